Context: an optimization exercise on an open-source flow, tuned for small area, a short achievable clock period and few clock cycles per item. The choices shown serve that exercise and are no tape-out recipe. The RTL was checked by simulation tests, not by an equivalence proof against the original design. Order is by start time. A run may have started before the one above it ended, and the first run may already hold edits. The series may have gaps, and a smaller design here may also do less where the tests do not look. Power is estimated from default activity; no workload was simulated.

### flow/config.mk
export PLATFORM = sky130hd
export DESIGN_NAME = sorted_priority_queue
export DESIGN_NICKNAME = sorted_priority_queue
export VERILOG_FILES = /design/flow/design.v
export SDC_FILE = /design/flow/constraint.sdc
export NUM_CORES = 4
export LEC_CHECK = 0
export CAP_MARGIN = 20
export CORE_MARGIN = 2
export CORE_UTILIZATION = 40
export SLEW_MARGIN = 20
### flow/constraint.sdc
create_clock -name core_clock -period 6.0 [get_ports {clk}]
set_input_delay 1.2000 -clock core_clock [delete_from_list [all_inputs] [get_ports {clk}]]
set_output_delay 1.2000 -clock core_clock [all_outputs]
set_load 0.01 [all_outputs]
### flow/design.v
package spq_pkg;
  localparam int TAG_W  = 16;
  localparam int PRIO_W = 8;
  localparam logic CMD_ENQ = 1'b0;
  localparam logic CMD_DEQ = 1'b1;
  typedef struct packed {
    logic              cmd;
    logic [TAG_W-1:0]  task_tag;
    logic [PRIO_W-1:0] prio;
  } in_word_t;
  typedef struct packed {
    logic [TAG_W-1:0] front_tag;
    logic             queue_empty;
    logic             overflow;
  } out_word_t;
  typedef struct packed {
    logic load_item;   
    logic exec;        
  } spq_cmd_t;
  typedef struct packed {
    logic full;
    logic empty;
  } spq_status_t;
endpackage
module spq_ctrl (
  input  logic                 clk,
  input  logic                 rst_n,
  input  logic                 in_valid,
  output logic                 in_ready,
  output logic                 out_valid,
  input  logic                 out_ready,
  input  spq_pkg::spq_status_t sts,
  output spq_pkg::spq_cmd_t    cmd
);
  typedef enum logic [1:0] {
    ST_IDLE = 2'b01,
    ST_EXEC = 2'b10
  } state_t;
  state_t state_r, state_nxt;
  logic   out_valid_r, out_valid_nxt;
  logic   accept;
  assign in_ready = (state_r == ST_IDLE) && (!out_valid_r || out_ready);
  assign accept   = in_valid && in_ready;
  always_comb begin
    state_nxt     = state_r;
    out_valid_nxt = out_valid_r;
    if (out_valid_r && out_ready) begin
      out_valid_nxt = 1'b0;
    end
    case (state_r)
      ST_IDLE: begin
        if (accept) begin
          state_nxt = ST_EXEC;
        end
      end
      ST_EXEC: begin
        out_valid_nxt = 1'b1;
        state_nxt     = ST_IDLE;
      end
      default: begin
        state_nxt = ST_IDLE;
      end
    endcase
  end
  always_comb begin
    cmd.load_item = accept;
    cmd.exec      = (state_r == ST_EXEC) && !sts.full | (state_r == ST_EXEC);
  end
  always_ff @(posedge clk) begin
    if (!rst_n) begin
      state_r     <= ST_IDLE;
      out_valid_r <= 1'b0;
    end else begin
      state_r     <= state_nxt;
      out_valid_r <= out_valid_nxt;
    end
  end
  assign out_valid = out_valid_r;
endmodule
module spq_dp #(
  parameter int DEPTH = 16
) (
  input  logic                 clk,
  input  logic                 rst_n,
  input  spq_pkg::in_word_t    in_data,
  input  spq_pkg::spq_cmd_t    cmd,
  output spq_pkg::spq_status_t sts,
  output spq_pkg::out_word_t   out_data
);
  localparam int CNT_W = $clog2(DEPTH + 1);
  logic [spq_pkg::TAG_W-1:0]  tags_r  [DEPTH];
  logic [spq_pkg::PRIO_W-1:0] prios_r [DEPTH];
  logic [spq_pkg::TAG_W-1:0]  tags_nxt  [DEPTH];
  logic [spq_pkg::PRIO_W-1:0] prios_nxt [DEPTH];
  logic [DEPTH-1:0]           ahead;
  logic [CNT_W-1:0]           count_r, count_nxt;
  spq_pkg::in_word_t          item_r;
  spq_pkg::out_word_t         res_r, res_nxt;
  logic                       full, do_enq, do_deq, is_enq;
  logic [spq_pkg::TAG_W-1:0]  front_nxt;
  assign full   = (count_r == CNT_W'(DEPTH));
  assign is_enq = (item_r.cmd == spq_pkg::CMD_ENQ);
  assign do_enq = cmd.exec && is_enq && !full;
  assign do_deq = cmd.exec && !is_enq && (count_r != '0);
  always_comb begin
    for (int i = 0; i < DEPTH; i++) begin
      ahead[i] = (CNT_W'(i) < count_r) && (prios_r[i] > item_r.prio);
    end
  end
  for (genvar g = 0; g < DEPTH; g++) begin : g_cell
    always_comb begin
      tags_nxt[g]  = tags_r[g];
      prios_nxt[g] = prios_r[g];
      if (do_enq && !ahead[g]) begin
        if (g == 0) begin
          tags_nxt[g]  = item_r.task_tag;
          prios_nxt[g] = item_r.prio;
        end else if (ahead[(g > 0) ? g - 1 : 0]) begin
          tags_nxt[g]  = item_r.task_tag;
          prios_nxt[g] = item_r.prio;
        end else begin
          tags_nxt[g]  = tags_r[(g > 0) ? g - 1 : 0];
          prios_nxt[g] = prios_r[(g > 0) ? g - 1 : 0];
        end
      end else if (do_deq && (g < DEPTH - 1)) begin
        tags_nxt[g]  = tags_r[(g < DEPTH - 1) ? g + 1 : g];
        prios_nxt[g] = prios_r[(g < DEPTH - 1) ? g + 1 : g];
      end
    end
  end
  always_comb begin
    count_nxt = count_r;
    if (do_enq) begin
      count_nxt = count_r + CNT_W'(1);
    end else if (do_deq) begin
      count_nxt = count_r - CNT_W'(1);
    end
    front_nxt             = tags_nxt[0];
    res_nxt.queue_empty   = (count_nxt == '0);
    res_nxt.front_tag     = res_nxt.queue_empty ? '0 : front_nxt;
    res_nxt.overflow      = is_enq && full;
  end
  always_ff @(posedge clk) begin
    for (int i = 0; i < DEPTH; i++) begin
      tags_r[i]  <= tags_nxt[i];
      prios_r[i] <= prios_nxt[i];
    end
    if (cmd.load_item) begin
      item_r <= in_data;
    end
    if (cmd.exec) begin
      res_r <= res_nxt;
    end
  end
  always_ff @(posedge clk) begin
    if (!rst_n) begin
      count_r <= '0;
    end else begin
      count_r <= count_nxt;
    end
  end
  assign sts.full  = full;
  assign sts.empty = (count_r == '0);
  assign out_data  = res_r;
endmodule
module sorted_priority_queue #(
  parameter int DEPTH = 16
) (
  input  logic               clk,
  input  logic               rst_n,
  input  logic               in_valid,
  output logic               in_ready,
  input  logic [24:0]        in_data,
  output logic               out_valid,
  input  logic               out_ready,
  output logic [17:0]        out_data
);
  spq_pkg::spq_cmd_t    cmd;
  spq_pkg::spq_status_t sts;
  spq_pkg::in_word_t    in_word;
  spq_pkg::out_word_t   out_word;
  assign in_word  = in_data;
  assign out_data = out_word;
  spq_ctrl u_ctrl (
    .clk       (clk),
    .rst_n     (rst_n),
    .in_valid  (in_valid),
    .in_ready  (in_ready),
    .out_valid (out_valid),
    .out_ready (out_ready),
    .sts       (sts),
    .cmd       (cmd)
  );
  spq_dp #(
    .DEPTH (DEPTH)
  ) u_dp (
    .clk      (clk),
    .rst_n    (rst_n),
    .in_data  (in_word),
    .cmd      (cmd),
    .sts      (sts),
    .out_data (out_word)
  );
endmodule
### flow/run.sh
#!/bin/bash
# synth_recipe.tcl (not shown) runs the flow's synth.tcl, then flattens the netlist and writes it again
# the make line also repeats each setting of config.mk as NAME=value (left out here)
make -C /OpenROAD-flow-scripts/flow DESIGN_CONFIG=/design/flow/config.mk WORK_HOME=/design/flow/orfs CLKGATE_MAP_FILE= SYNTH_SCRIPT=/design/flow/synth_recipe.tcl finish
==> metrics.yaml, run 1 <==
outcome: "timing/DRC/antenna clean"
insertedDiodeCount: 0
drcViolationCount: 0
min_period_ps: 4240
die_area_um2: 63100
stdcell_area_um2: 27100
netSwitchingFraction_pct: 23.1
drtIter0Drc: 1112
syn_inst: 2216
cp.arrival_ps: 4460
gp_congestion: 0.840
critPathKind: "register to register"
fmax_mhz: 236
pwr-share-comb_pct: 6.0
synth_edf_count: 411
yosysMostFrequentCell: "edfxtp_1"
synthToLayoutAreaGrowth_pct: 11.1
htree_levels: 2
worst_pin_slew_ps: 1110
clockPowerShare_pct: 43.0
multi_input_area_um2: 10800
root_buffer: "clkbuf_16"
regArea_um2: 12800
drt_pre_antenna_iters: 5
fillers: 5622
synth_top_area_share_pct: 50.5
initial_core_util_pct: 40.5
cts_made_buffers: 49
vdd_drop_max_mv: 0.219
cts_tree: "done"
relSlewSlack_pct: 26.0
maxCapViolations: 0
grt-ovfl-total: 0
placementRows: 90
grt_setup_unrepaired: "no"
wire_per_inst_um: 21.0
die_y_um: 251
cp.required_ps: 6220
postCtsSetupRepairBufs: 0
endpoint_kind: "register"
yosys_warnings: 6
p_sw_w: 0.00157
via_count: 17400
hold_violations: 0
syn_area_um2: 24400
crit_chain: "inv_1, ha_1, a211o_1, a21oi_1, nand3_1, a21oi_4, or2_2"
hold_buffers: 0
synth_common_cells: "edfxtp_1, a21oi_1, mux2i_1"
grt_use_total_pct: 19.7
portBuffers: 48
vias_per_cell: 5.79
startpoint_type: "register"
finClkSkew_ps: 18.8
timing.final.crit_share_pct: 70.6
ys_types: 62
drt-total-wl_mm: 62.9
core_area_um2: 60400
cts_buffer_depth: 3
p_int_w: 0.00522
clkTransAtPathRegs_ps: 60
power.density_nw_per_um2: 250
leakagePower_nw: 11.3
cp_slowest_stage_delay_ps: 740
setup_viol: 0
ios: 49
path_max_fanout: 24
yosysSeqAreaShare_pct: 52.5
cts_resized: 0
place_area_um2: 25600
clk_latency_ps: 600
ys_async_sr_fraction_pct: 0
grt_first_pass_wirelength_mm: 99.5
die_x_um: 251
synth-seq-cells: 435
ant_nets: 0
grt_pass1_vias: 18500
synthTopCellsByArea: "edfxtp_1, mux2i_1, a21oi_1"
dp_hpwl_mm: 43.2
grt_antenna_before_repair: 1
hold_class: "register to register"
synth_top_area_cell: "edfxtp_1"
syn_area_per_cell_um2: 11.0
tns_ps: 0
final_max_slew_viol_count: 0
clock_sinks: 435
fin_nets: 2340
synth_fp_nets: 2377
p_seq_share_pct: 51.0
utilization_pct: 45.0
cp_slowest_cell: "edfxtp_1"
drive_gt1_share_pct: 7.63
grt_max_degree: 71
synthFlopType: "edfxtp_1"
-- per-stage QoR --
step | cells | hold WS (ps) | total power (W) | worst slack (ps)
3_3_place_gp | 2910 | 523 | 0.00392 | 1780
4_1_cts | 2998 | 553 | 0.00685 | 1700
6_report | 2998 | 563 | 0.00679 | 1760
5_1_grt | 2998 | 593 | 0.00701 | 1530
2_1_floorplan | 2216 | 519 | 0.00378 | 2690
3_5_place_dp | 2910 | 535 | 0.00394 | 1690
-- final timing paths --
| path | from | to | slack (ps) | depth (start not counted) |
|---|---|---|---|---|
| max | u_dp.item_r[5] | u_dp.tags_r[7][8] | 1760 | 7 |
| min reg2reg | u_dp.tags_r[15][3] | u_dp.tags_r[14][3] | 560 | 2 |
| min | u_dp.tags_r[15][3] | u_dp.tags_r[14][3] | 560 | 2 |
| max reg2reg | u_dp.item_r[5] | u_dp.tags_r[7][8] | 1760 | 7 |
-- registers in the layout (all words and copies together) (netlist names) --
| register | flops |
|---|---|
| u_dp.prios_r | 128 |
| u_ctrl.state_r | 2 |
| u_ctrl.out_valid_r | 1 |
| u_dp.count_r | 5 |
| u_dp.res_r | 18 |
| u_dp.tags_r | 256 |
| u_dp.item_r | 25 |
-- kinds of logic after synthesis --
family,Yosys count,share of synthesized area [%]
muxes,348,14.4
AOI/OAI and AO/OA,600,13.9
buffers and inverters,220,3.72
adders and majority gates,132,6.76
DFF,435,52.5
and+or+nand+nor,480,8.75
xor gates and xnor gates,1,0.0359
-- routing by layer --
metal | vias to the layer above | global-route usage, % | wire length (um)
met5 | - | 0 | 0
met3 | 97 | 2.56 | 2610
li1 | 8196 | - | -
met1 | 8723 | 25.5 | 28000
met2 | 346 | 34.3 | 30600
met4 | 0 | 6.11 | 1690
-- cell usage in the layout (no fill, tap or decap), types with 45 or more instances in the layout --
| cell | n |
|---|---|
| edfxtp_1 | 411 |
| a21oi_1 | 335 |
| mux2i_1 | 323 |
| nor2_1 | 252 |
| ha_1 | 132 |
| o21ai_0 | 122 |
| nand2_1 | 108 |
| clkbuf_16 | 50 |
| clkdlybuf4s50_1 | 48 |
| buf_4 | 45 |
-- final cells by class --
class | count | area share [%]
timing repair buffer | 93 | 3.02
clock buffer | 67 | 4.88
sequential | 435 | 47.2
multi-input combinational | 1561 | 40.0
tap | 782 | 3.61
inverter | 39 | 0.549
clock inverter | 21 | 0.733
-- power groups by stage --
| stage | sequential, W | clock, W | combinational (W) |
|---|---|---|---|
| finish | 0.00347 | 0.00292 | 0.000408 |
| floorplan | 0.00347 | 0 | 0.000313 |
| global route | 0.00347 | 0.00308 | 0.000461 |
| global placement | 0.00353 | 0 | 0.000391 |
| detailed placement | 0.00353 | 0 | 0.000407 |
| CTS | 0.00347 | 0.00297 | 0.000409 |
-- worst max-delay path: cells and delay by family, from the launching register on --
| kind | cells | cell delay (ps) |
|---|---|---|
| AO/OA/AOI/OAI | 3 | 1130 |
| buffers and inverters | 1 | 630 |
| adder cells (fa/ha/maj) | 1 | 520 |
| flip-flops | 1 | 740 |
| AND/OR/NAND/NOR | 2 | 840 |
Testbench counts, summed over its fixed seeds: cycles 32,008, items 16,000.
==> run 2: changes to the inputs <==
==> flow/design.v (replaced) <==
package spq_pkg;
  localparam int TAG_W  = 16;
  localparam int PRIO_W = 8;
  localparam logic CMD_ENQ = 1'b0;
  localparam logic CMD_DEQ = 1'b1;
  typedef struct packed {
    logic              cmd;
    logic [TAG_W-1:0]  task_tag;
    logic [PRIO_W-1:0] prio;
  } in_word_t;
  typedef struct packed {
    logic [TAG_W-1:0] front_tag;
    logic             queue_empty;
    logic             overflow;
  } out_word_t;
  typedef struct packed {
    logic load_item;   
    logic exec;        
  } spq_cmd_t;
  typedef struct packed {
    logic full;
    logic empty;
  } spq_status_t;
endpackage
module spq_ctrl (
  input  logic clk,
  input  logic rst_n,
  input  logic in_valid,
  output logic in_ready,
  output logic out_valid,
  input  logic out_ready,
  output logic accept
);
  logic out_valid_r;
  assign in_ready  = !out_valid_r || out_ready;
  assign accept    = in_valid && in_ready;
  assign out_valid = out_valid_r;
  always_ff @(posedge clk) begin
    if (!rst_n) begin
      out_valid_r <= 1'b0;
    end else if (accept) begin
      out_valid_r <= 1'b1;
    end else if (out_ready) begin
      out_valid_r <= 1'b0;
    end
  end
endmodule
module spq_dp #(
  parameter int DEPTH = 16
) (
  input  logic               clk,
  input  logic               rst_n,
  input  logic               accept,
  input  spq_pkg::in_word_t  in_data,
  output spq_pkg::out_word_t out_data
);
  logic [spq_pkg::TAG_W-1:0]  tags_r  [DEPTH];
  logic [spq_pkg::PRIO_W-1:0] prios_r [DEPTH];
  logic [DEPTH-1:0]           valid_r;    
  logic                       ovf_r;
  logic [DEPTH-1:0]           ahead;
  logic                       is_enq, do_enq, do_deq;
  assign is_enq = (in_data.cmd == spq_pkg::CMD_ENQ);
  assign do_enq = accept && is_enq && !valid_r[DEPTH-1];
  assign do_deq = accept && !is_enq;
  always_comb begin
    for (int i = 0; i < DEPTH; i++) begin
      ahead[i] = valid_r[i] && (prios_r[i] > in_data.prio);
    end
  end
  for (genvar g = 0; g < DEPTH; g++) begin : g_cell
    always_ff @(posedge clk) begin
      if (do_enq && !ahead[g]) begin
        if (g == 0 || ahead[(g > 0) ? g - 1 : 0]) begin
          tags_r[g]  <= in_data.task_tag;
          prios_r[g] <= in_data.prio;
        end else begin
          tags_r[g]  <= tags_r[(g > 0) ? g - 1 : 0];
          prios_r[g] <= prios_r[(g > 0) ? g - 1 : 0];
        end
      end else if (do_deq && (g < DEPTH - 1)) begin
        tags_r[g]  <= tags_r[(g < DEPTH - 1) ? g + 1 : g];
        prios_r[g] <= prios_r[(g < DEPTH - 1) ? g + 1 : g];
      end
    end
  end
  always_ff @(posedge clk) begin
    if (!rst_n) begin
      valid_r <= '0;
    end else if (do_enq) begin
      valid_r <= {valid_r[DEPTH-2:0], 1'b1};
    end else if (do_deq) begin
      valid_r <= {1'b0, valid_r[DEPTH-1:1]};
    end
  end
  always_ff @(posedge clk) begin
    if (accept) begin
      ovf_r <= is_enq && valid_r[DEPTH-1];
    end
  end
  assign out_data.front_tag   = valid_r[0] ? tags_r[0] : '0;
  assign out_data.queue_empty = !valid_r[0];
  assign out_data.overflow    = ovf_r;
endmodule
module sorted_priority_queue #(
  parameter int DEPTH = 16
) (
  input  logic               clk,
  input  logic               rst_n,
  input  logic               in_valid,
  output logic               in_ready,
  input  logic [24:0]        in_data,
  output logic               out_valid,
  input  logic               out_ready,
  output logic [17:0]        out_data
);
  spq_pkg::in_word_t  in_word;
  spq_pkg::out_word_t out_word;
  logic               accept;
  assign in_word  = in_data;
  assign out_data = out_word;
  spq_ctrl u_ctrl (
    .clk       (clk),
    .rst_n     (rst_n),
    .in_valid  (in_valid),
    .in_ready  (in_ready),
    .out_valid (out_valid),
    .out_ready (out_ready),
    .accept    (accept)
  );
  spq_dp #(
    .DEPTH (DEPTH)
  ) u_dp (
    .clk      (clk),
    .rst_n    (rst_n),
    .accept   (accept),
    .in_data  (in_word),
    .out_data (out_word)
  );
endmodule
==> run 2 against run 1 <==
Against the previous run: clock skew up 0.73 ps; routed wire length fell by 12%; sequential power is 4% higher; die area shrank 5.6%; sequential share of layout area down 0.73 points; power up 10%; worst hold slack got worse by 11 ps; cell area fell by 5.7%.
==> metrics.yaml, run 2 <==
cts_resized: 0  # unchanged
clk_latency_ps: 600  # about the same
critPathKind: "input pin to register"  # was register to register
drt_pre_antenna_iters: 5  # unchanged
wl_met1_mm: 25.5  # was 28.0 mm
drt-total-wl_mm: 55.6  # was 62.9 mm
final_common_cell: "edfxtp_1"  # unchanged
synthFlopType: "edfxtp_1"  # unchanged
grt_pass1_vias: 17000  # was 18,500
portBuffers: 48  # unchanged
die_x_um: 244  # was 251 um
cp.required_ps: 6310  # was 6220 ps
outcome: "timing/DRC/antenna clean"  # unchanged
synthTopCellsByArea: "edfxtp_1, mux2i_1, a21oi_1"  # unchanged
syn_area_um2: 23000  # was 24,400 um^2
grt_use_total_pct: 18.4  # was 19.7%
min_period_ps: 4130  # was 4240 ps
fmax_mhz: 242  # was 236 MHz
synth_top_area_share_pct: 50.2  # was 50.5%
fin_nets: 2203  # was 2,340
maxCapViolations: 0  # unchanged
die_area_um2: 59500  # was 63,100 um^2
yosys_warnings: 4  # was 6
core_area_um2: 56700  # was 60,400 um^2
ant_nets: 0  # unchanged
synth_edf_count: 385  # was 411
power.density_nw_per_um2: 292  # was 250 nW/um^2
vias_per_cell: 5.63  # was 5.79
gp_congestion: 0.840  # about the same
route.met3.wl_mm: 1.68  # was 2.61 mm
hold_buffers: 0  # unchanged
route.met2.wl_mm: 27.0  # was 30.6 mm
placementRows: 87  # was 90
via_count: 16000  # was 17,400
die_y_um: 244  # was 251 um
synth_fp_nets: 2200  # was 2,377
relSlewSlack_pct: 39.3  # was 26.0%
synth_common_cells: "edfxtp_1, a21oi_1, mux2i_1"  # unchanged
hold_class: "register to register"  # unchanged
yosysMostFrequentCell: "edfxtp_1"  # unchanged
postCtsSetupRepairBufs: 0  # unchanged
insertedDiodeCount: 0  # unchanged
ys_async_sr_fraction_pct: 0  # unchanged
utilization_pct: 45.1  # was 45.0%
top_register: "u_dp.tags_r"  # unchanged
drive_gt1_share_pct: 8.33  # was 7.63%
reg2reg_from: "u_dp.prios_r[11][5]"  # was u_dp.item_r[5]
ys_types: 37  # was 62
crit_path_start: "in_data[6]"  # was u_dp.item_r[5]
grt-ovfl-total: 0  # unchanged
cp.arrival_ps: 4440  # was 4460 ps
wire_per_inst_um: 19.5  # was 21.0 um
ios: 49  # unchanged
pre_cts_slack_ps: 1290  # was 1690 ps
layout.cells.non_filler: 2846  # was 2,998
timing.final.crit_share_pct: 68.9  # was 70.6%
clock_sinks: 402  # was 435
endpoint_kind: "register"  # unchanged
grt_first_pass_wirelength_mm: 88.9  # was 99.5 mm
path_max_fanout: 24  # unchanged
synth_top_area_cell: "edfxtp_1"  # unchanged
largest_reg_flops: 256  # unchanged
htree_levels: 2  # unchanged
min_from: "u_ctrl.out_valid_r"  # was u_dp.tags_r[15][3]
cts_made_buffers: 45  # was 49
worst_pin_slew_ps: 907  # was 1110 ps
top_regs: "u_dp.tags_r: 256 flops, u_dp.prios_r: 128 flops, u_dp.valid_r: 16 flops"  # was u_dp.tags_r: 256 flops, u_dp.prios_r: 128 flops, u_dp.item_r: 25 flops
drtIter0Drc: 870  # was 1,112
grt_setup_unrepaired: "no"  # unchanged
final_cell_mix: "edfxtp_1, a21oi_1, mux2i_1, nor2_1, ha_1"  # unchanged
synth-seq-cells: 402  # was 435
dp_hpwl_mm: 39.7  # was 43.2 mm
dr.max_layer_used: "met4"  # unchanged
root_buffer: "clkbuf_16"  # unchanged
initial_core_util_pct: 40.6  # was 40.5%
clkTransAtPathRegs_ps: 60  # about the same
cts_tree: "done"  # unchanged
placedCellCount: 2763  # was 2,910
cts_buffer_depth: 3  # unchanged
yosysSeqAreaShare_pct: 51.7  # was 52.5%
final_max_slew_viol_count: 0  # unchanged
drcViolationCount: 0  # unchanged
hold_violations: 0  # unchanged
startpoint_type: "input pin"  # was register
worst_slack_ps: 1870  # was 1760 ps
tns_ps: 0  # unchanged
vdd_drop_max_mv: 0.210  # was 0.219 mV
finClkSkew_ps: 19.5  # was 18.8 ps
leakagePower_nw: 11.3  # about the same
synthToLayoutAreaGrowth_pct: 11.1  # about the same
grt_max_degree: 49  # was 71
grt_antenna_before_repair: 0  # was 1
syn_area_per_cell_um2: 11.2  # was 11.0 um^2
syn_inst: 2051  # was 2,216
setup_viol: 0  # unchanged
[run 2: cell count changes after synthesis, sizes merged, moves of 22 or more]
cell    before  now
mux2        25   47
a21oi      343  371
a31oi       24    1
nand2      109   32
edfxtp     411  385
clkbuf     131   58
buf         50   93
o21ai      125   68
nor2       255  317
[run 2: final timing paths]
path	depth (start not counted)	slack, ps	endpoint
worst max-delay path	11	1870	u_dp.tags_r[2][8]
worst min-delay path	2	550	u_ctrl.out_valid_r
worst max register to register	7	3100	u_dp.tags_r[12][9]
worst min register to register	2	550	u_ctrl.out_valid_r
[run 2: kinds of logic (layout without fill, tap and decap cells)]
| kind of cell | after synthesis | count (layout) | share of synthesized area (%) |
|---|---|---|---|
| AO/OA/AOI/OAI | 499 | 499 | 12.1 |
| adder cells (fa/ha/maj) | 120 | 120 | 6.52 |
| buffers and inverters | 177 | 216 | 3.96 |
| flip-flops | 402 | 402 | 51.7 |
| multiplexers | 383 | 383 | 16.9 |
| AND/OR/NAND/NOR | 470 | 470 | 8.83 |
[run 2: power by group]
group | total (W) | switching, W | internal, W
Combinational | 0.00118 | 0.000707 | 0.000474
Clock | 0.00267 | 0.00119 | 0.00148
Sequential | 0.00362 | 0.000178 | 0.00344
[run 2: worst max-delay path: stages]
cell and delay (ps):
clkdlybuf4s50_1 460, buf_4 240, inv_1 230, buf_4 250
ha_1 310, o21a_1 190, a21oi_1 210, nand3_1 200
nand2_2 700, mux2i_1 320, a21oi_1 100
[run 2: area by class of cell]
| type | count | area, um^2 |
|---|---|---|
| clock buffer | 62 | 1260 |
| clock inverter | 21 | 149 |
| fill | 5235 | 31100 |
| inverter | 26 | 97.6 |
| multi-input combinational | 1472 | 10300 |
| sequential | 402 | 11900 |
| tap | 756 | 946 |
| timing repair buffer | 107 | 923 |
[run 2: per-layer routing]
metal	vias to the layer above	track usage [%]
li1	7636	-
met1	8082	24.2
met2	240	31.3
met3	78	2.28
met4	0	6.29
met5	-	0
[run 2: through the flow]
stage / power [W] / hold WS [ps] / area, um^2
6_report: 0.00747 / 552 / 25600
4_1_cts: 0.00755 / 553 / 25600
3_3_place_gp: 0.00481 / 525 / 24200
2_1_floorplan: 0.00448 / 503 / 23000
5_1_grt: 0.00781 / 577 / 25600
3_5_place_dp: 0.00486 / 539 / 24200
Testbench counts for the RTL of run 2, summed over its fixed seeds: cycles 16,008, items 16,000.
==> run 3: changes to the inputs <==
--- a/flow/design.v
+++ b/flow/design.v
@@ -58,6 +58,8 @@
   logic [spq_pkg::PRIO_W-1:0] prios_r [DEPTH];
-  logic [DEPTH-1:0]           valid_r;    
+  logic [DEPTH-1:0]           valid_r;
   logic                       ovf_r;
-  logic [DEPTH-1:0]           ahead;
+  logic [DEPTH-1:0]           above;      
+  logic [DEPTH-1:0]           sel_new, sel_up, is_front;
   logic                       is_enq, do_enq, do_deq;
+  logic [spq_pkg::TAG_W-1:0]  front_tag;
   assign is_enq = (in_data.cmd == spq_pkg::CMD_ENQ);
@@ -65,5 +67,18 @@
   assign do_deq = accept && !is_enq;
+  function automatic logic prio_gt(input logic [spq_pkg::PRIO_W-1:0] a,
+                                   input logic [spq_pkg::PRIO_W-1:0] b);
+    logic gt;
+    gt = 1'b0;
+    for (int k = 0; k < spq_pkg::PRIO_W; k++) begin
+      gt = (a[k] & ~b[k]) | (~(a[k] ^ b[k]) & gt);
+    end
+    prio_gt = gt;
+  endfunction
   always_comb begin
     for (int i = 0; i < DEPTH; i++) begin
-      ahead[i] = valid_r[i] && (prios_r[i] > in_data.prio);
+      above[i] = !valid_r[i] || prio_gt(prios_r[i], in_data.prio);
+    end
+    for (int i = 0; i < DEPTH; i++) begin
+      sel_up[i]  = do_enq && (i > 0) && above[(i > 0) ? i - 1 : 0];
+      sel_new[i] = do_enq && above[i] && ((i == 0) || !above[(i > 0) ? i - 1 : 0]);
     end
@@ -71,15 +86,12 @@
   for (genvar g = 0; g < DEPTH; g++) begin : g_cell
+    localparam int GP = (g > 0) ? g - 1 : 0;
+    logic keep;
+    assign keep = !(sel_up[g] || sel_new[g]);
     always_ff @(posedge clk) begin
-      if (do_enq && !ahead[g]) begin
-        if (g == 0 || ahead[(g > 0) ? g - 1 : 0]) begin
-          tags_r[g]  <= in_data.task_tag;
-          prios_r[g] <= in_data.prio;
-        end else begin
-          tags_r[g]  <= tags_r[(g > 0) ? g - 1 : 0];
-          prios_r[g] <= prios_r[(g > 0) ? g - 1 : 0];
-        end
-      end else if (do_deq && (g < DEPTH - 1)) begin
-        tags_r[g]  <= tags_r[(g < DEPTH - 1) ? g + 1 : g];
-        prios_r[g] <= prios_r[(g < DEPTH - 1) ? g + 1 : g];
-      end
+      tags_r[g]  <= ({spq_pkg::TAG_W{keep}}        & tags_r[g])
+                  | ({spq_pkg::TAG_W{sel_up[g]}}   & tags_r[GP])
+                  | ({spq_pkg::TAG_W{sel_new[g]}}  & in_data.task_tag);
+      prios_r[g] <= ({spq_pkg::PRIO_W{keep}}       & prios_r[g])
+                  | ({spq_pkg::PRIO_W{sel_up[g]}}  & prios_r[GP])
+                  | ({spq_pkg::PRIO_W{sel_new[g]}} & in_data.prio);
     end
@@ -100,3 +112,10 @@
   end
-  assign out_data.front_tag   = valid_r[0] ? tags_r[0] : '0;
+  always_comb begin
+    front_tag = '0;
+    for (int i = 0; i < DEPTH; i++) begin
+      is_front[i] = valid_r[i] && ((i == DEPTH - 1) || !valid_r[(i < DEPTH - 1) ? i + 1 : i]);
+      front_tag   = front_tag | ({spq_pkg::TAG_W{is_front[i]}} & tags_r[i]);
+    end
+  end
+  assign out_data.front_tag   = front_tag;
   assign out_data.queue_empty = !valid_r[0];
==> run 3 against run 2 <==
Against the previous run: power increased by 35%; critical path depth decreased by 6; cell area down 15%; sequential power rose by 27%; clock power shrank 2%; non-clock buffer count rose by 21; utilization is 0.67 points higher; die area fell by 17%.
==> metrics.yaml, run 3 <==
synthFlopType: "dfxtp_1"  # was edfxtp_1
yosysSeqAreaShare_pct: 42.5  # was 51.7%
cp.arrival_ps: 3420  # was 4440 ps
yosysMostFrequentCell: "dfxtp_1"  # was edfxtp_1
clock_sinks: 394  # was 402
final_common_cell: "dfxtp_1"  # was edfxtp_1
timing.final.crit_share_pct: 77.0  # was 68.9%
core_area_um2: 47500  # was 56,700 um^2
grt_antenna_before_repair: 0  # unchanged
grt_max_degree: 152  # was 49
htree_levels: 2  # unchanged
cp.required_ps: 4800  # was 6310 ps
insertedDiodeCount: 0  # unchanged
cts_buffer_depth: 3  # unchanged
synth_edf_count: 25  # was 385
ys_types: 57  # was 37
die_y_um: 223  # was 244 um
fmax_mhz: 217  # was 242 MHz
relSlewSlack_pct: 16.9  # was 39.3%
die_area_um2: 49700  # was 59,500 um^2
hold_class: "register to register"  # unchanged
top_regs: "u_dp.tags_r: 240 flops, u_dp.prios_r: 112 flops, u_dp.valid_r: 16 flops"  # was u_dp.tags_r: 256 flops, u_dp.prios_r: 128 flops, u_dp.valid_r: 16 flops
synthToLayoutAreaGrowth_pct: 13.6  # was 11.1%
grt_first_pass_wirelength_mm: 108  # was 88.9 mm
largest_reg_flops: 240  # was 256
cts_made_buffers: 43  # was 45
synth_common_cells: "dfxtp_1, a221o_1, and3_1"  # was edfxtp_1, a21oi_1, mux2i_1
drcViolationCount: 0  # unchanged
ys_async_sr_fraction_pct: 0  # unchanged
portBuffers: 48  # unchanged
initial_core_util_pct: 40.3  # was 40.6%
cts_resized: 0  # unchanged
ios: 49  # unchanged
startpoint_type: "register"  # was input pin
clk_latency_ps: 580  # was 600 ps
final_max_slew_viol_count: 0  # unchanged
synthTopCellsByArea: "dfxtp_1, a221o_1, and3_1"  # was edfxtp_1, mux2i_1, a21oi_1
hold_violations: 0  # unchanged
layout.cells.non_filler: 2517  # was 2,846
synth_top_area_cell: "dfxtp_1"  # was edfxtp_1
worst_slack_ps: 1380  # was 1870 ps
grt_setup_unrepaired: "no"  # unchanged
syn_inst: 1882  # was 2,051
fillers: 4407  # was 5,235
drtIter0Drc: 2314  # was 870
worst_pin_slew_ps: 1240  # was 907 ps
critPathKind: "register to output port"  # was input pin to register
top_register: "u_dp.tags_r"  # unchanged
syn_area_per_cell_um2: 10.2  # was 11.2 um^2
placedCellCount: 2439  # was 2,763
syn_area_um2: 19200  # was 23,000 um^2
maxCapViolations: 0  # unchanged
setup_viol: 0  # unchanged
drt_pre_antenna_iters: 6  # was 5
path_max_fanout: 16  # was 24
grt_pass1_vias: 16600  # was 17,000
outcome: "timing/DRC/antenna clean"  # unchanged
grt-ovfl-total: 0  # unchanged
finClkSkew_ps: 34.5  # was 19.5 ps
cts_tree: "done"  # unchanged
grt_use_total_pct: 28.3  # was 18.4%
placementRows: 80  # was 87
min_period_ps: 4620  # was 4130 ps
tns_ps: 0  # unchanged
postCtsSetupRepairBufs: 0  # unchanged
dp_hpwl_mm: 45.5  # was 39.7 mm
vdd_drop_max_mv: 0.186  # was 0.210 mV
ant_nets: 0  # unchanged
yosys_warnings: 4  # unchanged
synth-seq-cells: 394  # was 402
hold_buffers: 0  # unchanged
drt-total-wl_mm: 72.3  # was 55.6 mm
fin_nets: 2004  # was 2,203
wire_per_inst_um: 28.7  # was 19.5 um
leakagePower_nw: 9.25  # was 11.3 nW
drive_gt1_share_pct: 10.1  # was 8.33%
gp_congestion: 0.874  # was 0.840
root_buffer: "clkbuf_16"  # unchanged
synth_top_area_share_pct: 38.5  # was 50.2%
power.density_nw_per_um2: 464  # was 292 nW/um^2
pre_cts_slack_ps: 1020  # was 1290 ps
vias_per_cell: 6.83  # was 5.63
final_cell_mix: "dfxtp_1, a221o_1, and3_1, ha_1, buf_4"  # was edfxtp_1, a21oi_1, mux2i_1, nor2_1, ha_1
via_count: 17200  # was 16,000
clkTransAtPathRegs_ps: 60  # about the same
die_x_um: 223  # was 244 um
synth_fp_nets: 2016  # was 2,200
endpoint_kind: "output port"  # was register
[run 3: area by class of cell]
type	instances	area (um^2)	share of cell area (%)
clock buffer	67	1270	5.82
clock inverter	10	90.1	0.414
inverter	35	131	0.604
multi-input combinational	1268	10200	47.1
sequential	394	8140	37.4
tap	615	769	3.54
timing repair buffer	128	1120	5.16
[run 3: path summary, 6_finish.rpt]
check                      start                  end  slack (ps)  depth (start not counted)
max             u_dp.valid_r[10]          out_data[6]        1380                          5
min          u_dp.tags_r[15][13]  u_dp.tags_r[15][13]         490                          2
max reg2reg     u_dp.valid_r[15]    u_dp.tags_r[5][1]        2820                          7
min reg2reg  u_dp.tags_r[15][13]  u_dp.tags_r[15][13]         490                          2
[run 3: critical path, cell delays in order (launching register included)]
cell	delay (ps)
dfxtp_1	570
nor2b_2	1070
a22o_1	290
a221oi_1	70
nand4_1	260
clkdlybuf4s50_1	600
[run 3: power by group]
part	switching (W)	internal, W
sequential	0.000913	0.00369
combinational	0.00140	0.00147
clock	0.00112	0.00149
total	0.00344	0.00666
[run 3: stage by stage]
stage	hold slack, ps	power (W)	utilization (%)	cell area, um^2
after floorplan	456	0.00624	-	19200
after global placement	474	0.00733	42.9	20400
after detailed placement	478	0.00741	42.9	20400
after CTS	490	0.0100	45.8	21800
after global routing	501	0.0105	45.8	21800
final	491	0.0101	45.8	21800
[run 3: routing by layer]
| layer | wire length (um) | share of wire [%] | global-route usage (%) |
|---|---|---|---|
| met1 | 30800 | 43 | 38.5 |
| met2 | 31700 | 44 | 44.0 |
| met3 | 7210 | 10 | 5.89 |
| met4 | 2570 | 3.6 | 11.1 |
| met5 | 0 | 0 | 0 |
[run 3: cell families (layout without fill, tap and decap cells)]
logic type	Yosys count	in the layout	share of synthesized area, %
buffers and inverters	220	240	4.91
AO/OA/AOI/OAI	585	585	27.7
AND/OR/NAND/NOR	562	562	17.3
flip-flops	394	394	42.5
adder cells (fa/ha/maj)	105	105	6.85
multiplexers	16	16	0.835
Testbench counts for the RTL of run 3, summed over its fixed seeds: cycles 16,008, items 16,000.
==> run 4: changes to the inputs <==
--- a/flow/config.mk
+++ b/flow/config.mk
@@ -10,2 +10,3 @@
 export CORE_UTILIZATION = 40
+export SETUP_SLACK_MARGIN = 2.5
 export SLEW_MARGIN = 20
==> run 4 against run 3 <==
Against the previous run: largest power group unchanged; clock power is 6% higher; highest routed layer is now met5; count of clock-buffer cells in the layout is 3 lower; flip-flop and latch count stayed put; critical endpoint is now out_data[16]; worst setup slack better by 1000 ps.
==> metrics.yaml, run 4 <==
outcome: "timing/DRC/antenna clean"  # unchanged
startpoint_type: "register"  # unchanged
vias_per_cell: 6.92  # was 6.83
clkTransAtPathRegs_ps: 60  # about the same
ys_async_sr_fraction_pct: 0  # unchanged
synthXorXnorAreaFrac_pct: 0  # unchanged
grt_pass1_vias: 17500  # was 16,600
path_max_fanout: 8  # was 16
hold_violations: 0  # unchanged
reg2reg_depth: 7  # unchanged
reg2reg_from: "u_dp.valid_r[15]"  # unchanged
grt_max_degree: 170  # was 152
largest_reg_flops: 240  # unchanged
critPathKind: "register to output port"  # unchanged
grt_antenna_before_repair: 4  # was 0
syn_area_um2: 19200  # unchanged
drt-total-wl_mm: 82.4  # was 72.3 mm
grt_first_pass_wirelength_mm: 115  # was 108 mm
worst_pin_slew_ps: 920  # was 1240 ps
drcViolationCount: 0  # unchanged
min_from: "u_dp.tags_r[15][14]"  # was u_dp.tags_r[15][13]
die_y_um: 223  # unchanged
die_area_um2: 49700  # unchanged
clk_latency_ps: 590  # was 580 ps
wire_per_inst_um: 30.4  # was 28.7 um
cts_tree: "done"  # unchanged
tns_ps: 0  # unchanged
ant_nets: 0  # unchanged
core_area_um2: 47500  # unchanged
cts_made_buffers: 44  # was 43
cp.required_ps: 4800  # about the same
grt_setup_unrepaired: "yes"  # was no
yosys_warnings: 4  # unchanged
drt_pre_antenna_iters: 6  # unchanged
synth-compound-area-share_pct: 27.7  # unchanged
synthTopCellsByArea: "dfxtp_1, a221o_1, and3_1"  # unchanged
power.density_nw_per_um2: 440  # was 464 nW/um^2
final_max_slew_viol_count: 0  # unchanged
grt-ovfl-total: 0  # unchanged
maxCapViolations: 0  # unchanged
relSlewSlack_pct: 38.5  # was 16.9%
gp_congestion: 0.879  # was 0.874
synth_top_area_cell: "dfxtp_1"  # unchanged
syn_inst: 1882  # unchanged
synthFlopType: "dfxtp_1"  # unchanged
synth_top_area_share_pct: 38.5  # unchanged
yosysMostFrequentCell: "dfxtp_1"  # unchanged
final_common_cell: "dfxtp_1"  # unchanged
portBuffers: 48  # unchanged
cts_buffer_depth: 3  # unchanged
hold_end: "u_dp.tags_r[15][14]"  # was u_dp.tags_r[15][13]
via_count: 18700  # was 17,200
synth_edf_count: 25  # unchanged
hold_class: "register to register"  # unchanged
synthMuxAreaShare_pct: 0.836  # unchanged
fmax_mhz: 278  # was 217 MHz
cp.arrival_ps: 2400  # was 3420 ps
setup_viol: 0  # unchanged
min_period_ps: 3600  # was 4620 ps
drtIter0Drc: 2826  # was 2,314
clock_sinks: 394  # unchanged
leakagePower_nw: 10.7  # was 9.25 nW
htree_levels: 2  # unchanged
synth_fa_ha_area_share_pct: 6.85  # unchanged
yosysSeqAreaShare_pct: 42.5  # unchanged
drive_gt1_share_pct: 23.3  # was 10.1%
vdd_drop_max_mv: 0.206  # was 0.186 mV
timing.final.crit_share_pct: 60.0  # was 77.0%
hold_depth: 2  # unchanged
die_x_um: 223  # unchanged
synth-seq-cells: 394  # unchanged
synth_comb_area_leader: "compound AO/OA/AOI/OAI gates"  # unchanged
dp_hpwl_mm: 46.4  # was 45.5 mm
placementRows: 80  # unchanged
synthToLayoutAreaGrowth_pct: 29.1  # was 13.6%
syn_area_per_cell_um2: 10.2  # unchanged
root_buffer: "clkbuf_16"  # unchanged
endpoint_kind: "output port"  # unchanged
top_regs: "u_dp.tags_r: 240 flops, u_dp.prios_r: 112 flops, u_dp.valid_r: 16 flops"  # unchanged
r2r_end: "u_dp.tags_r[5][6]"  # was u_dp.tags_r[5][1]
ios: 49  # unchanged
r2r_slack_ps: 3340  # was 2820 ps
synth_fp_nets: 2016  # unchanged
p_total_w: 0.0109  # was 0.0101 W
top_register: "u_dp.tags_r"  # unchanged
synth_common_cells: "dfxtp_1, a221o_1, and3_1"  # unchanged
synth-simple-area-share_pct: 17.3  # unchanged
initial_core_util_pct: 40.3  # unchanged
final_cell_mix: "dfxtp_1, a221o_1, and3_1, buf_4, ha_1"  # was dfxtp_1, a221o_1, and3_1, ha_1, buf_4
ys_types: 57  # unchanged
grt_use_total_pct: 30.7  # was 28.3%
fin_nets: 2189  # was 2,004
finClkSkew_ps: 24.6  # was 34.5 ps
==> run 4: cell counts after synthesis <==
No cell type changed its count.
==> run 4: critical path, cell delays in order, from the launching register on <==
cell and delay, ps:
dfxtp_4 360, nor2b_4 130, buf_12 150, buf_4 170, a22o_1 170, a221oi_1 260, nand4_1 300, buf_2 250
==> run 4: logic make-up (layout without fill, tap and decap cells) <==
kind of cell    count (synthesis)  count (layout)
flops                         394             394
other cells                     0               3
simple gates                  562             563
mux                            16              16
buf+inv                       220             422
fa+ha+maj                     105             105
compound gates                585             589
==> run 4: worst max-delay path by stage <==
stage               slack (ps)       startpoint             endpoint
finish                    2400  u_dp.valid_r[2]         out_data[16]
detailed placement         910       in_data[5]  u_dp.tags_r[11][11]
global placement           990       in_data[4]   u_dp.tags_r[11][8]
global route              2440  u_dp.valid_r[2]         out_data[16]
floorplan                 2530       in_data[5]   u_dp.prios_r[1][6]
CTS                       2420  u_dp.valid_r[7]          out_data[8]
==> run 4: through the flow <==
step                      std cells  hold slack [ps]  cell area, um^2  util (%)  setup WS [ps]
after global routing           2706              508            24800      52.1           2440
final                          2707              487            24800      52.1           2400
after detailed placement       2437              480            20400      42.8            910
after CTS                      2642              489            23700      49.9           2420
after floorplan                1882              456            19200         -           2530
after global placement         2437              474            20400      42.8            993
==> run 4: repair_timing <==
item | 4_1_cts | 5_1_grt
pin swaps | 35 | 37
cloned | 8 | 9
setup buffers | 117 | 53
gates resized for setup | 243 | 88
hold buffers | 0 | 0
endpoints found under the setup margin | 393 | 329
hold endpoints to repair | 0 | 0
==> run 4: power breakdown <==
part	total [W]	switching, W	internal (W)
sequential	0.00468	0.000989	0.00369
clock	0.00277	0.00117	0.00160
combinational	0.00343	0.00165	0.00178
total	0.0109	0.00381	0.00707
==> run 4: area by class of cell <==
class,count,area [um^2]
repair buffers,307,3360
well taps,615,769
diodes,3,7.51
multi-input cells,1273,10800
flip-flops and latches,394,8180
fillers,4147,22800
clock inverters,16,173
inverters,35,158
clock buffers,64,1270
==> run 4: per-layer routing <==
metal / vias up / wire [um] / global-route usage (%)
li1: 7923 / - / -
met3: 265 / 9430 / 6.12
met4: 2 / 4380 / 14.5
met1: 9295 / 32500 / 41.4
met2: 1258 / 36100 / 47.1
met5: - / 19 / 0
==> run 5: changes to the inputs <==
--- a/flow/config.mk
+++ b/flow/config.mk
@@ -7,2 +7,3 @@
 export LEC_CHECK = 0
+export ABC_CLOCK_PERIOD_IN_PS = 3000
 export CAP_MARGIN = 20
==> run 5 against run 4 <==
Against the previous run: still clean on timing, DRC and antenna; synthesized cell count did not move; non-clock buffer count is the same; cell area unchanged; sequential power about the same; maximum frequency unchanged; cell count did not move; routed wire length did not move; synthesized area unchanged; first-iteration DRC count unchanged; highest routed layer unchanged.
==> metrics.yaml, run 5 <==
synth_top_area_share_pct: 38.5  # unchanged
largest_reg_flops: 240  # unchanged
root_buffer: "clkbuf_16"  # unchanged
cts_buffer_depth: 3  # unchanged
crit_chain: "nor2b_4, buf_12, buf_4, a22o_1, a221oi_1, nand4_1, buf_2"  # unchanged
core_area_um2: 47500  # unchanged
worst_slack_ps: 2400  # unchanged
holdWs_ps: 487  # unchanged
path_max_fanout: 8  # unchanged
cp_slowest_stage_delay_ps: 360  # about the same
clock_sinks: 394  # unchanged
leakagePower_nw: 10.7  # unchanged
grt_pass1_vias: 17500  # unchanged
place_area_um2: 20400  # unchanged
top_register: "u_dp.tags_r"  # unchanged
worst_pin_slew_ps: 920  # unchanged
hold_class: "register to register"  # unchanged
cp.required_ps: 4800  # about the same
die_y_um: 223  # unchanged
syn_inst: 1882  # unchanged
maxCapViolations: 0  # unchanged
ys_async_sr_fraction_pct: 0  # unchanged
yosys_warnings: 4  # unchanged
top_regs: "u_dp.tags_r: 240 flops, u_dp.prios_r: 112 flops, u_dp.valid_r: 16 flops"  # unchanged
yosysMostFrequentCell: "dfxtp_1"  # unchanged
cp.arrival_ps: 2400  # about the same
synth_edf_count: 25  # unchanged
drcViolationCount: 0  # unchanged
pre_cts_slack_ps: 910  # unchanged
ys_types: 57  # unchanged
vias_per_cell: 6.92  # unchanged
endpoint_kind: "output port"  # unchanged
drt_pre_antenna_iters: 6  # unchanged
grt_first_pass_wirelength_mm: 115  # unchanged
placementRows: 80  # unchanged
grt_antenna_before_repair: 4  # unchanged
setup_viol: 0  # unchanged
hold_violations: 0  # unchanged
cts_tree: "done"  # unchanged
die_area_um2: 49700  # unchanged
cp_slowest_cell: "dfxtp_4"  # unchanged
crit_cells: 7  # unchanged
fmax_mhz: 278  # unchanged
die_x_um: 223  # unchanged
grt_setup_unrepaired: "yes"  # unchanged
portBuffers: 48  # unchanged
synth_common_cells: "dfxtp_1, a221o_1, and3_1"  # unchanged
timing.final.crit_share_pct: 60.0  # unchanged
critPathKind: "register to output port"  # unchanged
synthToLayoutAreaGrowth_pct: 29.1  # unchanged
power.density_nw_per_um2: 440  # unchanged
reg2reg_depth: 7  # unchanged
grt-ovfl-total: 0  # unchanged
initial_core_util_pct: 40.3  # unchanged
drtIter0Drc: 2826  # unchanged
drt-total-wl_mm: 82.4  # unchanged
vdd_drop_max_mv: 0.206  # unchanged
wire_per_inst_um: 30.4  # unchanged
hold_depth: 2  # unchanged
stdcell_area_um2: 24800  # unchanged
ant_nets: 0  # unchanged
htree_levels: 2  # unchanged
yosysSeqAreaShare_pct: 42.5  # unchanged
synthFlopType: "dfxtp_1"  # unchanged
clkTransAtPathRegs_ps: 60  # about the same
ios: 49  # unchanged
cpLargestDelayFamily: "buffers and inverters"  # unchanged
final_max_slew_viol_count: 0  # unchanged
synth_top_area_cell: "dfxtp_1"  # unchanged
fillers: 4147  # unchanged
synthTopCellsByArea: "dfxtp_1, a221o_1, and3_1"  # unchanged
synth_fp_nets: 2016  # unchanged
via_count: 18700  # unchanged
hold_buffers: 0  # unchanged
gp_congestion: 0.879  # unchanged
finClkSkew_ps: 24.6  # unchanged
tns_ps: 0  # unchanged
p_total_w: 0.0109  # unchanged
clk_latency_ps: 590  # about the same
grt_max_degree: 170  # unchanged
final_common_cell: "dfxtp_1"  # unchanged
startpoint_type: "register"  # unchanged
crit_buf_inv: 3  # unchanged
final_cell_mix: "dfxtp_1, a221o_1, and3_1, buf_4, ha_1"  # unchanged
syn_area_per_cell_um2: 10.2  # unchanged
relSlewSlack_pct: 38.5  # unchanged
outcome: "timing/DRC/antenna clean"  # unchanged
grt_use_total_pct: 30.7  # unchanged
fin_nets: 2189  # unchanged
dp_hpwl_mm: 46.4  # unchanged
drive_gt1_share_pct: 23.3  # unchanged
syn_area_um2: 19200  # unchanged
cts_made_buffers: 44  # unchanged
min_period_ps: 3600  # unchanged
synth-seq-cells: 394  # unchanged
[run 5: report_power, final]
group          switching [W]  leakage [nW]  total (W)  internal, W
combinational        0.00165          6.69    0.00343      0.00178
sequential          0.000989          3.30    0.00468      0.00369
clock                0.00117         0.712    0.00277      0.00160
[run 5: final timing paths]
kind	from	end	slack (ps)
setup / recovery	u_dp.valid_r[2]	out_data[16]	2400
hold / removal	u_dp.tags_r[15][14]	u_dp.tags_r[15][14]	490
setup reg to reg	u_dp.valid_r[15]	u_dp.tags_r[5][6]	3340
hold reg to reg	u_dp.tags_r[15][14]	u_dp.tags_r[15][14]	490
[run 5: cell families after synthesis]
logic type | Yosys count | synth area share (%)
AOI/OAI and AO/OA | 585 | 27.7
adders and majority gates | 105 | 6.85
buffers and inverters | 220 | 4.91
DFF | 394 | 42.5
muxes | 16 | 0.835
and+or+nand+nor | 562 | 17.3
[run 5: what timing repair did]
item                       4_1_cts  5_1_grt
pin swaps                       35       37
gates resized for setup        243       88
gates cloned                     8        9
setup endpoints to repair      393      329
setup buffers                  117       53
[run 5: metrics by stage]
stage | util (%) | instances
after floorplan | - | 1882
after global placement | 42.8 | 2437
after detailed placement | 42.8 | 2437
after CTS | 49.9 | 2642
after global routing | 52.1 | 2706
final | 52.1 | 2707
[run 5: layout make-up]
type                            count  area [um^2]  area share, %
Multi-Input combinational cell   1273        10800           43.8
Tap cell                          615          769           3.11
Clock inverter                     16          173          0.698
Antenna cell                        3         7.51         0.0303
Timing Repair Buffer              307         3360           13.6
Clock buffer                       64         1270           5.12
Sequential cell                   394         8180           33.0
Inverter                           35          158          0.637
[run 5: tightest hold or removal path: cells and delay by family, from the launching register on]
kind | cells | cell delay (ps)
flip-flops | 1 | 310
AND/OR/NAND/NOR | 1 | 90
AO/OA/AOI/OAI | 1 | 40
[run 5: layer usage]
layer / global-route usage, % / wire (um) / up-vias
met1: 41.4 / 32500 / 9295
met5: 0 / 19 / -
met3: 6.12 / 9430 / 265
li1: - / - / 7923
met2: 47.1 / 36100 / 1258
met4: 14.5 / 4380 / 2
==> run 6: changes to the inputs <==
--- a/flow/config.mk
+++ b/flow/config.mk
@@ -7,3 +7,2 @@
 export LEC_CHECK = 0
-export ABC_CLOCK_PERIOD_IN_PS = 3000
 export CAP_MARGIN = 20
@@ -11,3 +10,3 @@
 export CORE_UTILIZATION = 40
-export SETUP_SLACK_MARGIN = 2.5
+export SETUP_SLACK_MARGIN = 3.0
 export SLEW_MARGIN = 20
==> run 6 against run 5 <==
Against the previous run: maximum frequency increased by 2.0%; critical path depth grew 1; cell area increased by 6.3%; synthesized cell count unchanged; critical path type unchanged; critical endpoint is now out_data[5].
==> metrics.yaml, run 6 <==
p_seq_share_pct: 42.5  # was 43.0%
final_max_slew_viol_count: 0  # unchanged
die_area_um2: 49700  # unchanged
reg2reg_depth: 9  # was 7
grt_antenna_before_repair: 7  # was 4
die_x_um: 223  # unchanged
clkTransAtPathRegs_ps: 60  # about the same
synth_top_area_cell: "dfxtp_1"  # unchanged
fin_nets: 2249  # was 2,189
fmax_mhz: 283  # was 278 MHz
largest_reg_flops: 240  # unchanged
final_common_cell: "dfxtp_1"  # unchanged
final_cell_mix: "dfxtp_1, a221o_1, and3_1, buf_4, ha_1"  # unchanged
finClkSkew_ps: 14.4  # was 24.6 ps
placedCellCount: 2429  # was 2,437
wire_per_inst_um: 31.2  # was 30.4 um
hold_violations: 0  # unchanged
critPathKind: "register to output port"  # unchanged
root_buffer: "clkbuf_16"  # unchanged
crit_buf_inv: 4  # was 3
drcViolationCount: 0  # unchanged
syn_area_per_cell_um2: 10.2  # unchanged
top_regs: "u_dp.tags_r: 240 flops, u_dp.prios_r: 112 flops, u_dp.valid_r: 16 flops"  # unchanged
met2_usage_pct: 48.7  # was 47.1%
leakagePower_nw: 11.2  # was 10.7 nW
synthTopCellsByArea: "dfxtp_1, a221o_1, and3_1"  # unchanged
fillers: 3916  # was 4,147
crit_chain: "buf_6, nor2b_4, buf_12, buf_8, a22o_1, a221oi_2, nand4_1, buf_2"  # was nor2b_4, buf_12, buf_4, a22o_1, a221oi_1, nand4_1, buf_2
synth_common_cells: "dfxtp_1, a221o_1, and3_1"  # unchanged
cp_slowest_stage_delay_ps: 310  # was 360 ps
p_sw_w: 0.00391  # was 0.00381 W
tns_ps: 0  # unchanged
setup_viol: 0  # unchanged
synth_top_area_share_pct: 38.5  # unchanged
cp.arrival_ps: 2330  # was 2400 ps
placementRows: 80  # unchanged
htree_levels: 2  # unchanged
multi_input_area_um2: 11500  # was 10,800 um^2
vdd_drop_max_mv: 0.200  # was 0.206 mV
endpoint_kind: "output port"  # unchanged
worst_pin_slew_ps: 1150  # was 920 ps
cp_slowest_cell: "dfxtp_2"  # was dfxtp_4
die_y_um: 223  # unchanged
startpoint_type: "register"  # unchanged
via_count: 19100  # was 18,700
ys_types: 57  # unchanged
hold_class: "register to register"  # unchanged
synthToLayoutAreaGrowth_pct: 37.2  # was 29.1%
crit_cells: 8  # was 7
maxCapViolations: 0  # unchanged
portBuffers: 48  # unchanged
layout.cells.non_filler: 2767  # was 2,707
power.density_nw_per_um2: 423  # was 440 nW/um^2
cpLargestDelayFamily: "buffers and inverters"  # unchanged
min_period_ps: 3530  # was 3600 ps
yosysSeqAreaShare_pct: 42.5  # unchanged
synth_edf_count: 25  # unchanged
clockPowerShare_pct: 24.7  # was 25.4%
clock_sinks: 394  # unchanged
synth_fp_nets: 2016  # unchanged
ys_async_sr_fraction_pct: 0  # unchanged
place_area_um2: 20500  # was 20,400 um^2
grt_pass1_vias: 18000  # was 17,500
drtIter0Drc: 2333  # was 2,826
cp.required_ps: 4800  # about the same
cts_buffer_depth: 3  # unchanged
use_met1_pct: 41.4  # about the same
pwr-share-comb_pct: 32.8  # was 31.6%
cts_made_buffers: 44  # unchanged
synthFlopType: "dfxtp_1"  # unchanged
grt_use_met3_pct: 7.95  # was 6.12%
relSlewSlack_pct: 23.2  # was 38.5%
top_register: "u_dp.tags_r"  # unchanged
drt_pre_antenna_iters: 6  # unchanged
yosysMostFrequentCell: "dfxtp_1"  # unchanged
stdcell_area_um2: 26300  # was 24,800 um^2
clk_latency_ps: 580  # was 590 ps
grt.busiest_layer: "met2"  # unchanged
utilization_pct: 55.3  # was 52.1%
syn_area_um2: 19200  # unchanged
grt_max_degree: 87  # was 170
pre_cts_slack_ps: 1010  # was 910 ps
drive_gt1_share_pct: 29.0  # was 23.3%
grt_first_pass_wirelength_mm: 119  # was 115 mm
outcome: "timing/DRC/antenna clean"  # unchanged
hold_depth: 2  # unchanged
drt-total-wl_mm: 86.3  # was 82.4 mm
netSwitchingFraction_pct: 35.1  # was 35.0%
yosys_warnings: 4  # unchanged
ios: 49  # unchanged
gp_congestion: 0.857  # was 0.879
worst_slack_ps: 2470  # was 2400 ps
dp_hpwl_mm: 46.0  # was 46.4 mm
initial_core_util_pct: 40.3  # unchanged
synth-seq-cells: 394  # unchanged
syn_inst: 1882  # unchanged
grt-ovfl-total: 0  # unchanged
ant_nets: 0  # unchanged
timing.final.crit_share_pct: 58.8  # was 60.0%
vias_per_cell: 6.91  # was 6.92
cts_tree: "done"  # unchanged
grt_setup_unrepaired: "yes"  # unchanged
p_int_w: 0.00722  # was 0.00707 W
regArea_um2: 8190  # was 8180 um^2
core_area_um2: 47500  # unchanged
grt_use_total_pct: 31.7  # was 30.7%
path_max_fanout: 3  # was 8
## run 6: cell counts after synthesis
Identical to the previous run, type by type.
## run 6: path summary, 6_finish.rpt
kind,from,to,slack (ps)
setup / recovery,u_dp.valid_r[9],out_data[5],2470
hold / removal,u_dp.tags_r[15][14],u_dp.tags_r[15][14],490
setup reg to reg,u_dp.valid_r[15],u_dp.tags_r[3][4],3430
hold reg to reg,u_dp.tags_r[15][14],u_dp.tags_r[15][14],490
## run 6: through the flow
| stage | total power [W] | hold slack [ps] |
|---|---|---|
| 2_1_floorplan | 0.00631 | 456 |
| 3_3_place_gp | 0.00736 | 473 |
| 3_5_place_dp | 0.00747 | 479 |
| 4_1_cts | 0.0106 | 493 |
| 5_1_grt | 0.0115 | 517 |
| 6_report | 0.0111 | 492 |
## run 6: cells by family after synthesis
logic type	Yosys count	share of synthesized area, %
flip-flops	394	42.5
adder cells (fa/ha/maj)	105	6.85
buffers and inverters	220	4.91
AO/OA/AOI/OAI	585	27.7
multiplexers	16	0.835
AND/OR/NAND/NOR	562	17.3
## run 6: power groups by stage
stage	sequential (W)	clock, W	combinational [W]
2_1_floorplan	0.00425	0	0.00206
3_3_place_gp	0.00459	0	0.00276
3_5_place_dp	0.00462	0	0.00285
4_1_cts	0.00462	0.00275	0.00326
5_1_grt	0.00480	0.00286	0.00388
6_report	0.00473	0.00275	0.00365
## run 6: worst register-to-register path, delay by kind of cell (launching register included)
kind	cells	cell delay (ps)
flip-flops	1	370
buffers and inverters	4	840
AO/OA/AOI/OAI	3	920
AND/OR/NAND/NOR	2	340
## run 6: cell type report
| cell class | instances | area share (%) |
|---|---|---|
| Multi-Input combinational cell | 1272 | 43.7 |
| Sequential cell | 394 | 31.1 |
| Timing Repair Buffer | 368 | 16.1 |
| Clock buffer | 59 | 4.87 |
| Tap cell | 615 | 2.93 |
| Inverter | 35 | 0.623 |
| Clock inverter | 20 | 0.552 |
| Antenna cell | 4 | 0.0381 |
## run 6: repair_timing
item                                   4_1_cts  5_1_grt
pin swaps                                   71       75
endpoints found under the hold margin        0        0
hold buffers                                 0        0
cloned                                      15       13
setup endpoints to repair                  393      354
resized for setup                          357      129
setup buffers                              168       59
## run 6: per-layer routing
metal  part of all wire, %  vias to the layer above
met5                     0                        -
met4                   6.5                        0
met3                    11                      360
met2                    43                     1236
met1                    39                     9467
li1                      -                     8064
==> run 7: changes to the inputs <==
--- a/flow/design.v
+++ b/flow/design.v
@@ -61,5 +61,7 @@
   logic [DEPTH-1:0]           above;      
-  logic [DEPTH-1:0]           sel_new, sel_up, is_front;
+  logic [DEPTH-1:0]           sel_new, sel_up;
   logic                       is_enq, do_enq, do_deq;
-  logic [spq_pkg::TAG_W-1:0]  front_tag;
+  logic [spq_pkg::TAG_W-1:0]  front_r, second_tag;
+  logic [DEPTH-2:0]           is_second;
+  logic                       any_ahead;
   assign is_enq = (in_data.cmd == spq_pkg::CMD_ENQ);
@@ -113,9 +115,20 @@
   always_comb begin
-    front_tag = '0;
+    any_ahead  = 1'b0;
+    second_tag = '0;
     for (int i = 0; i < DEPTH; i++) begin
-      is_front[i] = valid_r[i] && ((i == DEPTH - 1) || !valid_r[(i < DEPTH - 1) ? i + 1 : i]);
-      front_tag   = front_tag | ({spq_pkg::TAG_W{is_front[i]}} & tags_r[i]);
+      any_ahead = any_ahead || (valid_r[i] && above[i]);
+    end
+    for (int i = 0; i < DEPTH - 1; i++) begin
+      is_second[i] = valid_r[i + 1] && ((i + 2 >= DEPTH) || !valid_r[(i + 2 < DEPTH) ? i + 2 : i]);
+      second_tag   = second_tag | ({spq_pkg::TAG_W{is_second[i]}} & tags_r[i]);
     end
   end
-  assign out_data.front_tag   = front_tag;
+  always_ff @(posedge clk) begin
+    if (do_enq && !any_ahead) begin
+      front_r <= in_data.task_tag;
+    end else if (do_deq) begin
+      front_r <= second_tag;
+    end
+  end
+  assign out_data.front_tag   = front_r;
   assign out_data.queue_empty = !valid_r[0];
--- a/flow/config.mk
+++ b/flow/config.mk
@@ -10,3 +10,3 @@
 export CORE_UTILIZATION = 40
-export SETUP_SLACK_MARGIN = 3.0
+export SETUP_SLACK_MARGIN = 2.5
 export SLEW_MARGIN = 20
==> run 7 against run 6 <==
Against the previous run: still clean; sequential power shrank 9.9%; clock power about the same; routed wire length decreased by 13%; via count down 9.0%; maximum frequency down 0.39%; utilization shrank 6.8 points; clock skew grew 14 ps; die area fell by 0.77%; register-to-register slack worse by 330 ps; critical path type is now input pin to register; critical endpoint is now u_dp.front_r[15]; highest routed layer unchanged.
==> metrics.yaml, run 7 <==
outcome: "timing/DRC/antenna clean"  # unchanged
final_cell_mix: "dfxtp_1, o22ai_1, a2bb2oi_1, a21o_1, a22o_1"  # was dfxtp_1, a221o_1, and3_1, buf_4, ha_1
fin_nets: 2002  # was 2,249
portBuffers: 48  # unchanged
hold_class: "register to register"  # unchanged
tns_ps: 0  # unchanged
top_regs: "u_dp.tags_r: 224 flops, u_dp.prios_r: 112 flops"  # was u_dp.tags_r: 240 flops, u_dp.prios_r: 112 flops, u_dp.valid_r: 16 flops
root_buffer: "clkbuf_16"  # unchanged
grt_antenna_before_repair: 0  # was 7
synthToLayoutAreaGrowth_pct: 19.2  # was 37.2%
startpoint_type: "input pin"  # was register
cts_buffer_depth: 3  # unchanged
multi_input_area_um2: 10300  # was 11,500 um^2
grt-ovfl-total: 0  # unchanged
critPathKind: "input pin to register"  # was register to output port
drt_pre_antenna_iters: 6  # unchanged
cpLargestDelayFamily: "buffers and inverters"  # unchanged
grt_use_total_pct: 29.4  # was 31.7%
grt_setup_unrepaired: "yes"  # unchanged
min_period_ps: 3540  # was 3530 ps
gp_congestion: 0.886  # was 0.857
syn_inst: 1830  # was 1,882
ant_nets: 0  # unchanged
path_max_fanout: 7  # was 3
die_y_um: 222  # was 223 um
relSlewSlack_pct: 43.9  # was 23.2%
worst_pin_slew_ps: 839  # was 1150 ps
synth_common_cells: "dfxtp_1, o22ai_1, a2bb2oi_1"  # was dfxtp_1, a221o_1, and3_1
cp.required_ps: 6350  # was 4800 ps
drtIter0Drc: 2146  # was 2,333
crit_cells: 15  # was 8
htree_levels: 2  # unchanged
drive_gt1_share_pct: 15.3  # was 29.0%
synth_fp_nets: 1964  # was 2,016
regArea_um2: 8300  # was 8190 um^2
synth_edf_count: 41  # was 25
initial_core_util_pct: 40.7  # was 40.3%
synth-seq-cells: 394  # unchanged
syn_area_um2: 19000  # was 19,200 um^2
grt_pass1_vias: 16900  # was 18,000
hold_buffers: 0  # unchanged
grt_first_pass_wirelength_mm: 111  # was 119 mm
leakagePower_nw: 9.26  # was 11.2 nW
power.density_nw_per_um2: 441  # was 423 nW/um^2
synthTopCellsByArea: "dfxtp_1, a2bb2oi_1, o22ai_1"  # was dfxtp_1, a221o_1, and3_1
hold_violations: 0  # unchanged
setup_viol: 0  # unchanged
clkTransAtPathRegs_ps: 60  # about the same
pre_cts_slack_ps: 798  # was 1010 ps
drt-total-wl_mm: 74.9  # was 86.3 mm
largest_reg_flops: 224  # was 240
insertedDiodeCount: 0  # was 4
syn_area_per_cell_um2: 10.4  # was 10.2 um^2
cp_slowest_stage_delay_ps: 470  # was 310 ps
synthFlopType: "dfxtp_1"  # unchanged
yosysMostFrequentCell: "dfxtp_1"  # unchanged
ys_types: 61  # was 57
vias_per_cell: 6.93  # was 6.91
synth_top_area_cell: "dfxtp_1"  # unchanged
die_area_um2: 49300  # was 49,700 um^2
clock_sinks: 394  # unchanged
cp_slowest_cell: "a311oi_2"  # was dfxtp_2
worst_slack_ps: 2460  # was 2470 ps
cts_tree: "done"  # unchanged
crit_buf_inv: 8  # was 4
dp_hpwl_mm: 43.8  # was 46.0 mm
crit_chain: "buf_2, clkinvlp_4, buf_12, buf_4, buf_4, ha_1, nand3_1, a21o_1, a311oi_2, nor4_4, nand4_4, buf_12, buf_8, buf_16, mux2_2"  # was buf_6, nor2b_4, buf_12, buf_8, a22o_1, a221oi_2, nand4_1, buf_2
maxCapViolations: 0  # unchanged
vdd_drop_max_mv: 0.225  # was 0.200 mV
final_common_cell: "dfxtp_1"  # unchanged
timing.final.crit_share_pct: 59.1  # was 58.8%
clk_latency_ps: 610  # was 580 ps
top_register: "u_dp.tags_r"  # unchanged
fmax_mhz: 282  # was 283 MHz
holdWs_ps: 487  # was 492 ps
yosys_warnings: 4  # unchanged
core_area_um2: 46800  # was 47,500 um^2
via_count: 17400  # was 19,100
endpoint_kind: "register"  # was output port
fillers: 4270  # was 3,916
reg2reg_depth: 10  # was 9
finClkSkew_ps: 28.1  # was 14.4 ps
placementRows: 79  # was 80
cp.arrival_ps: 3900  # was 2330 ps
final_max_slew_viol_count: 0  # unchanged
synth_top_area_share_pct: 37.2  # was 38.5%
ys_async_sr_fraction_pct: 0  # unchanged
hold_depth: 1  # was 2
die_x_um: 222  # was 223 um
ios: 49  # unchanged
grt_max_degree: 81  # was 87
yosysSeqAreaShare_pct: 43.6  # was 42.5%
wire_per_inst_um: 29.8  # was 31.2 um
cts_made_buffers: 45  # was 44
drcViolationCount: 0  # unchanged
-- run 7: cell types whose count changed after synthesis, moves of 21 or more --
cell	change
nor2_1	-34
nor3b_1	-21
a221o_1	-312
a21o_1	+105
o22ai_1	+221
a22oi_1	+67
a22o_1	+50
nand3_1	-31
a221oi_1	-49
nand2_1	-24
and2_1	-36
a2bb2oi_1	+216
and3_1	-203
-- run 7: final cells by class --
cell class	instances	area share [%]
Clock buffer	71	5.89
Clock inverter	11	0.547
Multi-Input combinational cell	1229	45.5
Tap cell	607	3.35
Sequential cell	394	36.6
Timing Repair Buffer	172	7.60
Inverter	26	0.547
-- run 7: power by group --
group	switching, W	internal, W
registers	0.000750	0.00351
logic	0.00143	0.00155
clock network	0.00118	0.00158
total	0.00336	0.00664
-- run 7: cell families (layout without fill, tap and decap cells) --
group | count (synthesis) | count (layout) | synth area share [%]
AOI/OAI and AO/OA | 926 | 926 | 38.3
adders and majority gates | 105 | 105 | 6.91
buffers and inverters | 209 | 280 | 4.53
DFF | 394 | 394 | 43.6
muxes | 16 | 16 | 1.12
and+or+nand+nor | 180 | 182 | 5.47
-- run 7: path summary, 6_finish.rpt --
check | to | from | slack, ps
worst max register to register | u_dp.front_r[12] | u_dp.prios_r[4][4] | 3100
worst min register to register | u_dp.tags_r[8][15] | u_dp.tags_r[8][15] | 490
worst max-delay path | u_dp.front_r[15] | in_data[3] | 2460
worst min-delay path | u_dp.tags_r[8][15] | u_dp.tags_r[8][15] | 490
-- run 7: timing repair --
| item | CTS | global route |
|---|---|---|
| cloned | 7 | 0 |
| pin swaps | 25 | 11 |
| setup buffers | 36 | 11 |
| endpoints found under the setup margin | 393 | 82 |
| resized for setup | 91 | 16 |
-- run 7: per-stage QoR --
stage	instance area, um^2	total power [W]	cells	utilization, %
2_1_floorplan	19200	0.00610	1830	-
3_5_place_dp	20200	0.00699	2374	43.3
3_3_place_gp	20200	0.00690	2374	43.3
4_1_cts	22500	0.00989	2499	48.2
6_report	22700	0.0100	2510	48.5
5_1_grt	22700	0.0104	2510	48.5
-- run 7: worst reg2reg max path, cell delays in order, from the launching register on --
cell       delay (ps)
dfxtp_1           400
ha_4              230
a21o_1            200
a2111oi_4         440
a211oi_4          140
a2111oi_4         360
nand4_4           170
buf_12            170
buf_8             130
buf_16            140
mux2_4            300
-- run 7: per-layer routing --
layer	share of wire, %	up-vias	wire length (um)	global-route usage [%]
met3	9.6	229	7220	6.20
li1	-	7511	-	-
met5	0	-	0	0
met2	44	983	33200	45.9
met4	4.7	0	3490	13.7
met1	41	8681	31000	39.0
Testbench counts for the RTL of run 7, summed over its fixed seeds: cycles 16,008, items 16,000.
==> run 8: changes to the inputs <==
--- a/flow/config.mk
+++ b/flow/config.mk
@@ -10,3 +10,3 @@
 export CORE_UTILIZATION = 40
-export SETUP_SLACK_MARGIN = 2.5
+export SETUP_SLACK_MARGIN = 3.0
 export SLEW_MARGIN = 20
==> run 8 against run 7 <==
Against the previous run: cell area increased by 21%; highest routed layer is now met5; clock power decreased by 3%; sequential share of layout area decreased by 6.4 points; worst hold slack got worse by 3.8 ps; still clean; clock skew decreased by 8.4 ps; global-route usage increased by 2.8 points; utilization increased by 10 points; count of clock-buffer cells in the layout decreased by 8; combinational power increased by 43%.
==> metrics.yaml, run 8 <==
synth-compound-area-share_pct: 38.3  # unchanged
dp_hpwl_mm: 43.2  # was 43.8 mm
synth_top_area_cell: "dfxtp_1"  # unchanged
die_area_um2: 49300  # unchanged
ys_async_sr_fraction_pct: 0  # unchanged
clockPowerShare_pct: 23.5  # was 27.6%
grt-ovfl-total: 0  # unchanged
syn_area_per_cell_um2: 10.4  # unchanged
hold_violations: 0  # unchanged
die_x_um: 222  # unchanged
finClkSkew_ps: 19.7  # was 28.1 ps
cp_slowest_stage_delay_ps: 420  # was 470 ps
hold_class: "register to register"  # unchanged
endpoint_kind: "register"  # unchanged
maxCapViolations: 0  # unchanged
fin_nets: 2156  # was 2,002
grt_setup_unrepaired: "yes"  # unchanged
layout.cells.non_filler: 2663  # was 2,510
drcViolationCount: 0  # unchanged
p_seq_share_pct: 38.9  # was 42.5%
root_buffer: "clkbuf_16"  # unchanged
drive_gt1_share_pct: 33.8  # was 15.3%
cp_slowest_cell: "o211ai_1"  # was a311oi_2
cpLargestDelayFamily: "compound AO/OA/AOI/OAI gates"  # was buffers and inverters
synthFlopType: "dfxtp_1"  # unchanged
ant_nets: 0  # unchanged
crit_buf_inv: 5  # was 8
relSlewSlack_pct: 33.8  # was 43.9%
min_period_ps: 3480  # was 3540 ps
ys_types: 61  # unchanged
synthToLayoutAreaGrowth_pct: 44.5  # was 19.2%
synth_comb_area_leader: "compound AO/OA/AOI/OAI gates"  # unchanged
crit_chain: "buf_8, clkinvlp_4, bufbuf_16, ha_1, a21oi_1, o21ai_1, o211ai_1, o2111a_1, nand4_4, buf_12, buf_12, mux2_4"  # was buf_2, clkinvlp_4, buf_12, buf_4, buf_4, ha_1, nand3_1, a21o_1, a311oi_2, nor4_4, nand4_4, buf_12, buf_8, buf_16, mux2_2
insertedDiodeCount: 0  # unchanged
path_max_fanout: 6  # was 7
cp.arrival_ps: 3800  # was 3900 ps
ios: 49  # unchanged
netSwitchingFraction_pct: 35.5  # was 33.6%
placedCellCount: 2373  # was 2,374
synth_edf_count: 41  # unchanged
synth_top_area_share_pct: 37.2  # unchanged
cts_buffer_depth: 3  # unchanged
top_register: "u_dp.tags_r"  # unchanged
vdd_drop_max_mv: 0.217  # was 0.225 mV
p_sw_w: 0.00403  # was 0.00336 W
synthTopCellsByArea: "dfxtp_1, a2bb2oi_1, o22ai_1"  # unchanged
reg2reg_from: "u_dp.prios_r[11][4]"  # was u_dp.prios_r[4][4]
final_common_cell: "dfxtp_1"  # unchanged
tns_ps: 0  # unchanged
hold_end: "u_dp.tags_r[1][9]"  # was u_dp.tags_r[8][15]
yosys_warnings: 4  # unchanged
vias_per_cell: 7.32  # was 6.93
grt_antenna_before_repair: 1  # was 0
setup_viol: 0  # unchanged
drt-total-wl_mm: 93.4  # was 74.9 mm
pwr-share-comb_pct: 37.6  # was 29.8%
top_regs: "u_dp.tags_r: 224 flops, u_dp.prios_r: 112 flops"  # unchanged
grt_max_degree: 90  # was 81
min_from: "u_dp.tags_r[1][9]"  # was u_dp.tags_r[8][15]
hold_buffers: 0  # unchanged
synthMuxAreaShare_pct: 1.12  # unchanged
synth-simple-area-share_pct: 5.47  # unchanged
placementRows: 79  # unchanged
r2r_slack_ps: 3160  # was 3100 ps
synth_common_cells: "dfxtp_1, o22ai_1, a2bb2oi_1"  # unchanged
drtIter0Drc: 3205  # was 2,146
yosysMostFrequentCell: "dfxtp_1"  # unchanged
syn_area_um2: 19000  # unchanged
hold_depth: 1  # unchanged
timing.final.crit_share_pct: 57.9  # was 59.1%
largest_reg_flops: 224  # unchanged
synthXorXnorAreaFrac_pct: 0  # unchanged
reg2reg_depth: 9  # was 10
synth-seq-cells: 394  # unchanged
via_count: 19500  # was 17,400
final_cell_mix: "dfxtp_1, o22ai_1, a2bb2oi_1, a21o_1, a22o_1"  # unchanged
htree_levels: 2  # unchanged
p_int_w: 0.00735  # was 0.00664 W
critPathKind: "input pin to register"  # unchanged
syn_inst: 1830  # unchanged
cts_tree: "done"  # unchanged
final_max_slew_viol_count: 0  # unchanged
synth_fp_nets: 1964  # unchanged
portBuffers: 48  # unchanged
cts_made_buffers: 44  # was 45
cp.required_ps: 6330  # was 6350 ps
clkTransAtPathRegs_ps: 60  # about the same
startpoint_type: "input pin"  # unchanged
worst_pin_slew_ps: 990  # was 839 ps
fmax_mhz: 288  # was 282 MHz
leakagePower_nw: 10.9  # was 9.26 nW
crit_top_cell: "buf_12"
outcome: "timing/DRC/antenna clean"  # unchanged
clk_latency_ps: 590  # was 610 ps
grt_first_pass_wirelength_mm: 119  # was 111 mm
power.density_nw_per_um2: 414  # was 441 nW/um^2
grt_pass1_vias: 17400  # was 16,900
clock_sinks: 394  # unchanged
core_area_um2: 46800  # unchanged
r2r_end: "u_dp.front_r[14]"  # was u_dp.front_r[12]
yosysSeqAreaShare_pct: 43.6  # unchanged
grt_use_total_pct: 32.2  # was 29.4%
initial_core_util_pct: 40.7  # unchanged
drt_pre_antenna_iters: 8  # was 6
gp_congestion: 0.874  # was 0.886
wire_per_inst_um: 35.1  # was 29.8 um
die_y_um: 222  # unchanged
synth_fa_ha_area_share_pct: 6.91  # unchanged
## run 8: changes by cell type in the layout (fill, tap and decap cells not counted), moves of 15 or more
cell,change
a2bb2oi_2,+96
buf_6,+32
ha_4,+27
a2bb2oi_1,-96
buf_8,+15
o22ai_2,+42
o22ai_4,+35
ha_1,-33
clkbuf_16,+23
o22ai_1,-77
buf_12,+55
## run 8: what timing repair did
action | 4_1_cts | 5_1_grt
pin swaps | 55 | 115
resized for setup | 264 | 360
cloned | 28 | 34
setup buffers | 98 | 50
setup endpoints to repair | 396 | 359
## run 8: layout make-up
cell class | count | area, um^2
fill | 3626 | 19300
multi-input combinational | 1233 | 12400
sequential | 394 | 8300
timing repair buffer | 323 | 4590
clock buffer | 63 | 1220
tap | 607 | 759
clock inverter | 17 | 146
inverter | 26 | 124
## run 8: power groups by stage
stage / Sequential, W / Clock (W) / Combinational (W)
after floorplan: 0.00401 / 0 / 0.00216
after global placement: 0.00425 / 0 / 0.00270
after detailed placement: 0.00425 / 0 / 0.00277
after CTS: 0.00423 / 0.00266 / 0.00328
after global routing: 0.00447 / 0.00277 / 0.00447
final: 0.00443 / 0.00267 / 0.00428
## run 8: cell families after synthesis
group | count (synthesis)
AOI/OAI and AO/OA | 926
DFF | 394
buffers and inverters | 209
and+or+nand+nor | 180
adders and majority gates | 105
muxes | 16
## run 8: through the flow
stage	hold slack [ps]	setup WS, ps	total power [W]	area, um^2	utilization [%]
2_1_floorplan	448	2280	0.00617	19500	-
3_3_place_gp	459	771	0.00695	20400	43.6
3_5_place_dp	469	710	0.00703	20400	43.6
4_1_cts	485	2570	0.0102	24500	52.3
5_1_grt	509	2520	0.0117	27500	58.8
6_report	483	2520	0.0114	27500	58.8
## run 8: metal layers
metal  wire length, um  up-vias  GRT usage (%)
met1             34100     9507           43.0
met4              7080        2           17.4
met2             38400     1627           47.6
li1                  -     7862              -
met3             13700      496           8.26
met5               152        -              0
## run 8: worst max-delay path by stage
stage,startpoint,endpoint,slack [ps],cells after the start
detailed placement,in_data[7],u_dp.front_r[8],710,10
finish,in_data[4],u_dp.front_r[14],2520,12
floorplan,in_data[4],u_dp.front_r[10],2280,9
global route,in_data[6],u_dp.front_r[14],2520,14
CTS,in_data[4],u_dp.front_r[11],2570,12
global placement,in_data[4],u_dp.front_r[8],770,9
==> run 9: changes to the inputs <==
==> flow/flow/run.sh (new file) <==
#!/bin/bash
# Standard ORFS layout with extra settings: small port buffers and power
# (area) recovery on paths with slack to spare.
set -euo pipefail
cat >> config.mk <<'EOS'
export BUFFER_PORTS_ARGS = -buffer_cell sky130_fd_sc_hd__buf_2
export RECOVER_POWER = 100
EOS
bash standard.sh > standard_flow.log 2>&1
==> flow/standard.sh (new file) <==
#!/bin/bash
# synth_recipe.tcl (not shown) runs the flow's synth.tcl, then flattens the netlist and writes it again
# the make line also repeats each setting of config.mk as NAME=value (left out here)
make -C /OpenROAD-flow-scripts/flow DESIGN_CONFIG=/design/flow/config.mk WORK_HOME=/design/flow/orfs CLKGATE_MAP_FILE= SYNTH_SCRIPT=/design/flow/synth_recipe.tcl "${@:-finish}"
--- a/flow/config.mk
+++ b/flow/config.mk
@@ -12 +12,3 @@
 export SLEW_MARGIN = 20
+export BUFFER_PORTS_ARGS = -buffer_cell sky130_fd_sc_hd__buf_2
+export RECOVER_POWER = 100
removed: flow/run.sh
==> run 9 against run 8 <==
Against the previous run: sequential share of layout area increased by 5.8 points; synthesized area unchanged; critical endpoint is now u_dp.tags_r[7][11]; flip-flop and latch count did not move; worst hold slack gained 3.9 ps; the layout now fails its checks (max-capacitance violations, max-slew violations).
==> metrics.yaml, run 9 <==
final_common_cell: "dfxtp_1"  # unchanged
insertedDiodeCount: 0  # unchanged
grt_antenna_before_repair: 0  # was 1
syn_inst: 1830  # unchanged
synth_common_cells: "dfxtp_1, o22ai_1, a2bb2oi_1"  # unchanged
synthTopCellsByArea: "dfxtp_1, a2bb2oi_1, o22ai_1"  # unchanged
die_y_um: 222  # unchanged
syn_area_per_cell_um2: 10.4  # unchanged
relSlewSlack_pct: -28.7  # was 33.8%
grt_setup_unrepaired: "yes"  # unchanged
endpoint_kind: "register"  # unchanged
maxCapViolations: 4  # was 0
die_x_um: 222  # unchanged
grt_use_total_pct: 30.3  # was 32.2%
drive_gt1_share_pct: 17.8  # was 33.8%
hold_violations: 0  # unchanged
dp_hpwl_mm: 43.1  # was 43.2 mm
via_count: 18000  # was 19,500
tns_ps: 0  # unchanged
startpoint_type: "input pin"  # unchanged
place_area_um2: 20200  # was 20,400 um^2
multi_input_area_um2: 10500  # was 12,400 um^2
vdd_drop_max_mv: 0.244  # was 0.217 mV
grt_first_pass_wirelength_mm: 113  # was 119 mm
worst_slack_ps: 1380  # was 2520 ps
finClkSkew_ps: 24.1  # was 19.7 ps
drt-total-wl_mm: 79.4  # was 93.4 mm
path_max_fanout: 7  # was 6
synth_top_area_share_pct: 37.2  # unchanged
core_area_um2: 46800  # unchanged
hold_buffers: 0  # unchanged
synth-seq-cells: 394  # unchanged
pre_cts_slack_ps: 932  # was 710 ps
cts_buffer_depth: 3  # unchanged
cp.required_ps: 6480  # was 6330 ps
power.density_nw_per_um2: 438  # was 414 nW/um^2
critPathKind: "input pin to register"  # unchanged
drtIter0Drc: 2360  # was 3,205
grt-ovfl-total: 0  # unchanged
vias_per_cell: 7.06  # was 7.32
top_regs: "u_dp.tags_r: 224 flops, u_dp.prios_r: 112 flops"  # unchanged
worst_pin_slew_ps: 1930  # was 990 ps
stdcell_area_um2: 23100  # was 27,500 um^2
cp.arrival_ps: 5100  # was 3800 ps
ant_nets: 0  # unchanged
ys_async_sr_fraction_pct: 0  # unchanged
hold_class: "register to register"  # unchanged
placementRows: 79  # unchanged
min_period_ps: 4620  # was 3480 ps
synthToLayoutAreaGrowth_pct: 21.4  # was 44.5%
syn_area_um2: 19000  # unchanged
drcViolationCount: 0  # unchanged
setup_viol: 0  # unchanged
grt_pass1_vias: 16900  # was 17,400
clock_sinks: 394  # unchanged
synth_top_area_cell: "dfxtp_1"  # unchanged
top_register: "u_dp.tags_r"  # unchanged
leakagePower_nw: 9.29  # was 10.9 nW
fin_nets: 2049  # was 2,156
portBuffers: 48  # unchanged
violatedChecks: "max-capacitance violations, max-slew violations"
regArea_um2: 8300  # unchanged
holdWs_ps: 487  # was 483 ps
fillers: 4287  # was 3,626
yosysMostFrequentCell: "dfxtp_1"  # unchanged
yosysSeqAreaShare_pct: 43.6  # unchanged
cts_tree: "done"  # unchanged
largest_reg_flops: 224  # unchanged
initial_core_util_pct: 40.7  # unchanged
final_max_slew_viol_count: 128  # was 0
grt_max_degree: 68  # was 90
wire_per_inst_um: 31.0  # was 35.1 um
synthFlopType: "dfxtp_1"  # unchanged
hold_depth: 1  # unchanged
timing.final.crit_share_pct: 77.0  # was 57.9%
outcome: "finished with violations"  # was timing/DRC/antenna clean
ios: 49  # unchanged
root_buffer: "clkbuf_16"  # unchanged
synth_edf_count: 41  # unchanged
final_cell_mix: "dfxtp_1, a2bb2oi_1, o22ai_1, a21o_1, a22o_1"  # was dfxtp_1, o22ai_1, a2bb2oi_1, a21o_1, a22o_1
reg2reg_depth: 9  # unchanged
synth_fp_nets: 1964  # unchanged
drt_pre_antenna_iters: 6  # was 8
clkTransAtPathRegs_ps: 60  # about the same
fmax_mhz: 216  # was 288 MHz
cts_made_buffers: 45  # was 44
p_total_w: 0.0101  # was 0.0114 W
die_area_um2: 49300  # unchanged
ys_types: 61  # unchanged
htree_levels: 2  # unchanged
yosys_warnings: 4  # unchanged
clk_latency_ps: 590  # about the same
gp_congestion: 0.876  # was 0.874
[run 9: cell count changes in the layout (fill, tap and decap cells not counted), sizes merged]
cell           change
buf              -117
clkbuf            +61
clkdlybuf4s50     -38
clkinv             -6
bufbuf             -5
inv                +4
a211o              -1
dlygate4sd2        -1
dlymetal6s2s       -1
nand2b             -1
o21a               -1
[run 9: worst paths after layout]
path / start / endpoint / slack (ps)
setup / recovery: in_data[7] / u_dp.tags_r[7][11] / 1380
hold / removal: u_dp.prios_r[8][0] / u_dp.prios_r[8][0] / 490
setup reg to reg: u_dp.valid_r[15] / u_dp.tags_r[1][14] / 1530
hold reg to reg: u_dp.prios_r[8][0] / u_dp.prios_r[8][0] / 490
[run 9: worst max-delay path: stages]
cell	delay (ps)
clkbuf_1	430
clkinvlp_2	440
clkbuf_1	320
ha_1	300
nor3_2	100
o21ai_0	100
o22a_1	270
clkbuf_1	140
a2111oi_0	740
clkbuf_1	320
nor2_1	270
clkbuf_1	250
a21o_1	210
[run 9: kinds of logic (layout without fill, tap and decap cells)]
group / count (synthesis) / after routing / share of synthesized area [%]
simple gates: 180 / 181 / 5.47
compound gates: 926 / 928 / 38.3
buf+inv: 209 / 326 / 4.53
fa+ha+maj: 105 / 105 / 6.91
flops: 394 / 394 / 43.6
mux: 16 / 16 / 1.12
[run 9: what timing repair did]
action | CTS | global route
hold endpoints to repair | 0 | 0
setup endpoints to repair | 396 | 355
setup buffers | 55 | 35
gates resized for setup | 138 | 107
cloned | 6 | 10
pin swaps | 38 | 42
[run 9: per-layer routing]
metal	global-route usage (%)	vias to the layer above	wire, um
met5	0	-	0
met2	44.6	1181	33600
met3	6.24	281	8710
met4	16.2	0	4390
met1	41.4	8971	32600
li1	-	7613	-
[run 9: through the flow]
stage	util, %	cells
4_1_cts	48.7	2512
6_report	49.4	2557
5_1_grt	49.4	2557
3_5_place_dp	43.1	2369
2_1_floorplan	-	1830
3_3_place_gp	43.1	2369
[run 9: where the power goes]
group	switching [W]	internal (W)	total [W]
registers	0.000772	0.00351	0.00428
clock network	0.00116	0.00158	0.00274
logic	0.00149	0.00160	0.00309
[run 9: layout make-up]
cell class | instances | area share, %
multi-input combinational | 1230 | 45.6
sequential | 394 | 36.0
timing repair buffer | 218 | 8.48
clock buffer | 67 | 5.58
tap | 607 | 3.29
clock inverter | 15 | 0.651
inverter | 26 | 0.493
==> run 10: changes to the inputs <==
--- a/flow/design.v
+++ b/flow/design.v
@@ -125,8 +125,9 @@
   end
+  logic front_new, front_keep;
+  assign front_new  = do_enq && !any_ahead;
+  assign front_keep = !(front_new || do_deq);
   always_ff @(posedge clk) begin
-    if (do_enq && !any_ahead) begin
-      front_r <= in_data.task_tag;
-    end else if (do_deq) begin
-      front_r <= second_tag;
-    end
+    front_r <= ({spq_pkg::TAG_W{front_new}}  & in_data.task_tag)
+             | ({spq_pkg::TAG_W{do_deq}}     & second_tag)
+             | ({spq_pkg::TAG_W{front_keep}} & front_r);
   end
==> flow/run.sh (new file) <==
#!/bin/bash
# synth_recipe.tcl (not shown) runs the flow's synth.tcl, then flattens the netlist and writes it again
# the make line also repeats each setting of config.mk as NAME=value (left out here)
make -C /OpenROAD-flow-scripts/flow DESIGN_CONFIG=/design/flow/config.mk WORK_HOME=/design/flow/orfs CLKGATE_MAP_FILE= SYNTH_SCRIPT=/design/flow/synth_recipe.tcl finish
--- a/flow/config.mk
+++ b/flow/config.mk
@@ -10,5 +10,3 @@
 export CORE_UTILIZATION = 40
-export SETUP_SLACK_MARGIN = 3.0
+export SETUP_SLACK_MARGIN = 2.7
 export SLEW_MARGIN = 20
-export BUFFER_PORTS_ARGS = -buffer_cell sky130_fd_sc_hd__buf_2
-export RECOVER_POWER = 100
removed: flow/flow/run.sh
removed: flow/standard.sh
==> run 10 against run 9 <==
Against the previous run: the run now finishes clean; clock skew rose by 12 ps; global-route usage rose by 2.3 points; via count rose by 13%; highest routed layer unchanged; largest cell class unchanged; register-to-register slack improved by 1200 ps; non-clock buffer count rose by 61; combinational power rose by 24%; synthesized cell count rose by 18%; sequential share of layout area fell by 4.5 points; critical path depth fell by 2; largest power group unchanged; flip-flop and latch count did not move; maximum frequency rose by 21%.
==> metrics.yaml, run 10 <==
outcome: "timing/DRC/antenna clean"  # was finished with violations
drive_gt1_share_pct: 28.8  # was 17.8%
synth-seq-cells: 394  # unchanged
top_regs: "u_dp.tags_r: 224 flops, u_dp.prios_r: 112 flops"  # unchanged
reg2reg_depth: 8  # was 9
drt-total-wl_mm: 88.9  # was 79.4 mm
tns_ps: 0  # unchanged
clock_sinks: 394  # unchanged
cp.required_ps: 6480  # about the same
cp_slowest_stage_delay_ps: 560  # was 740 ps
timing.final.crit_share_pct: 63.6  # was 77.0%
startpoint_type: "input pin"  # unchanged
path_max_fanout: 8  # was 7
syn_area_per_cell_um2: 8.53  # was 10.4 um^2
power.density_nw_per_um2: 425  # was 438 nW/um^2
dp_hpwl_mm: 43.8  # was 43.1 mm
p_int_w: 0.00698  # was 0.00669 W
setup_viol: 0  # unchanged
min_from: "u_dp.tags_r[5][9]"  # was u_dp.prios_r[8][0]
cp.arrival_ps: 4290  # was 5100 ps
hold_class: "register to register"  # unchanged
largest_reg_flops: 224  # unchanged
wire_per_inst_um: 30.4  # was 31.0 um
cts_made_buffers: 46  # was 45
ys_types: 49  # was 61
regArea_um2: 8140  # was 8300 um^2
ys_async_sr_fraction_pct: 0  # unchanged
finClkSkew_ps: 36.0  # was 24.1 ps
synth_top_area_cell: "dfxtp_1"  # unchanged
cp_slowest_cell: "or4_4"  # was a2111oi_0
core_area_um2: 45400  # was 46,800 um^2
min_period_ps: 3810  # was 4620 ps
synth_common_cells: "dfxtp_1, a21oi_1, nor2_1"  # was dfxtp_1, o22ai_1, a2bb2oi_1
fmax_mhz: 262  # was 216 MHz
yosys_warnings: 4  # unchanged
grt_pass1_vias: 18200  # was 16,900
clockPowerShare_pct: 25.7  # was 27.1%
crit_chain: "buf_8, clkinvlp_4, buf_12, ha_1, nand4b_1, a21oi_2, o211ai_1, o2111ai_2, or4_4, o41a_4, a221o_2"  # was clkbuf_1, clkinvlp_2, clkbuf_1, ha_1, nor3_2, o21ai_0, o22a_1, clkbuf_1, a2111oi_0, clkbuf_1, nor2_1, clkbuf_1, a21o_1
fillers: 3710  # was 4,287
portBuffers: 48  # unchanged
p_total_w: 0.0110  # was 0.0101 W
relSlewSlack_pct: 32.4  # was -28.7%
gp_congestion: 0.869  # was 0.876
yosysMostFrequentCell: "dfxtp_1"  # unchanged
grt-ovfl-total: 0  # unchanged
critPathKind: "input pin to register"  # unchanged
die_area_um2: 47600  # was 49,300 um^2
hold_depth: 2  # was 1
top_register: "u_dp.tags_r"  # unchanged
netSwitchingFraction_pct: 36.5  # was 33.9%
synth_edf_count: 25  # was 41
via_count: 20300  # was 18,000
die_y_um: 218  # was 222 um
grt_antenna_before_repair: 2  # was 0
cts_tree: "done"  # unchanged
grt_setup_unrepaired: "yes"  # unchanged
vdd_drop_max_mv: 0.269  # was 0.244 mV
synthFlopType: "dfxtp_1"  # unchanged
p_sw_w: 0.00402  # was 0.00343 W
final_cell_mix: "dfxtp_1, a21oi_1, nor2_1, o22ai_1, nand2_1"  # was dfxtp_1, a2bb2oi_1, o22ai_1, a21o_1, a22o_1
synthToLayoutAreaGrowth_pct: 40.8  # was 21.4%
drtIter0Drc: 3189  # was 2,360
grt_max_degree: 124  # was 68
leakagePower_nw: 9.84  # was 9.29 nW
syn_area_um2: 18400  # was 19,000 um^2
reg2reg_from: "u_dp.prios_r[6][4]"  # was u_dp.valid_r[15]
p_seq_share_pct: 39.5  # was 42.3%
clk_latency_ps: 610  # was 590 ps
drcViolationCount: 0  # unchanged
ios: 49  # unchanged
final_max_slew_viol_count: 0  # was 128
cpLargestDelayFamily: "compound AO/OA/AOI/OAI gates"  # was buffers and inverters
cts_buffer_depth: 3  # unchanged
crit_path_start: "in_data[1]"  # was in_data[7]
yosysSeqAreaShare_pct: 44.3  # was 43.6%
fin_nets: 2423  # was 2,049
crit_cells: 11  # was 13
maxCapViolations: 0  # was 4
synth_fp_nets: 2287  # was 1,964
placementRows: 78  # was 79
die_x_um: 218  # was 222 um
hold_violations: 0  # unchanged
root_buffer: "clkbuf_16"  # unchanged
synth_top_area_share_pct: 40.2  # was 37.2%
vias_per_cell: 6.94  # was 7.06
worst_pin_slew_ps: 1010  # was 1930 ps
multi_input_area_um2: 11900  # was 10,500 um^2
ant_nets: 0  # unchanged
grt_use_total_pct: 32.6  # was 30.3%
grt_first_pass_wirelength_mm: 117  # was 113 mm
pwr-share-comb_pct: 34.8  # was 30.6%
initial_core_util_pct: 40.5  # was 40.7%
endpoint_kind: "register"  # unchanged
htree_levels: 2  # unchanged
crit_buf_inv: 3  # was 6
final_common_cell: "dfxtp_1"  # unchanged
clkTransAtPathRegs_ps: 60  # about the same
synthTopCellsByArea: "dfxtp_1, o22ai_1, a21oi_1"  # was dfxtp_1, a2bb2oi_1, o22ai_1
drt_pre_antenna_iters: 9  # was 6
syn_inst: 2153  # was 1,830
[run 10: logic make-up after synthesis]
family,synth area share (%)
compound gates,31.6
flops,44.3
buf+inv,4.49
fa+ha+maj,7.15
simple gates,12.5
[run 10: what timing repair did]
item                                    4_1_cts  5_1_grt
pin swaps                                    65      110
cloned                                       11       22
gates resized for setup                     252      355
hold buffers                                  0        0
setup buffers                                61       66
endpoints found under the setup margin      382      368
[run 10: tightest hold or removal path, cell delays in order (launching register included)]
cell and delay, ps:
dfxtp_1 320, nand2_1 50, nand2_1 40
[run 10: layout make-up]
type / count / area share [%]
Multi-Input combinational cell: 1547 / 46.0
Tap cell: 600 / 2.90
Clock buffer: 68 / 5.27
Antenna cell: 2 / 0.0193
Timing Repair Buffer: 279 / 13.4
Inverter: 21 / 0.406
Sequential cell: 394 / 31.5
Clock inverter: 15 / 0.508
[run 10: final timing paths]
kind / to / slack, ps
worst max-delay path: u_dp.front_r[15] / 2190
worst min-delay path: u_dp.tags_r[5][9] / 460
worst max register to register: u_dp.front_r[15] / 2760
worst min register to register: u_dp.tags_r[5][9] / 460
[run 10: through the flow]
step                      hold slack, ps  utilization [%]  cell area, um^2  cells  setup slack [ps]
after detailed placement             450             43.6            19800   2681               569
final                                456             57.0            25900   2926              2190
after floorplan                      435                -            18700   2153              1990
after global placement               447             43.6            19800   2681               608
after CTS                            460             51.1            23200   2836              2210
after global routing                 474             57.0            25900   2925              2200
[run 10: power by group through the flow]
stage | clock [W] | combinational [W] | sequential (W)
global route | 0.00294 | 0.00405 | 0.00439
detailed placement | 0 | 0.00260 | 0.00419
global placement | 0 | 0.00251 | 0.00418
finish | 0.00282 | 0.00383 | 0.00435
floorplan | 0 | 0.00189 | 0.00396
CTS | 0.00283 | 0.00300 | 0.00417
[run 10: layer usage]
| layer | vias to the layer above | routed length, um | global-route usage (%) |
|---|---|---|---|
| met5 | - | 0 | 0.313 |
| met4 | 0 | 7000 | 17.5 |
| met3 | 471 | 11800 | 9.55 |
| met2 | 1611 | 37600 | 48.9 |
| met1 | 9823 | 32500 | 42.0 |
| li1 | 8414 | - | - |
Testbench counts for the RTL of run 10, summed over its fixed seeds: cycles 16,008, items 16,000.
==> run 11: changes to the inputs <==
--- a/flow/config.mk
+++ b/flow/config.mk
@@ -10,2 +10,3 @@
 export CORE_UTILIZATION = 40
+export CTS_BUF_LIST = sky130_fd_sc_hd__clkbuf_4 sky130_fd_sc_hd__clkbuf_8
 export SETUP_SLACK_MARGIN = 2.7
==> run 11 against run 10 <==
Against the previous run: via count is 1.7% lower; non-clock buffer count is 25 lower; global-route usage is 0.65 points lower; clock power is 4% lower; worst hold slack better by 12 ps; routed wire length is 4.7% lower; combinational power is 9.4% lower; first-iteration DRC count is 0.75% lower; clock skew is 12 ps higher; critical path type unchanged; largest cell class unchanged.
==> metrics.yaml, run 11 <==
grt_first_pass_wirelength_mm: 115  # was 117 mm
hold_buffers: 0  # unchanged
top_register: "u_dp.tags_r"  # unchanged
grt_max_degree: 247  # was 124
relSlewSlack_pct: 40.0  # was 32.4%
root_buffer: "clkbuf_8"  # was clkbuf_16
synth-seq-cells: 394  # unchanged
synth_edf_count: 25  # unchanged
drcViolationCount: 0  # unchanged
maxCapViolations: 0  # unchanged
cp_slowest_cell: "or4_4"  # unchanged
clkTransAtPathRegs_ps: 60  # about the same
final_max_slew_viol_count: 0  # unchanged
clk_latency_ps: 690  # was 610 ps
endpoint_kind: "register"  # unchanged
worst_pin_slew_ps: 897  # was 1010 ps
largest_reg_flops: 224  # unchanged
die_area_um2: 47600  # unchanged
grt.busiest_layer: "met2"  # unchanged
place_area_um2: 19800  # unchanged
drt_pre_antenna_iters: 10  # was 9
portBuffers: 48  # unchanged
cp_slowest_stage_delay_ps: 550  # was 560 ps
die_x_um: 218  # unchanged
cts_buffer_depth: 3  # unchanged
hold_depth: 2  # unchanged
outcome: "timing/DRC/antenna clean"  # unchanged
yosys_warnings: 4  # unchanged
synth_top_area_cell: "dfxtp_1"  # unchanged
fin_nets: 2422  # was 2,423
via_count: 20000  # was 20,300
p_total_w: 0.0105  # was 0.0110 W
tns_ps: 0  # unchanged
vdd_drop_max_mv: 0.211  # was 0.269 mV
path_max_fanout: 8  # unchanged
yosysMostFrequentCell: "dfxtp_1"  # unchanged
dp_hpwl_mm: 43.8  # unchanged
startpoint_type: "input pin"  # unchanged
yosysSeqAreaShare_pct: 44.3  # unchanged
hold_violations: 0  # unchanged
drt-total-wl_mm: 84.7  # was 88.9 mm
drive_gt1_share_pct: 25.1  # was 28.8%
leakagePower_nw: 9.57  # was 9.84 nW
grt_antenna_before_repair: 2  # unchanged
hold_class: "register to register"  # unchanged
critPathKind: "input pin to register"  # unchanged
cts_tree: "done"  # unchanged
timing.final.crit_share_pct: 60.8  # was 63.6%
cp.arrival_ps: 4190  # was 4290 ps
placementRows: 78  # unchanged
use_met1_pct: 40.8  # was 42.0%
gp_congestion: 0.869  # unchanged
top_regs: "u_dp.tags_r: 224 flops, u_dp.prios_r: 112 flops"  # unchanged
fillers: 3936  # was 3,710
htree_levels: 3  # was 2
final_common_cell: "dfxtp_1"  # unchanged
ios: 49  # unchanged
power.density_nw_per_um2: 424  # was 425 nW/um^2
vias_per_cell: 6.79  # was 6.94
syn_inst: 2153  # unchanged
initial_core_util_pct: 40.5  # unchanged
grt_pass1_vias: 18100  # was 18,200
min_period_ps: 3650  # was 3810 ps
cts_made_buffers: 71  # was 46
crit_chain: "buf_8, clkinvlp_4, buf_12, buf_16, ha_4, a2111oi_4, nand2_1, o22ai_2, o2111ai_2, or4_4, o41a_4, a221o_2"  # was buf_8, clkinvlp_4, buf_12, ha_1, nand4b_1, a21oi_2, o211ai_1, o2111ai_2, or4_4, o41a_4, a221o_2
finClkSkew_ps: 48.1  # was 36.0 ps
die_y_um: 218  # unchanged
synth_common_cells: "dfxtp_1, a21oi_1, nor2_1"  # unchanged
core_area_um2: 45400  # unchanged
wire_per_inst_um: 28.8  # was 30.4 um
synthTopCellsByArea: "dfxtp_1, o22ai_1, a21oi_1"  # unchanged
synthFlopType: "dfxtp_1"  # unchanged
final_cell_mix: "dfxtp_1, a21oi_1, nor2_1, o22ai_1, nand2_1"  # unchanged
syn_area_per_cell_um2: 8.53  # unchanged
grt_use_met3_pct: 10.2  # was 9.55%
synth_fp_nets: 2287  # unchanged
drtIter0Drc: 3165  # was 3,189
ys_async_sr_fraction_pct: 0  # unchanged
ant_nets: 0  # unchanged
synth_top_area_share_pct: 40.2  # unchanged
grt_use_total_pct: 31.9  # was 32.6%
grt_setup_unrepaired: "yes"  # unchanged
reg2reg_depth: 8  # unchanged
clock_sinks: 394  # unchanged
synthToLayoutAreaGrowth_pct: 34.2  # was 40.8%
met2_usage_pct: 48.3  # was 48.9%
grt-ovfl-total: 0  # unchanged
ys_types: 49  # unchanged
stdcell_area_um2: 24600  # was 25,900 um^2
cp.required_ps: 6550  # was 6480 ps
setup_viol: 0  # unchanged
syn_area_um2: 18400  # unchanged
fmax_mhz: 274  # was 262 MHz
[run 11: cell counts after synthesis]
No cell type changed its count.
[run 11: worst max-delay path, delay by kind of cell]
| kind | cells | cell delay, ps |
|---|---|---|
| AND/OR/NAND/NOR | 2 | 670 |
| adder cells (fa/ha/maj) | 1 | 260 |
| buffers and inverters | 4 | 470 |
| AO/OA/AOI/OAI | 5 | 1600 |
[run 11: layout make-up]
cell class / count / area (um^2) / area share [%]
repair buffers: 254 / 3090 / 12.5
well taps: 600 / 751 / 3.05
flip-flops and latches: 394 / 8140 / 33.0
inverters: 21 / 105 / 0.426
clock inverters: 8 / 62.6 / 0.254
diodes: 2 / 5.00 / 0.0203
multi-input cells: 1546 / 11100 / 44.9
clock buffers: 116 / 1420 / 5.77
[run 11: layer usage]
| metal | part of all wire (%) | vias up |
|---|---|---|
| li1 | - | 8420 |
| met1 | 38 | 9607 |
| met2 | 42 | 1502 |
| met3 | 13 | 435 |
| met4 | 7.1 | 0 |
| met5 | 0 | - |
[run 11: where the power goes]
group          switching [W]  internal [W]  total [W]  leakage, nW
Combinational        0.00176       0.00171    0.00347         5.46
Sequential          0.000835       0.00345    0.00428         3.32
Clock                0.00120       0.00150    0.00270        0.795
[run 11: what timing repair did]
item,4_1_cts,5_1_grt
cloned,9,18
setup buffers,55,52
endpoints found under the setup margin,380,335
pin swaps,44,67
gates resized for setup,219,208
[run 11: through the flow]
step,std cells,worst slack [ps],hold slack (ps),utilization [%]
2_1_floorplan,2153,1990,435,-
3_3_place_gp,2681,608,447,43.6
3_5_place_dp,2681,569,450,43.6
4_1_cts,2869,2290,462,50.4
5_1_grt,2940,2310,475,54.3
6_report,2941,2350,469,54.3
[run 11: final timing paths]
kind,from,to,slack (ps)
setup / recovery,in_data[5],u_dp.front_r[15],2350
hold / removal,u_dp.tags_r[1][2],u_dp.tags_r[1][2],470
setup reg to reg,u_dp.prios_r[8][5],u_dp.front_r[15],2850
hold reg to reg,u_dp.tags_r[1][2],u_dp.tags_r[1][2],470
[run 11: cell families (layout without fill, tap and decap cells)]
family | count (synthesis) | in the layout | synth area share [%]
AOI/OAI and AO/OA | 899 | 901 | 31.6
and+or+nand+nor | 539 | 540 | 12.5
DFF | 394 | 394 | 44.3
buffers and inverters | 216 | 399 | 4.49
adders and majority gates | 105 | 105 | 7.15
other | 0 | 2 | 0
==> run 12: changes to the inputs <==
--- a/flow/design.v
+++ b/flow/design.v
@@ -25,21 +25,37 @@
 module spq_ctrl (
-  input  logic clk,
-  input  logic rst_n,
-  input  logic in_valid,
-  output logic in_ready,
-  output logic out_valid,
-  input  logic out_ready,
-  output logic accept
+  input  logic               clk,
+  input  logic               rst_n,
+  input  logic               in_valid,
+  output logic               in_ready,
+  input  spq_pkg::in_word_t  in_data,
+  output logic               out_valid,
+  input  logic               out_ready,
+  output logic               exec,
+  output spq_pkg::in_word_t  item
 );
-  logic out_valid_r;
-  assign in_ready  = !out_valid_r || out_ready;
+  spq_pkg::in_word_t item_r;
+  logic              item_v_r;
+  logic              out_valid_r;
+  logic              accept;
+  assign exec      = item_v_r && (!out_valid_r || out_ready);
+  assign in_ready  = !item_v_r || exec;
   assign accept    = in_valid && in_ready;
   assign out_valid = out_valid_r;
+  assign item      = item_r;
   always_ff @(posedge clk) begin
     if (!rst_n) begin
+      item_v_r    <= 1'b0;
       out_valid_r <= 1'b0;
-    end else if (accept) begin
-      out_valid_r <= 1'b1;
-    end else if (out_ready) begin
-      out_valid_r <= 1'b0;
+    end else begin
+      item_v_r <= accept || (item_v_r && !exec);
+      if (exec) begin
+        out_valid_r <= 1'b1;
+      end else if (out_ready) begin
+        out_valid_r <= 1'b0;
+      end
+    end
+  end
+  always_ff @(posedge clk) begin
+    if (accept) begin
+      item_r <= in_data;
     end
@@ -52,3 +68,3 @@
   input  logic               rst_n,
-  input  logic               accept,
+  input  logic               accept,     
   input  spq_pkg::in_word_t  in_data,
@@ -150,4 +166,5 @@
   spq_pkg::in_word_t  in_word;
+  spq_pkg::in_word_t  item;
   spq_pkg::out_word_t out_word;
-  logic               accept;
+  logic               exec;
   assign in_word  = in_data;
@@ -159,5 +176,7 @@
     .in_ready  (in_ready),
+    .in_data   (in_word),
     .out_valid (out_valid),
     .out_ready (out_ready),
-    .accept    (accept)
+    .exec      (exec),
+    .item      (item)
   );
@@ -168,4 +187,4 @@
     .rst_n    (rst_n),
-    .accept   (accept),
-    .in_data  (in_word),
+    .accept   (exec),
+    .in_data  (item),
     .out_data (out_word)
--- a/flow/config.mk
+++ b/flow/config.mk
@@ -11,3 +11,3 @@
 export CTS_BUF_LIST = sky130_fd_sc_hd__clkbuf_4 sky130_fd_sc_hd__clkbuf_8
-export SETUP_SLACK_MARGIN = 2.7
+export SETUP_SLACK_MARGIN = 2.5
 export SLEW_MARGIN = 20
==> run 12 against run 11 <==
Against the previous run: flip-flop and latch count rose by 26; worst hold slack got worse by 7.2 ps; register-to-register slack got worse by 310 ps.
==> metrics.yaml, run 12 <==
vias_per_cell: 6.50  # was 6.79
synth_fp_nets: 2295  # was 2,287
gp_congestion: 0.880  # was 0.869
synth-simple-area-share_pct: 13.6  # was 12.5%
synthMuxAreaShare_pct: 0  # unchanged
cp.required_ps: 6550  # about the same
synth_top_area_cell: "dfxtp_1"  # unchanged
via_count: 18800  # was 20,000
setup_viol: 0  # unchanged
synth-seq-cells: 420  # was 394
grt_setup_unrepaired: "yes"  # unchanged
dp_hpwl_mm: 44.1  # was 43.8 mm
root_buffer: "clkbuf_8"  # unchanged
top_regs: "u_dp.tags_r: 224 flops, u_dp.prios_r: 112 flops, u_ctrl.item_r: 25 flops"  # was u_dp.tags_r: 224 flops, u_dp.prios_r: 112 flops
wire_per_inst_um: 26.4  # was 28.8 um
regArea_um2: 8910  # was 8140 um^2
clkTransAtPathRegs_ps: 60  # about the same
finClkSkew_ps: 41.3  # was 48.1 ps
clk_latency_ps: 680  # was 690 ps
yosysSeqAreaShare_pct: 46.9  # was 44.3%
initial_core_util_pct: 40.7  # was 40.5%
die_area_um2: 49300  # was 47,600 um^2
utilization_pct: 48.4  # was 54.3%
syn_area_per_cell_um2: 8.80  # was 8.53 um^2
synth_comb_area_leader: "compound AO/OA/AOI/OAI gates"  # unchanged
fmax_mhz: 289  # was 274 MHz
grt_pass1_vias: 18000  # was 18,100
maxCapViolations: 0  # unchanged
cts_tree: "done"  # unchanged
synthXorXnorAreaFrac_pct: 0  # unchanged
drt-total-wl_mm: 76.4  # was 84.7 mm
final_common_cell: "dfxtp_1"  # unchanged
clock_sinks: 420  # was 394
cp_slowest_cell: "or4_4"  # unchanged
yosysMostFrequentCell: "dfxtp_1"  # unchanged
ys_types: 46  # was 49
grt_first_pass_wirelength_mm: 113  # was 115 mm
synthFlopType: "dfxtp_1"  # unchanged
cts_buffer_depth: 3  # unchanged
crit_chain: "inv_1, buf_4, ha_1, a2111oi_2, nand2_1, o22ai_4, o22ai_1, or4_4, o31a_4, a221o_1"  # was buf_8, clkinvlp_4, buf_12, buf_16, ha_4, a2111oi_4, nand2_1, o22ai_2, o2111ai_2, or4_4, o41a_4, a221o_2
multi_input_area_um2: 9860  # was 11,100 um^2
outcome: "timing/DRC/antenna clean"  # unchanged
placementRows: 79  # was 78
final_max_slew_viol_count: 0  # unchanged
die_x_um: 222  # was 218 um
hold_buffers: 0  # unchanged
drcViolationCount: 0  # unchanged
cp_slowest_stage_delay_ps: 620  # was 550 ps
die_y_um: 222  # was 218 um
cts_made_buffers: 76  # was 71
synth_common_cells: "dfxtp_1, nand2_1, a21oi_1"  # was dfxtp_1, a21oi_1, nor2_1
synth-compound-area-share_pct: 28.7  # was 31.6%
yosys_warnings: 4  # unchanged
synthToLayoutAreaGrowth_pct: 18.9  # was 34.2%
startpoint_type: "register"  # was input pin
grt_antenna_before_repair: 1  # was 2
syn_inst: 2161  # was 2,153
largest_reg_flops: 224  # unchanged
grt-ovfl-total: 0  # unchanged
critPathKind: "register to register"  # was input pin to register
grt_max_degree: 94  # was 247
fin_nets: 2353  # was 2,422
syn_area_um2: 19000  # was 18,400 um^2
portBuffers: 48  # unchanged
core_area_um2: 46800  # was 45,400 um^2
synth_fa_ha_area_share_pct: 6.91  # was 7.15%
grt_use_total_pct: 29.9  # was 31.9%
ys_async_sr_fraction_pct: 0  # unchanged
fillers: 4435  # was 3,936
vdd_drop_max_mv: 0.152  # was 0.211 mV
hold_violations: 0  # unchanged
hold_class: "register to register"  # unchanged
synthTopCellsByArea: "dfxtp_1, edfxtp_1, a22oi_1"  # was dfxtp_1, o22ai_1, a21oi_1
synth_top_area_share_pct: 39.0  # was 40.2%
synth_edf_count: 50  # was 25
endpoint_kind: "register"  # unchanged
ios: 49  # unchanged
tns_ps: 0  # unchanged
drive_gt1_share_pct: 13.7  # was 25.1%
top_register: "u_dp.tags_r"  # unchanged
final_cell_mix: "dfxtp_1, nand2_1, a21oi_1, nor2_1, o22ai_1"  # was dfxtp_1, a21oi_1, nor2_1, o22ai_1, nand2_1
path_max_fanout: 15  # was 8
relSlewSlack_pct: 27.1  # was 40.0%
htree_levels: 3  # unchanged
drt_pre_antenna_iters: 10  # unchanged
drtIter0Drc: 2636  # was 3,165
worst_pin_slew_ps: 1090  # was 897 ps
timing.final.crit_share_pct: 57.6  # was 60.8%
ant_nets: 0  # unchanged
cp.arrival_ps: 4010  # was 4190 ps
leakagePower_nw: 9.19  # was 9.57 nW
power.density_nw_per_um2: 441  # was 424 nW/um^2
min_period_ps: 3460  # was 3650 ps
## run 12: cell count changes after synthesis, moves of 4 or more
cell | previous run | this run
o22ai_1 | 277 | 208
inv_1 | 21 | 25
nor2_1 | 281 | 213
buf_1 | 13 | 19
a22oi_1 | 108 | 186
a221o_1 | 10 | 17
nand2_1 | 162 | 323
nand2b_1 | 13 | 7
o21a_1 | 12 | 16
a221o_2 | 6 | 0
o21ai_0 | 32 | 7
clkbuf_1 | 178 | 151
a21oi_1 | 303 | 236
edfxtp_1 | 25 | 50
## run 12: worst paths after layout
kind	from	endpoint	slack [ps]	depth (start not counted)
setup reg to reg	u_ctrl.item_r[7]	u_dp.front_r[14]	2540	10
hold / removal	u_dp.tags_r[9][13]	u_dp.tags_r[9][13]	460	2
setup / recovery	u_ctrl.item_r[7]	u_dp.front_r[14]	2540	10
hold reg to reg	u_dp.tags_r[9][13]	u_dp.tags_r[9][13]	460	2
## run 12: worst max-delay path: cells and delay by family, from the launching register on
family / cells / cell delay [ps]
AND/OR/NAND/NOR: 2 / 790
flip-flops: 1 / 450
AO/OA/AOI/OAI: 5 / 1500
buffers and inverters: 2 / 290
adder cells (fa/ha/maj): 1 / 300
## run 12: per-stage QoR
step / total power [W] / instance area (um^2) / std cells / hold slack, ps / setup slack, ps
after global routing: 0.0105 / 22600 / 2890 / 474 / 2440
final: 0.00998 / 22600 / 2890 / 461 / 2540
after detailed placement: 0.00685 / 20300 / 2711 / 449 / 1310
after floorplan: 0.00595 / 19000 / 2161 / 435 / 2710
after global placement: 0.00675 / 20300 / 2711 / 445 / 1330
after CTS: 0.00977 / 22200 / 2871 / 458 / 2500
## run 12: logic make-up after synthesis
group	Yosys count
DFF	420
and+or+nand+nor	623
adders and majority gates	105
buffers and inverters	200
AOI/OAI and AO/OA	813
## run 12: layout make-up
| class | instances | area share [%] |
|---|---|---|
| multi-input combinational | 1547 | 43.6 |
| sequential | 420 | 39.4 |
| clock inverter | 13 | 0.421 |
| antenna | 1 | 0.0111 |
| clock buffer | 128 | 6.77 |
| tap | 607 | 3.36 |
| timing repair buffer | 149 | 5.97 |
| inverter | 25 | 0.465 |
## run 12: timing repair
item / in CTS / in global routing
setup buffers: 18 / 13
pin swaps: 1 / 16
endpoints found under the setup margin: 377 / 250
gates cloned: 1 / 5
resized for setup: 29 / 53
## run 12: power breakdown
group          leakage (nW)  switching, W  internal [W]
Clock                 0.871       0.00127       0.00162
Sequential             3.58      0.000813       0.00372
Combinational          4.74       0.00138       0.00118
## run 12: layer usage
| layer | GRT usage, % | share of wire [%] |
|---|---|---|
| met2 | 45.2 | 43 |
| met3 | 8.12 | 12 |
| met1 | 39.6 | 41 |
| met5 | 0 | 0 |
| met4 | 13.9 | 4.5 |
Testbench counts for the RTL of run 12, summed over its fixed seeds: cycles 16,016, items 16,000.
==> run 13: changes to the inputs <==
--- a/flow/config.mk
+++ b/flow/config.mk
@@ -11,3 +11,3 @@
 export CTS_BUF_LIST = sky130_fd_sc_hd__clkbuf_4 sky130_fd_sc_hd__clkbuf_8
-export SETUP_SLACK_MARGIN = 2.5
+export SETUP_SLACK_MARGIN = 3.0
 export SLEW_MARGIN = 20
==> run 13 against run 12 <==
Against the previous run: global-route usage grew 1.4 points; clock skew shrank 5.0 ps; worst setup slack gained 87 ps; synthesized cell count is the same; maximum frequency grew 2.6%; via count grew 1.6%; non-clock buffer count grew 50; worst hold slack gained 1.7 ps; critical endpoint is now u_dp.front_r[5]; sequential power is essentially flat; utilization grew 2.4 points; count of clock-buffer cells in the layout is the same; largest cell class unchanged; register-to-register slack gained 90 ps.
==> metrics.yaml, run 13 <==
outcome: "timing/DRC/antenna clean"  # unchanged
grt_antenna_before_repair: 2  # was 1
cp.required_ps: 6540  # was 6550 ps
clk_latency_ps: 680  # about the same
synth_top_area_cell: "dfxtp_1"  # unchanged
grt.busiest_layer: "met2"  # unchanged
grt-ovfl-total: 0  # unchanged
portBuffers: 48  # unchanged
grt_use_total_pct: 31.3  # was 29.9%
synth_top_area_share_pct: 39.0  # unchanged
dp_hpwl_mm: 43.6  # was 44.1 mm
r2r_slack_ps: 2630  # was 2540 ps
synth-seq-cells: 420  # unchanged
yosysSeqAreaShare_pct: 46.9  # unchanged
grt_use_met3_pct: 7.92  # was 8.12%
hold_class: "register to register"  # unchanged
worst_pin_slew_ps: 904  # was 1090 ps
syn_area_per_cell_um2: 8.80  # unchanged
synthToLayoutAreaGrowth_pct: 24.8  # was 18.9%
ys_async_sr_fraction_pct: 0  # unchanged
root_buffer: "clkbuf_8"  # unchanged
drt-total-wl_mm: 80.2  # was 76.4 mm
ys_types: 46  # unchanged
top_register: "u_dp.tags_r"  # unchanged
grt_setup_unrepaired: "yes"  # unchanged
drive_gt1_share_pct: 17.0  # was 13.7%
pwr-share-comb_pct: 26.8  # was 25.7%
wire_per_inst_um: 27.3  # was 26.4 um
synth_common_cells: "dfxtp_1, nand2_1, a21oi_1"  # unchanged
cpLargestDelayFamily: "compound AO/OA/AOI/OAI gates"  # unchanged
die_x_um: 222  # unchanged
initial_core_util_pct: 40.7  # unchanged
crit_buf_inv: 2  # unchanged
grt_pass1_vias: 18200  # was 18,000
p_int_w: 0.00671  # was 0.00652 W
netSwitchingFraction_pct: 34.5  # was 34.7%
top_regs: "u_dp.tags_r: 224 flops, u_dp.prios_r: 112 flops, u_ctrl.item_r: 25 flops"  # unchanged
maxCapViolations: 0  # unchanged
critPathKind: "register to register"  # unchanged
cts_made_buffers: 76  # unchanged
die_area_um2: 49300  # unchanged
tns_ps: 0  # unchanged
hold_buffers: 0  # unchanged
crit_chain: "clkinvlp_4, buf_6, ha_4, a2111oi_4, nand2_1, o22ai_4, o22ai_1, or4_4, o31a_4, a221o_1"  # was inv_1, buf_4, ha_1, a2111oi_2, nand2_1, o22ai_4, o22ai_1, or4_4, o31a_4, a221o_1
synth_fp_nets: 2295  # unchanged
relSlewSlack_pct: 39.7  # was 27.1%
timing.final.crit_share_pct: 56.2  # was 57.6%
clock_sinks: 420  # unchanged
core_area_um2: 46800  # unchanged
gp_congestion: 0.894  # was 0.880
via_count: 19100  # was 18,800
path_max_fanout: 8  # was 15
fmax_mhz: 297  # was 289 MHz
setup_viol: 0  # unchanged
drt_pre_antenna_iters: 6  # was 10
yosys_warnings: 4  # unchanged
cts_tree: "done"  # unchanged
startpoint_type: "register"  # unchanged
ios: 49  # unchanged
clkTransAtPathRegs_ps: 50  # was 60 ps
cp_slowest_cell: "or4_4"  # unchanged
final_cell_mix: "dfxtp_1, nand2_1, a21oi_1, nor2_1, o22ai_1"  # unchanged
yosysMostFrequentCell: "dfxtp_1"  # unchanged
power.density_nw_per_um2: 431  # was 441 nW/um^2
pre_cts_slack_ps: 1270  # was 1310 ps
endpoint_kind: "register"  # unchanged
syn_area_um2: 19000  # unchanged
htree_levels: 3  # unchanged
leakagePower_nw: 9.60  # was 9.19 nW
finClkSkew_ps: 36.3  # was 41.3 ps
worst_slack_ps: 2630  # was 2540 ps
placementRows: 79  # unchanged
grt_max_degree: 151  # was 94
syn_inst: 2161  # unchanged
synth_edf_count: 50  # unchanged
final_max_slew_viol_count: 0  # unchanged
synthFlopType: "dfxtp_1"  # unchanged
vias_per_cell: 6.49  # was 6.50
cp_slowest_stage_delay_ps: 570  # was 620 ps
p_sw_w: 0.00353  # was 0.00346 W
grt_first_pass_wirelength_mm: 117  # was 113 mm
min_period_ps: 3370  # was 3460 ps
hold_violations: 0  # unchanged
drcViolationCount: 0  # unchanged
final_common_cell: "dfxtp_1"  # unchanged
use_met1_pct: 40.5  # was 39.6%
cp.arrival_ps: 3910  # was 4010 ps
met2_usage_pct: 47.3  # was 45.2%
fillers: 4300  # was 4,435
drtIter0Drc: 2893  # was 2,636
p_seq_share_pct: 44.4  # was 45.4%
die_y_um: 222  # unchanged
cts_buffer_depth: 3  # unchanged
ant_nets: 0  # unchanged
synthTopCellsByArea: "dfxtp_1, edfxtp_1, a22oi_1"  # unchanged
largest_reg_flops: 224  # unchanged
clockPowerShare_pct: 28.8  # was 28.9%
fin_nets: 2406  # was 2,353
vdd_drop_max_mv: 0.150  # was 0.152 mV
## run 13: changes by cell type in the layout (fill, tap and decap cells not counted), sizes merged, moves of 2 or more
cell and delta:
inv -7, buf +47, clkinv -3, bufbuf +2, clkinvlp +5, clkbuf +3
nor2 +2
## run 13: area by class of cell
type	instances	area, um^2	area share (%)
antenna	2	5.00	0.0211
clock buffer	128	1560	6.58
clock inverter	9	81.3	0.343
inverter	25	120	0.506
multi-input combinational	1550	10100	42.5
sequential	420	8910	37.5
tap	607	759	3.20
timing repair buffer	199	2210	9.30
## run 13: routing by layer
| metal | vias to the layer above | part of all wire (%) |
|---|---|---|
| met1 | 9118 | 40 |
| li1 | 8359 | - |
| met2 | 1305 | 43 |
| met4 | 2 | 5.6 |
| met3 | 297 | 12 |
| met5 | - | 0.045 |
## run 13: timing repair
action                     CTS  global route
resized for setup          119            59
setup endpoints to repair  378           366
gates cloned                11             3
pin swaps                   33            24
setup buffers               38            42
## run 13: worst register-to-register path, cell delays in order (launching register included)
cell        delay, ps
edfxtp_1          430
clkinvlp_4        120
buf_6             150
ha_4              230
a2111oi_4         360
nand2_1           150
o22ai_4           280
o22ai_1           110
or4_4             570
o31a_4            500
a221o_1           370
## run 13: power groups by stage
stage | Clock (W) | Combinational (W) | Sequential [W]
floorplan | 0 | 0.00169 | 0.00427
global placement | 0 | 0.00224 | 0.00452
detailed placement | 0 | 0.00232 | 0.00453
CTS | 0.00296 | 0.00257 | 0.00448
global route | 0.00309 | 0.00301 | 0.00462
finish | 0.00295 | 0.00275 | 0.00455
## run 13: path summary, 6_finish.rpt
path / from / to / cells past startpoint
setup / recovery: u_ctrl.item_r[5] / u_dp.front_r[5] / 10
hold / removal: u_dp.tags_r[8][9] / u_dp.tags_r[8][9] / 2
setup reg to reg: u_ctrl.item_r[5] / u_dp.front_r[5] / 10
hold reg to reg: u_dp.tags_r[8][9] / u_dp.tags_r[8][9] / 2
## run 13: kinds of logic (layout without fill, tap and decap cells)
logic type                 Yosys count  after routing  share of synthesized area (%)
AOI/OAI and AO/OA                  813            817                           28.7
adders and majority gates          105            105                           6.91
buffers and inverters              200            361                           4.03
DFF                                420            420                           46.9
other                                0              2                              0
and+or+nand+nor                    623            628                           13.6
## run 13: through the flow
stage	instances	util (%)	area (um^2)	hold WS [ps]	total power, W
after CTS	2893	49.1	22900	461	0.0100
after global routing	2939	50.8	23700	477	0.0107
final	2940	50.8	23700	463	0.0102
after floorplan	2161	-	19100	435	0.00596
after global placement	2707	43.4	20300	443	0.00676
after detailed placement	2707	43.5	20300	451	0.00685
==> run 14: changes to the inputs <==
--- a/flow/design.v
+++ b/flow/design.v
@@ -32,2 +32,3 @@
   input  logic               out_ready,
+  output logic               accept,
   output logic               exec,
@@ -38,3 +39,2 @@
   logic              out_valid_r;
-  logic              accept;
   assign exec      = item_v_r && (!out_valid_r || out_ready);
@@ -70,2 +70,4 @@
   input  spq_pkg::in_word_t  in_data,
+  input  logic               exec,       
+  input  spq_pkg::in_word_t  item,
   output spq_pkg::out_word_t out_data
@@ -75,2 +77,3 @@
   logic [DEPTH-1:0]           valid_r;
+  logic [DEPTH-1:0]           gt_r;       
   logic                       ovf_r;
@@ -78,2 +81,4 @@
   logic [DEPTH-1:0]           sel_new, sel_up;
+  logic [DEPTH-1:0]           gt_in, gt_nxt;
+  logic                       gt_in_item;
   logic                       is_enq, do_enq, do_deq;
@@ -82,5 +87,5 @@
   logic                       any_ahead;
-  assign is_enq = (in_data.cmd == spq_pkg::CMD_ENQ);
-  assign do_enq = accept && is_enq && !valid_r[DEPTH-1];
-  assign do_deq = accept && !is_enq;
+  assign is_enq = (item.cmd == spq_pkg::CMD_ENQ);
+  assign do_enq = exec && is_enq && !valid_r[DEPTH-1];
+  assign do_deq = exec && !is_enq;
   function automatic logic prio_gt(input logic [spq_pkg::PRIO_W-1:0] a,
@@ -96,3 +101,3 @@
     for (int i = 0; i < DEPTH; i++) begin
-      above[i] = !valid_r[i] || prio_gt(prios_r[i], in_data.prio);
+      above[i] = !valid_r[i] || gt_r[i];
     end
@@ -110,6 +115,22 @@
                   | ({spq_pkg::TAG_W{sel_up[g]}}   & tags_r[GP])
-                  | ({spq_pkg::TAG_W{sel_new[g]}}  & in_data.task_tag);
+                  | ({spq_pkg::TAG_W{sel_new[g]}}  & item.task_tag);
       prios_r[g] <= ({spq_pkg::PRIO_W{keep}}       & prios_r[g])
                   | ({spq_pkg::PRIO_W{sel_up[g]}}  & prios_r[GP])
-                  | ({spq_pkg::PRIO_W{sel_new[g]}} & in_data.prio);
+                  | ({spq_pkg::PRIO_W{sel_new[g]}} & item.prio);
+    end
+  end
+  always_comb begin
+    gt_in_item = prio_gt(item.prio, in_data.prio);
+    for (int i = 0; i < DEPTH; i++) begin
+      gt_in[i] = prio_gt(prios_r[i], in_data.prio);
+    end
+    for (int i = 0; i < DEPTH; i++) begin
+      gt_nxt[i] = (!(sel_up[i] || sel_new[i]) && gt_in[i])
+                | (sel_up[i] && gt_in[(i > 0) ? i - 1 : 0])
+                | (sel_new[i] && gt_in_item);
+    end
+  end
+  always_ff @(posedge clk) begin
+    if (accept) begin
+      gt_r <= gt_nxt;
     end
@@ -126,3 +147,3 @@
   always_ff @(posedge clk) begin
-    if (accept) begin
+    if (exec) begin
       ovf_r <= is_enq && valid_r[DEPTH-1];
@@ -134,3 +155,3 @@
     for (int i = 0; i < DEPTH; i++) begin
-      any_ahead = any_ahead || (valid_r[i] && above[i]);
+      any_ahead = any_ahead || (valid_r[i] && gt_r[i]);
     end
@@ -145,3 +166,3 @@
   always_ff @(posedge clk) begin
-    front_r <= ({spq_pkg::TAG_W{front_new}}  & in_data.task_tag)
+    front_r <= ({spq_pkg::TAG_W{front_new}}  & item.task_tag)
              | ({spq_pkg::TAG_W{do_deq}}     & second_tag)
@@ -168,3 +189,3 @@
   spq_pkg::out_word_t out_word;
-  logic               exec;
+  logic               exec, accept;
   assign in_word  = in_data;
@@ -179,2 +200,3 @@
     .out_ready (out_ready),
+    .accept    (accept),
     .exec      (exec),
@@ -187,4 +209,6 @@
     .rst_n    (rst_n),
-    .accept   (exec),
-    .in_data  (item),
+    .accept   (accept),
+    .in_data  (in_word),
+    .exec     (exec),
+    .item     (item),
     .out_data (out_word)
==> run 14 against run 13 <==
Against the previous run: count of clock-buffer cells in the layout fell by 6; register-to-register slack gained 580 ps; clock power decreased by 2%; via count down 4.4%; clock skew is 1.4 ps higher; worst hold slack worse by 20 ps; die area rose by 4.9%; synthesized cell count increased by 2.3%; cell area is 2.6% lower; routed wire length shrank 9.6%; synthesized area grew 5.0%; critical path type is now input pin to output port; largest power group unchanged.
==> metrics.yaml, run 14 <==
gp_congestion: 0.892  # was 0.894
wire_per_inst_um: 24.3  # was 27.3 um
final_max_slew_viol_count: 0  # unchanged
endpoint_kind: "output port"  # was register
synthTopCellsByArea: "dfxtp_1, a22oi_1, nand2_1"  # was dfxtp_1, edfxtp_1, a22oi_1
relSlewSlack_pct: 28.7  # was 39.7%
critPathKind: "input pin to output port"  # was register to register
syn_area_per_cell_um2: 9.03  # was 8.80 um^2
via_count: 18200  # was 19,100
fillers: 4680  # was 4,300
fmax_mhz: 340  # was 297 MHz
drtIter0Drc: 2528  # was 2,893
placementRows: 81  # was 79
fin_nets: 2396  # was 2,406
worst_pin_slew_ps: 1070  # was 904 ps
vias_per_cell: 6.12  # was 6.49
clkTransAtPathRegs_ps: 60  # was 50 ps
yosysSeqAreaShare_pct: 46.9  # about the same
die_y_um: 227  # was 222 um
final_common_cell: "nand2_1"  # was dfxtp_1
synth_edf_count: 65  # was 50
synth-seq-cells: 435  # was 420
hold_class: "register to register"  # unchanged
clk_latency_ps: 680  # about the same
setup_viol: 0  # unchanged
crit_chain: "clkdlybuf4s15_1, nor2b_2, nand2_1, buf_6"  # was clkinvlp_4, buf_6, ha_4, a2111oi_4, nand2_1, o22ai_4, o22ai_1, or4_4, o31a_4, a221o_1
place_area_um2: 21100  # was 20,300 um^2
cts_buffer_depth: 3  # unchanged
pre_cts_slack_ps: 1360  # was 1270 ps
synth_common_cells: "nand2_1, dfxtp_1, a22oi_1"  # was dfxtp_1, nand2_1, a21oi_1
ant_nets: 0  # unchanged
insertedDiodeCount: 0  # was 2
portBuffers: 48  # unchanged
leakagePower_nw: 9.93  # was 9.60 nW
die_x_um: 227  # was 222 um
synthToLayoutAreaGrowth_pct: 15.8  # was 24.8%
cp_slowest_stage_delay_ps: 180  # was 570 ps
syn_area_um2: 20000  # was 19,000 um^2
yosysMostFrequentCell: "nand2_1"  # was dfxtp_1
utilization_pct: 47.0  # was 50.8%
min_period_ps: 2940  # was 3370 ps
synth_fp_nets: 2351  # was 2,295
ys_async_sr_fraction_pct: 0  # unchanged
cp.arrival_ps: 1740  # was 3910 ps
vdd_drop_max_mv: 0.157  # was 0.150 mV
initial_core_util_pct: 40.6  # was 40.7%
drcViolationCount: 0  # unchanged
startpoint_type: "input pin"  # was register
drive_gt1_share_pct: 12.5  # was 17.0%
grt_use_total_pct: 28.0  # was 31.3%
hold_violations: 0  # unchanged
root_buffer: "clkbuf_8"  # unchanged
final_cell_mix: "nand2_1, dfxtp_1, a22oi_1, ha_1, clkbuf_8"  # was dfxtp_1, nand2_1, a21oi_1, nor2_1, o22ai_1
core_area_um2: 49200  # was 46,800 um^2
top_regs: "u_dp.tags_r: 224 flops, u_dp.prios_r: 112 flops, u_ctrl.item_r: 25 flops"  # unchanged
ys_types: 48  # was 46
dp_hpwl_mm: 43.8  # was 43.6 mm
power.density_nw_per_um2: 325  # was 431 nW/um^2
grt_max_degree: 52  # was 151
path_max_fanout: 2  # was 8
grt_antenna_before_repair: 0  # was 2
crit_buf_inv: 2  # unchanged
ios: 49  # unchanged
stdcell_area_um2: 23100  # was 23,700 um^2
htree_levels: 3  # unchanged
grt_first_pass_wirelength_mm: 109  # was 117 mm
grt_pass1_vias: 17800  # was 18,200
synthFlopType: "dfxtp_1"  # unchanged
yosys_warnings: 4  # unchanged
cpLargestDelayFamily: "buffers and inverters"  # was compound AO/OA/AOI/OAI gates
die_area_um2: 51700  # was 49,300 um^2
largest_reg_flops: 224  # unchanged
clock_sinks: 435  # was 420
holdWs_ps: 443  # was 463 ps
cp.required_ps: 4800  # was 6540 ps
synth_top_area_cell: "dfxtp_1"  # unchanged
grt-ovfl-total: 0  # unchanged
cts_tree: "done"  # unchanged
tns_ps: 0  # unchanged
syn_inst: 2210  # was 2,161
drt_pre_antenna_iters: 9  # was 6
drt-total-wl_mm: 72.5  # was 80.2 mm
maxCapViolations: 0  # unchanged
top_register: "u_dp.tags_r"  # unchanged
cp_slowest_cell: "clkdlybuf4s15_1"  # was or4_4
worst_slack_ps: 3060  # was 2630 ps
grt_setup_unrepaired: "no"  # was yes
timing.final.crit_share_pct: 49.0  # was 56.2%
cts_made_buffers: 77  # was 76
finClkSkew_ps: 37.7  # was 36.3 ps
outcome: "timing/DRC/antenna clean"  # unchanged
synth_top_area_share_pct: 37.1  # was 39.0%
==> run 14: layout make-up <==
| class | count | area [um^2] | area share (%) |
|---|---|---|---|
| repair buffers | 142 | 1300 | 5.62 |
| well taps | 664 | 831 | 3.59 |
| multi-input cells | 1559 | 9850 | 42.6 |
| flip-flops and latches | 435 | 9360 | 40.5 |
| inverters | 40 | 176 | 0.763 |
| clock inverters | 18 | 124 | 0.536 |
| clock buffers | 122 | 1480 | 6.40 |
==> run 14: worst register-to-register path, stage by stage (launching register included) <==
cell and delay (ps):
dfxtp_1 300, buf_4 230, nor2_2 320, nand3_2 360, nor2_2 230, buf_4 400
nor2_2 50, buf_4 260, a22oi_1 250, o21ai_0 120
==> run 14: metrics by stage <==
step,std cells,power [W]
floorplan,2210,0.00416
global placement,2807,0.00455
detailed placement,2808,0.00459
CTS,2976,0.00751
global route,2980,0.00781
finish,2980,0.00751
==> run 14: logic make-up (layout without fill, tap and decap cells) <==
kind of cell | Yosys count | after routing | share of synthesized area [%]
simple gates | 817 | 818 | 17.0
compound gates | 629 | 629 | 24.3
flops | 435 | 435 | 46.9
buf+inv | 217 | 322 | 4.78
fa+ha+maj | 112 | 112 | 7.02
==> run 14: repair_timing <==
item | in CTS | in global routing
gates resized for setup | 30 | 21
hold buffers | 0 | 0
endpoints found under the setup margin | 393 | 37
cloned | 1 | 0
setup buffers | 27 | 4
pin swaps | 4 | 3
==> run 14: power by group <==
group | internal [W] | switching [W]
clock | 0.00161 | 0.00129
combinational | 0.000434 | 0.000565
sequential | 0.00328 | 0.000323
==> run 14: metal layers <==
layer  GRT usage, %  share of wire, %  routed length, um  vias up
met5           1.04              0.10                 75        -
met4           13.1               4.3               3110        2
met3           5.80               9.8               7100      214
met2           43.3                44              31700     1051
met1           37.5                42              30500     8788
li1               -                 -                  -     8191
==> run 14: worst paths after layout <==
check,startpoint,to,slack (ps),cells past startpoint
min reg2reg,u_dp.prios_r[12][3],u_dp.prios_r[13][3],440,2
max,out_ready,in_ready,3060,4
min,u_dp.prios_r[12][3],u_dp.prios_r[13][3],440,2
max reg2reg,u_dp.valid_r[15],u_dp.gt_r[5],3210,9
Testbench counts for the RTL of run 14, summed over its fixed seeds: cycles 16,016, items 16,000.
==> run 15: changes to the inputs <==
--- a/flow/config.mk
+++ b/flow/config.mk
@@ -11,3 +11,3 @@
 export CTS_BUF_LIST = sky130_fd_sc_hd__clkbuf_4 sky130_fd_sc_hd__clkbuf_8
-export SETUP_SLACK_MARGIN = 3.0
+export SETUP_SLACK_MARGIN = 3.2
 export SLEW_MARGIN = 20
==> run 15 against run 14 <==
Against the previous run: highest routed layer is now met4; utilization up 0.51 points; worst setup slack better by 130 ps; die area unchanged; synthesized area unchanged; flip-flop and latch count unchanged.
==> metrics.yaml, run 15 <==
syn_area_um2: 20000  # unchanged
power.density_nw_per_um2: 326  # was 325 nW/um^2
relSlewSlack_pct: 20.4  # was 28.7%
synthToLayoutAreaGrowth_pct: 17.1  # was 15.8%
cp.required_ps: 4800  # about the same
endpoint: "in_ready"  # unchanged
crit_chain: "buf_6, nor2b_4, nand2_2, buf_6"  # was clkdlybuf4s15_1, nor2b_2, nand2_1, buf_6
tns_ps: 0  # unchanged
startpoint_type: "input pin"  # unchanged
drt_pre_antenna_iters: 10  # was 9
wire_per_inst_um: 24.3  # about the same
crit_top_cell: "buf_6"
drcViolationCount: 0  # unchanged
hold_class: "register to register"  # unchanged
synth_edf_count: 65  # unchanged
hold_buffers: 0  # unchanged
min_period_ps: 2810  # was 2940 ps
yosysMostFrequentCell: "nand2_1"  # unchanged
die_area_um2: 51700  # unchanged
syn_inst: 2210  # unchanged
top_register: "u_dp.tags_r"  # unchanged
die_x_um: 227  # unchanged
hold_violations: 0  # unchanged
cp_slowest_cell: "buf_6"  # was clkdlybuf4s15_1
endpoint_kind: "output port"  # unchanged
ys_async_sr_fraction_pct: 0  # unchanged
synth-simple-area-share_pct: 17.0  # unchanged
synthMuxAreaShare_pct: 0  # unchanged
vias_per_cell: 6.16  # was 6.12
drive_gt1_share_pct: 13.5  # was 12.5%
leakagePower_nw: 10.0  # was 9.93 nW
grt_pass1_vias: 17700  # was 17,800
fillers: 4575  # was 4,680
critPathKind: "input pin to output port"  # unchanged
yosys_warnings: 4  # unchanged
synth_comb_area_leader: "compound AO/OA/AOI/OAI gates"  # unchanged
largest_reg_flops: 224  # unchanged
cts_made_buffers: 76  # was 77
dp_hpwl_mm: 43.9  # was 43.8 mm
grt_first_pass_wirelength_mm: 109  # about the same
final_cell_mix: "nand2_1, dfxtp_1, a22oi_1, ha_1, clkbuf_8"  # unchanged
synthXorXnorAreaFrac_pct: 0  # unchanged
maxCapViolations: 0  # unchanged
final_common_cell: "nand2_1"  # unchanged
grt_setup_unrepaired: "yes"  # was no
fin_nets: 2403  # was 2,396
synthFlopType: "dfxtp_1"  # unchanged
root_buffer: "clkbuf_8"  # unchanged
cp.arrival_ps: 1610  # was 1740 ps
top_regs: "u_dp.tags_r: 224 flops, u_dp.prios_r: 112 flops, u_ctrl.item_r: 25 flops"  # unchanged
ios: 49  # unchanged
place_area_um2: 21100  # about the same
crit_path_start: "out_ready"  # unchanged
ys_types: 48  # unchanged
outcome: "timing/DRC/antenna clean"  # unchanged
reg2reg_from: "u_dp.valid_r[15]"  # unchanged
initial_core_util_pct: 40.6  # unchanged
htree_levels: 3  # unchanged
grt_use_total_pct: 28.0  # about the same
cts_tree: "done"  # unchanged
die_y_um: 227  # unchanged
via_count: 18400  # was 18,200
grt-ovfl-total: 0  # unchanged
synth-seq-cells: 435  # unchanged
yosysSeqAreaShare_pct: 46.9  # unchanged
layout.cells.non_filler: 2987  # was 2,980
cts_buffer_depth: 3  # unchanged
regArea_um2: 9360  # unchanged
fmax_mhz: 356  # was 340 MHz
synthTopCellsByArea: "dfxtp_1, a22oi_1, nand2_1"  # unchanged
final_max_slew_viol_count: 0  # unchanged
utilization_pct: 47.6  # was 47.0%
drtIter0Drc: 2614  # was 2,528
portBuffers: 48  # unchanged
path_max_fanout: 2  # unchanged
gp_congestion: 0.893  # was 0.892
clock_sinks: 435  # unchanged
synth_top_area_share_pct: 37.1  # unchanged
vdd_drop_max_mv: 0.149  # was 0.157 mV
synth_fp_nets: 2351  # unchanged
clk_latency_ps: 670  # was 680 ps
core_area_um2: 49200  # unchanged
finClkSkew_ps: 26.2  # was 37.7 ps
stdcell_area_um2: 23400  # was 23,100 um^2
setup_viol: 0  # unchanged
reg2reg_depth: 9  # unchanged
r2r_slack_ps: 3250  # was 3210 ps
p_total_w: 0.00762  # was 0.00751 W
synth_fa_ha_area_share_pct: 7.02  # unchanged
synth-compound-area-share_pct: 24.3  # unchanged
placementRows: 81  # unchanged
drt-total-wl_mm: 72.7  # was 72.5 mm
placedCellCount: 2807  # was 2,808
clkTransAtPathRegs_ps: 60  # about the same
grt_max_degree: 52  # unchanged
r2r_end: "u_dp.gt_r[9]"  # was u_dp.gt_r[5]
cp_slowest_stage_delay_ps: 140  # was 180 ps
synth_common_cells: "nand2_1, dfxtp_1, a22oi_1"  # unchanged
grt_antenna_before_repair: 1  # was 0
ant_nets: 0  # unchanged
multi_input_area_um2: 9920  # was 9850 um^2
timing.final.crit_share_pct: 46.9  # was 49.0%
syn_area_per_cell_um2: 9.03  # unchanged
worst_pin_slew_ps: 1190  # was 1070 ps
synth_top_area_cell: "dfxtp_1"  # unchanged
-- run 15: changes by cell type in the layout (fill, tap and decap cells not counted), sizes merged --
cell	change
clkdlybuf4s15	+1
dlymetal6s2s	-4
clkinv	-2
clkdlybuf4s50	-6
inv	-1
diode	+1
buf	+9
bufinv	+2
dlygate4sd2	+7
-- run 15: critical path, delay by kind of cell --
family | cells | cell delay (ps)
buffers and inverters | 2 | 240
AND/OR/NAND/NOR | 2 | 180
-- run 15: power breakdown --
group	leakage, nW	switching (W)	total [W]	internal, W
registers	3.64	0.000326	0.00361	0.00328
clock network	0.872	0.00128	0.00299	0.00171
logic	5.50	0.000578	0.00103	0.000449
total	10.0	0.00218	0.00762	0.00544
-- run 15: worst min-delay path by stage --
| stage | start | endpoint | slack, ps | cells after the start |
|---|---|---|---|---|
| after floorplan | u_dp.tags_r[11][7] | u_dp.tags_r[12][7] | 430 | 2 |
| final | u_dp.tags_r[4][6] | u_dp.tags_r[5][6] | 440 | 2 |
| after CTS | u_dp.prios_r[11][7] | u_dp.prios_r[12][7] | 440 | 2 |
| after detailed placement | u_dp.tags_r[9][14] | u_dp.tags_r[10][14] | 440 | 2 |
| after global placement | u_dp.tags_r[1][12] | u_dp.tags_r[2][12] | 440 | 2 |
| after global routing | u_dp.tags_r[12][5] | u_dp.tags_r[13][5] | 470 | 2 |
-- run 15: what timing repair did --
item | in CTS | in global routing
gates resized for setup | 61 | 35
pin swaps | 8 | 12
gates cloned | 2 | 0
endpoints found under the hold margin | 0 | 0
setup buffers | 35 | 4
endpoints found under the setup margin | 396 | 95
-- run 15: layout make-up --
| type | instances | share of cell area [%] |
|---|---|---|
| clock inverters | 17 | 0.707 |
| well taps | 664 | 3.55 |
| clock buffers | 121 | 6.40 |
| flip-flops and latches | 435 | 40.0 |
| multi-input cells | 1559 | 42.4 |
| diodes | 1 | 0.0107 |
| inverters | 40 | 0.755 |
| repair buffers | 150 | 6.10 |
-- run 15: cells by family after synthesis --
logic type      after synthesis
simple gates                817
compound gates              629
flops                       435
buf+inv                     217
fa+ha+maj                   112
-- run 15: metrics by stage --
stage	setup WS (ps)	hold slack [ps]
2_1_floorplan	2950	430
3_3_place_gp	1370	441
3_5_place_dp	1440	444
4_1_cts	3190	440
5_1_grt	3160	468
6_report	3190	443
-- run 15: per-layer routing --
layer  part of all wire [%]  vias up  track usage (%)
met5                      0        -                0
met4                    3.3        0             12.1
met3                     11      199             7.06
met2                     44     1013             42.5
met1                     42     8979             37.9
li1                       -     8218                -
==> run 16: changes to the inputs <==
--- a/flow/config.mk
+++ b/flow/config.mk
@@ -11,3 +11,3 @@
 export CTS_BUF_LIST = sky130_fd_sc_hd__clkbuf_4 sky130_fd_sc_hd__clkbuf_8
-export SETUP_SLACK_MARGIN = 3.2
+export SETUP_SLACK_MARGIN = 3.4
 export SLEW_MARGIN = 20
==> run 16 against run 15 <==
Against the previous run: still clean; worst hold slack lost 1.0 ps; via count grew 0.10%; sequential share of layout area shrank 0.57 points; non-clock buffer count grew 17; first-iteration DRC count shrank 11%; clock power shrank 3%; critical path depth is the same; largest power group unchanged.
==> metrics.yaml, run 16 <==
clockPowerShare_pct: 38.3  # was 39.2%
p_int_w: 0.00534  # was 0.00544 W
clk_latency_ps: 660  # was 670 ps
p_sw_w: 0.00220  # was 0.00218 W
hold_class: "register to register"  # unchanged
wire_per_inst_um: 24.3  # about the same
p_seq_share_pct: 47.8  # was 47.3%
vias_per_cell: 6.12  # was 6.16
ant_nets: 0  # unchanged
cts_made_buffers: 76  # unchanged
yosysMostFrequentCell: "nand2_1"  # unchanged
grt_setup_unrepaired: "yes"  # unchanged
cts_buffer_depth: 3  # unchanged
synth_common_cells: "nand2_1, dfxtp_1, a22oi_1"  # unchanged
grt_max_degree: 41  # was 52
drtIter0Drc: 2318  # was 2,614
insertedDiodeCount: 0  # was 1
finClkSkew_ps: 30.9  # was 26.2 ps
pwr-share-comb_pct: 13.9  # was 13.5%
final_common_cell: "nand2_1"  # unchanged
fillers: 4640  # was 4,575
pre_cts_slack_ps: 1230  # was 1440 ps
synth_fp_nets: 2351  # unchanged
placementRows: 81  # unchanged
final_max_slew_viol_count: 0  # unchanged
drt-total-wl_mm: 73.1  # was 72.7 mm
htree_levels: 3  # unchanged
cts_tree: "done"  # unchanged
holdWs_ps: 442  # was 443 ps
ios: 49  # unchanged
tns_ps: 0  # unchanged
ys_types: 48  # unchanged
critPathKind: "input pin to output port"  # unchanged
hold_end: "u_dp.prios_r[13][0]"  # was u_dp.tags_r[5][6]
layout.cells.non_filler: 3011  # was 2,987
final_cell_mix: "nand2_1, dfxtp_1, a22oi_1, ha_1, buf_4"  # was nand2_1, dfxtp_1, a22oi_1, ha_1, clkbuf_8
drt_pre_antenna_iters: 7  # was 10
r2r_slack_ps: 3450  # was 3250 ps
synthFlopType: "dfxtp_1"  # unchanged
synth_top_area_share_pct: 37.1  # unchanged
grt_use_total_pct: 27.8  # was 28.0%
hold_violations: 0  # unchanged
via_count: 18400  # about the same
min_period_ps: 2810  # about the same
drcViolationCount: 0  # unchanged
clock_sinks: 435  # unchanged
endpoint_kind: "output port"  # unchanged
worst_pin_slew_ps: 910  # was 1190 ps
synth_edf_count: 65  # unchanged
grt-ovfl-total: 0  # unchanged
syn_inst: 2210  # unchanged
min_from: "u_dp.prios_r[12][0]"  # was u_dp.tags_r[4][6]
startpoint_type: "input pin"  # unchanged
top_register: "u_dp.tags_r"  # unchanged
worst_slack_ps: 3190  # about the same
setup_viol: 0  # unchanged
die_x_um: 227  # unchanged
initial_core_util_pct: 40.6  # unchanged
grt_first_pass_wirelength_mm: 109  # about the same
outcome: "timing/DRC/antenna clean"  # unchanged
syn_area_per_cell_um2: 9.03  # unchanged
yosys_warnings: 4  # unchanged
yosysSeqAreaShare_pct: 46.9  # unchanged
relSlewSlack_pct: 39.3  # was 20.4%
timing.final.crit_share_pct: 46.8  # was 46.9%
gp_congestion: 0.897  # was 0.893
vdd_drop_max_mv: 0.144  # was 0.149 mV
maxCapViolations: 0  # unchanged
fin_nets: 2426  # was 2,403
hold_depth: 2  # unchanged
r2r_end: "u_dp.prios_r[4][5]"  # was u_dp.gt_r[9]
ys_async_sr_fraction_pct: 0  # unchanged
power.density_nw_per_um2: 318  # was 326 nW/um^2
grt_pass1_vias: 18000  # was 17,700
synthTopCellsByArea: "dfxtp_1, a22oi_1, nand2_1"  # unchanged
synth_top_area_cell: "dfxtp_1"  # unchanged
cp.required_ps: 4800  # about the same
leakagePower_nw: 10.2  # was 10.0 nW
top_regs: "u_dp.tags_r: 224 flops, u_dp.prios_r: 112 flops, u_ctrl.item_r: 25 flops"  # unchanged
synth-seq-cells: 435  # unchanged
reg2reg_depth: 9  # unchanged
largest_reg_flops: 224  # unchanged
root_buffer: "clkbuf_8"  # unchanged
netSwitchingFraction_pct: 29.2  # was 28.6%
path_max_fanout: 2  # unchanged
die_area_um2: 51700  # unchanged
fmax_mhz: 356  # about the same
placedCellCount: 2805  # was 2,807
dp_hpwl_mm: 43.8  # was 43.9 mm
cp.arrival_ps: 1610  # about the same
synthToLayoutAreaGrowth_pct: 18.8  # was 17.1%
grt_antenna_before_repair: 0  # was 1
drive_gt1_share_pct: 15.6  # was 13.5%
clkTransAtPathRegs_ps: 60  # about the same
die_y_um: 227  # unchanged
reg2reg_from: "u_dp.valid_r[15]"  # unchanged
core_area_um2: 49200  # unchanged
crit_path_start: "out_ready"  # unchanged
syn_area_um2: 20000  # unchanged
portBuffers: 48  # unchanged
## run 16: cell count changes in the layout (fill, tap and decap cells not counted), moves of 5 or more
cell	delta
nor2_4	+8
dlygate4sd2_1	+10
a21oi_2	+14
buf_4	+9
a21oi_1	-15
clkinv_2	+6
clkdlybuf4s50_1	-14
clkbuf_8	-7
a21boi_0	-5
## run 16: cells by family (layout without fill, tap and decap cells)
kind of cell / after synthesis / in the layout / share of synthesized area, %
and+or+nand+nor: 817 / 824 / 17.0
DFF: 435 / 435 / 46.9
buffers and inverters: 217 / 347 / 4.78
adders and majority gates: 112 / 112 / 7.02
AOI/OAI and AO/OA: 629 / 629 / 24.3
## run 16: layer usage
| metal | wire [um] | part of all wire, % | GRT usage [%] |
|---|---|---|---|
| met4 | 2650 | 3.6 | 11.9 |
| met3 | 7660 | 10 | 6.94 |
| met5 | 0 | 0 | 0 |
| met2 | 31800 | 43 | 42.4 |
| met1 | 31000 | 42 | 37.3 |
## run 16: worst max path at each step
stage	slack, ps	cells after the start	to
detailed placement	1230	9	u_dp.prios_r[6][2]
global placement	1300	8	u_dp.tags_r[7][3]
CTS	3200	4	in_ready
global route	3180	4	in_ready
finish	3190	4	in_ready
floorplan	2950	8	u_dp.gt_r[3]
## run 16: area by class of cell
cell class	instances	area (um^2)	area share [%]
Multi-Input combinational cell	1565	10200	42.9
Sequential cell	435	9360	39.5
Timing Repair Buffer	167	1580	6.68
Clock buffer	118	1430	6.03
Tap cell	664	831	3.50
Inverter	40	176	0.744
Clock inverter	22	164	0.691
## run 16: power groups by stage
stage	Combinational, W	Clock (W)	Sequential (W)
after floorplan	0.000628	0	0.00353
after global placement	0.000900	0	0.00364
after detailed placement	0.000930	0	0.00365
after CTS	0.000980	0.00293	0.00359
after global routing	0.00116	0.00306	0.00363
final	0.00105	0.00289	0.00361
## run 16: worst max-delay path, cell delays in order
cell     delay, ps
buf_8          100
nor2b_4        110
nand2_2         70
buf_6          130
## run 16: through the flow
stage          cell area (um^2)  util, %  total power (W)
3_3_place_gp              21000     42.8          0.00454
6_report                  23700     48.3          0.00755
5_1_grt                   23700     48.3          0.00785
3_5_place_dp              21100     42.9          0.00458
4_1_cts                   23300     47.3          0.00750
2_1_floorplan             20100        -          0.00416
## run 16: timing repair
action / 4_1_cts / 5_1_grt
resized for setup: 109 / 71
endpoints found under the setup margin: 412 / 186
pin swaps: 22 / 25
gates cloned: 6 / 3
hold buffers: 0 / 0
setup buffers: 39 / 18
==> run 17: changes to the inputs <==
--- a/flow/config.mk
+++ b/flow/config.mk
@@ -11,3 +11,3 @@
 export CTS_BUF_LIST = sky130_fd_sc_hd__clkbuf_4 sky130_fd_sc_hd__clkbuf_8
-export SETUP_SLACK_MARGIN = 3.4
+export SETUP_SLACK_MARGIN = 3.6
 export SLEW_MARGIN = 20
==> run 17 against run 16 <==
Against the previous run: sequential share of layout area decreased by 2.9 points; worst hold slack got worse by 7.0 ps; register-to-register slack improved by 50 ps; still clean on timing, DRC and antenna; cell count increased by 2.4%; worst setup slack got worse by 5.0 ps; power increased by 4.7%; utilization increased by 3.9 points.
==> metrics.yaml, run 17 <==
gp_congestion: 0.911  # was 0.897
worst_slack_ps: 3180  # was 3190 ps
synth_comb_area_leader: "compound AO/OA/AOI/OAI gates"  # unchanged
synth_fp_nets: 2351  # unchanged
synthXorXnorAreaFrac_pct: 0  # unchanged
ys_types: 48  # unchanged
drt_pre_antenna_iters: 8  # was 7
fin_nets: 2496  # was 2,426
leakagePower_nw: 10.7  # was 10.2 nW
die_area_um2: 51700  # unchanged
grt_antenna_before_repair: 1  # was 0
syn_area_per_cell_um2: 9.03  # unchanged
vdd_drop_max_mv: 0.153  # was 0.144 mV
netSwitchingFraction_pct: 30.1  # was 29.2%
ys_async_sr_fraction_pct: 0  # unchanged
pre_cts_slack_ps: 1420  # was 1230 ps
p_total_w: 0.00790  # was 0.00755 W
die_y_um: 227  # unchanged
largest_reg_flops: 224  # unchanged
endpoint_kind: "output port"  # unchanged
vias_per_cell: 6.34  # was 6.12
placementRows: 81  # unchanged
synth_common_cells: "nand2_1, dfxtp_1, a22oi_1"  # unchanged
synthToLayoutAreaGrowth_pct: 28.4  # was 18.8%
min_period_ps: 2820  # was 2810 ps
synth_fa_ha_area_share_pct: 7.02  # unchanged
synthTopCellsByArea: "dfxtp_1, a22oi_1, nand2_1"  # unchanged
critPathKind: "input pin to output port"  # unchanged
grt_pass1_vias: 18800  # was 18,000
cp.arrival_ps: 1620  # was 1610 ps
synth_edf_count: 65  # unchanged
fillers: 4404  # was 4,640
die_x_um: 227  # unchanged
final_cell_mix: "nand2_1, dfxtp_1, a22oi_1, a22oi_2, buf_4"  # was nand2_1, dfxtp_1, a22oi_1, ha_1, buf_4
synth-seq-cells: 435  # unchanged
tns_ps: 0  # unchanged
synthFlopType: "dfxtp_1"  # unchanged
clockPowerShare_pct: 37.8  # was 38.3%
maxCapViolations: 0  # unchanged
synth-simple-area-share_pct: 17.0  # unchanged
startpoint_type: "input pin"  # unchanged
path_max_fanout: 2  # unchanged
p_sw_w: 0.00238  # was 0.00220 W
core_area_um2: 49200  # unchanged
finClkSkew_ps: 46.1  # was 30.9 ps
drcViolationCount: 0  # unchanged
clk_latency_ps: 690  # was 660 ps
r2r_end: "u_dp.gt_r[10]"  # was u_dp.prios_r[4][5]
clock_sinks: 435  # unchanged
p_seq_share_pct: 46.5  # was 47.8%
r2r_slack_ps: 3500  # was 3450 ps
hold_buffers: 0  # unchanged
hold_depth: 2  # unchanged
fmax_mhz: 355  # was 356 MHz
clkTransAtPathRegs_ps: 60  # about the same
drive_gt1_share_pct: 26.7  # was 15.6%
yosys_warnings: 4  # unchanged
final_common_cell: "nand2_1"  # unchanged
cts_tree: "done"  # unchanged
synth-compound-area-share_pct: 24.3  # unchanged
top_register: "u_dp.tags_r"  # unchanged
ant_nets: 0  # unchanged
relSlewSlack_pct: 23.6  # was 39.3%
cp.required_ps: 4800  # about the same
outcome: "timing/DRC/antenna clean"  # unchanged
cts_made_buffers: 78  # was 76
min_from: "u_dp.tags_r[7][7]"  # was u_dp.prios_r[12][0]
initial_core_util_pct: 40.6  # unchanged
synth_top_area_cell: "dfxtp_1"  # unchanged
hold_class: "register to register"  # unchanged
final_max_slew_viol_count: 0  # unchanged
hold_violations: 0  # unchanged
hold_end: "u_dp.tags_r[8][7]"  # was u_dp.prios_r[13][0]
root_buffer: "clkbuf_8"  # unchanged
htree_levels: 3  # unchanged
syn_inst: 2210  # unchanged
top_regs: "u_dp.tags_r: 224 flops, u_dp.prios_r: 112 flops, u_ctrl.item_r: 25 flops"  # unchanged
p_int_w: 0.00552  # was 0.00534 W
grt_use_total_pct: 31.4  # was 27.8%
setup_viol: 0  # unchanged
grt_first_pass_wirelength_mm: 121  # was 109 mm
dp_hpwl_mm: 47.3  # was 43.8 mm
cts_buffer_depth: 3  # unchanged
timing.final.crit_share_pct: 46.9  # was 46.8%
reg2reg_depth: 10  # was 9
drtIter0Drc: 2977  # was 2,318
grt-ovfl-total: 0  # unchanged
power.density_nw_per_um2: 308  # was 318 nW/um^2
holdWs_ps: 435  # was 442 ps
synthMuxAreaShare_pct: 0  # unchanged
syn_area_um2: 20000  # unchanged
via_count: 19500  # was 18,400
reg2reg_from: "u_dp.valid_r[15]"  # unchanged
ios: 49  # unchanged
portBuffers: 48  # unchanged
worst_pin_slew_ps: 1150  # was 910 ps
yosysMostFrequentCell: "nand2_1"  # unchanged
grt_max_degree: 41  # unchanged
pwr-share-comb_pct: 15.7  # was 13.9%
synth_top_area_share_pct: 37.1  # unchanged
yosysSeqAreaShare_pct: 46.9  # unchanged
utilization_pct: 52.2  # was 48.3%
drt-total-wl_mm: 82.4  # was 73.1 mm
wire_per_inst_um: 26.7  # was 24.3 um
grt_setup_unrepaired: "yes"  # unchanged
==> run 17: cell counts after synthesis <==
No cell type changed its count.
==> run 17: critical path: stages <==
cell and delay, ps:
buf_8 100, nor2b_4 110, nand2_2 70, buf_6 140
==> run 17: metal layers <==
metal,GRT usage (%),vias to the layer above,wire length [um]
met1,42.1,9418,33100
met2,47.0,1389,35200
li1,-,8437,-
met3,8.76,282,10200
met5,0,-,0
met4,14.4,0,3910
==> run 17: how the worst max path moves through the flow <==
stage	from	to	slack, ps	cells after the start
after detailed placement	out_ready	u_dp.gt_r[4]	1420	7
after global routing	out_ready	in_ready	3160	4
after CTS	out_ready	in_ready	3180	4
final	out_ready	in_ready	3180	4
after floorplan	in_data[1]	u_dp.gt_r[3]	2950	8
after global placement	out_ready	u_dp.gt_r[4]	1510	7
==> run 17: repair_timing <==
item                                    CTS  global route
pin swaps                                56            54
endpoints found under the setup margin  424           272
gates resized for setup                 271            85
cloned                                   19             2
setup buffers                            99            23
==> run 17: power groups by stage <==
| stage | clock, W | combinational (W) | sequential, W |
|---|---|---|---|
| after floorplan | 0 | 0.000688 | 0.00355 |
| after global placement | 0 | 0.000947 | 0.00370 |
| after detailed placement | 0 | 0.000976 | 0.00370 |
| after CTS | 0.00300 | 0.00114 | 0.00364 |
| after global routing | 0.00314 | 0.00133 | 0.00369 |
| final | 0.00298 | 0.00124 | 0.00367 |
==> run 17: kinds of logic after synthesis <==
kind of cell,Yosys count
AND/OR/NAND/NOR,817
AO/OA/AOI/OAI,629
flip-flops,435
buffers and inverters,217
adder cells (fa/ha/maj),112
==> run 17: area by class of cell <==
class / count / area, um^2 / share of cell area, %
diodes: 1 / 2.50 / 0.00976
clock buffers: 130 / 1560 / 6.10
clock inverters: 12 / 93.8 / 0.366
inverters: 40 / 181 / 0.708
multi-input cells: 1575 / 11400 / 44.4
flip-flops and latches: 435 / 9380 / 36.6
well taps: 664 / 831 / 3.24
repair buffers: 225 / 2210 / 8.62
==> run 17: metrics by stage <==
| stage | area [um^2] | cells |
|---|---|---|
| 4_1_cts | 25000 | 3056 |
| 5_1_grt | 25600 | 3082 |
| 2_1_floorplan | 21100 | 2210 |
| 3_3_place_gp | 21700 | 2794 |
| 3_5_place_dp | 21700 | 2796 |
| 6_report | 25600 | 3082 |
==> run 18: changes to the inputs <==
==> flow/flow/run.sh (new file) <==
#!/bin/bash
set -euo pipefail
cat >> config.mk <<'EOS'
export BUFFER_PORTS_ARGS = -buffer_cell sky130_fd_sc_hd__buf_2
export CTS_ARGS = -sink_clustering_enable -repair_clock_nets -dont_use_dummy_load -buf_list {sky130_fd_sc_hd__clkbuf_4 sky130_fd_sc_hd__clkbuf_8}
EOS
bash standard.sh > standard_flow.log 2>&1
==> flow/standard.sh (new file) <==
#!/bin/bash
# synth_recipe.tcl (not shown) runs the flow's synth.tcl, then flattens the netlist and writes it again
# the make line also repeats each setting of config.mk as NAME=value (left out here)
make -C /OpenROAD-flow-scripts/flow DESIGN_CONFIG=/design/flow/config.mk WORK_HOME=/design/flow/orfs CLKGATE_MAP_FILE= SYNTH_SCRIPT=/design/flow/synth_recipe.tcl "${@:-finish}"
--- a/flow/config.mk
+++ b/flow/config.mk
@@ -10,4 +10,5 @@
 export CORE_UTILIZATION = 40
-export CTS_BUF_LIST = sky130_fd_sc_hd__clkbuf_4 sky130_fd_sc_hd__clkbuf_8
-export SETUP_SLACK_MARGIN = 3.6
+export SETUP_SLACK_MARGIN = 3.2
 export SLEW_MARGIN = 20
+export BUFFER_PORTS_ARGS = -buffer_cell sky130_fd_sc_hd__buf_2
+export CTS_ARGS = -sink_clustering_enable -repair_clock_nets -dont_use_dummy_load -buf_list {sky130_fd_sc_hd__clkbuf_4 sky130_fd_sc_hd__clkbuf_8}
removed: flow/run.sh
==> run 18 against run 17 <==
Against the previous run: count of clock-buffer cells in the layout decreased by 53; combinational power shrank 22%; first-iteration DRC count shrank 14%; synthesized area unchanged; non-clock buffer count is 79 lower; critical path type unchanged; global-route usage is 3.5 points lower; largest cell class unchanged; cell count fell by 5.2%; utilization down 6.6 points; critical endpoint unchanged; sequential share of layout area rose by 5.2 points; routed wire length down 12%; worst setup slack got worse by 1.7 ps; synthesized cell count unchanged.
==> metrics.yaml, run 18 <==
outcome: "timing/DRC/antenna clean"  # unchanged
utilization_pct: 45.6  # was 52.2%
hold_class: "register to register"  # unchanged
fillers: 4749  # was 4,404
grt_first_pass_wirelength_mm: 108  # was 121 mm
drtIter0Drc: 2556  # was 2,977
ant_nets: 0  # unchanged
p_total_w: 0.00682  # was 0.00790 W
insertedDiodeCount: 0  # was 1
grt_max_degree: 52  # was 41
ys_async_sr_fraction_pct: 0  # unchanged
cp_slowest_cell: "buf_2"  # was buf_6
regArea_um2: 9360  # was 9380 um^2
clockPowerShare_pct: 32.8  # was 37.8%
syn_inst: 2210  # unchanged
placementRows: 81  # unchanged
yosysMostFrequentCell: "nand2_1"  # unchanged
yosysSeqAreaShare_pct: 46.9  # unchanged
die_area_um2: 51700  # unchanged
cp.required_ps: 4800  # about the same
core_area_um2: 49200  # unchanged
synthToLayoutAreaGrowth_pct: 12.2  # was 28.4%
hold_buffers: 0  # unchanged
ios: 49  # unchanged
relSlewSlack_pct: 22.2  # was 23.6%
clkTransAtPathRegs_ps: 60  # about the same
grt_setup_unrepaired: "yes"  # unchanged
dp_hpwl_mm: 43.2  # was 47.3 mm
yosys_warnings: 4  # unchanged
syn_area_um2: 20000  # unchanged
p_seq_share_pct: 53.0  # was 46.5%
ys_types: 48  # unchanged
startpoint_type: "input pin"  # unchanged
portBuffers: 48  # unchanged
cts_made_buffers: 77  # was 78
netSwitchingFraction_pct: 29.4  # was 30.1%
endpoint_kind: "output port"  # unchanged
top_regs: "u_dp.tags_r: 224 flops, u_dp.prios_r: 112 flops, u_ctrl.item_r: 25 flops"  # unchanged
final_common_cell: "nand2_1"  # unchanged
clk_latency_ps: 660  # was 690 ps
drcViolationCount: 0  # unchanged
final_max_slew_viol_count: 0  # unchanged
setup_viol: 0  # unchanged
multi_input_area_um2: 9840  # was 11,400 um^2
synthFlopType: "dfxtp_1"  # unchanged
synthTopCellsByArea: "dfxtp_1, a22oi_1, nand2_1"  # unchanged
via_count: 18200  # was 19,500
cp.arrival_ps: 1620  # about the same
cpLargestDelayFamily: "buffers and inverters"  # unchanged
path_max_fanout: 2  # unchanged
die_y_um: 227  # unchanged
cp_slowest_stage_delay_ps: 150  # was 140 ps
fmax_mhz: 355  # about the same
p_sw_w: 0.00201  # was 0.00238 W
power.density_nw_per_um2: 304  # was 308 nW/um^2
tns_ps: 0  # unchanged
synth_edf_count: 65  # unchanged
hold_violations: 0  # unchanged
final_cell_mix: "nand2_1, dfxtp_1, a22oi_1, ha_1, buf_4"  # was nand2_1, dfxtp_1, a22oi_1, a22oi_2, buf_4
layout.cells.non_filler: 2922  # was 3,082
drt-total-wl_mm: 72.5  # was 82.4 mm
crit_buf_inv: 2  # unchanged
vdd_drop_max_mv: 0.149  # was 0.153 mV
fin_nets: 2401  # was 2,496
die_x_um: 227  # unchanged
finClkSkew_ps: 55.9  # was 46.1 ps
synth_fp_nets: 2351  # unchanged
leakagePower_nw: 9.64  # was 10.7 nW
p_int_w: 0.00481  # was 0.00552 W
timing.final.crit_share_pct: 47.0  # was 46.9%
synth-seq-cells: 435  # unchanged
min_period_ps: 2820  # about the same
crit_chain: "buf_8, nor2b_4, nand2_1, buf_2"  # was buf_8, nor2b_4, nand2_2, buf_6
syn_area_per_cell_um2: 9.03  # unchanged
critPathKind: "input pin to output port"  # unchanged
top_register: "u_dp.tags_r"  # unchanged
grt_pass1_vias: 17500  # was 18,800
gp_congestion: 0.864  # was 0.911
worst_pin_slew_ps: 1160  # was 1150 ps
placedCellCount: 2805  # was 2,796
synth_top_area_share_pct: 37.1  # unchanged
vias_per_cell: 6.22  # was 6.34
pwr-share-comb_pct: 14.2  # was 15.7%
grt-ovfl-total: 0  # unchanged
initial_core_util_pct: 40.6  # unchanged
synth_common_cells: "nand2_1, dfxtp_1, a22oi_1"  # unchanged
grt_antenna_before_repair: 0  # was 1
drive_gt1_share_pct: 12.4  # was 26.7%
clock_sinks: 435  # unchanged
drt_pre_antenna_iters: 10  # was 8
r2r_slack_ps: 3310  # was 3500 ps
cts_tree: "done"  # unchanged
holdWs_ps: 429  # was 435 ps
maxCapViolations: 0  # unchanged
wire_per_inst_um: 24.8  # was 26.7 um
root_buffer: "clkbuf_8"  # unchanged
synth_top_area_cell: "dfxtp_1"  # unchanged
largest_reg_flops: 224  # unchanged
grt_use_total_pct: 27.9  # was 31.4%
cts_buffer_depth: 3  # unchanged
htree_levels: 3  # unchanged
==> run 18: cell counts after synthesis <==
No cell type changed its count.
==> run 18: metal layers <==
metal,vias to the layer above,GRT usage [%],routed length (um)
met5,-,0,0
met1,8796,36.8,30000
li1,8150,-,-
met4,0,12.5,2910
met3,211,6.21,7470
met2,1015,43.7,32200
==> run 18: logic make-up after synthesis <==
group / Yosys count / synth area share (%)
compound gates: 629 / 24.3
fa+ha+maj: 112 / 7.02
buf+inv: 217 / 4.78
flops: 435 / 46.9
simple gates: 817 / 17.0
==> run 18: timing repair <==
item                       4_1_cts  5_1_grt
resized for setup               31       10
gates cloned                     2        0
setup endpoints to repair      376      118
pin swaps                        4        3
hold endpoints to repair         0        0
setup buffers                   24       14
==> run 18: path summary, 6_finish.rpt <==
check                            from                   to  cells past startpoint
setup / recovery            out_ready             in_ready                      4
hold / removal    u_dp.tags_r[12][15]  u_dp.tags_r[13][15]                      2
setup reg to reg     u_dp.valid_r[15]        u_dp.gt_r[13]                     10
hold reg to reg   u_dp.tags_r[12][15]  u_dp.tags_r[13][15]                      2
==> run 18: tightest hold or removal path: stages, from the launching register on <==
cell,delay [ps]
dfxtp_1,330
nand2_1,60
nand2_1,40
==> run 18: through the flow <==
step	setup WS (ps)	cell area, um^2
after floorplan	2950	20000
after global placement	1820	20800
after detailed placement	1750	20800
after CTS	3160	22200
after global routing	3150	22400
final	3180	22400
==> run 18: power by group through the flow <==
stage / Sequential, W / Clock (W) / Combinational [W]
finish: 0.00361 / 0.00224 / 0.000967
global route: 0.00364 / 0.00239 / 0.00106
CTS: 0.00360 / 0.00228 / 0.000933
detailed placement: 0.00365 / 0 / 0.000901
global placement: 0.00365 / 0 / 0.000870
floorplan: 0.00353 / 0 / 0.000626
==> run 18: area by class of cell <==
type	instances	area share, %
Inverter	40	0.787
Clock buffer	77	4.73
Timing Repair Buffer	146	5.07
Multi-Input combinational cell	1560	43.9
Tap cell	664	3.71
Sequential cell	435	41.8
==> run 19: changes to the inputs <==
--- a/flow/design.v
+++ b/flow/design.v
@@ -37,6 +37,7 @@
   spq_pkg::in_word_t item_r;
-  logic              item_v_r;
-  logic              out_valid_r;
+  logic              item_v_r, item_v_nxt;
+  logic              out_valid_r, out_valid_nxt;
+  logic              free_r;       
   assign exec      = item_v_r && (!out_valid_r || out_ready);
-  assign in_ready  = !item_v_r || exec;
+  assign in_ready  = free_r || out_ready;
   assign accept    = in_valid && in_ready;
@@ -44,2 +45,4 @@
   assign item      = item_r;
+  assign item_v_nxt    = accept || (item_v_r && !exec);
+  assign out_valid_nxt = exec || (out_valid_r && !out_ready);
   always_ff @(posedge clk) begin
@@ -48,9 +51,7 @@
       out_valid_r <= 1'b0;
+      free_r      <= 1'b1;
     end else begin
-      item_v_r <= accept || (item_v_r && !exec);
-      if (exec) begin
-        out_valid_r <= 1'b1;
-      end else if (out_ready) begin
-        out_valid_r <= 1'b0;
-      end
+      item_v_r    <= item_v_nxt;
+      out_valid_r <= out_valid_nxt;
+      free_r      <= !(item_v_nxt && out_valid_nxt);
     end
==> flow/run.sh (new file) <==
#!/bin/bash
# synth_recipe.tcl (not shown) runs the flow's synth.tcl, then flattens the netlist and writes it again
# the make line also repeats each setting of config.mk as NAME=value (left out here)
make -C /OpenROAD-flow-scripts/flow DESIGN_CONFIG=/design/flow/config.mk WORK_HOME=/design/flow/orfs CLKGATE_MAP_FILE= SYNTH_SCRIPT=/design/flow/synth_recipe.tcl finish
==> flow/config.mk (replaced) <==
export PLATFORM = sky130hd
export DESIGN_NAME = sorted_priority_queue
export DESIGN_NICKNAME = sorted_priority_queue
export VERILOG_FILES = /design/flow/design.v
export SDC_FILE = /design/flow/constraint.sdc
export NUM_CORES = 4
export LEC_CHECK = 0
export CAP_MARGIN = 20
export CORE_MARGIN = 2
export CORE_UTILIZATION = 40
export CTS_BUF_LIST = sky130_fd_sc_hd__clkbuf_4 sky130_fd_sc_hd__clkbuf_8
export SETUP_SLACK_MARGIN = 3.25
export SLEW_MARGIN = 20
removed: flow/flow/run.sh
removed: flow/standard.sh
==> run 19 against run 18 <==
Against the previous run: still clean; first-iteration DRC count increased by 11%; count of clock-buffer cells in the layout increased by 53; utilization increased by 2.5 points; power increased by 14%; synthesized area increased by 0.19%; worst setup slack got worse by 17 ps; critical path depth decreased by 1; routed wire length increased by 4.7%; non-clock buffer count increased by 14; flip-flop and latch count increased by 1; global-route usage increased by 1.3 points; critical endpoint unchanged; largest power group unchanged.
==> metrics.yaml, run 19 <==
final_cell_mix: "nand2_1, dfxtp_1, a22oi_1, ha_1, clkbuf_8"  # was nand2_1, dfxtp_1, a22oi_1, ha_1, buf_4
largest_reg_flops: 224  # unchanged
yosysMostFrequentCell: "nand2_1"  # unchanged
syn_area_um2: 20000  # about the same
cp.arrival_ps: 1630  # was 1620 ps
initial_core_util_pct: 40.7  # was 40.6%
die_area_um2: 51800  # was 51,700 um^2
grt_max_degree: 52  # unchanged
dr.max_layer_used: "met4"  # unchanged
clockPowerShare_pct: 39.0  # was 32.8%
yosysSeqAreaShare_pct: 46.9  # about the same
gp_congestion: 0.866  # was 0.864
syn_area_per_cell_um2: 9.04  # was 9.03 um^2
clkTransAtPathRegs_ps: 60  # about the same
maxCapViolations: 0  # unchanged
ys_types: 46  # was 48
core_area_um2: 49200  # unchanged
route.met3.wl_mm: 8.56  # was 7.47 mm
startpoint_type: "input pin"  # unchanged
relSlewSlack_pct: 27.5  # was 22.2%
p_sw_w: 0.00229  # was 0.00201 W
drt-total-wl_mm: 76.0  # was 72.5 mm
synth_fp_nets: 2353  # was 2,351
top_register: "u_dp.tags_r"  # unchanged
synthFlopType: "dfxtp_1"  # unchanged
die_x_um: 228  # was 227 um
syn_inst: 2212  # was 2,210
wire_per_inst_um: 25.3  # was 24.8 um
synth_edf_count: 65  # unchanged
die_y_um: 228  # was 227 um
dp_hpwl_mm: 43.8  # was 43.2 mm
setup_viol: 0  # unchanged
final_common_cell: "nand2_1"  # unchanged
leakagePower_nw: 10.2  # was 9.64 nW
grt_first_pass_wirelength_mm: 113  # was 108 mm
synth_common_cells: "nand2_1, dfxtp_1, a22oi_1"  # unchanged
route.met2.wl_mm: 32.3  # was 32.2 mm
final_max_slew_viol_count: 0  # unchanged
worst_pin_slew_ps: 1090  # was 1160 ps
cts_buffer_depth: 3  # unchanged
wl_met1_mm: 31.5  # was 30.0 mm
grt_pass1_vias: 18100  # was 17,500
grt_use_total_pct: 29.2  # was 27.9%
grt_setup_unrepaired: "yes"  # unchanged
yosys_warnings: 4  # unchanged
synth_top_area_cell: "dfxtp_1"  # unchanged
vdd_drop_max_mv: 0.178  # was 0.149 mV
cp.required_ps: 4800  # about the same
outcome: "timing/DRC/antenna clean"  # unchanged
grt-ovfl-total: 0  # unchanged
synth_top_area_share_pct: 37.1  # about the same
path_max_fanout: 2  # unchanged
netSwitchingFraction_pct: 29.5  # was 29.4%
synthTopCellsByArea: "dfxtp_1, a22oi_1, nand2_1"  # unchanged
clock_sinks: 436  # was 435
fmax_mhz: 353  # was 355 MHz
top_regs: "u_dp.tags_r: 224 flops, u_dp.prios_r: 112 flops, u_ctrl.item_r: 25 flops"  # unchanged
critPathKind: "input pin to output port"  # unchanged
holdWs_ps: 446  # was 429 ps
pwr-share-comb_pct: 14.1  # was 14.2%
pre_cts_slack_ps: 1500  # was 1750 ps
vias_per_cell: 6.23  # was 6.22
p_seq_share_pct: 46.8  # was 53.0%
placementRows: 81  # unchanged
timing.final.crit_share_pct: 47.2  # was 47.0%
synth-seq-cells: 436  # was 435
cts_tree: "done"  # unchanged
via_count: 18700  # was 18,200
clk_latency_ps: 680  # was 660 ps
worst_slack_ps: 3170  # was 3180 ps
drcViolationCount: 0  # unchanged
fillers: 4671  # was 4,749
hold_class: "register to register"  # unchanged
endpoint_kind: "output port"  # unchanged
drtIter0Drc: 2838  # was 2,556
synthToLayoutAreaGrowth_pct: 18.0  # was 12.2%
finClkSkew_ps: 41.2  # was 55.9 ps
ys_async_sr_fraction_pct: 0  # unchanged
ios: 49  # unchanged
grt_antenna_before_repair: 1  # was 0
insertedDiodeCount: 0  # unchanged
tns_ps: 0  # unchanged
htree_levels: 3  # unchanged
p_int_w: 0.00549  # was 0.00481 W
min_period_ps: 2830  # was 2820 ps
fin_nets: 2417  # was 2,401
portBuffers: 48  # unchanged
ant_nets: 0  # unchanged
drt_pre_antenna_iters: 9  # was 10
drive_gt1_share_pct: 14.7  # was 12.4%
root_buffer: "clkbuf_8"  # unchanged
power.density_nw_per_um2: 330  # was 304 nW/um^2
hold_violations: 0  # unchanged
cts_made_buffers: 77  # unchanged
[run 19: changes by cell type after synthesis, sizes merged, moves of 3 or more]
cell,previous run,this run
a221oi,30,33
a22oi,364,358
and3,16,19
and4,3,0
a22o,30,33
clkbuf,92,97
buf,85,80
[run 19: area by class of cell]
class | instances | area, um^2 | area share [%]
Tap cell | 664 | 831 | 3.52
Clock inverter | 12 | 88.8 | 0.376
Sequential cell | 436 | 9380 | 39.7
Multi-Input combinational cell | 1561 | 10000 | 42.5
Timing Repair Buffer | 160 | 1480 | 6.25
Clock buffer | 130 | 1630 | 6.89
Inverter | 40 | 173 | 0.731
[run 19: final timing paths]
path / startpoint / to / slack [ps] / cells after the start
max: out_ready / in_ready / 3170 / 3
min reg2reg: u_dp.prios_r[8][7] / u_dp.prios_r[9][7] / 450 / 2
min: u_dp.prios_r[8][7] / u_dp.prios_r[9][7] / 450 / 2
max reg2reg: u_dp.valid_r[15] / u_dp.gt_r[3] / 3270 / 9
[run 19: through the flow]
step                util, %  area, um^2  total power [W]  cells
CTS                    47.7       23500          0.00774   2995
detailed placement     43.0       21100          0.00469   2811
global route           48.0       23600          0.00808   3003
global placement       43.0       21100          0.00466   2811
finish                 48.0       23600          0.00778   3003
floorplan                 -       20000          0.00423   2212
[run 19: critical path, cell delays in order]
cell and delay (ps):
buf_6 90, or2_4 220, buf_6 120
[run 19: cell families after synthesis]
group	after synthesis	synth area share [%]
DFF	436	46.9
AOI/OAI and AO/OA	630	24.3
and+or+nand+nor	817	17.1
adders and majority gates	112	7.01
buffers and inverters	217	4.68
[run 19: what timing repair did]
item	in CTS	in global routing
cloned	3	0
gates resized for setup	98	31
pin swaps	19	16
setup buffers	39	8
setup endpoints to repair	411	66
hold buffers	0	0
[run 19: layer usage]
| layer | up-vias | global-route usage (%) |
|---|---|---|
| li1 | 8236 | - |
| met1 | 9054 | 39.2 |
| met2 | 1156 | 43.3 |
| met3 | 263 | 7.53 |
| met4 | 0 | 14.8 |
| met5 | - | 0 |
[run 19: power groups by stage]
| stage | sequential, W | combinational (W) | clock (W) |
|---|---|---|---|
| 2_1_floorplan | 0.00357 | 0.000657 | 0 |
| 3_3_place_gp | 0.00368 | 0.000974 | 0 |
| 3_5_place_dp | 0.00369 | 0.00101 | 0 |
| 4_1_cts | 0.00363 | 0.00106 | 0.00306 |
| 5_1_grt | 0.00367 | 0.00120 | 0.00320 |
| 6_report | 0.00364 | 0.00110 | 0.00304 |
Testbench counts for the RTL of run 19, summed over its fixed seeds: cycles 16,016, items 16,000.
==> run 20: changes to the inputs <==
==> flow/flow/run.sh (new file) <==
#!/bin/bash
set -euo pipefail
cat >> config.mk <<'EOS'
export BUFFER_PORTS_ARGS = -buffer_cell sky130_fd_sc_hd__buf_2
export CTS_ARGS = -sink_clustering_enable -repair_clock_nets -dont_use_dummy_load -buf_list {sky130_fd_sc_hd__clkbuf_8 sky130_fd_sc_hd__clkbuf_16} -sink_clustering_size 30 -sink_clustering_max_diameter 100
EOS
bash standard.sh > standard_flow.log 2>&1
==> flow/standard.sh (new file) <==
#!/bin/bash
# synth_recipe.tcl (not shown) runs the flow's synth.tcl, then flattens the netlist and writes it again
# the make line also repeats each setting of config.mk as NAME=value (left out here)
make -C /OpenROAD-flow-scripts/flow DESIGN_CONFIG=/design/flow/config.mk WORK_HOME=/design/flow/orfs CLKGATE_MAP_FILE= SYNTH_SCRIPT=/design/flow/synth_recipe.tcl "${@:-finish}"
--- a/flow/config.mk
+++ b/flow/config.mk
@@ -10,4 +10,5 @@
 export CORE_UTILIZATION = 40
-export CTS_BUF_LIST = sky130_fd_sc_hd__clkbuf_4 sky130_fd_sc_hd__clkbuf_8
 export SETUP_SLACK_MARGIN = 3.25
 export SLEW_MARGIN = 20
+export BUFFER_PORTS_ARGS = -buffer_cell sky130_fd_sc_hd__buf_2
+export CTS_ARGS = -sink_clustering_enable -repair_clock_nets -dont_use_dummy_load -buf_list {sky130_fd_sc_hd__clkbuf_8 sky130_fd_sc_hd__clkbuf_16} -sink_clustering_size 30 -sink_clustering_max_diameter 100
removed: flow/run.sh
==> run 20 against run 19 <==
Against the previous run: die area stayed put; clock skew rose by 9.1 ps; flip-flop and latch count unchanged; cell count down 4.4%; synthesized cell count did not move; register-to-register slack improved by 80 ps; synthesized area did not move; via count shrank 3.0%; first-iteration DRC count down 8.1%; clock power is about 50% lower.
==> metrics.yaml, run 20 <==
outcome: "timing/DRC/antenna clean"  # unchanged
r2r_slack_ps: 3350  # was 3270 ps
crit_buf_inv: 2  # unchanged
grt_use_total_pct: 28.2  # was 29.2%
tns_ps: 0  # unchanged
drt_pre_antenna_iters: 8  # was 9
dp_hpwl_mm: 44.0  # was 43.8 mm
synthFlopType: "dfxtp_1"  # unchanged
startpoint_type: "input pin"  # unchanged
top_regs: "u_dp.tags_r: 224 flops, u_dp.prios_r: 112 flops, u_ctrl.item_r: 25 flops"  # unchanged
grt_setup_unrepaired: "yes"  # unchanged
synth-simple-area-share_pct: 17.1  # unchanged
synth_top_area_cell: "dfxtp_1"  # unchanged
syn_area_per_cell_um2: 9.04  # unchanged
yosysMostFrequentCell: "nand2_1"  # unchanged
syn_inst: 2212  # unchanged
vias_per_cell: 6.32  # was 6.23
grt_first_pass_wirelength_mm: 110  # was 113 mm
synth-compound-area-share_pct: 24.3  # unchanged
holdWs_ps: 429  # was 446 ps
final_max_slew_viol_count: 0  # unchanged
cpLargestDelayFamily: "simple AND/OR/NAND/NOR gates"  # unchanged
clkTransAtPathRegs_ps: 110  # was 60 ps
crit_chain: "buf_6, or2_4, buf_6"  # unchanged
syn_area_um2: 20000  # unchanged
die_y_um: 228  # unchanged
synthXorXnorAreaFrac_pct: 0  # unchanged
synth_fa_ha_area_share_pct: 7.01  # unchanged
cts_made_buffers: 19  # was 77
cp.required_ps: 4800  # about the same
critPathKind: "input pin to output port"  # unchanged
vdd_drop_max_mv: 0.163  # was 0.178 mV
final_common_cell: "nand2_1"  # unchanged
ys_async_sr_fraction_pct: 0  # unchanged
top_register: "u_dp.tags_r"  # unchanged
synth_common_cells: "nand2_1, dfxtp_1, a22oi_1"  # unchanged
portBuffers: 48  # unchanged
root_buffer: "clkbuf_16"  # was clkbuf_8
grt_pass1_vias: 17400  # was 18,100
relSlewSlack_pct: 30.4  # was 27.5%
fin_nets: 2349  # was 2,417
fmax_mhz: 353  # about the same
drt-total-wl_mm: 74.5  # was 76.0 mm
cp_slowest_stage_delay_ps: 220  # about the same
synthToLayoutAreaGrowth_pct: 9.51  # was 18.0%
min_period_ps: 2840  # was 2830 ps
initial_core_util_pct: 40.7  # unchanged
synthMuxAreaShare_pct: 0  # unchanged
ant_nets: 0  # unchanged
hold_violations: 0  # unchanged
ys_types: 46  # unchanged
cp_slowest_cell: "or2_4"  # unchanged
htree_levels: 1  # was 3
endpoint_kind: "output port"  # unchanged
cts_tree: "done"  # unchanged
clock_sinks: 436  # unchanged
final_cell_mix: "nand2_1, dfxtp_1, a22oi_1, ha_1, buf_4"  # was nand2_1, dfxtp_1, a22oi_1, ha_1, clkbuf_8
setup_viol: 0  # unchanged
cts_buffer_depth: 3  # unchanged
placementRows: 81  # unchanged
synthTopCellsByArea: "dfxtp_1, a22oi_1, nand2_1"  # unchanged
synth_edf_count: 65  # unchanged
grt_antenna_before_repair: 1  # unchanged
leakagePower_nw: 9.35  # was 10.2 nW
die_x_um: 228  # unchanged
core_area_um2: 49200  # unchanged
yosysSeqAreaShare_pct: 46.9  # unchanged
wire_per_inst_um: 26.0  # was 25.3 um
yosys_warnings: 4  # unchanged
synth-seq-cells: 436  # unchanged
via_count: 18100  # was 18,700
largest_reg_flops: 224  # unchanged
timing.final.crit_share_pct: 47.3  # was 47.2%
maxCapViolations: 0  # unchanged
insertedDiodeCount: 0  # unchanged
path_max_fanout: 3  # was 2
synth_comb_area_leader: "compound AO/OA/AOI/OAI gates"  # unchanged
hold_class: "register to register"  # unchanged
die_area_um2: 51800  # unchanged
cp.arrival_ps: 1640  # was 1630 ps
worst_pin_slew_ps: 1040  # was 1090 ps
crit_top_cell: "buf_6"  # unchanged
hold_buffers: 0  # unchanged
grt-ovfl-total: 0  # unchanged
drtIter0Drc: 2608  # was 2,838
finClkSkew_ps: 50.2  # was 41.2 ps
grt_max_degree: 42  # was 52
power.density_nw_per_um2: 283  # was 330 nW/um^2
gp_congestion: 0.874  # was 0.866
drive_gt1_share_pct: 10.7  # was 14.7%
drcViolationCount: 0  # unchanged
synth_top_area_share_pct: 37.1  # unchanged
p_total_w: 0.00620  # was 0.00778 W
clk_latency_ps: 570  # was 680 ps
utilization_pct: 44.6  # was 48.0%
synth_fp_nets: 2353  # unchanged
ios: 49  # unchanged
==> run 20: cell counts after synthesis <==
Identical to the previous run, type by type.
==> run 20: what timing repair did <==
action                     CTS  global route
pin swaps                    8            10
setup endpoints to repair  384           125
resized for setup           26            30
cloned                       4             2
setup buffers               25            10
==> run 20: metrics by stage <==
step	setup WS (ps)	instance area (um^2)	cells
final	3160	21900	2870
after global routing	3150	21900	2870
after CTS	3140	21700	2858
after detailed placement	2040	20900	2810
after global placement	1920	20900	2810
after floorplan	2950	20000	2212
==> run 20: cells by family (layout without fill, tap and decap cells) <==
logic type,Yosys count,count (layout)
buffers and inverters,217,205
adder cells (fa/ha/maj),112,112
AND/OR/NAND/NOR,817,822
flip-flops,436,436
AO/OA/AOI/OAI,630,631
==> run 20: path summary, 6_finish.rpt <==
path	start	endpoint	cells past startpoint
worst max-delay path	out_ready	in_ready	3
worst min-delay path	u_dp.prios_r[6][0]	u_dp.prios_r[7][0]	2
worst max register to register	u_dp.valid_r[15]	u_dp.tags_r[1][15]	10
worst min register to register	u_dp.prios_r[6][0]	u_dp.prios_r[7][0]	2
==> run 20: metal layers <==
metal | vias to the layer above | track usage, % | share of wire (%)
met1 | 8721 | 38.7 | 41
met5 | - | 0.285 | 0.017
li1 | 8053 | - | -
met2 | 1132 | 43.0 | 43
met4 | 2 | 11.0 | 4.3
met3 | 236 | 6.49 | 12
==> run 20: worst register-to-register path, stage by stage (launching register included) <==
cell,delay [ps]
dfxtp_1,320
buf_4,260
nor2_2,300
nand3_4,170
buf_4,270
nor2_4,180
buf_6,350
nor2_2,70
buf_4,300
a22oi_1,250
nand2_1,80
==> run 20: area by class of cell <==
type / instances / area, um^2
multi-input combinational: 1565 / 9960
timing repair buffer: 146 / 1100
inverter: 40 / 169
clock buffer: 19 / 475
sequential: 436 / 9380
tap: 664 / 831
fill: 4700 / 27200
==> run 20: power breakdown <==
part	total, W	switching, W	leakage [nW]	internal, W
combinational	0.00103	0.000613	5.47	0.000421
clock	0.00152	0.000942	0.234	0.000575
sequential	0.00365	0.000350	3.65	0.00330
==> run 21: changes to the inputs <==
--- a/flow/design.v
+++ b/flow/design.v
@@ -37,7 +37,6 @@
   spq_pkg::in_word_t item_r;
-  logic              item_v_r, item_v_nxt;
-  logic              out_valid_r, out_valid_nxt;
-  logic              free_r;       
+  logic              item_v_r;
+  logic              out_valid_r;
   assign exec      = item_v_r && (!out_valid_r || out_ready);
-  assign in_ready  = free_r || out_ready;
+  assign in_ready  = out_ready;
   assign accept    = in_valid && in_ready;
@@ -45,4 +44,2 @@
   assign item      = item_r;
-  assign item_v_nxt    = accept || (item_v_r && !exec);
-  assign out_valid_nxt = exec || (out_valid_r && !out_ready);
   always_ff @(posedge clk) begin
@@ -51,7 +48,9 @@
       out_valid_r <= 1'b0;
-      free_r      <= 1'b1;
     end else begin
-      item_v_r    <= item_v_nxt;
-      out_valid_r <= out_valid_nxt;
-      free_r      <= !(item_v_nxt && out_valid_nxt);
+      item_v_r <= accept || (item_v_r && !exec);
+      if (exec) begin
+        out_valid_r <= 1'b1;
+      end else if (out_ready) begin
+        out_valid_r <= 1'b0;
+      end
     end
==> flow/flow/run.sh (replaced) <==
#!/bin/bash
set -euo pipefail
cat >> config.mk <<'EOS'
export BUFFER_PORTS_ARGS = -buffer_cell sky130_fd_sc_hd__buf_2
export CTS_ARGS = -sink_clustering_enable -repair_clock_nets -dont_use_dummy_load -buf_list {sky130_fd_sc_hd__clkbuf_4 sky130_fd_sc_hd__clkbuf_8}
EOS
bash standard.sh > standard_flow.log 2>&1
==> flow/config.mk (replaced) <==
export PLATFORM = sky130hd
export DESIGN_NAME = sorted_priority_queue
export DESIGN_NICKNAME = sorted_priority_queue
export VERILOG_FILES = /design/flow/design.v
export SDC_FILE = /design/flow/constraint.sdc
export NUM_CORES = 4
export LEC_CHECK = 0
export CAP_MARGIN = 20
export CORE_MARGIN = 2
export CORE_UTILIZATION = 40
export SETUP_SLACK_MARGIN = 3.3
export SLEW_MARGIN = 20
export BUFFER_PORTS_ARGS = -buffer_cell sky130_fd_sc_hd__buf_2
export CTS_ARGS = -sink_clustering_enable -repair_clock_nets -dont_use_dummy_load -buf_list {sky130_fd_sc_hd__clkbuf_4 sky130_fd_sc_hd__clkbuf_8}
==> run 21 against run 20 <==
Against the previous run: first-iteration DRC count is 6.7% higher; cell area is 4.0% higher; sequential share of layout area is 1.7 points lower; non-clock buffer count is 35 higher; synthesized area hardly changed; die area hardly changed; worst setup slack better by 100 ps; global-route usage is 0.60 points higher; critical path depth is 8 higher; still clean on timing, DRC and antenna; routed wire length is 1.0% higher; synthesized cell count hardly changed; largest power group unchanged; highest routed layer is now met4; utilization is 1.8 points higher.
==> metrics.yaml, run 21 <==
yosysSeqAreaShare_pct: 46.8  # was 46.9%
synth_edf_count: 65  # unchanged
route.met3.wl_mm: 8.28  # was 8.68 mm
dr.max_layer_used: "met4"  # was met5
power.density_nw_per_um2: 288  # was 283 nW/um^2
synthTopCellsByArea: "dfxtp_1, a22oi_1, nand2_1"  # unchanged
relSlewSlack_pct: 29.0  # was 30.4%
fillers: 4726  # was 4,700
crit_chain: "buf_8, clkinvlp_4, buf_12, ha_4, a21o_1, o21ai_2, a21oi_2, o41ai_2, buf_4, nor2b_1, a221o_1"  # was buf_6, or2_4, buf_6
synth_common_cells: "nand2_1, a22oi_1, dfxtp_1"  # was nand2_1, dfxtp_1, a22oi_1
setup_viol: 0  # unchanged
synthFlopType: "dfxtp_1"  # unchanged
grt-ovfl-total: 0  # unchanged
timing.final.crit_share_pct: 45.5  # was 47.3%
clock_sinks: 435  # was 436
cp.required_ps: 6370  # was 4800 ps
cp_slowest_cell: "o41ai_2"  # was or2_4
die_x_um: 228  # about the same
hold_end: "u_dp.tags_r[2][11]"  # was u_dp.prios_r[7][0]
core_area_um2: 49200  # unchanged
final_max_slew_viol_count: 0  # unchanged
syn_inst: 2214  # was 2,212
reg2reg_depth: 6  # was 10
finClkSkew_ps: 59.5  # was 50.2 ps
via_count: 18600  # was 18,100
final_cell_mix: "nand2_1, dfxtp_1, a22oi_1, ha_1, buf_4"  # unchanged
synth_fp_nets: 2355  # was 2,353
multi_input_area_um2: 9890  # was 9960 um^2
final_common_cell: "nand2_1"  # unchanged
die_y_um: 228  # about the same
placementRows: 81  # unchanged
placedCellCount: 2818  # was 2,810
drive_gt1_share_pct: 13.9  # was 10.7%
hold_violations: 0  # unchanged
synthToLayoutAreaGrowth_pct: 13.8  # was 9.51%
outcome: "timing/DRC/antenna clean"  # unchanged
die_area_um2: 51800  # about the same
leakagePower_nw: 9.80  # was 9.35 nW
wl_met1_mm: 30.7  # was 30.9 mm
htree_levels: 3  # was 1
top_register: "u_dp.tags_r"  # unchanged
cts_buffer_depth: 3  # unchanged
grt_first_pass_wirelength_mm: 111  # was 110 mm
vias_per_cell: 6.27  # was 6.32
grt_setup_unrepaired: "yes"  # unchanged
initial_core_util_pct: 40.7  # about the same
largest_reg_flops: 224  # unchanged
drtIter0Drc: 2784  # was 2,608
layout.cells.non_filler: 2961  # was 2,870
gp_congestion: 0.853  # was 0.874
synth_top_area_cell: "dfxtp_1"  # unchanged
grt_pass1_vias: 17900  # was 17,400
vdd_drop_max_mv: 0.169  # was 0.163 mV
path_max_fanout: 8  # was 3
fin_nets: 2439  # was 2,349
dp_hpwl_mm: 45.0  # was 44.0 mm
grt_max_degree: 42  # unchanged
worst_pin_slew_ps: 1060  # was 1040 ps
route.met2.wl_mm: 32.9  # was 31.8 mm
hold_depth: 2  # unchanged
ios: 49  # unchanged
r2r_slack_ps: 3430  # was 3350 ps
drt-total-wl_mm: 75.3  # was 74.5 mm
endpoint_kind: "register"  # was output port
clkTransAtPathRegs_ps: 60  # was 110 ps
drcViolationCount: 0  # unchanged
ys_types: 48  # was 46
grt_antenna_before_repair: 0  # was 1
cts_made_buffers: 77  # was 19
min_period_ps: 2730  # was 2840 ps
startpoint_type: "input pin"  # unchanged
synth_top_area_share_pct: 37.0  # was 37.1%
clk_latency_ps: 680  # was 570 ps
ant_nets: 0  # unchanged
min_from: "u_dp.tags_r[1][11]"  # was u_dp.prios_r[6][0]
regArea_um2: 9360  # was 9380 um^2
yosysMostFrequentCell: "nand2_1"  # unchanged
maxCapViolations: 0  # unchanged
fmax_mhz: 366  # was 353 MHz
top_regs: "u_dp.tags_r: 224 flops, u_dp.prios_r: 112 flops, u_ctrl.item_r: 25 flops"  # unchanged
root_buffer: "clkbuf_8"  # was clkbuf_16
cp_slowest_stage_delay_ps: 360  # was 220 ps
syn_area_um2: 20000  # about the same
r2r_end: "u_dp.front_r[13]"  # was u_dp.tags_r[1][15]
portBuffers: 48  # unchanged
yosys_warnings: 4  # unchanged
wire_per_inst_um: 25.4  # was 26.0 um
hold_class: "register to register"  # unchanged
synth-seq-cells: 435  # was 436
cts_tree: "done"  # unchanged
reg2reg_from: "u_dp.valid_r[3]"  # was u_dp.valid_r[15]
grt_use_total_pct: 28.8  # was 28.2%
syn_area_per_cell_um2: 9.04  # about the same
drt_pre_antenna_iters: 6  # was 8
ys_async_sr_fraction_pct: 0  # unchanged
critPathKind: "input pin to register"  # was input pin to output port
cp.arrival_ps: 3110  # was 1640 ps
tns_ps: 0  # unchanged
## run 21: through the flow
step	instance area, um^2	setup WS (ps)	power (W)	util (%)	hold WS, ps
after floorplan	20000	2950	0.00394	-	430
after global placement	20900	1930	0.00424	42.5	439
after detailed placement	20900	1840	0.00427	42.5	442
after CTS	22500	3280	0.00653	45.7	427
after global routing	22800	3220	0.00682	46.3	438
final	22800	3270	0.00656	46.3	421
## run 21: critical path: cells and delay by family
kind / cells / cell delay [ps]
fa+ha+maj: 1 / 210
simple gates: 1 / 60
buf+inv: 4 / 610
compound gates: 5 / 1020
## run 21: cell type report
type	instances	share of cell area, %
Sequential cell	435	41.1
Antenna cell	1	0.0110
Multi-Input combinational cell	1563	43.4
Inverter	40	0.775
Timing Repair Buffer	181	6.42
Clock buffer	77	4.65
Tap cell	664	3.65
## run 21: power by group
part           switching (W)  internal, W  total [W]
sequential          0.000276      0.00322    0.00350
clock                0.00112      0.00113    0.00225
combinational       0.000470     0.000343   0.000814
total                0.00187      0.00469    0.00656
## run 21: cell families after synthesis
family	share of synthesized area, %
and+or+nand+nor	17.2
AOI/OAI and AO/OA	24.2
DFF	46.8
buffers and inverters	4.88
adders and majority gates	7.00
## run 21: timing repair
action	in CTS	in global routing
setup buffers	37	24
pin swaps	3	12
setup endpoints to repair	364	179
gates resized for setup	33	30
cloned	1	2
hold buffers	0	0
## run 21: worst max path at each step
stage | start | to
3_3_place_gp | out_ready | u_dp.gt_r[13]
5_1_grt | in_data[2] | u_dp.gt_r[2]
2_1_floorplan | in_data[1] | u_dp.gt_r[4]
4_1_cts | out_ready | u_dp.gt_r[4]
3_5_place_dp | out_ready | u_dp.gt_r[13]
6_report | in_data[2] | u_dp.gt_r[2]
## run 21: routing by layer
layer	track usage [%]	vias up
li1	-	8215
met1	38.2	8947
met2	44.4	1150
met3	6.45	241
met4	14.0	0
met5	0	-
Testbench counts for the RTL of run 21, summed over its fixed seeds: cycles 16,016, items 16,000.
==> run 22: changes to the inputs <==
--- a/flow/config.mk
+++ b/flow/config.mk
@@ -7,7 +7,8 @@
 export LEC_CHECK = 0
-export CAP_MARGIN = 20
+export CAP_MARGIN = 10
 export CORE_MARGIN = 2
 export CORE_UTILIZATION = 40
+export PLACE_DENSITY = 0.75
 export SETUP_SLACK_MARGIN = 3.3
-export SLEW_MARGIN = 20
+export SLEW_MARGIN = 10
 export BUFFER_PORTS_ARGS = -buffer_cell sky130_fd_sc_hd__buf_2
==> run 22 against run 21 <==
Against the previous run: sequential power about the same; combinational power down 0.5%; flip-flop and latch count unchanged; power down 0.95%; critical endpoint is now u_dp.gt_r[3]; utilization down 0.38 points; still clean on timing, DRC and antenna; maximum frequency up 1.2%; cell area down 0.82%; register-to-register slack worse by 100 ps; highest routed layer unchanged; first-iteration DRC count up 20%.
==> metrics.yaml, run 22 <==
ys_types: 48  # unchanged
outcome: "timing/DRC/antenna clean"  # unchanged
synthFlopType: "dfxtp_1"  # unchanged
synth_common_cells: "nand2_1, a22oi_1, dfxtp_1"  # unchanged
clk_latency_ps: 670  # was 680 ps
leakagePower_nw: 9.67  # was 9.80 nW
die_area_um2: 51800  # unchanged
top_regs: "u_dp.tags_r: 224 flops, u_dp.prios_r: 112 flops, u_ctrl.item_r: 25 flops"  # unchanged
maxCapViolations: 0  # unchanged
synthTopCellsByArea: "dfxtp_1, a22oi_1, nand2_1"  # unchanged
vdd_drop_max_mv: 0.206  # was 0.169 mV
hold_buffers: 0  # unchanged
utilization_pct: 46.0  # was 46.3%
final_max_slew_viol_count: 0  # unchanged
top_register: "u_dp.tags_r"  # unchanged
die_y_um: 228  # unchanged
reg2reg_depth: 6  # unchanged
grt_antenna_before_repair: 2  # was 0
clock_sinks: 435  # unchanged
grt_first_pass_wirelength_mm: 110  # was 111 mm
synth_edf_count: 65  # unchanged
worst_pin_slew_ps: 1320  # was 1060 ps
drt_pre_antenna_iters: 10  # was 6
synth-seq-cells: 435  # unchanged
htree_levels: 3  # unchanged
syn_area_um2: 20000  # unchanged
dp_hpwl_mm: 43.9  # was 45.0 mm
clkTransAtPathRegs_ps: 60  # about the same
p_total_w: 0.00650  # was 0.00656 W
path_max_fanout: 8  # unchanged
cp.required_ps: 6340  # was 6370 ps
endpoint_kind: "register"  # unchanged
synthToLayoutAreaGrowth_pct: 12.9  # was 13.8%
drt-total-wl_mm: 74.2  # was 75.3 mm
root_buffer: "clkbuf_8"  # unchanged
timing.final.crit_share_pct: 45.0  # was 45.5%
power.density_nw_per_um2: 288  # about the same
yosysMostFrequentCell: "nand2_1"  # unchanged
grt_use_total_pct: 27.9  # was 28.8%
fillers: 4578  # was 4,726
ant_nets: 0  # unchanged
worst_slack_ps: 3300  # was 3270 ps
largest_reg_flops: 224  # unchanged
vias_per_cell: 6.48  # was 6.27
portBuffers: 48  # unchanged
syn_area_per_cell_um2: 9.04  # unchanged
final_common_cell: "nand2_1"  # unchanged
cp.arrival_ps: 3040  # was 3110 ps
grt_pass1_vias: 18400  # was 17,900
fin_nets: 2416  # was 2,439
hold_class: "register to register"  # unchanged
placementRows: 81  # unchanged
final_cell_mix: "nand2_1, dfxtp_1, a22oi_1, ha_1, buf_4"  # unchanged
relSlewSlack_pct: 12.1  # was 29.0%
hold_depth: 2  # unchanged
ys_async_sr_fraction_pct: 0  # unchanged
critPathKind: "input pin to register"  # unchanged
yosys_warnings: 4  # unchanged
drive_gt1_share_pct: 13.5  # was 13.9%
wire_per_inst_um: 25.3  # was 25.4 um
via_count: 19100  # was 18,600
fmax_mhz: 370  # was 366 MHz
tns_ps: 0  # unchanged
min_period_ps: 2700  # was 2730 ps
drcViolationCount: 0  # unchanged
grt-ovfl-total: 0  # unchanged
finClkSkew_ps: 78.4  # was 59.5 ps
grt_max_degree: 42  # unchanged
initial_core_util_pct: 40.7  # unchanged
synth_top_area_cell: "dfxtp_1"  # unchanged
core_area_um2: 49200  # unchanged
cts_made_buffers: 73  # was 77
hold_violations: 0  # unchanged
cts_buffer_depth: 3  # unchanged
drtIter0Drc: 3328  # was 2,784
grt_setup_unrepaired: "yes"  # unchanged
yosysSeqAreaShare_pct: 46.8  # unchanged
setup_viol: 0  # unchanged
ios: 49  # unchanged
die_x_um: 228  # unchanged
synth_top_area_share_pct: 37.0  # unchanged
cts_tree: "done"  # unchanged
gp_congestion: 0.985  # was 0.853
startpoint_type: "input pin"  # unchanged
synth_fp_nets: 2355  # unchanged
syn_inst: 2214  # unchanged
pre_cts_slack_ps: 1800  # was 1840 ps
==> run 22: cells by family after synthesis <==
family | Yosys count | share of synthesized area [%]
compound gates | 628 | 24.2
fa+ha+maj | 112 | 7.00
buf+inv | 218 | 4.88
flops | 435 | 46.8
simple gates | 821 | 17.2
==> run 22: area by class of cell <==
| type | instances | area, um^2 | area share (%) |
|---|---|---|---|
| Sequential cell | 435 | 9360 | 41.4 |
| Multi-Input combinational cell | 1564 | 9940 | 44.0 |
| Timing Repair Buffer | 161 | 1280 | 5.69 |
| Tap cell | 664 | 831 | 3.68 |
| Inverter | 40 | 173 | 0.764 |
| Clock buffer | 73 | 1000 | 4.45 |
| Antenna cell | 1 | 2.50 | 0.0111 |
==> run 22: through the flow <==
step	instances	hold slack (ps)	area, um^2
global route	2938	446	22600
global placement	2814	441	20900
detailed placement	2814	444	20900
CTS	2928	423	22400
floorplan	2214	430	20000
finish	2938	420	22600
==> run 22: timing repair <==
action | in CTS | in global routing
pin swaps | 7 | 9
setup buffers | 38 | 7
cloned | 3 | 2
gates resized for setup | 37 | 41
endpoints found under the setup margin | 366 | 177
==> run 22: per-layer routing <==
metal / vias up / part of all wire [%] / GRT usage [%]
met2: 1535 / 43 / 41.8
li1: 8187 / - / -
met3: 394 / 14 / 8.32
met5: - / 0 / 0
met1: 8934 / 37 / 35.0
met4: 0 / 6.7 / 18.1
==> run 22: final timing paths <==
| path | start | endpoint | slack (ps) |
|---|---|---|---|
| min reg2reg | u_dp.tags_r[8][4] | u_dp.tags_r[9][4] | 420 |
| max reg2reg | u_dp.valid_r[7] | u_dp.front_r[12] | 3330 |
| max | in_data[5] | u_dp.gt_r[3] | 3300 |
| min | u_dp.tags_r[8][4] | u_dp.tags_r[9][4] | 420 |
==> run 22: power by group <==
part	leakage (nW)	switching (W)	internal (W)	total, W
clock network	0.525	0.00111	0.00107	0.00218
logic	5.53	0.000477	0.000333	0.000810
registers	3.61	0.000285	0.00322	0.00351
==> run 22: critical path, cell delays in order <==
cell and delay [ps]:
buf_2 110, clkinvlp_4 180, buf_12 200, ha_1 310, a2111oi_0 400, a21oi_1 180, a22oi_1 310, o21ai_0 150
==> run 23: changes to the inputs <==
==> flow/flow/run.sh (replaced) <==
#!/bin/bash
set -euo pipefail
cat >> config.mk <<'EOS'
export BUFFER_PORTS_ARGS = -buffer_cell sky130_fd_sc_hd__buf_2
export CTS_ARGS = -sink_clustering_enable -repair_clock_nets -dont_use_dummy_load -buf_list {sky130_fd_sc_hd__clkbuf_8 sky130_fd_sc_hd__clkbuf_16} -sink_clustering_size 20 -sink_clustering_max_diameter 80
EOS
bash standard.sh > standard_flow.log 2>&1
==> flow/config.mk (replaced) <==
export PLATFORM = sky130hd
export DESIGN_NAME = sorted_priority_queue
export DESIGN_NICKNAME = sorted_priority_queue
export VERILOG_FILES = /design/flow/design.v
export SDC_FILE = /design/flow/constraint.sdc
export NUM_CORES = 4
export LEC_CHECK = 0
export CAP_MARGIN = 20
export CORE_MARGIN = 2
export CORE_UTILIZATION = 40
export SETUP_SLACK_MARGIN = 3.3
export SLEW_MARGIN = 20
export BUFFER_PORTS_ARGS = -buffer_cell sky130_fd_sc_hd__buf_2
export CTS_ARGS = -sink_clustering_enable -repair_clock_nets -dont_use_dummy_load -buf_list {sky130_fd_sc_hd__clkbuf_8 sky130_fd_sc_hd__clkbuf_16} -sink_clustering_size 20 -sink_clustering_max_diameter 80
==> run 23 against run 22 <==
Against the previous run: still clean on timing, DRC and antenna; global-route usage is 0.43 points higher; largest cell class unchanged; worst setup slack worse by 22 ps; critical endpoint is now u_dp.gt_r[6]; non-clock buffer count is 21 higher; clock power is 17% lower; maximum frequency is 0.80% lower.
==> metrics.yaml, run 23 <==
outcome: "timing/DRC/antenna clean"  # unchanged
synth_top_area_cell: "dfxtp_1"  # unchanged
crit_cells: 8  # unchanged
yosysMostFrequentCell: "nand2_1"  # unchanged
die_x_um: 228  # unchanged
placementRows: 81  # unchanged
cp_slowest_cell: "a2111oi_0"  # unchanged
startpoint_type: "input pin"  # unchanged
top_register: "u_dp.tags_r"  # unchanged
die_y_um: 228  # unchanged
reg2reg_from: "u_dp.valid_r[15]"  # was u_dp.valid_r[7]
maxCapViolations: 0  # unchanged
drcViolationCount: 0  # unchanged
vdd_drop_max_mv: 0.253  # was 0.206 mV
syn_area_um2: 20000  # unchanged
grt_antenna_before_repair: 0  # was 2
worst_pin_slew_ps: 1040  # was 1320 ps
grt_first_pass_wirelength_mm: 111  # was 110 mm
grt_pass1_vias: 17600  # was 18,400
tns_ps: 0  # unchanged
crit_path_start: "in_data[7]"  # was in_data[5]
placedCellCount: 2818  # was 2,814
synthTopCellsByArea: "dfxtp_1, a22oi_1, nand2_1"  # unchanged
synthToLayoutAreaGrowth_pct: 12.4  # was 12.9%
via_count: 18300  # was 19,100
stdcell_area_um2: 22500  # was 22,600 um^2
leakagePower_nw: 9.60  # was 9.67 nW
fillers: 4714  # was 4,578
hold_violations: 0  # unchanged
insertedDiodeCount: 0  # was 1
synth_top_area_share_pct: 37.0  # unchanged
r2r_end: "u_dp.gt_r[9]"  # was u_dp.front_r[12]
gp_congestion: 0.853  # was 0.985
synth_fp_nets: 2355  # unchanged
clkTransAtPathRegs_ps: 90  # was 60 ps
worst_slack_ps: 3280  # was 3300 ps
setup_viol: 0  # unchanged
ys_types: 48  # unchanged
cp.arrival_ps: 3070  # was 3040 ps
timing.final.crit_share_pct: 45.4  # was 45.0%
synth-seq-cells: 435  # unchanged
synthFlopType: "dfxtp_1"  # unchanged
die_area_um2: 51800  # unchanged
r2r_slack_ps: 3350  # was 3330 ps
ant_nets: 0  # unchanged
yosysSeqAreaShare_pct: 46.8  # unchanged
dp_hpwl_mm: 45.0  # was 43.9 mm
drt_pre_antenna_iters: 8  # was 10
portBuffers: 48  # unchanged
largest_reg_flops: 224  # unchanged
syn_area_per_cell_um2: 9.04  # unchanged
reg2reg_depth: 8  # was 6
fmax_mhz: 367  # was 370 MHz
endpoint: "u_dp.gt_r[6]"  # was u_dp.gt_r[3]
cp.required_ps: 6340  # about the same
layout.cells.non_filler: 2912  # was 2,938
final_max_slew_viol_count: 0  # unchanged
cts_made_buffers: 28  # was 73
final_cell_mix: "nand2_1, dfxtp_1, a22oi_1, ha_1, buf_4"  # unchanged
pre_cts_slack_ps: 1840  # was 1800 ps
yosys_warnings: 4  # unchanged
grt_use_total_pct: 28.4  # was 27.9%
drtIter0Drc: 2766  # was 3,328
crit_buf_inv: 3  # unchanged
fin_nets: 2391  # was 2,416
syn_inst: 2214  # unchanged
htree_levels: 1  # was 3
initial_core_util_pct: 40.7  # unchanged
finClkSkew_ps: 49.3  # was 78.4 ps
cp_slowest_stage_delay_ps: 440  # was 400 ps
drive_gt1_share_pct: 12.7  # was 13.5%
top_regs: "u_dp.tags_r: 224 flops, u_dp.prios_r: 112 flops, u_ctrl.item_r: 25 flops"  # unchanged
core_area_um2: 49200  # unchanged
power.density_nw_per_um2: 273  # was 288 nW/um^2
crit_chain: "buf_2, clkinvlp_4, buf_4, ha_1, a2111oi_0, a21oi_2, a22oi_1, o21ai_0"  # was buf_2, clkinvlp_4, buf_12, ha_1, a2111oi_0, a21oi_1, a22oi_1, o21ai_0
vias_per_cell: 6.28  # was 6.48
endpoint_kind: "register"  # unchanged
root_buffer: "clkbuf_16"  # was clkbuf_8
grt-ovfl-total: 0  # unchanged
cpLargestDelayFamily: "compound AO/OA/AOI/OAI gates"  # unchanged
place_area_um2: 20900  # about the same
synth_common_cells: "nand2_1, a22oi_1, dfxtp_1"  # unchanged
synth_edf_count: 65  # unchanged
grt_setup_unrepaired: "yes"  # unchanged
min_period_ps: 2720  # was 2700 ps
drt-total-wl_mm: 74.5  # was 74.2 mm
ios: 49  # unchanged
grt_max_degree: 42  # unchanged
clock_sinks: 435  # unchanged
relSlewSlack_pct: 30.9  # was 12.1%
critPathKind: "input pin to register"  # unchanged
final_common_cell: "nand2_1"  # unchanged
wire_per_inst_um: 25.6  # was 25.3 um
path_max_fanout: 8  # unchanged
ys_async_sr_fraction_pct: 0  # unchanged
cts_tree: "done"  # unchanged
hold_class: "register to register"  # unchanged
clk_latency_ps: 590  # was 670 ps
cts_buffer_depth: 3  # unchanged
run 23: report_power, final:
group	total (W)	internal, W	switching [W]
clock network	0.00182	0.000823	0.000995
registers	0.00349	0.00321	0.000273
logic	0.000832	0.000353	0.000478
total	0.00614	0.00439	0.00175
run 23: area by class of cell:
type	count	area (um^2)	share of cell area, %
inverters	40	176	0.784
well taps	664	831	3.69
clock buffers	28	701	3.11
flip-flops and latches	435	9360	41.6
multi-input cells	1563	9970	44.3
repair buffers	182	1460	6.49
run 23: worst min-delay path by stage:
stage,slack [ps],start,depth (start not counted),to
after floorplan,430,u_dp.tags_r[1][9],2,u_dp.tags_r[2][9]
after global placement,440,u_dp.tags_r[4][15],2,u_dp.tags_r[5][15]
after detailed placement,440,u_dp.tags_r[6][4],2,u_dp.tags_r[7][4]
after CTS,410,u_dp.prios_r[5][3],2,u_dp.prios_r[6][3]
after global routing,430,u_dp.prios_r[12][7],2,u_dp.prios_r[13][7]
final,410,u_dp.prios_r[5][3],2,u_dp.prios_r[6][3]
run 23: layer usage:
metal / global-route usage [%] / vias up / wire [um] / share of wire, %
met3: 5.37 / 236 / 8030 / 11
met5: 0 / - / 0 / 0
met4: 12.0 / 0 / 3560 / 4.8
li1: - / 8132 / - / -
met1: 38.6 / 8758 / 30400 / 41
met2: 44.1 / 1156 / 32400 / 44
run 23: timing repair:
action                     in CTS  in global routing
setup buffers                  50                 13
setup endpoints to repair     380                163
pin swaps                      11                 21
gates resized for setup        45                 43
cloned                          2                  1
hold buffers                    0                  0
run 23: tightest hold or removal path, cell delays in order, from the launching register on:
cell and delay, ps:
dfxtp_1 320, nand2_1 60, nand2_1 40
run 23: kinds of logic after synthesis:
| group | count (synthesis) | synth area share, % |
|---|---|---|
| AOI/OAI and AO/OA | 628 | 24.2 |
| adders and majority gates | 112 | 7.00 |
| and+or+nand+nor | 821 | 17.2 |
| DFF | 435 | 46.8 |
| buffers and inverters | 218 | 4.88 |
run 23: through the flow:
step / hold WS [ps] / power [W] / util [%]
floorplan: 430 / 0.00394 / -
global placement: 439 / 0.00424 / 42.5
detailed placement: 442 / 0.00427 / 42.5
CTS: 415 / 0.00610 / 45.3
global route: 432 / 0.00637 / 45.8
finish: 409 / 0.00614 / 45.8
==> run 24: changes to the inputs <==
==> flow/flow/run.sh (replaced) <==
#!/bin/bash
set -euo pipefail
cat >> config.mk <<'EOS'
export BUFFER_PORTS_ARGS = -buffer_cell sky130_fd_sc_hd__buf_2
export CTS_ARGS = -sink_clustering_enable -repair_clock_nets -dont_use_dummy_load -buf_list {sky130_fd_sc_hd__clkbuf_8 sky130_fd_sc_hd__clkbuf_16} -sink_clustering_size 24 -sink_clustering_max_diameter 90
EOS
bash standard.sh > standard_flow.log 2>&1
==> flow/config.mk (replaced) <==
export PLATFORM = sky130hd
export DESIGN_NAME = sorted_priority_queue
export DESIGN_NICKNAME = sorted_priority_queue
export VERILOG_FILES = /design/flow/design.v
export SDC_FILE = /design/flow/constraint.sdc
export NUM_CORES = 4
export LEC_CHECK = 0
export CAP_MARGIN = 20
export CORE_MARGIN = 2
export CORE_UTILIZATION = 40
export SETUP_SLACK_MARGIN = 3.25
export SLEW_MARGIN = 20
export BUFFER_PORTS_ARGS = -buffer_cell sky130_fd_sc_hd__buf_2
export CTS_ARGS = -sink_clustering_enable -repair_clock_nets -dont_use_dummy_load -buf_list {sky130_fd_sc_hd__clkbuf_8 sky130_fd_sc_hd__clkbuf_16} -sink_clustering_size 24 -sink_clustering_max_diameter 90
==> run 24 against run 23 <==
Against the previous run: combinational power shrank 4.1%; non-clock buffer count shrank 21; worst setup slack got worse by 67 ps; via count decreased by 0.42%; sequential power about the same; global-route usage shrank 0.81 points; cell count decreased by 0.82%; largest cell class unchanged; largest power group unchanged.
==> metrics.yaml, run 24 <==
top_register: "u_dp.tags_r"  # unchanged
synthToLayoutAreaGrowth_pct: 11.0  # was 12.4%
synth_edf_count: 65  # unchanged
die_y_um: 228  # unchanged
cp_slowest_stage_delay_ps: 560  # was 440 ps
synth_common_cells: "nand2_1, a22oi_1, dfxtp_1"  # unchanged
die_area_um2: 51800  # unchanged
leakagePower_nw: 9.46  # was 9.60 nW
met2_usage_pct: 44.0  # was 44.1%
wire_per_inst_um: 25.3  # was 25.6 um
worst_pin_slew_ps: 924  # was 1040 ps
ys_async_sr_fraction_pct: 0  # unchanged
placedCellCount: 2810  # was 2,818
finClkSkew_ps: 79.4  # was 49.3 ps
clockPowerShare_pct: 27.7  # was 29.6%
core_area_um2: 49200  # unchanged
drt_pre_antenna_iters: 9  # was 8
cp_slowest_cell: "a2111oi_1"  # was a2111oi_0
yosysMostFrequentCell: "nand2_1"  # unchanged
p_int_w: 0.00424  # was 0.00439 W
fillers: 4737  # was 4,714
cts_buffer_depth: 3  # unchanged
grt_max_degree: 42  # unchanged
ys_types: 48  # unchanged
cp.arrival_ps: 3070  # about the same
drt-total-wl_mm: 73.0  # was 74.5 mm
clk_latency_ps: 590  # about the same
fin_nets: 2367  # was 2,391
grt-ovfl-total: 0  # unchanged
vias_per_cell: 6.30  # was 6.28
grt_use_met3_pct: 4.23  # was 5.37%
insertedDiodeCount: 0  # unchanged
via_count: 18200  # was 18,300
relSlewSlack_pct: 38.4  # was 30.9%
largest_reg_flops: 224  # unchanged
crit_buf_inv: 2  # was 3
maxCapViolations: 0  # unchanged
endpoint_kind: "register"  # unchanged
ant_nets: 0  # unchanged
grt_pass1_vias: 17300  # was 17,600
final_common_cell: "nand2_1"  # unchanged
use_met1_pct: 37.7  # was 38.6%
synthFlopType: "dfxtp_1"  # unchanged
syn_inst: 2214  # unchanged
hold_violations: 0  # unchanged
timing.final.crit_share_pct: 46.5  # was 45.4%
synth_top_area_share_pct: 37.0  # unchanged
dp_hpwl_mm: 44.0  # was 45.0 mm
yosys_warnings: 4  # unchanged
final_cell_mix: "nand2_1, dfxtp_1, a22oi_1, ha_1, buf_4"  # unchanged
startpoint_type: "input pin"  # unchanged
tns_ps: 0  # unchanged
cpLargestDelayFamily: "compound AO/OA/AOI/OAI gates"  # unchanged
multi_input_area_um2: 10000  # was 9970 um^2
power.density_nw_per_um2: 268  # was 273 nW/um^2
fmax_mhz: 359  # was 367 MHz
crit_chain: "buf_2, clkinvlp_4, ha_1, a2111oi_1, a21oi_2, a221o_1"  # was buf_2, clkinvlp_4, buf_4, ha_1, a2111oi_0, a21oi_2, a22oi_1, o21ai_0
setup_viol: 0  # unchanged
drive_gt1_share_pct: 11.5  # was 12.7%
placementRows: 81  # unchanged
grt_setup_unrepaired: "yes"  # unchanged
place_area_um2: 20800  # was 20,900 um^2
critPathKind: "input pin to register"  # unchanged
top_regs: "u_dp.tags_r: 224 flops, u_dp.prios_r: 112 flops, u_ctrl.item_r: 25 flops"  # unchanged
htree_levels: 1  # unchanged
synth_fp_nets: 2355  # unchanged
drcViolationCount: 0  # unchanged
synth_top_area_cell: "dfxtp_1"  # unchanged
clkTransAtPathRegs_ps: 100  # was 90 ps
grt.busiest_layer: "met2"  # unchanged
grt_antenna_before_repair: 0  # unchanged
grt_use_total_pct: 27.5  # was 28.4%
die_x_um: 228  # unchanged
outcome: "timing/DRC/antenna clean"  # unchanged
syn_area_um2: 20000  # unchanged
synth-seq-cells: 435  # unchanged
yosysSeqAreaShare_pct: 46.8  # unchanged
initial_core_util_pct: 40.7  # unchanged
p_seq_share_pct: 58.9  # was 56.8%
hold_buffers: 0  # unchanged
cp.required_ps: 6280  # was 6340 ps
gp_congestion: 0.880  # was 0.853
grt_first_pass_wirelength_mm: 108  # was 111 mm
min_period_ps: 2790  # was 2720 ps
clock_sinks: 435  # unchanged
cts_tree: "done"  # unchanged
p_sw_w: 0.00171  # was 0.00175 W
syn_area_per_cell_um2: 9.04  # unchanged
path_max_fanout: 3  # was 8
netSwitchingFraction_pct: 28.7  # was 28.5%
synthTopCellsByArea: "dfxtp_1, a22oi_1, nand2_1"  # unchanged
hold_class: "register to register"  # unchanged
regArea_um2: 9360  # unchanged
pwr-share-comb_pct: 13.4  # was 13.6%
drtIter0Drc: 2673  # was 2,766
vdd_drop_max_mv: 0.215  # was 0.253 mV
final_max_slew_viol_count: 0  # unchanged
ios: 49  # unchanged
portBuffers: 48  # unchanged
layout.cells.non_filler: 2888  # was 2,912
cts_made_buffers: 23  # was 28
stdcell_area_um2: 22200  # was 22,500 um^2
root_buffer: "clkbuf_16"  # unchanged
run 24: cell counts after synthesis:
No cell type changed its count.
run 24: kinds of logic (layout without fill, tap and decap cells):
| logic type | count (synthesis) | count (layout) | share of synthesized area, % |
|---|---|---|---|
| AND/OR/NAND/NOR | 821 | 825 | 17.2 |
| buffers and inverters | 218 | 224 | 4.88 |
| adder cells (fa/ha/maj) | 112 | 112 | 7.00 |
| AO/OA/AOI/OAI | 628 | 628 | 24.2 |
| flip-flops | 435 | 435 | 46.8 |
run 24: area by class of cell:
type / instances / area share (%)
Multi-Input combinational cell: 1565 / 45.0
Inverter: 40 / 0.794
Sequential cell: 435 / 42.1
Tap cell: 664 / 3.74
Clock buffer: 23 / 2.59
Timing Repair Buffer: 161 / 5.78
run 24: tightest hold or removal path: cells and delay by family (launching register included):
kind          cells  cell delay, ps
flops             1             330
simple gates      2             100
run 24: repair_timing:
action                     4_1_cts  5_1_grt
cloned                           4        3
setup buffers                   29       19
setup endpoints to repair      391      198
pin swaps                        3       12
resized for setup               34       48
run 24: final timing paths:
| kind | end | from | slack [ps] | cells after the start |
|---|---|---|---|---|
| max | u_dp.gt_r[1] | in_data[5] | 3210 | 6 |
| min | u_dp.tags_r[4][15] | u_dp.tags_r[3][15] | 420 | 2 |
| max reg2reg | u_dp.gt_r[1] | u_ctrl.item_r[3] | 3250 | 7 |
| min reg2reg | u_dp.tags_r[4][15] | u_dp.tags_r[3][15] | 420 | 2 |
run 24: through the flow:
stage	worst slack, ps	util, %	total power [W]	hold slack [ps]
global placement	1810	42.4	0.00424	441
finish	3210	45.2	0.00594	416
global route	3210	45.2	0.00616	425
floorplan	2950	-	0.00394	430
detailed placement	1720	42.4	0.00426	447
CTS	3100	44.4	0.00590	410
run 24: power groups by stage:
stage / Sequential [W] / Clock, W / Combinational (W)
final: 0.00350 / 0.00165 / 0.000798
after global routing: 0.00352 / 0.00176 / 0.000877
after CTS: 0.00349 / 0.00167 / 0.000737
after detailed placement: 0.00356 / 0 / 0.000705
after global placement: 0.00356 / 0 / 0.000684
after floorplan: 0.00344 / 0 / 0.000498
run 24: layer usage:
metal / routed length (um) / vias up
met2: 32500 / 1032
met1: 30200 / 8879
li1: - / 8085
met5: 0 / -
met3: 7510 / 209
met4: 2820 / 0
==> run 25: changes to the inputs <==
==> flow/flow/run.sh (replaced) <==
#!/bin/bash
set -euo pipefail
cat >> config.mk <<'EOS'
export BUFFER_PORTS_ARGS = -buffer_cell sky130_fd_sc_hd__buf_2
export CTS_ARGS = -sink_clustering_enable -repair_clock_nets -dont_use_dummy_load -buf_list {sky130_fd_sc_hd__clkbuf_8 sky130_fd_sc_hd__clkbuf_16} -sink_clustering_size 20 -sink_clustering_max_diameter 80
EOS
bash standard.sh > standard_flow.log 2>&1
==> flow/config.mk (replaced) <==
export PLATFORM = sky130hd
export DESIGN_NAME = sorted_priority_queue
export DESIGN_NICKNAME = sorted_priority_queue
export VERILOG_FILES = /design/flow/design.v
export SDC_FILE = /design/flow/constraint.sdc
export NUM_CORES = 4
export LEC_CHECK = 0
export CAP_MARGIN = 10
export CORE_MARGIN = 2
export CORE_UTILIZATION = 40
export PLACE_DENSITY = 0.75
export SETUP_SLACK_MARGIN = 3.25
export SLEW_MARGIN = 10
export BUFFER_PORTS_ARGS = -buffer_cell sky130_fd_sc_hd__buf_2
export CTS_ARGS = -sink_clustering_enable -repair_clock_nets -dont_use_dummy_load -buf_list {sky130_fd_sc_hd__clkbuf_8 sky130_fd_sc_hd__clkbuf_16} -sink_clustering_size 20 -sink_clustering_max_diameter 80
==> run 25 against run 24 <==
Against the previous run: still clean on timing, DRC and antenna; maximum frequency shrank 0.99%; flip-flop and latch count unchanged; clock skew shrank 2.7 ps; critical path depth up 2; utilization down 0.17 points; die area unchanged; critical path type unchanged; highest routed layer unchanged.
==> metrics.yaml, run 25 <==
synthTopCellsByArea: "dfxtp_1, a22oi_1, nand2_1"  # unchanged
critPathKind: "input pin to register"  # unchanged
ys_types: 48  # unchanged
htree_levels: 1  # unchanged
holdWs_ps: 427  # was 416 ps
cts_buffer_depth: 3  # unchanged
grt_antenna_before_repair: 0  # unchanged
grt_first_pass_wirelength_mm: 109  # was 108 mm
setup_viol: 0  # unchanged
grt_pass1_vias: 18200  # was 17,300
yosys_warnings: 4  # unchanged
route.met2.wl_mm: 30.9  # was 32.5 mm
ant_nets: 0  # unchanged
largest_reg_flops: 224  # unchanged
grt_use_total_pct: 27.3  # was 27.5%
die_area_um2: 51800  # unchanged
grt-ovfl-total: 0  # unchanged
fillers: 4663  # was 4,737
die_y_um: 228  # unchanged
drive_gt1_share_pct: 11.2  # was 11.5%
synth_common_cells: "nand2_1, a22oi_1, dfxtp_1"  # unchanged
drcViolationCount: 0  # unchanged
endpoint_kind: "register"  # unchanged
synth_comb_area_leader: "compound AO/OA/AOI/OAI gates"  # unchanged
drt_pre_antenna_iters: 10  # was 9
final_cell_mix: "nand2_1, dfxtp_1, a22oi_1, ha_1, buf_4"  # unchanged
synth-compound-area-share_pct: 24.2  # unchanged
timing.final.crit_share_pct: 47.0  # was 46.5%
cts_made_buffers: 26  # was 23
outcome: "timing/DRC/antenna clean"  # unchanged
hold_buffers: 0  # unchanged
clkTransAtPathRegs_ps: 80  # was 100 ps
clk_latency_ps: 610  # was 590 ps
synth_fa_ha_area_share_pct: 7.00  # unchanged
grt_max_degree: 52  # was 42
leakagePower_nw: 9.42  # was 9.46 nW
r2r_slack_ps: 3270  # was 3250 ps
synth_edf_count: 65  # unchanged
ios: 49  # unchanged
clock_sinks: 435  # unchanged
finClkSkew_ps: 76.7  # was 79.4 ps
grt_setup_unrepaired: "yes"  # unchanged
worst_pin_slew_ps: 1200  # was 924 ps
maxCapViolations: 0  # unchanged
core_area_um2: 49200  # unchanged
synth_fp_nets: 2355  # unchanged
fin_nets: 2363  # was 2,367
drtIter0Drc: 3169  # was 2,673
drt-total-wl_mm: 72.0  # was 73.0 mm
gp_congestion: 0.886  # was 0.880
syn_inst: 2214  # unchanged
wl_met1_mm: 27.8  # was 30.2 mm
synth-seq-cells: 435  # unchanged
hold_class: "register to register"  # unchanged
cp.required_ps: 6390  # was 6280 ps
syn_area_um2: 20000  # unchanged
vias_per_cell: 6.49  # was 6.30
relSlewSlack_pct: 20.0  # was 38.4%
via_count: 18700  # was 18,200
min_from: "u_dp.tags_r[6][4]"  # was u_dp.tags_r[3][15]
hold_violations: 0  # unchanged
reg2reg_from: "u_dp.valid_r[15]"  # was u_ctrl.item_r[3]
cp.arrival_ps: 3210  # was 3070 ps
top_register: "u_dp.tags_r"  # unchanged
synth-simple-area-share_pct: 17.2  # unchanged
die_x_um: 228  # unchanged
root_buffer: "clkbuf_16"  # unchanged
ys_async_sr_fraction_pct: 0  # unchanged
yosysSeqAreaShare_pct: 46.8  # unchanged
synthMuxAreaShare_pct: 0  # unchanged
tns_ps: 0  # unchanged
multi_input_area_um2: 9900  # was 10000 um^2
top_regs: "u_dp.tags_r: 224 flops, u_dp.prios_r: 112 flops, u_ctrl.item_r: 25 flops"  # unchanged
synth_top_area_cell: "dfxtp_1"  # unchanged
synthFlopType: "dfxtp_1"  # unchanged
initial_core_util_pct: 40.7  # unchanged
synthToLayoutAreaGrowth_pct: 10.6  # was 11.0%
dr.max_layer_used: "met4"  # unchanged
hold_end: "u_dp.tags_r[7][4]"  # was u_dp.tags_r[4][15]
final_max_slew_viol_count: 0  # unchanged
portBuffers: 48  # unchanged
min_period_ps: 2820  # was 2790 ps
r2r_end: "u_dp.gt_r[5]"  # was u_dp.gt_r[1]
cts_tree: "done"  # unchanged
final_common_cell: "nand2_1"  # unchanged
syn_area_per_cell_um2: 9.04  # unchanged
synth_top_area_share_pct: 37.0  # unchanged
placementRows: 81  # unchanged
wire_per_inst_um: 24.9  # was 25.3 um
startpoint_type: "input pin"  # unchanged
reg2reg_depth: 8  # was 7
yosysMostFrequentCell: "nand2_1"  # unchanged
hold_depth: 2  # unchanged
route.met3.wl_mm: 9.36  # was 7.51 mm
vdd_drop_max_mv: 0.250  # was 0.215 mV
dp_hpwl_mm: 42.7  # was 44.0 mm
power.density_nw_per_um2: 273  # was 268 nW/um^2
synthXorXnorAreaFrac_pct: 0  # unchanged
path_max_fanout: 31  # was 3
fmax_mhz: 355  # was 359 MHz
regArea_um2: 9360  # unchanged
run 25: changes by cell type in the layout (fill, tap and decap cells not counted), sizes merged:
cell,change
diode,+2
nor2,-1
nand3,-2
buf,-3
clkbuf,+2
run 25: worst max-delay path by stage:
stage	slack (ps)	depth (start not counted)	endpoint	start
2_1_floorplan	2950	8	u_dp.gt_r[0]	in_data[1]
3_3_place_gp	1940	8	u_dp.prios_r[9][1]	out_ready
3_5_place_dp	1890	8	u_dp.prios_r[9][7]	out_ready
4_1_cts	3270	9	u_dp.gt_r[10]	out_ready
5_1_grt	3140	10	u_dp.gt_r[10]	in_data[2]
6_report	3180	8	u_dp.gt_r[5]	out_ready
run 25: worst max-delay path: stages:
cell and delay, ps:
buf_2 120, nand2b_1 180, nand3_2 100, buf_8 300
nor2_2 150, nor2_4 790, a22oi_1 190, o21ai_0 140
run 25: power by group:
group,internal (W),switching (W)
Sequential,0.00321,0.000289
Combinational,0.000332,0.000460
Clock,0.000768,0.000975
Total,0.00431,0.00172
run 25: cell families (layout without fill, tap and decap cells):
kind of cell | after synthesis | after routing
adder cells (fa/ha/maj) | 112 | 112
flip-flops | 435 | 435
AO/OA/AOI/OAI | 628 | 628
AND/OR/NAND/NOR | 821 | 822
other | 0 | 2
buffers and inverters | 218 | 223
run 25: area by class of cell:
class | instances | share of cell area (%)
antenna | 2 | 0.0226
clock buffer | 26 | 2.94
inverter | 40 | 0.797
multi-input combinational | 1562 | 44.7
sequential | 435 | 42.3
tap | 664 | 3.75
timing repair buffer | 157 | 5.49
run 25: layer usage:
layer  global-route usage (%)  vias to the layer above
li1                         -                     8067
met1                     35.4                     8958
met2                     41.8                     1409
met3                     7.53                      298
met4                     13.7                        0
met5                        0                        -
run 25: repair_timing:
item	CTS	global route
resized for setup	20	33
endpoints found under the setup margin	242	113
hold endpoints to repair	0	0
setup buffers	23	21
gates cloned	1	1
pin swaps	3	16
run 25: stage by stage:
stage / worst slack [ps] / cells / cell area (um^2) / util [%] / power [W]
4_1_cts: 3270 / 2862 / 21800 / 44.3 / 0.00598
3_3_place_gp: 1940 / 2812 / 20800 / 42.4 / 0.00422
2_1_floorplan: 2950 / 2214 / 20000 / - / 0.00394
6_report: 3180 / 2886 / 22100 / 45.0 / 0.00604
5_1_grt: 3140 / 2884 / 22100 / 45.0 / 0.00623
3_5_place_dp: 1890 / 2812 / 20800 / 42.4 / 0.00426
==> run 26: changes to the inputs <==
--- a/flow/config.mk
+++ b/flow/config.mk
@@ -7,8 +7,7 @@
 export LEC_CHECK = 0
-export CAP_MARGIN = 10
+export CAP_MARGIN = 20
 export CORE_MARGIN = 2
 export CORE_UTILIZATION = 40
-export PLACE_DENSITY = 0.75
-export SETUP_SLACK_MARGIN = 3.25
-export SLEW_MARGIN = 10
+export SETUP_SLACK_MARGIN = 3.45
+export SLEW_MARGIN = 20
 export BUFFER_PORTS_ARGS = -buffer_cell sky130_fd_sc_hd__buf_2
==> run 26 against run 25 <==
Against the previous run: global-route usage rose by 2.0 points; cell count increased by 0.90%; worst setup slack improved by 87 ps; sequential share of layout area fell by 1.7 points; sequential power about the same; critical path depth did not move; count of clock-buffer cells in the layout up 2; critical path type unchanged.
==> metrics.yaml, run 26 <==
outcome: "timing/DRC/antenna clean"  # unchanged
grt_pass1_vias: 17200  # was 18,200
maxCapViolations: 0  # unchanged
drt-total-wl_mm: 77.8  # was 72.0 mm
largest_reg_flops: 224  # unchanged
cts_buffer_depth: 3  # unchanged
top_register: "u_dp.tags_r"  # unchanged
drcViolationCount: 0  # unchanged
synth_fp_nets: 2355  # unchanged
syn_area_per_cell_um2: 9.04  # unchanged
grt_antenna_before_repair: 1  # was 0
ys_async_sr_fraction_pct: 0  # unchanged
power.density_nw_per_um2: 269  # was 273 nW/um^2
setup_viol: 0  # unchanged
initial_core_util_pct: 40.7  # unchanged
reg2reg_depth: 9  # was 8
synth_top_area_cell: "dfxtp_1"  # unchanged
fin_nets: 2390  # was 2,363
endpoint_kind: "register"  # unchanged
htree_levels: 1  # unchanged
min_period_ps: 2730  # was 2820 ps
die_area_um2: 51800  # unchanged
yosysSeqAreaShare_pct: 46.8  # unchanged
utilization_pct: 47.0  # was 45.0%
dr.max_layer_used: "met5"  # was met4
grt_use_total_pct: 29.3  # was 27.3%
drive_gt1_share_pct: 15.0  # was 11.2%
vias_per_cell: 6.40  # was 6.49
relSlewSlack_pct: 45.3  # was 20.0%
hold_depth: 2  # unchanged
cp.required_ps: 6340  # was 6390 ps
leakagePower_nw: 9.73  # was 9.42 nW
drt_pre_antenna_iters: 9  # was 10
clock_sinks: 435  # unchanged
gp_congestion: 0.865  # was 0.886
synthFlopType: "dfxtp_1"  # unchanged
yosysMostFrequentCell: "nand2_1"  # unchanged
final_common_cell: "nand2_1"  # unchanged
final_cell_mix: "nand2_1, dfxtp_1, a22oi_1, ha_1, buf_4"  # unchanged
die_x_um: 228  # unchanged
synthTopCellsByArea: "dfxtp_1, a22oi_1, nand2_1"  # unchanged
drtIter0Drc: 2988  # was 3,169
hold_class: "register to register"  # unchanged
clkTransAtPathRegs_ps: 90  # was 80 ps
synth_top_area_share_pct: 37.0  # unchanged
crit_path_start: "in_data[5]"  # was out_ready
grt_setup_unrepaired: "yes"  # unchanged
route.met3.wl_mm: 9.76  # was 9.36 mm
placementRows: 81  # unchanged
ant_nets: 0  # unchanged
cp.arrival_ps: 3070  # was 3210 ps
cts_tree: "done"  # unchanged
route.met2.wl_mm: 32.5  # was 30.9 mm
holdWs_ps: 446  # was 427 ps
critPathKind: "input pin to register"  # unchanged
pre_cts_slack_ps: 2010  # was 1890 ps
grt_max_degree: 42  # was 52
synth_edf_count: 65  # unchanged
vdd_drop_max_mv: 0.204  # was 0.250 mV
path_max_fanout: 7  # was 31
place_area_um2: 20900  # was 20,800 um^2
final_max_slew_viol_count: 0  # unchanged
worst_slack_ps: 3270  # was 3180 ps
worst_pin_slew_ps: 820  # was 1200 ps
dp_hpwl_mm: 43.8  # was 42.7 mm
wl_met1_mm: 32.1  # was 27.8 mm
reg2reg_from: "u_dp.valid_r[15]"  # unchanged
top_regs: "u_dp.tags_r: 224 flops, u_dp.prios_r: 112 flops, u_ctrl.item_r: 25 flops"  # unchanged
syn_inst: 2214  # unchanged
die_y_um: 228  # unchanged
min_from: "u_dp.tags_r[12][5]"  # was u_dp.tags_r[6][4]
grt-ovfl-total: 0  # unchanged
ys_types: 48  # unchanged
via_count: 18600  # was 18,700
hold_violations: 0  # unchanged
portBuffers: 48  # unchanged
yosys_warnings: 4  # unchanged
ios: 49  # unchanged
clk_latency_ps: 600  # was 610 ps
startpoint_type: "input pin"  # unchanged
syn_area_um2: 20000  # unchanged
synthToLayoutAreaGrowth_pct: 15.4  # was 10.6%
tns_ps: 0  # unchanged
root_buffer: "clkbuf_16"  # unchanged
cts_made_buffers: 28  # was 26
finClkSkew_ps: 31.8  # was 76.7 ps
synth-seq-cells: 435  # unchanged
stdcell_area_um2: 23100  # was 22,100 um^2
fmax_mhz: 366  # was 355 MHz
wire_per_inst_um: 26.7  # was 24.9 um
synth_common_cells: "nand2_1, a22oi_1, dfxtp_1"  # unchanged
grt_first_pass_wirelength_mm: 113  # was 109 mm
core_area_um2: 49200  # unchanged
timing.final.crit_share_pct: 45.5  # was 47.0%
-- run 26: cell counts after synthesis --
No cell type changed its count.
-- run 26: layout make-up --
cell class / instances / area (um^2)
well taps: 664 / 831
fillers: 4560 / 26100
inverters: 40 / 176
flip-flops and latches: 435 / 9360
diodes: 1 / 2.50
clock buffers: 28 / 701
multi-input cells: 1568 / 10400
repair buffers: 176 / 1640
-- run 26: final timing paths --
path                        end  slack (ps)
max                u_dp.gt_r[8]        3270
min reg2reg  u_dp.tags_r[13][5]         450
min          u_dp.tags_r[13][5]         450
max reg2reg        u_dp.gt_r[8]        3450
-- run 26: worst max-delay path, cell delays in order --
cell,delay [ps]
buf_8,80
clkinvlp_4,190
buf_4,200
ha_1,350
a2111oi_4,410
a21oi_4,160
a22oi_2,340
o21ai_1,130
-- run 26: layer usage --
layer	track usage [%]	up-vias
li1	-	8154
met1	40.8	9038
met2	43.4	1209
met3	7.83	227
met4	11.0	2
met5	0	-
-- run 26: stage by stage --
step,std cells,power (W)
2_1_floorplan,2214,0.00394
3_3_place_gp,2815,0.00423
3_5_place_dp,2815,0.00426
4_1_cts,2893,0.00614
5_1_grt,2911,0.00643
6_report,2912,0.00621
-- run 26: logic make-up after synthesis --
kind of cell | synth area share [%]
buffers and inverters | 4.88
adders and majority gates | 7.00
and+or+nand+nor | 17.2
AOI/OAI and AO/OA | 24.2
DFF | 46.8
-- run 26: power by group --
| group | switching [W] | leakage [nW] | total [W] | internal, W |
|---|---|---|---|---|
| Combinational | 0.000513 | 5.77 | 0.000901 | 0.000388 |
| Clock | 0.00101 | 0.345 | 0.00183 | 0.000824 |
| Sequential | 0.000265 | 3.61 | 0.00348 | 0.00321 |
| Total | 0.00178 | 9.73 | 0.00621 | 0.00442 |
-- run 26: what timing repair did --
action | CTS | global route
setup endpoints to repair | 381 | 164
hold buffers | 0 | 0
resized for setup | 113 | 78
endpoints found under the hold margin | 0 | 0
pin swaps | 23 | 35
gates cloned | 9 | 2
setup buffers | 41 | 16
==> run 27: changes to the inputs <==
--- a/flow/design.v
+++ b/flow/design.v
@@ -37,6 +37,7 @@
   spq_pkg::in_word_t item_r;
-  logic              item_v_r;
-  logic              out_valid_r;
+  logic              item_v_r, item_v_nxt;
+  logic              out_valid_r, out_valid_nxt;
+  logic              free_r;       
   assign exec      = item_v_r && (!out_valid_r || out_ready);
-  assign in_ready  = out_ready;
+  assign in_ready  = free_r || out_ready;
   assign accept    = in_valid && in_ready;
@@ -44,2 +45,4 @@
   assign item      = item_r;
+  assign item_v_nxt    = accept || (item_v_r && !exec);
+  assign out_valid_nxt = exec || (out_valid_r && !out_ready);
   always_ff @(posedge clk) begin
@@ -48,9 +51,7 @@
       out_valid_r <= 1'b0;
+      free_r      <= 1'b1;
     end else begin
-      item_v_r <= accept || (item_v_r && !exec);
-      if (exec) begin
-        out_valid_r <= 1'b1;
-      end else if (out_ready) begin
-        out_valid_r <= 1'b0;
-      end
+      item_v_r    <= item_v_nxt;
+      out_valid_r <= out_valid_nxt;
+      free_r      <= !(item_v_nxt && out_valid_nxt);
     end
==> flow/flow/run.sh (replaced) <==
#!/bin/bash
set -euo pipefail
cat >> config.mk <<'EOS'
export BUFFER_PORTS_ARGS = -buffer_cell sky130_fd_sc_hd__buf_2
export CTS_ARGS = -sink_clustering_enable -repair_clock_nets -dont_use_dummy_load -buf_list {sky130_fd_sc_hd__clkbuf_8 sky130_fd_sc_hd__clkbuf_16} -sink_clustering_size 24 -sink_clustering_max_diameter 90
EOS
bash standard.sh > standard_flow.log 2>&1
==> flow/config.mk (replaced) <==
export PLATFORM = sky130hd
export DESIGN_NAME = sorted_priority_queue
export DESIGN_NICKNAME = sorted_priority_queue
export VERILOG_FILES = /design/flow/design.v
export SDC_FILE = /design/flow/constraint.sdc
export NUM_CORES = 4
export LEC_CHECK = 0
export CAP_MARGIN = 20
export CORE_MARGIN = 2
export CORE_UTILIZATION = 40
export SETUP_SLACK_MARGIN = 3.2
export SLEW_MARGIN = 20
export BUFFER_PORTS_ARGS = -buffer_cell sky130_fd_sc_hd__buf_2
export CTS_ARGS = -sink_clustering_enable -repair_clock_nets -dont_use_dummy_load -buf_list {sky130_fd_sc_hd__clkbuf_8 sky130_fd_sc_hd__clkbuf_16} -sink_clustering_size 24 -sink_clustering_max_diameter 90
==> run 27 against run 26 <==
Against the previous run: combinational power increased by 17%; worst setup slack worse by 110 ps; non-clock buffer count decreased by 20; critical path type is now input pin to output port; cell area fell by 4.3%; largest cell class unchanged; still clean; die area barely moved; power grew 2.8%; cell count is 0.93% lower; maximum frequency is 3.7% lower; synthesized area is essentially flat.
==> metrics.yaml, run 27 <==
via_count: 18200  # was 18,600
worst_pin_slew_ps: 1030  # was 820 ps
synth_top_area_cell: "dfxtp_1"  # unchanged
hold_buffers: 0  # unchanged
timing.final.crit_share_pct: 47.3  # was 45.5%
clkTransAtPathRegs_ps: 90  # about the same
cts_made_buffers: 24  # was 28
hold_violations: 0  # unchanged
cp.arrival_ps: 1640  # was 3070 ps
synthTopCellsByArea: "dfxtp_1, a22oi_1, nand2_1"  # unchanged
ys_types: 46  # was 48
root_buffer: "clkbuf_16"  # unchanged
ys_async_sr_fraction_pct: 0  # unchanged
die_area_um2: 51800  # about the same
cp.required_ps: 4800  # was 6340 ps
cts_buffer_depth: 3  # unchanged
p_total_w: 0.00638  # was 0.00621 W
top_register: "u_dp.tags_r"  # unchanged
grt_antenna_before_repair: 2  # was 1
cts_tree: "done"  # unchanged
ant_nets: 0  # unchanged
drtIter0Drc: 2605  # was 2,988
final_cell_mix: "nand2_1, dfxtp_1, a22oi_1, ha_1, buf_4"  # unchanged
yosysSeqAreaShare_pct: 46.9  # was 46.8%
dp_hpwl_mm: 44.0  # was 43.8 mm
power.density_nw_per_um2: 289  # was 269 nW/um^2
vdd_drop_max_mv: 0.165  # was 0.204 mV
layout.cells.non_filler: 2885  # was 2,912
synth_edf_count: 65  # unchanged
placementRows: 81  # unchanged
drt-total-wl_mm: 75.3  # was 77.8 mm
die_y_um: 228  # about the same
tns_ps: 0  # unchanged
maxCapViolations: 0  # unchanged
grt_max_degree: 42  # unchanged
leakagePower_nw: 9.47  # was 9.73 nW
drcViolationCount: 0  # unchanged
grt_pass1_vias: 17500  # was 17,200
gp_congestion: 0.874  # was 0.865
synth_fp_nets: 2353  # was 2,355
final_max_slew_viol_count: 0  # unchanged
endpoint_kind: "output port"  # was register
path_max_fanout: 3  # was 7
setup_viol: 0  # unchanged
placedCellCount: 2810  # was 2,815
core_area_um2: 49200  # unchanged
top_regs: "u_dp.tags_r: 224 flops, u_dp.prios_r: 112 flops, u_ctrl.item_r: 25 flops"  # unchanged
critPathKind: "input pin to output port"  # was input pin to register
multi_input_area_um2: 9930  # was 10,400 um^2
portBuffers: 48  # unchanged
grt-ovfl-total: 0  # unchanged
initial_core_util_pct: 40.7  # about the same
grt_setup_unrepaired: "yes"  # unchanged
startpoint_type: "input pin"  # unchanged
syn_area_um2: 20000  # about the same
fin_nets: 2364  # was 2,390
vias_per_cell: 6.32  # was 6.40
regArea_um2: 9380  # was 9360 um^2
syn_area_per_cell_um2: 9.04  # about the same
die_x_um: 228  # about the same
hold_class: "register to register"  # unchanged
min_period_ps: 2840  # was 2730 ps
outcome: "timing/DRC/antenna clean"  # unchanged
holdWs_ps: 431  # was 446 ps
drive_gt1_share_pct: 11.2  # was 15.0%
yosys_warnings: 4  # unchanged
grt_use_total_pct: 28.5  # was 29.3%
largest_reg_flops: 224  # unchanged
syn_inst: 2212  # was 2,214
relSlewSlack_pct: 31.2  # was 45.3%
fmax_mhz: 353  # was 366 MHz
finClkSkew_ps: 37.4  # was 31.8 ps
synth-seq-cells: 436  # was 435
ios: 49  # unchanged
yosysMostFrequentCell: "nand2_1"  # unchanged
grt_first_pass_wirelength_mm: 111  # was 113 mm
synthToLayoutAreaGrowth_pct: 10.5  # was 15.4%
synth_common_cells: "nand2_1, dfxtp_1, a22oi_1"  # was nand2_1, a22oi_1, dfxtp_1
drt_pre_antenna_iters: 10  # was 9
fillers: 4689  # was 4,560
htree_levels: 1  # unchanged
clock_sinks: 436  # was 435
final_common_cell: "nand2_1"  # unchanged
synthFlopType: "dfxtp_1"  # unchanged
insertedDiodeCount: 0  # was 1
synth_top_area_share_pct: 37.1  # was 37.0%
clk_latency_ps: 580  # was 600 ps
wire_per_inst_um: 26.1  # was 26.7 um
[run 27: final timing paths]
kind	startpoint	end	slack (ps)	cells after the start
max	out_ready	in_ready	3160	3
min	u_dp.prios_r[7][0]	u_dp.prios_r[8][0]	430	2
min reg2reg	u_dp.prios_r[7][0]	u_dp.prios_r[8][0]	430	2
max reg2reg	u_dp.valid_r[15]	u_dp.gt_r[10]	3330	9
[run 27: cell families (layout without fill, tap and decap cells)]
group,Yosys count,in the layout,share of synthesized area [%]
buffers and inverters,217,220,4.68
adder cells (fa/ha/maj),112,112,7.01
flip-flops,436,436,46.9
AND/OR/NAND/NOR,817,822,17.1
AO/OA/AOI/OAI,630,631,24.3
[run 27: report_power, final]
| group | switching [W] | leakage (nW) | internal, W |
|---|---|---|---|
| clock network | 0.000974 | 0.296 | 0.000714 |
| logic | 0.000623 | 5.52 | 0.000425 |
| registers | 0.000345 | 3.65 | 0.00330 |
[run 27: worst max-delay path: stages]
cell and delay, ps:
buf_6 90, or2_4 220, buf_6 120
[run 27: area by class of cell]
| class | instances | share of cell area, % |
|---|---|---|
| clock buffer | 24 | 2.72 |
| multi-input combinational | 1565 | 44.9 |
| sequential | 436 | 42.4 |
| timing repair buffer | 156 | 5.41 |
| tap | 664 | 3.76 |
| inverter | 40 | 0.764 |
[run 27: layer usage]
metal	routed length (um)	global-route usage, %
met2	32200	43.4
met4	3280	11.7
met5	13	0.285
met1	31300	38.5
met3	8450	6.99
[run 27: stage by stage]
step           worst slack [ps]  area (um^2)  utilization (%)
3_3_place_gp               1920        20900             42.4
5_1_grt                    3150        22100             45.0
3_5_place_dp               2040        20900             42.4
6_report                   3160        22100             45.0
4_1_cts                    3140        21800             44.4
2_1_floorplan              2950        20000                -
[run 27: timing repair]
action,CTS,global route
pin swaps,7,7
setup buffers,24,21
resized for setup,23,22
cloned,4,2
endpoints found under the setup margin,384,137
endpoints found under the hold margin,0,0
Testbench counts for the RTL of run 27, summed over its fixed seeds: cycles 16,016, items 16,000.

[static timing again, ports no longer ideal]
The flow's constraints put no driver on any port. The routed layouts listed below were extracted and timed again, unchanged, in two steps.
Step 1 assumes that a clkbuf_16 drives the clock port and a buf_2 every other input.
Step 2, shift: input delay + t, output delay - t, t = (earliest + latest rising clock arrival at the registers) / 2. This alone moves slack from input paths to output paths.
Slacks: ideal / step 1 / step 2; pairs: ideal / step 1.
run | shift t [ns] | setup slack, ns | worst setup path after step 2
run 1 | 0.643 | 1.762 / 1.762 / 1.762 | register to register
run 2 | 0.649 | 1.867 / 1.899 / 1.250 | input to register
run 3 | 0.621 | 1.382 / 1.322 / 0.912 | input to register
run 4 | 0.633 | 2.399 / 2.343 / 1.966 | input to register
run 5 | 0.633 | 2.399 / 2.343 / 1.966 | input to register
run 6 | 0.635 | 2.470 / 2.411 / 2.356 | input to register
run 7 | 0.657 | 2.456 / 2.491 / 1.834 | input to register
run 8 | 0.642 | 2.525 / 2.527 / 1.885 | input to register
run 9 | 0.635 | 1.380 / 1.394 / 0.760 | input to register
run 10 | 0.655 | 2.185 / 2.195 / 1.540 | input to register
run 11 | 0.718 | 2.354 / 2.361 / 1.642 | input to register
run 12 | 0.710 | 2.543 / 2.543 / 1.881 | input to register
run 13 | 0.712 | 2.630 / 2.630 / 2.427 | input to register
run 14 | 0.725 | 3.058 / 3.032 / 2.426 | input to register
run 15 | 0.712 | 3.188 / 3.155 / 2.575 | input to register
run 16 | 0.706 | 3.189 / 3.148 / 2.720 | input to register
run 17 | 0.718 | 3.184 / 3.144 / 2.721 | input to register
run 18 | 0.681 | 3.183 / 3.140 / 2.559 | input to register
run 19 | 0.718 | 3.165 / 3.131 / 2.544 | input to register
run 20 | 0.611 | 3.164 / 3.131 / 2.650 | input to register
run 21 | 0.694 | 3.267 / 3.272 / 2.578 | input to register
run 22 | 0.686 | 3.299 / 3.293 / 2.646 | input to register
run 23 | 0.632 | 3.277 / 3.319 / 2.687 | input to register
run 24 | 0.607 | 3.211 / 3.239 / 2.632 | input to register
run 25 | 0.621 | 3.183 / 3.213 / 2.592 | input to register
run 26 | 0.645 | 3.269 / 3.280 / 2.635 | input to register
run 27 | 0.623 | 3.164 / 3.131 / 2.636 | input to register
The setup slack of run 11, which loses most, moves by +0.007 ns with the drivers and by -0.712 ns with both steps.
